Context: an optimization exercise on an open-source flow, tuned for small area, a short achievable clock period and few clock cycles per item. The choices shown serve that exercise and are no tape-out recipe.
At most, simulation tests tie the RTL to the original design; equivalence was not proved.
Order is by start time. A run may have started before the one above it ended, and the first run may already hold edits.
The series may have gaps, and a smaller design here may also do less where the tests do not look.
No functional check of the RTL was part of runs 2 and 7.
Power figures rest on the tool's default switching activity, not on a simulated workload.

$ cat design/flow/run.sh
#!/bin/bash
# synth_recipe.tcl (not shown) runs the flow's synth.tcl, then flattens the netlist and writes it again
# the make line also repeats each setting of config.mk as NAME=value (left out here)
make -C /OpenROAD-flow-scripts/flow DESIGN_CONFIG=/design/flow/config.mk WORK_HOME=/design/flow/orfs CLKGATE_MAP_FILE= SYNTH_SCRIPT=/design/flow/synth_recipe.tcl finish
$ cat design/flow/config.mk
export PLATFORM = sky130hd
export DESIGN_NAME = alu_exec_ctrl
export DESIGN_NICKNAME = alu_exec_ctrl
export VERILOG_FILES = /design/flow/design.v
export SDC_FILE = /design/flow/constraint.sdc
export NUM_CORES = 4
export LEC_CHECK = 0
export CAP_MARGIN = 20
export CORE_MARGIN = 2
export CORE_UTILIZATION = 40
export PLACE_DENSITY = 0.6
export SLEW_MARGIN = 20
$ cat design/flow/constraint.sdc
create_clock -name core_clock -period 10.0 [get_ports {clk}]
set_input_delay 2.0000 -clock core_clock [delete_from_list [all_inputs] [get_ports {clk}]]
set_output_delay 2.0000 -clock core_clock [all_outputs]
set_load 0.01 [all_outputs]
$ cat design/flow/design.v
module alu_exec_ctrl #(
  parameter int MUL_LAT = 3
) (
  input  logic        clk,
  input  logic        rst_n,
  input  logic        instr_valid,
  output logic        instr_ready,
  input  logic [31:0] instr,
  output logic        busy,
  output logic        done,
  output logic        illegal,
  output logic [4:0]  wb_addr,
  output logic [15:0] wb_data,
  output logic [15:0] sgpr_out,
  input  logic [4:0]  dbg_addr,
  output logic [15:0] dbg_data
);
  typedef enum logic [1:0] {IDLE, DECODE, EXEC, WB} state_t;
  state_t state, state_nx;
  logic [31:0] ir;
  logic [15:0] gpr [32];
  logic [15:0] sgpr, op_a, op_b, res, res_hi;
  logic [31:0] prod;
  logic [3:0]  cnt;
  logic [4:0]  opc, rdst, rsrc1, rsrc2;
  logic        imm, is_mul, is_ill, exec_last;
  assign opc       = ir[31:27];
  assign rdst      = ir[26:22];
  assign rsrc1     = ir[21:17];
  assign imm       = ir[16];
  assign rsrc2     = ir[15:11];
  assign is_mul    = opc == 5'd4;
  assign is_ill    = opc > 5'd11;
  assign exec_last = !is_mul || cnt == 4'(MUL_LAT - 1);
  assign prod      = {16'd0, op_a} * {16'd0, op_b};
  assign sgpr_out  = sgpr;
  assign dbg_data  = gpr[dbg_addr];
  always_ff @(posedge clk or negedge rst_n)
    if (!rst_n) state <= IDLE;
    else        state <= state_nx;
  always_comb begin
    state_nx = state;
    case (state)
      IDLE:    state_nx = (instr_valid && instr_ready) ? DECODE : IDLE;
      DECODE:  state_nx = EXEC;
      EXEC:    state_nx = exec_last ? WB : EXEC;
      default: state_nx = IDLE;
    endcase
  end
  always_comb begin
    instr_ready = state == IDLE && rst_n;
    busy        = state != IDLE;
    done        = state == WB;
    illegal     = state == WB && is_ill;
  end
  always_comb begin
    res = '0;
    case (opc)
      5'd0:    res = op_a;
      5'd1:    res = imm ? op_b : op_a;
      5'd2:    res = op_a + op_b;
      5'd3:    res = op_a - op_b;
      5'd4:    res = prod[15:0];
      5'd5:    res = op_a | op_b;
      5'd6:    res = op_a & op_b;
      5'd7:    res = op_a ^ op_b;
      5'd8:    res = ~(op_a ^ op_b);
      5'd9:    res = ~(op_a & op_b);
      5'd10:   res = ~(op_a | op_b);
      5'd11:   res = ~(imm ? op_b : op_a);
      default: res = '0;
    endcase
  end
  always_ff @(posedge clk or negedge rst_n)
    if (!rst_n) begin
      ir      <= '0;
      op_a    <= '0;
      op_b    <= '0;
      cnt     <= '0;
      res_hi  <= '0;
      sgpr    <= '0;
      wb_addr <= '0;
      wb_data <= '0;
      for (int i = 0; i < 32; i++) gpr[i] <= '0;
    end else begin
      if (state == IDLE && instr_valid) ir <= instr;
      if (state == DECODE) begin
        op_a <= opc == 5'd0 ? sgpr : gpr[rsrc1];
        op_b <= imm ? ir[15:0] : gpr[rsrc2];
        cnt  <= '0;
      end
      if (state == EXEC) begin
        cnt <= cnt + 4'd1;
        if (exec_last) begin
          wb_addr <= rdst;
          wb_data <= res;
          res_hi  <= prod[31:16];
        end
      end
      if (state == WB && !is_ill) begin
        gpr[wb_addr] <= wb_data;
        if (is_mul) sgpr <= res_hi;
      end
    end
endmodule
==> results of run 1 <==
cells by family (layout without fill, tap and decap cells):
group | count (synthesis) | count (layout) | synth area share [%]
flip-flops | 635 | 635 | 35.6
other | 0 | 16 | 0
adder cells (fa/ha/maj) | 354 | 354 | 13.2
XOR/XNOR | 45 | 45 | 0.883
buffers and inverters | 604 | 725 | 5.37
AO/OA/AOI/OAI | 1124 | 1124 | 18.8
AND/OR/NAND/NOR | 1116 | 1116 | 11.6
multiplexers | 578 | 578 | 14.5
per-layer routing:
metal	share of wire (%)	routed length (µm)	vias up
li1	-	-	16700
met1	36	104000	22500
met2	41	117000	3910
met3	12	34700	1454
met4	11	30900	32
met5	0.16	461	-
worst reg2reg max path: cells and delay by family, from the launching register on:
kind / cells / cell delay [ns]
and+or+nand+nor: 6 / 2.14
adders and majority gates: 7 / 3.25
AOI/OAI and AO/OA: 3 / 0.85
buffers and inverters: 5 / 0.80
DFF: 1 / 0.83
power breakdown:
part           switching [mW]  internal, mW  total (mW)
clock network            1.24          1.64        2.88
logic                    4.48          1.88        6.37
registers                1.11          3.16        4.27
total                    6.83          6.69        13.5
worst max-delay path by stage:
stage	endpoint	cells past startpoint	slack [ns]
after floorplan	res_hi[9]$_DFFE_PN0P_	23	3.94
after global placement	dbg_data[14]	10	1.72
after detailed placement	dbg_data[14]	11	1.71
after CTS	dbg_data[14]	11	1.68
after global routing	dbg_data[14]	11	1.53
final	dbg_data[14]	11	1.39
cell usage in the layout (no fill, tap or decap), types with 16 or more instances in the layout:
master / netlist / layout
inv_1: 261 / 261
ha_1: 160 / 159
o221ai_1: 34 / 34
a21o_1: 20 / 20
nor4_1: 27 / 23
nor3_1: 62 / 42
nand2b_1: 30 / 30
buf_4: 8 / 215
nor2_2: 10 / 43
a22oi_1: 421 / 421
a22o_1: 122 / 122
diode_2: 0 / 16
nor2_1: 329 / 255
a222oi_1: 20 / 20
xnor2_1: 31 / 31
o21ai_0: 114 / 114
nor2_4: 0 / 41
a221oi_1: 131 / 131
clkdlybuf4s50_1: 0 / 95
nand3_1: 120 / 120
nand4_1: 102 / 102
mux2_1: 69 / 69
a31oi_1: 28 / 28
nand2_1: 332 / 331
a21oi_1: 98 / 98
mux2_2: 494 / 494
clkbuf_16: 0 / 73
nor3_2: 6 / 16
dfrtp_1: 635 / 635
fa_1: 194 / 194
sequential cells by signal, indices dropped and copies added (netlist names):
| register | count |
|---|---|
| cnt | 4 |
| gpr | 512 |
| ir | 32 |
| op_a | 16 |
| op_b | 16 |
| res_hi | 16 |
| sgpr | 16 |
| state | 2 |
| wb_addr | 5 |
| wb_data | 16 |
cell type report:
type / instances / area share (%)
Clock inverter: 34 / 0.991
Multi-Input combinational cell: 3217 / 52.9
Sequential cell: 635 / 31.2
Inverter: 277 / 2.04
Clock buffer: 97 / 3.94
Antenna cell: 16 / 0.0785
Timing Repair Buffer: 317 / 5.27
Tap cell: 1488 / 3.65
==> flow_metrics.py, run 1 <==
metrics = {
    "floorplan": {
        "placementRows": 122,
        "die_h_um": 338,
        "dieWidth_um": 338,
        "coreArea_mm2": 0.111,
        "dieArea_mm2": 0.114,
        "start_util_pct": 40.3,
        "ios": 97,
    },
    "global_routing": {
        "grt_pass1_wl_um": 383000,
        "grt_pass1_vias": 42500,
        "overflow": 0,
        "gr-usage-met3_pct": 18.7,
        "grtUsageMet1_pct": 59.4,
        "grt_util_met2_pct": 71.3,
        "grt_usage_pct": 49.9,
        "grt.busiest_layer": "met2",
        "grt_max_degree": 147,
        "antenna_found_initial": 31,
    },
    "route": {
        "vias": 44500,
        "detail_route.wirelength_um": 287000,
        "via_per_inst": 7.32,
        "postRouteAntennaNets": 0,
        "drtIter0Drc": 6730,
        "post_drt_wl_per_cell_um": 47.2,
        "dr.pass1.iters": 7,
        "remaining_drc_errors": 0,
    },
    "power": {
        "leakagePower_nw": 22.8,
        "power_mw": 13.5,
        "cellPowerDensity_mw_per_mm2": 265,
        "ir_drop_v": 0.000191,
    },
    "synthesis": {
        "yosysSeqAreaShare_pct": 35.6,
        "netlist_area_mm2": 0.0446,
        "synth_commonest_cells": "dfrtp_1, mux2_2, a22oi_1",
        "synth.area.top_cells": "dfrtp_1, mux2_2, fa_1, a22oi_1, ha_1",
        "ys.flop_type": "dfrtp_1",
        "synth_edf_count": 0,
        "post_synth.cell_area_avg_um2": 10.0,
        "syn_inst": 4456,
        "synth-seq-cells": 635,
        "synthArstFlopShare_pct": 100,
        "synth_nets": 4850,
        "ys_warn_count": 2,
        "synth_top_area_share_pct": 35.6,
        "yosysUniqueCellTypes": 84,
        "synth_top_area_cell": "dfrtp_1",
        "yosysMostFrequentCell": "dfrtp_1",
    },
    "critical_path": {
        "r2r-end": "res_hi[9]$_DFFE_PN0P_",
        "critical_path.top_delay_family": "buffers and inverters",
        "worstSetupPathType": "in -> out",
        "crit_path_start": "dbg_addr[4]",
        "cp.arrival_ns": 6.61,
        "reg2reg_from": "op_a[6]$_DFFE_PN0N_",
        "crit_buf_inv": 4,
        "crit_path_max_incr_delay_ns": 1.02,
        "critPathLaunchType": "input pin",
        "cp-end-kind": "output port",
        "cp_cell_sequence": "clkdlybuf4s50_1 > nand2_1 > nor2_1 > buf_4 > a22o_1 > a221oi_1 > nand3_1 > nor4_1 > buf_4 > nor2_1 > clkdlybuf4s50_1",
        "ff2ff_setup_slack_ns": 2.06,
        "worst-endpoint-required_ns": 8.00,
        "critPathSlowestCell": "nor2_1",
        "path_max_fanout": 10,
        "reg2reg_depth": 21,
    },
    "placed_design": {
        "gp_congestion": 1.13,
        "io_buffers": 96,
        "dp_cells": 5933,
        "place_ws_ns": 1.71,
        "place_hpwl_um": 200000,
        "placedInstanceArea_mm2": 0.0484,
    },
    "job": {
        "maxCapViolCount": 0,
    },
    "sta": {
        "drv_slew": 0,
        "rsz0062_at_grt": "no",
        "skew_ns": 0.0249,
        "fmax_mhz": 116,
        "period_share_pct": 86.1,
        "setup_viol": 0,
        "finalSetupTns_ns": 0,
        "tightest_slew_ns": 1.34,
        "finalWorstSetupSlack_ns": 1.39,
        "hold_violations": 0,
        "slew_headroom_pct": 9.92,
        "timing.hold.ws_ns": 0.464,
        "finalCriticalPeriod_ns": 8.61,
    },
    "cells_and_area": {
        "nets": 4915,
        "fill_cells": 10500,
        "seq_area_mm2": 0.0159,
        "layout-drive-gt1-share_pct": 21.3,
        "synthToLayoutAreaGrowth_pct": 14.2,
        "final_util_pct": 46.1,
        "stdcell_count": 6081,
        "multi_input_area_mm2": 0.0270,
        "fin_area_mm2": 0.0510,
    },
    "hold_path": {
        "holdPathEnd": "wb_addr[0]$_DFFE_PN0P_",
        "min-delay-start": "ir[22]$_DFFE_PN0P_",
        "holdPathStages": 2,
        "hp-class": "reg -> reg",
    },
    "cts": {
        "ctsResizeCount": 0,
        "cts_buffer_depth": 3,
        "cts_hold_buf": 0,
        "clock_latency_ns": 0.70,
        "numCtsBuffers": 73,
        "cts_setup_buffers": 0,
        "cts_max_level": 3,
        "clkSinkCount": 635,
        "cts_root_buf": "clkbuf_16",
        "tritoncts": "built",
        "clk_pin_slew_ns": 0.06,
    },
    "outcome": {
        "status": "finished clean",
    },
}
Testbench counts, summed over its fixed seeds: cycles 133,250, instrs 32,000.
==> run 2, diff against run 1 <==
==> design/flow/design.v (replaced) <==
module alu_exec_ctrl #(
  parameter int MUL_LAT = 3
) (
  input  logic        clk,
  input  logic        rst_n,
  input  logic        instr_valid,
  output logic        instr_ready,
  input  logic [31:0] instr,
  output logic        busy,
  output logic        done,
  output logic        illegal,
  output logic [4:0]  wb_addr,
  output logic [15:0] wb_data,
  output logic [15:0] sgpr_out,
  input  logic [4:0]  dbg_addr,
  output logic [15:0] dbg_data
);
  logic [15:0] gpr [32];
  logic [31:0] gv;
  logic [15:0] sgpr;
  logic        s1_v;
  logic [31:0] ir;
  logic [4:0]  rs1, rs2;
  logic        imm;
  assign rs1 = ir[21:17];
  assign imm = ir[16];
  assign rs2 = ir[15:11];
  logic        s2_v, s2_we, s2_mul, s2_fa, s2_fb;
  logic [4:0]  s2_opc, s2_rd;
  logic        s2_imm;
  logic [15:0] ra, rb;
  logic        s3_v, s3_we;
  logic [4:0]  addr_a;
  logic [31:0] sel_a, sel_b;
  logic [15:0] rd_a, rd_b;
  logic        w3a, w3b;
  assign addr_a = s1_v ? rs1 : dbg_addr;
  assign sel_a  = (32'd1 << addr_a) & gv;
  assign sel_b  = (32'd1 << rs2) & gv;
  always_comb begin
    rd_a = '0;
    rd_b = '0;
    for (int i = 0; i < 32; i++) begin
      rd_a = rd_a | (gpr[i] & {16{sel_a[i]}});
      rd_b = rd_b | (gpr[i] & {16{sel_b[i]}});
    end
  end
  assign dbg_data = rd_a;
  assign sgpr_out = sgpr;
  assign w3a      = s3_v && s3_we && wb_addr == rs1;
  assign w3b      = s3_v && s3_we && wb_addr == rs2;
  always_ff @(posedge clk) begin
    ir     <= instr;
    s2_opc <= ir[31:27];
    s2_rd  <= ir[26:22];
    s2_imm <= imm;
    s2_we  <= ir[31:27] <= 5'd11;
    s2_mul <= ir[31:27] == 5'd4;
    s2_fa  <= s2_v && s2_we && s2_rd == rs1;
    s2_fb  <= !imm && s2_v && s2_we && s2_rd == rs2;
    ra     <= w3a ? wb_data : rd_a;
    rb     <= imm ? ir[15:0] : w3b ? wb_data : rd_b;
  end
  logic [15:0] a, b, alu;
  logic [31:0] prod;
  assign a = s2_fa ? wb_data : ra;
  assign b = s2_fb ? wb_data : rb;
  mul16 u_mul (.a(a), .b(b), .p(prod));
  always_comb begin
    case (s2_opc)
      5'd0:    alu = sgpr;
      5'd1:    alu = s2_imm ? b : a;
      5'd2:    alu = a + b;
      5'd3:    alu = a - b;
      5'd5:    alu = a | b;
      5'd6:    alu = a & b;
      5'd7:    alu = a ^ b;
      5'd8:    alu = ~(a ^ b);
      5'd9:    alu = ~(a & b);
      5'd10:   alu = ~(a | b);
      5'd11:   alu = ~(s2_imm ? b : a);
      default: alu = '0;
    endcase
  end
  always_ff @(posedge clk) begin
    s3_we   <= s2_we;
    illegal <= !s2_we;
    wb_addr <= s2_rd;
    wb_data <= s2_mul ? prod[15:0] : alu;
    if (s3_v && s3_we) gpr[wb_addr] <= wb_data;
  end
  always_ff @(posedge clk or negedge rst_n)
    if (!rst_n) begin
      s1_v <= 1'b0;
      s2_v <= 1'b0;
      s3_v <= 1'b0;
      sgpr <= '0;
      gv   <= '0;
    end else begin
      s1_v <= instr_valid;
      s2_v <= s1_v;
      s3_v <= s2_v;
      if (s2_v && s2_mul) sgpr <= prod[31:16];
      if (s3_v && s3_we) gv[wb_addr] <= 1'b1;
    end
  assign instr_ready = rst_n;
  assign busy = s1_v || s2_v || s3_v;
  assign done = s3_v;
endmodule
module mul16(input [15:0] a, input [15:0] b, output [31:0] p);
  wire pp0_0 = a[0] & b[0];
  wire pp0_1 = a[1] & b[0];
  wire pp0_2 = a[2] & b[0];
  wire pp0_3 = a[3] & b[0];
  wire pp0_4 = a[4] & b[0];
  wire pp0_5 = a[5] & b[0];
  wire pp0_6 = a[6] & b[0];
  wire pp0_7 = a[7] & b[0];
  wire pp0_8 = a[8] & b[0];
  wire pp0_9 = a[9] & b[0];
  wire pp0_10 = a[10] & b[0];
  wire pp0_11 = a[11] & b[0];
  wire pp0_12 = a[12] & b[0];
  wire pp0_13 = a[13] & b[0];
  wire pp0_14 = a[14] & b[0];
  wire pp0_15 = a[15] & b[0];
  wire pp1_0 = a[0] & b[1];
  wire pp1_1 = a[1] & b[1];
  wire pp1_2 = a[2] & b[1];
  wire pp1_3 = a[3] & b[1];
  wire pp1_4 = a[4] & b[1];
  wire pp1_5 = a[5] & b[1];
  wire pp1_6 = a[6] & b[1];
  wire pp1_7 = a[7] & b[1];
  wire pp1_8 = a[8] & b[1];
  wire pp1_9 = a[9] & b[1];
  wire pp1_10 = a[10] & b[1];
  wire pp1_11 = a[11] & b[1];
  wire pp1_12 = a[12] & b[1];
  wire pp1_13 = a[13] & b[1];
  wire pp1_14 = a[14] & b[1];
  wire pp1_15 = a[15] & b[1];
  wire pp2_0 = a[0] & b[2];
  wire pp2_1 = a[1] & b[2];
  wire pp2_2 = a[2] & b[2];
  wire pp2_3 = a[3] & b[2];
  wire pp2_4 = a[4] & b[2];
  wire pp2_5 = a[5] & b[2];
  wire pp2_6 = a[6] & b[2];
  wire pp2_7 = a[7] & b[2];
  wire pp2_8 = a[8] & b[2];
  wire pp2_9 = a[9] & b[2];
  wire pp2_10 = a[10] & b[2];
  wire pp2_11 = a[11] & b[2];
  wire pp2_12 = a[12] & b[2];
  wire pp2_13 = a[13] & b[2];
  wire pp2_14 = a[14] & b[2];
  wire pp2_15 = a[15] & b[2];
  wire pp3_0 = a[0] & b[3];
  wire pp3_1 = a[1] & b[3];
  wire pp3_2 = a[2] & b[3];
  wire pp3_3 = a[3] & b[3];
  wire pp3_4 = a[4] & b[3];
  wire pp3_5 = a[5] & b[3];
  wire pp3_6 = a[6] & b[3];
  wire pp3_7 = a[7] & b[3];
  wire pp3_8 = a[8] & b[3];
  wire pp3_9 = a[9] & b[3];
  wire pp3_10 = a[10] & b[3];
  wire pp3_11 = a[11] & b[3];
  wire pp3_12 = a[12] & b[3];
  wire pp3_13 = a[13] & b[3];
  wire pp3_14 = a[14] & b[3];
  wire pp3_15 = a[15] & b[3];
  wire pp4_0 = a[0] & b[4];
  wire pp4_1 = a[1] & b[4];
  wire pp4_2 = a[2] & b[4];
  wire pp4_3 = a[3] & b[4];
  wire pp4_4 = a[4] & b[4];
  wire pp4_5 = a[5] & b[4];
  wire pp4_6 = a[6] & b[4];
  wire pp4_7 = a[7] & b[4];
  wire pp4_8 = a[8] & b[4];
  wire pp4_9 = a[9] & b[4];
  wire pp4_10 = a[10] & b[4];
  wire pp4_11 = a[11] & b[4];
  wire pp4_12 = a[12] & b[4];
  wire pp4_13 = a[13] & b[4];
  wire pp4_14 = a[14] & b[4];
  wire pp4_15 = a[15] & b[4];
  wire pp5_0 = a[0] & b[5];
  wire pp5_1 = a[1] & b[5];
  wire pp5_2 = a[2] & b[5];
  wire pp5_3 = a[3] & b[5];
  wire pp5_4 = a[4] & b[5];
  wire pp5_5 = a[5] & b[5];
  wire pp5_6 = a[6] & b[5];
  wire pp5_7 = a[7] & b[5];
  wire pp5_8 = a[8] & b[5];
  wire pp5_9 = a[9] & b[5];
  wire pp5_10 = a[10] & b[5];
  wire pp5_11 = a[11] & b[5];
  wire pp5_12 = a[12] & b[5];
  wire pp5_13 = a[13] & b[5];
  wire pp5_14 = a[14] & b[5];
  wire pp5_15 = a[15] & b[5];
  wire pp6_0 = a[0] & b[6];
  wire pp6_1 = a[1] & b[6];
  wire pp6_2 = a[2] & b[6];
  wire pp6_3 = a[3] & b[6];
  wire pp6_4 = a[4] & b[6];
  wire pp6_5 = a[5] & b[6];
  wire pp6_6 = a[6] & b[6];
  wire pp6_7 = a[7] & b[6];
  wire pp6_8 = a[8] & b[6];
  wire pp6_9 = a[9] & b[6];
  wire pp6_10 = a[10] & b[6];
  wire pp6_11 = a[11] & b[6];
  wire pp6_12 = a[12] & b[6];
  wire pp6_13 = a[13] & b[6];
  wire pp6_14 = a[14] & b[6];
  wire pp6_15 = a[15] & b[6];
  wire pp7_0 = a[0] & b[7];
  wire pp7_1 = a[1] & b[7];
  wire pp7_2 = a[2] & b[7];
  wire pp7_3 = a[3] & b[7];
  wire pp7_4 = a[4] & b[7];
  wire pp7_5 = a[5] & b[7];
  wire pp7_6 = a[6] & b[7];
  wire pp7_7 = a[7] & b[7];
  wire pp7_8 = a[8] & b[7];
  wire pp7_9 = a[9] & b[7];
  wire pp7_10 = a[10] & b[7];
  wire pp7_11 = a[11] & b[7];
  wire pp7_12 = a[12] & b[7];
  wire pp7_13 = a[13] & b[7];
  wire pp7_14 = a[14] & b[7];
  wire pp7_15 = a[15] & b[7];
  wire pp8_0 = a[0] & b[8];
  wire pp8_1 = a[1] & b[8];
  wire pp8_2 = a[2] & b[8];
  wire pp8_3 = a[3] & b[8];
  wire pp8_4 = a[4] & b[8];
  wire pp8_5 = a[5] & b[8];
  wire pp8_6 = a[6] & b[8];
  wire pp8_7 = a[7] & b[8];
  wire pp8_8 = a[8] & b[8];
  wire pp8_9 = a[9] & b[8];
  wire pp8_10 = a[10] & b[8];
  wire pp8_11 = a[11] & b[8];
  wire pp8_12 = a[12] & b[8];
  wire pp8_13 = a[13] & b[8];
  wire pp8_14 = a[14] & b[8];
  wire pp8_15 = a[15] & b[8];
  wire pp9_0 = a[0] & b[9];
  wire pp9_1 = a[1] & b[9];
  wire pp9_2 = a[2] & b[9];
  wire pp9_3 = a[3] & b[9];
  wire pp9_4 = a[4] & b[9];
  wire pp9_5 = a[5] & b[9];
  wire pp9_6 = a[6] & b[9];
  wire pp9_7 = a[7] & b[9];
  wire pp9_8 = a[8] & b[9];
  wire pp9_9 = a[9] & b[9];
  wire pp9_10 = a[10] & b[9];
  wire pp9_11 = a[11] & b[9];
  wire pp9_12 = a[12] & b[9];
  wire pp9_13 = a[13] & b[9];
  wire pp9_14 = a[14] & b[9];
  wire pp9_15 = a[15] & b[9];
  wire pp10_0 = a[0] & b[10];
  wire pp10_1 = a[1] & b[10];
  wire pp10_2 = a[2] & b[10];
  wire pp10_3 = a[3] & b[10];
  wire pp10_4 = a[4] & b[10];
  wire pp10_5 = a[5] & b[10];
  wire pp10_6 = a[6] & b[10];
  wire pp10_7 = a[7] & b[10];
  wire pp10_8 = a[8] & b[10];
  wire pp10_9 = a[9] & b[10];
  wire pp10_10 = a[10] & b[10];
  wire pp10_11 = a[11] & b[10];
  wire pp10_12 = a[12] & b[10];
  wire pp10_13 = a[13] & b[10];
  wire pp10_14 = a[14] & b[10];
  wire pp10_15 = a[15] & b[10];
  wire pp11_0 = a[0] & b[11];
  wire pp11_1 = a[1] & b[11];
  wire pp11_2 = a[2] & b[11];
  wire pp11_3 = a[3] & b[11];
  wire pp11_4 = a[4] & b[11];
  wire pp11_5 = a[5] & b[11];
  wire pp11_6 = a[6] & b[11];
  wire pp11_7 = a[7] & b[11];
  wire pp11_8 = a[8] & b[11];
  wire pp11_9 = a[9] & b[11];
  wire pp11_10 = a[10] & b[11];
  wire pp11_11 = a[11] & b[11];
  wire pp11_12 = a[12] & b[11];
  wire pp11_13 = a[13] & b[11];
  wire pp11_14 = a[14] & b[11];
  wire pp11_15 = a[15] & b[11];
  wire pp12_0 = a[0] & b[12];
  wire pp12_1 = a[1] & b[12];
  wire pp12_2 = a[2] & b[12];
  wire pp12_3 = a[3] & b[12];
  wire pp12_4 = a[4] & b[12];
  wire pp12_5 = a[5] & b[12];
  wire pp12_6 = a[6] & b[12];
  wire pp12_7 = a[7] & b[12];
  wire pp12_8 = a[8] & b[12];
  wire pp12_9 = a[9] & b[12];
  wire pp12_10 = a[10] & b[12];
  wire pp12_11 = a[11] & b[12];
  wire pp12_12 = a[12] & b[12];
  wire pp12_13 = a[13] & b[12];
  wire pp12_14 = a[14] & b[12];
  wire pp12_15 = a[15] & b[12];
  wire pp13_0 = a[0] & b[13];
  wire pp13_1 = a[1] & b[13];
  wire pp13_2 = a[2] & b[13];
  wire pp13_3 = a[3] & b[13];
  wire pp13_4 = a[4] & b[13];
  wire pp13_5 = a[5] & b[13];
  wire pp13_6 = a[6] & b[13];
  wire pp13_7 = a[7] & b[13];
  wire pp13_8 = a[8] & b[13];
  wire pp13_9 = a[9] & b[13];
  wire pp13_10 = a[10] & b[13];
  wire pp13_11 = a[11] & b[13];
  wire pp13_12 = a[12] & b[13];
  wire pp13_13 = a[13] & b[13];
  wire pp13_14 = a[14] & b[13];
  wire pp13_15 = a[15] & b[13];
  wire pp14_0 = a[0] & b[14];
  wire pp14_1 = a[1] & b[14];
  wire pp14_2 = a[2] & b[14];
  wire pp14_3 = a[3] & b[14];
  wire pp14_4 = a[4] & b[14];
  wire pp14_5 = a[5] & b[14];
  wire pp14_6 = a[6] & b[14];
  wire pp14_7 = a[7] & b[14];
  wire pp14_8 = a[8] & b[14];
  wire pp14_9 = a[9] & b[14];
  wire pp14_10 = a[10] & b[14];
  wire pp14_11 = a[11] & b[14];
  wire pp14_12 = a[12] & b[14];
  wire pp14_13 = a[13] & b[14];
  wire pp14_14 = a[14] & b[14];
  wire pp14_15 = a[15] & b[14];
  wire pp15_0 = a[0] & b[15];
  wire pp15_1 = a[1] & b[15];
  wire pp15_2 = a[2] & b[15];
  wire pp15_3 = a[3] & b[15];
  wire pp15_4 = a[4] & b[15];
  wire pp15_5 = a[5] & b[15];
  wire pp15_6 = a[6] & b[15];
  wire pp15_7 = a[7] & b[15];
  wire pp15_8 = a[8] & b[15];
  wire pp15_9 = a[9] & b[15];
  wire pp15_10 = a[10] & b[15];
  wire pp15_11 = a[11] & b[15];
  wire pp15_12 = a[12] & b[15];
  wire pp15_13 = a[13] & b[15];
  wire pp15_14 = a[14] & b[15];
  wire pp15_15 = a[15] & b[15];
  wire s0 = pp0_13 ^ pp1_12;
  wire c0 = pp0_13 & pp1_12;
  wire s1 = pp0_14 ^ pp1_13 ^ pp2_12;
  wire c1 = (pp0_14 & pp1_13) | (pp0_14 & pp2_12) | (pp1_13 & pp2_12);
  wire s2 = pp3_11 ^ pp4_10;
  wire c2 = pp3_11 & pp4_10;
  wire s3 = pp0_15 ^ pp1_14 ^ pp2_13;
  wire c3 = (pp0_15 & pp1_14) | (pp0_15 & pp2_13) | (pp1_14 & pp2_13);
  wire s4 = pp3_12 ^ pp4_11 ^ pp5_10;
  wire c4 = (pp3_12 & pp4_11) | (pp3_12 & pp5_10) | (pp4_11 & pp5_10);
  wire s5 = pp6_9 ^ pp7_8;
  wire c5 = pp6_9 & pp7_8;
  wire s6 = pp1_15 ^ pp2_14 ^ pp3_13;
  wire c6 = (pp1_15 & pp2_14) | (pp1_15 & pp3_13) | (pp2_14 & pp3_13);
  wire s7 = pp4_12 ^ pp5_11 ^ pp6_10;
  wire c7 = (pp4_12 & pp5_11) | (pp4_12 & pp6_10) | (pp5_11 & pp6_10);
  wire s8 = pp7_9 ^ pp8_8;
  wire c8 = pp7_9 & pp8_8;
  wire s9 = pp2_15 ^ pp3_14 ^ pp4_13;
  wire c9 = (pp2_15 & pp3_14) | (pp2_15 & pp4_13) | (pp3_14 & pp4_13);
  wire s10 = pp5_12 ^ pp6_11 ^ pp7_10;
  wire c10 = (pp5_12 & pp6_11) | (pp5_12 & pp7_10) | (pp6_11 & pp7_10);
  wire s11 = pp3_15 ^ pp4_14 ^ pp5_13;
  wire c11 = (pp3_15 & pp4_14) | (pp3_15 & pp5_13) | (pp4_14 & pp5_13);
  wire s12 = pp0_9 ^ pp1_8;
  wire c12 = pp0_9 & pp1_8;
  wire s13 = pp0_10 ^ pp1_9 ^ pp2_8;
  wire c13 = (pp0_10 & pp1_9) | (pp0_10 & pp2_8) | (pp1_9 & pp2_8);
  wire s14 = pp3_7 ^ pp4_6;
  wire c14 = pp3_7 & pp4_6;
  wire s15 = pp0_11 ^ pp1_10 ^ pp2_9;
  wire c15 = (pp0_11 & pp1_10) | (pp0_11 & pp2_9) | (pp1_10 & pp2_9);
  wire s16 = pp3_8 ^ pp4_7 ^ pp5_6;
  wire c16 = (pp3_8 & pp4_7) | (pp3_8 & pp5_6) | (pp4_7 & pp5_6);
  wire s17 = pp6_5 ^ pp7_4;
  wire c17 = pp6_5 & pp7_4;
  wire s18 = pp0_12 ^ pp1_11 ^ pp2_10;
  wire c18 = (pp0_12 & pp1_11) | (pp0_12 & pp2_10) | (pp1_11 & pp2_10);
  wire s19 = pp3_9 ^ pp4_8 ^ pp5_7;
  wire c19 = (pp3_9 & pp4_8) | (pp3_9 & pp5_7) | (pp4_8 & pp5_7);
  wire s20 = pp6_6 ^ pp7_5 ^ pp8_4;
  wire c20 = (pp6_6 & pp7_5) | (pp6_6 & pp8_4) | (pp7_5 & pp8_4);
  wire s21 = pp9_3 ^ pp10_2;
  wire c21 = pp9_3 & pp10_2;
  wire s22 = pp2_11 ^ pp3_10 ^ pp4_9;
  wire c22 = (pp2_11 & pp3_10) | (pp2_11 & pp4_9) | (pp3_10 & pp4_9);
  wire s23 = pp5_8 ^ pp6_7 ^ pp7_6;
  wire c23 = (pp5_8 & pp6_7) | (pp5_8 & pp7_6) | (pp6_7 & pp7_6);
  wire s24 = pp8_5 ^ pp9_4 ^ pp10_3;
  wire c24 = (pp8_5 & pp9_4) | (pp8_5 & pp10_3) | (pp9_4 & pp10_3);
  wire s25 = pp11_2 ^ pp12_1 ^ pp13_0;
  wire c25 = (pp11_2 & pp12_1) | (pp11_2 & pp13_0) | (pp12_1 & pp13_0);
  wire s26 = pp5_9 ^ pp6_8 ^ pp7_7;
  wire c26 = (pp5_9 & pp6_8) | (pp5_9 & pp7_7) | (pp6_8 & pp7_7);
  wire s27 = pp8_6 ^ pp9_5 ^ pp10_4;
  wire c27 = (pp8_6 & pp9_5) | (pp8_6 & pp10_4) | (pp9_5 & pp10_4);
  wire s28 = pp11_3 ^ pp12_2 ^ pp13_1;
  wire c28 = (pp11_3 & pp12_2) | (pp11_3 & pp13_1) | (pp12_2 & pp13_1);
  wire s29 = pp14_0 ^ s1 ^ s2;
  wire c29 = (pp14_0 & s1) | (pp14_0 & s2) | (s1 & s2);
  wire s30 = pp8_7 ^ pp9_6 ^ pp10_5;
  wire c30 = (pp8_7 & pp9_6) | (pp8_7 & pp10_5) | (pp9_6 & pp10_5);
  wire s31 = pp11_4 ^ pp12_3 ^ pp13_2;
  wire c31 = (pp11_4 & pp12_3) | (pp11_4 & pp13_2) | (pp12_3 & pp13_2);
  wire s32 = pp14_1 ^ pp15_0 ^ s3;
  wire c32 = (pp14_1 & pp15_0) | (pp14_1 & s3) | (pp15_0 & s3);
  wire s33 = s4 ^ s5 ^ c1;
  wire c33 = (s4 & s5) | (s4 & c1) | (s5 & c1);
  wire s34 = pp9_7 ^ pp10_6 ^ pp11_5;
  wire c34 = (pp9_7 & pp10_6) | (pp9_7 & pp11_5) | (pp10_6 & pp11_5);
  wire s35 = pp12_4 ^ pp13_3 ^ pp14_2;
  wire c35 = (pp12_4 & pp13_3) | (pp12_4 & pp14_2) | (pp13_3 & pp14_2);
  wire s36 = pp15_1 ^ s6 ^ s7;
  wire c36 = (pp15_1 & s6) | (pp15_1 & s7) | (s6 & s7);
  wire s37 = s8 ^ c3 ^ c4;
  wire c37 = (s8 & c3) | (s8 & c4) | (c3 & c4);
  wire s38 = pp8_9 ^ pp9_8 ^ pp10_7;
  wire c38 = (pp8_9 & pp9_8) | (pp8_9 & pp10_7) | (pp9_8 & pp10_7);
  wire s39 = pp11_6 ^ pp12_5 ^ pp13_4;
  wire c39 = (pp11_6 & pp12_5) | (pp11_6 & pp13_4) | (pp12_5 & pp13_4);
  wire s40 = pp14_3 ^ pp15_2 ^ s9;
  wire c40 = (pp14_3 & pp15_2) | (pp14_3 & s9) | (pp15_2 & s9);
  wire s41 = s10 ^ c6 ^ c7;
  wire c41 = (s10 & c6) | (s10 & c7) | (c6 & c7);
  wire s42 = pp6_12 ^ pp7_11 ^ pp8_10;
  wire c42 = (pp6_12 & pp7_11) | (pp6_12 & pp8_10) | (pp7_11 & pp8_10);
  wire s43 = pp9_9 ^ pp10_8 ^ pp11_7;
  wire c43 = (pp9_9 & pp10_8) | (pp9_9 & pp11_7) | (pp10_8 & pp11_7);
  wire s44 = pp12_6 ^ pp13_5 ^ pp14_4;
  wire c44 = (pp12_6 & pp13_5) | (pp12_6 & pp14_4) | (pp13_5 & pp14_4);
  wire s45 = pp15_3 ^ s11 ^ c9;
  wire c45 = (pp15_3 & s11) | (pp15_3 & c9) | (s11 & c9);
  wire s46 = pp4_15 ^ pp5_14 ^ pp6_13;
  wire c46 = (pp4_15 & pp5_14) | (pp4_15 & pp6_13) | (pp5_14 & pp6_13);
  wire s47 = pp7_12 ^ pp8_11 ^ pp9_10;
  wire c47 = (pp7_12 & pp8_11) | (pp7_12 & pp9_10) | (pp8_11 & pp9_10);
  wire s48 = pp10_9 ^ pp11_8 ^ pp12_7;
  wire c48 = (pp10_9 & pp11_8) | (pp10_9 & pp12_7) | (pp11_8 & pp12_7);
  wire s49 = pp13_6 ^ pp14_5 ^ pp15_4;
  wire c49 = (pp13_6 & pp14_5) | (pp13_6 & pp15_4) | (pp14_5 & pp15_4);
  wire s50 = pp5_15 ^ pp6_14 ^ pp7_13;
  wire c50 = (pp5_15 & pp6_14) | (pp5_15 & pp7_13) | (pp6_14 & pp7_13);
  wire s51 = pp8_12 ^ pp9_11 ^ pp10_10;
  wire c51 = (pp8_12 & pp9_11) | (pp8_12 & pp10_10) | (pp9_11 & pp10_10);
  wire s52 = pp11_9 ^ pp12_8 ^ pp13_7;
  wire c52 = (pp11_9 & pp12_8) | (pp11_9 & pp13_7) | (pp12_8 & pp13_7);
  wire s53 = pp6_15 ^ pp7_14 ^ pp8_13;
  wire c53 = (pp6_15 & pp7_14) | (pp6_15 & pp8_13) | (pp7_14 & pp8_13);
  wire s54 = pp9_12 ^ pp10_11 ^ pp11_10;
  wire c54 = (pp9_12 & pp10_11) | (pp9_12 & pp11_10) | (pp10_11 & pp11_10);
  wire s55 = pp7_15 ^ pp8_14 ^ pp9_13;
  wire c55 = (pp7_15 & pp8_14) | (pp7_15 & pp9_13) | (pp8_14 & pp9_13);
  wire s56 = pp0_6 ^ pp1_5;
  wire c56 = pp0_6 & pp1_5;
  wire s57 = pp0_7 ^ pp1_6 ^ pp2_5;
  wire c57 = (pp0_7 & pp1_6) | (pp0_7 & pp2_5) | (pp1_6 & pp2_5);
  wire s58 = pp3_4 ^ pp4_3;
  wire c58 = pp3_4 & pp4_3;
  wire s59 = pp0_8 ^ pp1_7 ^ pp2_6;
  wire c59 = (pp0_8 & pp1_7) | (pp0_8 & pp2_6) | (pp1_7 & pp2_6);
  wire s60 = pp3_5 ^ pp4_4 ^ pp5_3;
  wire c60 = (pp3_5 & pp4_4) | (pp3_5 & pp5_3) | (pp4_4 & pp5_3);
  wire s61 = pp6_2 ^ pp7_1;
  wire c61 = pp6_2 & pp7_1;
  wire s62 = pp2_7 ^ pp3_6 ^ pp4_5;
  wire c62 = (pp2_7 & pp3_6) | (pp2_7 & pp4_5) | (pp3_6 & pp4_5);
  wire s63 = pp5_4 ^ pp6_3 ^ pp7_2;
  wire c63 = (pp5_4 & pp6_3) | (pp5_4 & pp7_2) | (pp6_3 & pp7_2);
  wire s64 = pp8_1 ^ pp9_0 ^ s12;
  wire c64 = (pp8_1 & pp9_0) | (pp8_1 & s12) | (pp9_0 & s12);
  wire s65 = pp5_5 ^ pp6_4 ^ pp7_3;
  wire c65 = (pp5_5 & pp6_4) | (pp5_5 & pp7_3) | (pp6_4 & pp7_3);
  wire s66 = pp8_2 ^ pp9_1 ^ pp10_0;
  wire c66 = (pp8_2 & pp9_1) | (pp8_2 & pp10_0) | (pp9_1 & pp10_0);
  wire s67 = s13 ^ s14 ^ c12;
  wire c67 = (s13 & s14) | (s13 & c12) | (s14 & c12);
  wire s68 = pp8_3 ^ pp9_2 ^ pp10_1;
  wire c68 = (pp8_3 & pp9_2) | (pp8_3 & pp10_1) | (pp9_2 & pp10_1);
  wire s69 = pp11_0 ^ s15 ^ s16;
  wire c69 = (pp11_0 & s15) | (pp11_0 & s16) | (s15 & s16);
  wire s70 = s17 ^ c13 ^ c14;
  wire c70 = (s17 & c13) | (s17 & c14) | (c13 & c14);
  wire s71 = pp11_1 ^ pp12_0 ^ s18;
  wire c71 = (pp11_1 & pp12_0) | (pp11_1 & s18) | (pp12_0 & s18);
  wire s72 = s19 ^ s20 ^ s21;
  wire c72 = (s19 & s20) | (s19 & s21) | (s20 & s21);
  wire s73 = c15 ^ c16 ^ c17;
  wire c73 = (c15 & c16) | (c15 & c17) | (c16 & c17);
  wire s74 = s0 ^ s22 ^ s23;
  wire c74 = (s0 & s22) | (s0 & s23) | (s22 & s23);
  wire s75 = s24 ^ s25 ^ c18;
  wire c75 = (s24 & s25) | (s24 & c18) | (s25 & c18);
  wire s76 = c19 ^ c20 ^ c21;
  wire c76 = (c19 & c20) | (c19 & c21) | (c20 & c21);
  wire s77 = c0 ^ s26 ^ s27;
  wire c77 = (c0 & s26) | (c0 & s27) | (s26 & s27);
  wire s78 = s28 ^ s29 ^ c22;
  wire c78 = (s28 & s29) | (s28 & c22) | (s29 & c22);
  wire s79 = c23 ^ c24 ^ c25;
  wire c79 = (c23 & c24) | (c23 & c25) | (c24 & c25);
  wire s80 = c2 ^ s30 ^ s31;
  wire c80 = (c2 & s30) | (c2 & s31) | (s30 & s31);
  wire s81 = s32 ^ s33 ^ c26;
  wire c81 = (s32 & s33) | (s32 & c26) | (s33 & c26);
  wire s82 = c27 ^ c28 ^ c29;
  wire c82 = (c27 & c28) | (c27 & c29) | (c28 & c29);
  wire s83 = c5 ^ s34 ^ s35;
  wire c83 = (c5 & s34) | (c5 & s35) | (s34 & s35);
  wire s84 = s36 ^ s37 ^ c30;
  wire c84 = (s36 & s37) | (s36 & c30) | (s37 & c30);
  wire s85 = c31 ^ c32 ^ c33;
  wire c85 = (c31 & c32) | (c31 & c33) | (c32 & c33);
  wire s86 = c8 ^ s38 ^ s39;
  wire c86 = (c8 & s38) | (c8 & s39) | (s38 & s39);
  wire s87 = s40 ^ s41 ^ c34;
  wire c87 = (s40 & s41) | (s40 & c34) | (s41 & c34);
  wire s88 = c35 ^ c36 ^ c37;
  wire c88 = (c35 & c36) | (c35 & c37) | (c36 & c37);
  wire s89 = c10 ^ s42 ^ s43;
  wire c89 = (c10 & s42) | (c10 & s43) | (s42 & s43);
  wire s90 = s44 ^ s45 ^ c38;
  wire c90 = (s44 & s45) | (s44 & c38) | (s45 & c38);
  wire s91 = c39 ^ c40 ^ c41;
  wire c91 = (c39 & c40) | (c39 & c41) | (c40 & c41);
  wire s92 = c11 ^ s46 ^ s47;
  wire c92 = (c11 & s46) | (c11 & s47) | (s46 & s47);
  wire s93 = s48 ^ s49 ^ c42;
  wire c93 = (s48 & s49) | (s48 & c42) | (s49 & c42);
  wire s94 = c43 ^ c44 ^ c45;
  wire c94 = (c43 & c44) | (c43 & c45) | (c44 & c45);
  wire s95 = pp14_6 ^ pp15_5 ^ s50;
  wire c95 = (pp14_6 & pp15_5) | (pp14_6 & s50) | (pp15_5 & s50);
  wire s96 = s51 ^ s52 ^ c46;
  wire c96 = (s51 & s52) | (s51 & c46) | (s52 & c46);
  wire s97 = c47 ^ c48 ^ c49;
  wire c97 = (c47 & c48) | (c47 & c49) | (c48 & c49);
  wire s98 = pp12_9 ^ pp13_8 ^ pp14_7;
  wire c98 = (pp12_9 & pp13_8) | (pp12_9 & pp14_7) | (pp13_8 & pp14_7);
  wire s99 = pp15_6 ^ s53 ^ s54;
  wire c99 = (pp15_6 & s53) | (pp15_6 & s54) | (s53 & s54);
  wire s100 = c50 ^ c51 ^ c52;
  wire c100 = (c50 & c51) | (c50 & c52) | (c51 & c52);
  wire s101 = pp10_12 ^ pp11_11 ^ pp12_10;
  wire c101 = (pp10_12 & pp11_11) | (pp10_12 & pp12_10) | (pp11_11 & pp12_10);
  wire s102 = pp13_9 ^ pp14_8 ^ pp15_7;
  wire c102 = (pp13_9 & pp14_8) | (pp13_9 & pp15_7) | (pp14_8 & pp15_7);
  wire s103 = s55 ^ c53 ^ c54;
  wire c103 = (s55 & c53) | (s55 & c54) | (c53 & c54);
  wire s104 = pp8_15 ^ pp9_14 ^ pp10_13;
  wire c104 = (pp8_15 & pp9_14) | (pp8_15 & pp10_13) | (pp9_14 & pp10_13);
  wire s105 = pp11_12 ^ pp12_11 ^ pp13_10;
  wire c105 = (pp11_12 & pp12_11) | (pp11_12 & pp13_10) | (pp12_11 & pp13_10);
  wire s106 = pp14_9 ^ pp15_8 ^ c55;
  wire c106 = (pp14_9 & pp15_8) | (pp14_9 & c55) | (pp15_8 & c55);
  wire s107 = pp9_15 ^ pp10_14 ^ pp11_13;
  wire c107 = (pp9_15 & pp10_14) | (pp9_15 & pp11_13) | (pp10_14 & pp11_13);
  wire s108 = pp12_12 ^ pp13_11 ^ pp14_10;
  wire c108 = (pp12_12 & pp13_11) | (pp12_12 & pp14_10) | (pp13_11 & pp14_10);
  wire s109 = pp10_15 ^ pp11_14 ^ pp12_13;
  wire c109 = (pp10_15 & pp11_14) | (pp10_15 & pp12_13) | (pp11_14 & pp12_13);
  wire s110 = pp0_4 ^ pp1_3;
  wire c110 = pp0_4 & pp1_3;
  wire s111 = pp0_5 ^ pp1_4 ^ pp2_3;
  wire c111 = (pp0_5 & pp1_4) | (pp0_5 & pp2_3) | (pp1_4 & pp2_3);
  wire s112 = pp3_2 ^ pp4_1;
  wire c112 = pp3_2 & pp4_1;
  wire s113 = pp2_4 ^ pp3_3 ^ pp4_2;
  wire c113 = (pp2_4 & pp3_3) | (pp2_4 & pp4_2) | (pp3_3 & pp4_2);
  wire s114 = pp5_1 ^ pp6_0 ^ s56;
  wire c114 = (pp5_1 & pp6_0) | (pp5_1 & s56) | (pp6_0 & s56);
  wire s115 = pp5_2 ^ pp6_1 ^ pp7_0;
  wire c115 = (pp5_2 & pp6_1) | (pp5_2 & pp7_0) | (pp6_1 & pp7_0);
  wire s116 = s57 ^ s58 ^ c56;
  wire c116 = (s57 & s58) | (s57 & c56) | (s58 & c56);
  wire s117 = pp8_0 ^ s59 ^ s60;
  wire c117 = (pp8_0 & s59) | (pp8_0 & s60) | (s59 & s60);
  wire s118 = s61 ^ c57 ^ c58;
  wire c118 = (s61 & c57) | (s61 & c58) | (c57 & c58);
  wire s119 = s62 ^ s63 ^ s64;
  wire c119 = (s62 & s63) | (s62 & s64) | (s63 & s64);
  wire s120 = c59 ^ c60 ^ c61;
  wire c120 = (c59 & c60) | (c59 & c61) | (c60 & c61);
  wire s121 = s65 ^ s66 ^ s67;
  wire c121 = (s65 & s66) | (s65 & s67) | (s66 & s67);
  wire s122 = c62 ^ c63 ^ c64;
  wire c122 = (c62 & c63) | (c62 & c64) | (c63 & c64);
  wire s123 = s68 ^ s69 ^ s70;
  wire c123 = (s68 & s69) | (s68 & s70) | (s69 & s70);
  wire s124 = c65 ^ c66 ^ c67;
  wire c124 = (c65 & c66) | (c65 & c67) | (c66 & c67);
  wire s125 = s71 ^ s72 ^ s73;
  wire c125 = (s71 & s72) | (s71 & s73) | (s72 & s73);
  wire s126 = c68 ^ c69 ^ c70;
  wire c126 = (c68 & c69) | (c68 & c70) | (c69 & c70);
  wire s127 = s74 ^ s75 ^ s76;
  wire c127 = (s74 & s75) | (s74 & s76) | (s75 & s76);
  wire s128 = c71 ^ c72 ^ c73;
  wire c128 = (c71 & c72) | (c71 & c73) | (c72 & c73);
  wire s129 = s77 ^ s78 ^ s79;
  wire c129 = (s77 & s78) | (s77 & s79) | (s78 & s79);
  wire s130 = c74 ^ c75 ^ c76;
  wire c130 = (c74 & c75) | (c74 & c76) | (c75 & c76);
  wire s131 = s80 ^ s81 ^ s82;
  wire c131 = (s80 & s81) | (s80 & s82) | (s81 & s82);
  wire s132 = c77 ^ c78 ^ c79;
  wire c132 = (c77 & c78) | (c77 & c79) | (c78 & c79);
  wire s133 = s83 ^ s84 ^ s85;
  wire c133 = (s83 & s84) | (s83 & s85) | (s84 & s85);
  wire s134 = c80 ^ c81 ^ c82;
  wire c134 = (c80 & c81) | (c80 & c82) | (c81 & c82);
  wire s135 = s86 ^ s87 ^ s88;
  wire c135 = (s86 & s87) | (s86 & s88) | (s87 & s88);
  wire s136 = c83 ^ c84 ^ c85;
  wire c136 = (c83 & c84) | (c83 & c85) | (c84 & c85);
  wire s137 = s89 ^ s90 ^ s91;
  wire c137 = (s89 & s90) | (s89 & s91) | (s90 & s91);
  wire s138 = c86 ^ c87 ^ c88;
  wire c138 = (c86 & c87) | (c86 & c88) | (c87 & c88);
  wire s139 = s92 ^ s93 ^ s94;
  wire c139 = (s92 & s93) | (s92 & s94) | (s93 & s94);
  wire s140 = c89 ^ c90 ^ c91;
  wire c140 = (c89 & c90) | (c89 & c91) | (c90 & c91);
  wire s141 = s95 ^ s96 ^ s97;
  wire c141 = (s95 & s96) | (s95 & s97) | (s96 & s97);
  wire s142 = c92 ^ c93 ^ c94;
  wire c142 = (c92 & c93) | (c92 & c94) | (c93 & c94);
  wire s143 = s98 ^ s99 ^ s100;
  wire c143 = (s98 & s99) | (s98 & s100) | (s99 & s100);
  wire s144 = c95 ^ c96 ^ c97;
  wire c144 = (c95 & c96) | (c95 & c97) | (c96 & c97);
  wire s145 = s101 ^ s102 ^ s103;
  wire c145 = (s101 & s102) | (s101 & s103) | (s102 & s103);
  wire s146 = c98 ^ c99 ^ c100;
  wire c146 = (c98 & c99) | (c98 & c100) | (c99 & c100);
  wire s147 = s104 ^ s105 ^ s106;
  wire c147 = (s104 & s105) | (s104 & s106) | (s105 & s106);
  wire s148 = c101 ^ c102 ^ c103;
  wire c148 = (c101 & c102) | (c101 & c103) | (c102 & c103);
  wire s149 = pp15_9 ^ s107 ^ s108;
  wire c149 = (pp15_9 & s107) | (pp15_9 & s108) | (s107 & s108);
  wire s150 = c104 ^ c105 ^ c106;
  wire c150 = (c104 & c105) | (c104 & c106) | (c105 & c106);
  wire s151 = pp13_12 ^ pp14_11 ^ pp15_10;
  wire c151 = (pp13_12 & pp14_11) | (pp13_12 & pp15_10) | (pp14_11 & pp15_10);
  wire s152 = s109 ^ c107 ^ c108;
  wire c152 = (s109 & c107) | (s109 & c108) | (c107 & c108);
  wire s153 = pp11_15 ^ pp12_14 ^ pp13_13;
  wire c153 = (pp11_15 & pp12_14) | (pp11_15 & pp13_13) | (pp12_14 & pp13_13);
  wire s154 = pp14_12 ^ pp15_11 ^ c109;
  wire c154 = (pp14_12 & pp15_11) | (pp14_12 & c109) | (pp15_11 & c109);
  wire s155 = pp12_15 ^ pp13_14 ^ pp14_13;
  wire c155 = (pp12_15 & pp13_14) | (pp12_15 & pp14_13) | (pp13_14 & pp14_13);
  wire s156 = pp0_3 ^ pp1_2;
  wire c156 = pp0_3 & pp1_2;
  wire s157 = pp2_2 ^ pp3_1 ^ pp4_0;
  wire c157 = (pp2_2 & pp3_1) | (pp2_2 & pp4_0) | (pp3_1 & pp4_0);
  wire s158 = pp5_0 ^ s111 ^ s112;
  wire c158 = (pp5_0 & s111) | (pp5_0 & s112) | (s111 & s112);
  wire s159 = s113 ^ s114 ^ c111;
  wire c159 = (s113 & s114) | (s113 & c111) | (s114 & c111);
  wire s160 = s115 ^ s116 ^ c113;
  wire c160 = (s115 & s116) | (s115 & c113) | (s116 & c113);
  wire s161 = s117 ^ s118 ^ c115;
  wire c161 = (s117 & s118) | (s117 & c115) | (s118 & c115);
  wire s162 = s119 ^ s120 ^ c117;
  wire c162 = (s119 & s120) | (s119 & c117) | (s120 & c117);
  wire s163 = s121 ^ s122 ^ c119;
  wire c163 = (s121 & s122) | (s121 & c119) | (s122 & c119);
  wire s164 = s123 ^ s124 ^ c121;
  wire c164 = (s123 & s124) | (s123 & c121) | (s124 & c121);
  wire s165 = s125 ^ s126 ^ c123;
  wire c165 = (s125 & s126) | (s125 & c123) | (s126 & c123);
  wire s166 = s127 ^ s128 ^ c125;
  wire c166 = (s127 & s128) | (s127 & c125) | (s128 & c125);
  wire s167 = s129 ^ s130 ^ c127;
  wire c167 = (s129 & s130) | (s129 & c127) | (s130 & c127);
  wire s168 = s131 ^ s132 ^ c129;
  wire c168 = (s131 & s132) | (s131 & c129) | (s132 & c129);
  wire s169 = s133 ^ s134 ^ c131;
  wire c169 = (s133 & s134) | (s133 & c131) | (s134 & c131);
  wire s170 = s135 ^ s136 ^ c133;
  wire c170 = (s135 & s136) | (s135 & c133) | (s136 & c133);
  wire s171 = s137 ^ s138 ^ c135;
  wire c171 = (s137 & s138) | (s137 & c135) | (s138 & c135);
  wire s172 = s139 ^ s140 ^ c137;
  wire c172 = (s139 & s140) | (s139 & c137) | (s140 & c137);
  wire s173 = s141 ^ s142 ^ c139;
  wire c173 = (s141 & s142) | (s141 & c139) | (s142 & c139);
  wire s174 = s143 ^ s144 ^ c141;
  wire c174 = (s143 & s144) | (s143 & c141) | (s144 & c141);
  wire s175 = s145 ^ s146 ^ c143;
  wire c175 = (s145 & s146) | (s145 & c143) | (s146 & c143);
  wire s176 = s147 ^ s148 ^ c145;
  wire c176 = (s147 & s148) | (s147 & c145) | (s148 & c145);
  wire s177 = s149 ^ s150 ^ c147;
  wire c177 = (s149 & s150) | (s149 & c147) | (s150 & c147);
  wire s178 = s151 ^ s152 ^ c149;
  wire c178 = (s151 & s152) | (s151 & c149) | (s152 & c149);
  wire s179 = s153 ^ s154 ^ c151;
  wire c179 = (s153 & s154) | (s153 & c151) | (s154 & c151);
  wire s180 = pp15_12 ^ s155 ^ c153;
  wire c180 = (pp15_12 & s155) | (pp15_12 & c153) | (s155 & c153);
  wire s181 = pp13_15 ^ pp14_14 ^ pp15_13;
  wire c181 = (pp13_15 & pp14_14) | (pp13_15 & pp15_13) | (pp14_14 & pp15_13);
  wire s182 = pp0_2 ^ pp1_1;
  wire c182 = pp0_2 & pp1_1;
  wire s183 = pp2_1 ^ pp3_0 ^ s156;
  wire c183 = (pp2_1 & pp3_0) | (pp2_1 & s156) | (pp3_0 & s156);
  wire s184 = s110 ^ s157 ^ c156;
  wire c184 = (s110 & s157) | (s110 & c156) | (s157 & c156);
  wire s185 = c110 ^ s158 ^ c157;
  wire c185 = (c110 & s158) | (c110 & c157) | (s158 & c157);
  wire s186 = c112 ^ s159 ^ c158;
  wire c186 = (c112 & s159) | (c112 & c158) | (s159 & c158);
  wire s187 = c114 ^ s160 ^ c159;
  wire c187 = (c114 & s160) | (c114 & c159) | (s160 & c159);
  wire s188 = c116 ^ s161 ^ c160;
  wire c188 = (c116 & s161) | (c116 & c160) | (s161 & c160);
  wire s189 = c118 ^ s162 ^ c161;
  wire c189 = (c118 & s162) | (c118 & c161) | (s162 & c161);
  wire s190 = c120 ^ s163 ^ c162;
  wire c190 = (c120 & s163) | (c120 & c162) | (s163 & c162);
  wire s191 = c122 ^ s164 ^ c163;
  wire c191 = (c122 & s164) | (c122 & c163) | (s164 & c163);
  wire s192 = c124 ^ s165 ^ c164;
  wire c192 = (c124 & s165) | (c124 & c164) | (s165 & c164);
  wire s193 = c126 ^ s166 ^ c165;
  wire c193 = (c126 & s166) | (c126 & c165) | (s166 & c165);
  wire s194 = c128 ^ s167 ^ c166;
  wire c194 = (c128 & s167) | (c128 & c166) | (s167 & c166);
  wire s195 = c130 ^ s168 ^ c167;
  wire c195 = (c130 & s168) | (c130 & c167) | (s168 & c167);
  wire s196 = c132 ^ s169 ^ c168;
  wire c196 = (c132 & s169) | (c132 & c168) | (s169 & c168);
  wire s197 = c134 ^ s170 ^ c169;
  wire c197 = (c134 & s170) | (c134 & c169) | (s170 & c169);
  wire s198 = c136 ^ s171 ^ c170;
  wire c198 = (c136 & s171) | (c136 & c170) | (s171 & c170);
  wire s199 = c138 ^ s172 ^ c171;
  wire c199 = (c138 & s172) | (c138 & c171) | (s172 & c171);
  wire s200 = c140 ^ s173 ^ c172;
  wire c200 = (c140 & s173) | (c140 & c172) | (s173 & c172);
  wire s201 = c142 ^ s174 ^ c173;
  wire c201 = (c142 & s174) | (c142 & c173) | (s174 & c173);
  wire s202 = c144 ^ s175 ^ c174;
  wire c202 = (c144 & s175) | (c144 & c174) | (s175 & c174);
  wire s203 = c146 ^ s176 ^ c175;
  wire c203 = (c146 & s176) | (c146 & c175) | (s176 & c175);
  wire s204 = c148 ^ s177 ^ c176;
  wire c204 = (c148 & s177) | (c148 & c176) | (s177 & c176);
  wire s205 = c150 ^ s178 ^ c177;
  wire c205 = (c150 & s178) | (c150 & c177) | (s178 & c177);
  wire s206 = c152 ^ s179 ^ c178;
  wire c206 = (c152 & s179) | (c152 & c178) | (s179 & c178);
  wire s207 = c154 ^ s180 ^ c179;
  wire c207 = (c154 & s180) | (c154 & c179) | (s180 & c179);
  wire s208 = c155 ^ s181 ^ c180;
  wire c208 = (c155 & s181) | (c155 & c180) | (s181 & c180);
  wire s209 = pp14_15 ^ pp15_14 ^ c181;
  wire c209 = (pp14_15 & pp15_14) | (pp14_15 & c181) | (pp15_14 & c181);
  wire [31:0] r0 = {1'b0, pp15_15, s209, s208, s207, s206, s205, s204, s203, s202, s201, s200, s199, s198, s197, s196, s195, s194, s193, s192, s191, s190, s189, s188, s187, s186, s185, s184, s183, pp2_0, pp0_1, pp0_0};
  wire [31:0] r1 = {1'b0, c209, c208, c207, c206, c205, c204, c203, c202, c201, c200, c199, c198, c197, c196, c195, c194, c193, c192, c191, c190, c189, c188, c187, c186, c185, c184, c183, c182, s182, pp1_0, 1'b0};
  assign p = r0 + r1;
endmodule
--- a/design/flow/config.mk
+++ b/design/flow/config.mk
@@ -9,4 +9,5 @@
 export CORE_MARGIN = 2
 export CORE_UTILIZATION = 40
 export PLACE_DENSITY = 0.6
+export SETUP_SLACK_MARGIN = 4
 export SLEW_MARGIN = 20
==> flow_metrics.py, run 2 <==
metrics = {
    "synthesis": {
        "yosysMostFrequentCell": "edfxtp_1",
        "synth_commonest_cells": "edfxtp_1, a22oi_1, nor2_1",
        "ys_warn_count": 1,
        "synth_top_area_cell": "edfxtp_1",
        "synthArstFlopShare_pct": 7.67,
        "synth_edf_count": 512,
        "synth_nets": 3540,
        "ys.flop_type": "edfxtp_1",
        "synth.area.top_cells": "edfxtp_1, fa_1, a22oi_1, dfxtp_1, dfrtp_1",
        "netlist_area_mm2": 0.0373,
        "post_synth.cell_area_avg_um2": 11.6,
        "yosysSeqAreaShare_pct": 50.2,
        "synth-seq-cells": 665,
        "syn_inst": 3206,
        "synth_top_area_share_pct": 41.3,
        "yosysUniqueCellTypes": 80,
    },
    "power": {
        "cellPowerDensity_mw_per_mm2": 173,
        "leakagePower_nw": 17.8,
        "swShare_pct": 32.1,
        "internal_power_mw": 5.54,
        "net-switching-power_mw": 2.61,
        "combPwrFrac_pct": 25.5,
        "pwr-share-clk_pct": 34.3,
        "p_seq_share_pct": 40.1,
        "ir_drop_v": 0.000156,
    },
    "critical_path": {
        "crit_path_max_incr_delay_ns": 0.54,
        "critPathLaunchType": "input pin",
        "reg2reg_depth": 22,
        "cp-end-kind": "output port",
        "cp.arrival_ns": 4.33,
        "crit_path_start": "dbg_addr[2]",
        "worstSetupPathType": "in -> out",
        "cp_cell_sequence": "buf_8 > nor3_4 > a21oi_2 > buf_4 > buf_6 > nor2_4 > and3_4 > buf_12 > buf_8 > a22o_1 > a221oi_2 > nand3_1 > or4_4 > buf_6",
        "path_max_fanout": 6,
        "critPathCapture": "dbg_data[6]",
        "critPathSlowestCell": "or4_4",
        "worst-endpoint-required_ns": 8.00,
        "reg2reg_from": "s2_fb$_DFF_P_",
        "r2r-end": "sgpr[13]$_DFFE_PN0P_",
        "ff2ff_setup_slack_ns": 3.72,
    },
    "cts": {
        "clkSinkCount": 665,
        "numCtsBuffers": 74,
        "clk_pin_slew_ns": 0.06,
        "cts_hold_buf": 0,
        "tritoncts": "built",
        "clock_latency_ns": 0.67,
        "cts_root_buf": "clkbuf_16",
        "cts_buffer_depth": 3,
        "cts_max_level": 3,
    },
    "global_routing": {
        "grt_pass1_vias": 31600,
        "overflow": 0,
        "antenna_found_initial": 10,
        "grt_pass1_wl_um": 245000,
        "grt_usage_pct": 37.0,
        "grt_max_degree": 52,
    },
    "cells_and_area": {
        "largestRegisters": "gpr (512), gv (32), ir (32)",
        "nets": 3906,
        "final_common_cell": "edfxtp_1",
        "synthToLayoutAreaGrowth_pct": 26.6,
        "final_cell_mix": "edfxtp_1, a22oi_1, buf_4",
        "largest-register": "gpr",
        "fin_area_mm2": 0.0472,
        "largest_register_ffs": 512,
        "layout-drive-gt1-share_pct": 25.0,
    },
    "floorplan": {
        "die_h_um": 309,
        "dieWidth_um": 309,
        "ios": 97,
        "dieArea_mm2": 0.0956,
        "coreArea_mm2": 0.0919,
        "start_util_pct": 40.5,
        "placementRows": 111,
    },
    "route": {
        "dr.pass1.iters": 15,
        "vias": 33300,
        "postRouteAntennaNets": 0,
        "post_drt_wl_per_cell_um": 36.8,
        "detail_route.wirelength_um": 180000,
        "via_per_inst": 6.81,
        "remaining_drc_errors": 0,
        "drtIter0Drc": 6364,
    },
    "sta": {
        "finalCriticalPeriod_ns": 6.33,
        "tightest_slew_ns": 1.28,
        "period_share_pct": 63.3,
        "drv_slew": 0,
        "finalSetupTns_ns": 0,
        "fmax_mhz": 158,
        "setup_viol": 0,
        "rsz0062_at_grt": "yes",
        "skew_ns": 0.0540,
        "slew_headroom_pct": 13.6,
        "hold_violations": 0,
    },
    "job": {
        "maxCapViolCount": 0,
    },
    "placed_design": {
        "io_buffers": 96,
        "gp_congestion": 0.982,
        "place_hpwl_um": 105000,
        "placedInstanceArea_mm2": 0.0402,
    },
    "outcome": {
        "status": "finished clean",
    },
    "hold_path": {
        "hp-class": "reg -> reg",
    },
}
run 2: cell families (layout without fill, tap and decap cells):
logic type      Yosys count  in the layout  synth area share [%]
compound gates          826            828                  16.6
xor+xnor                 76             76                  1.79
fa+ha+maj               294            294                  13.8
buf+inv                 455            880                  5.06
flops                   665            665                  50.2
mux                      68             69                  2.01
other cells               0             11                     0
simple gates            822            822                  10.6
run 2: worst min-delay path by stage:
stage,from,to,slack [ns],cells past startpoint
finish,ir[22]$_DFF_P_,s2_rd[0]$_DFF_P_,0.33,0
global route,ir[24]$_DFF_P_,s2_rd[2]$_DFF_P_,0.34,0
CTS,ir[24]$_DFF_P_,s2_rd[2]$_DFF_P_,0.33,0
detailed placement,ir[25]$_DFF_P_,s2_rd[3]$_DFF_P_,0.31,0
global placement,ir[22]$_DFF_P_,s2_rd[0]$_DFF_P_,0.31,0
floorplan,ir[22]$_DFF_P_,s2_rd[0]$_DFF_P_,0.31,0
run 2: layout make-up:
type	count	area (µm²)
Fill cell	7956	44800
Sequential cell	665	18700
Multi-Input combinational cell	2089	18200
Timing Repair Buffer	501	5170
Clock buffer	98	2050
Tap cell	1243	1560
Inverter	241	993
Clock inverter	40	419
Antenna cell	11	27.5
run 2: repair_timing:
item | 4_1_cts | 5_1_grt
endpoints found under the setup margin | 38 | 32
gates resized for setup | 445 | 116
pin swaps | 125 | 93
setup buffers | 207 | 56
cloned | 9 | 0
run 2: critical path, delay by kind of cell:
family,cells,cell delay [ns]
compound gates,3,0.62
simple gates,5,0.89
buf+inv,6,0.82
run 2: metal layers:
metal  part of all wire [%]  GRT usage (%)  routed length (µm)
met4                    9.1           25.1               16400
met2                     40           51.7               71800
met5                   0.11          0.961                 196
met1                     34           45.5               61500
met3                     17           17.1               29900
run 2: through the flow:
stage / hold slack (ns) / total power, mW / std cells / worst slack, ns / utilization [%]
2_1_floorplan: 0.310 / 4.26 / 3206 / 3.93 / -
3_5_place_dp: 0.312 / 4.89 / 4466 / 1.89 / 43.7
4_1_cts: 0.327 / 7.94 / 4820 / 3.73 / 50.2
5_1_grt: 0.339 / 8.40 / 4880 / 3.58 / 51.3
6_report: 0.327 / 8.15 / 4888 / 3.67 / 51.3
3_3_place_gp: 0.314 / 4.89 / 4466 / 1.98 / 43.7
run 2: power by group through the flow:
stage / combinational [mW] / clock (mW) / sequential [mW]
2_1_floorplan: 0.980 / 0 / 3.28
3_3_place_gp: 1.57 / 0 / 3.32
3_5_place_dp: 1.58 / 0 / 3.32
4_1_cts: 1.88 / 2.81 / 3.26
5_1_grt: 2.21 / 2.92 / 3.27
6_report: 2.08 / 2.80 / 3.27
==> run 3, diff against run 2 <==
--- a/design/flow/design.v
+++ b/design/flow/design.v
@@ -20,16 +20,24 @@
   logic [15:0] sgpr;
   logic        s1_v;
   logic [31:0] ir;
-  logic [4:0]  rs1, rs2;
+  logic [4:0]  s1_opc, rs1, rs2;
   logic        imm;
-  assign rs1 = ir[21:17];
-  assign imm = ir[16];
-  assign rs2 = ir[15:11];
+  assign s1_opc = ir[31:27];
+  assign rs1    = ir[21:17];
+  assign imm    = ir[16];
+  assign rs2    = ir[15:11];
   logic        s2_v, s2_we, s2_mul, s2_fa, s2_fb;
   logic [4:0]  s2_opc, s2_rd;
   logic        s2_imm;
   logic [15:0] ra, rb;
-  logic        s3_v, s3_we;
+  logic        s3_v, s3_we, s3_mul;
+  logic [15:0] hs0, hs1, hi;
+  logic        hc, s3_hc;
+  assign hi = hs0 + hs1 + {15'd0, s3_hc};
+  logic        stall;
+  assign stall = s1_v && s1_opc == 5'd4 && s2_v && s2_we &&
+                 (s2_rd == rs1 || (!imm && s2_rd == rs2));
+  assign instr_ready = rst_n && !stall;
   logic [4:0]  addr_a;
   logic [31:0] sel_a, sel_b;
   logic [15:0] rd_a, rd_b;
@@ -50,43 +58,53 @@
   assign w3a      = s3_v && s3_we && wb_addr == rs1;
   assign w3b      = s3_v && s3_we && wb_addr == rs2;
   always_ff @(posedge clk) begin
-    ir     <= instr;
-    s2_opc <= ir[31:27];
+    if (!stall) ir <= instr;
+    s2_opc <= s1_opc;
     s2_rd  <= ir[26:22];
     s2_imm <= imm;
-    s2_we  <= ir[31:27] <= 5'd11;
-    s2_mul <= ir[31:27] == 5'd4;
+    s2_we  <= s1_opc <= 5'd11;
+    s2_mul <= s1_opc == 5'd4;
     s2_fa  <= s2_v && s2_we && s2_rd == rs1;
     s2_fb  <= !imm && s2_v && s2_we && s2_rd == rs2;
     ra     <= w3a ? wb_data : rd_a;
     rb     <= imm ? ir[15:0] : w3b ? wb_data : rd_b;
   end
-  logic [15:0] a, b, alu;
-  logic [31:0] prod;
+  logic [15:0] a, b, alu, sg, sum, mv, lo;
+  logic [31:0] r0, r1;
+  logic        sub;
   assign a = s2_fa ? wb_data : ra;
   assign b = s2_fb ? wb_data : rb;
-  mul16 u_mul (.a(a), .b(b), .p(prod));
+  mul16_csa u_mul (.a(ra), .b(rb), .r0(r0), .r1(r1));
+  assign {hc, lo} = {1'b0, r0[15:0]} + {1'b0, r1[15:0]};
+  assign sg  = s3_v && s3_mul ? hi : sgpr;
+  assign sub = s2_opc[0];
+  assign sum = a + (b ^ {16{sub}}) + {15'd0, sub};
+  assign mv  = s2_imm ? b : a;
   always_comb begin
     case (s2_opc)
-      5'd0:    alu = sgpr;
-      5'd1:    alu = s2_imm ? b : a;
-      5'd2:    alu = a + b;
-      5'd3:    alu = a - b;
+      5'd0:    alu = sg;
+      5'd1:    alu = mv;
+      5'd2:    alu = sum;
+      5'd3:    alu = sum;
       5'd5:    alu = a | b;
       5'd6:    alu = a & b;
       5'd7:    alu = a ^ b;
       5'd8:    alu = ~(a ^ b);
       5'd9:    alu = ~(a & b);
       5'd10:   alu = ~(a | b);
-      5'd11:   alu = ~(s2_imm ? b : a);
+      5'd11:   alu = ~mv;
       default: alu = '0;
     endcase
   end
   always_ff @(posedge clk) begin
     s3_we   <= s2_we;
+    s3_mul  <= s2_mul;
     illegal <= !s2_we;
     wb_addr <= s2_rd;
-    wb_data <= s2_mul ? prod[15:0] : alu;
+    wb_data <= s2_mul ? lo : alu;
+    hs0     <= r0[31:16];
+    hs1     <= r1[31:16];
+    s3_hc   <= hc;
     if (s3_v && s3_we) gpr[wb_addr] <= wb_data;
   end
   always_ff @(posedge clk or negedge rst_n)
@@ -97,17 +115,16 @@
       sgpr <= '0;
       gv   <= '0;
     end else begin
-      s1_v <= instr_valid;
-      s2_v <= s1_v;
+      s1_v <= stall || instr_valid;
+      s2_v <= s1_v && !stall;
       s3_v <= s2_v;
-      if (s2_v && s2_mul) sgpr <= prod[31:16];
+      if (s3_v && s3_mul) sgpr <= hi;
       if (s3_v && s3_we) gv[wb_addr] <= 1'b1;
     end
-  assign instr_ready = rst_n;
   assign busy = s1_v || s2_v || s3_v;
   assign done = s3_v;
 endmodule
-module mul16(input [15:0] a, input [15:0] b, output [31:0] p);
+module mul16_csa(input [15:0] a, input [15:0] b, output [31:0] r0, output [31:0] r1);
   wire pp0_0 = a[0] & b[0];
   wire pp0_1 = a[1] & b[0];
   wire pp0_2 = a[2] & b[0];
@@ -784,7 +801,6 @@
   wire c208 = (c155 & s181) | (c155 & c180) | (s181 & c180);
   wire s209 = pp14_15 ^ pp15_14 ^ c181;
   wire c209 = (pp14_15 & pp15_14) | (pp14_15 & c181) | (pp15_14 & c181);
-  wire [31:0] r0 = {1'b0, pp15_15, s209, s208, s207, s206, s205, s204, s203, s202, s201, s200, s199, s198, s197, s196, s195, s194, s193, s192, s191, s190, s189, s188, s187, s186, s185, s184, s183, pp2_0, pp0_1, pp0_0};
-  wire [31:0] r1 = {1'b0, c209, c208, c207, c206, c205, c204, c203, c202, c201, c200, c199, c198, c197, c196, c195, c194, c193, c192, c191, c190, c189, c188, c187, c186, c185, c184, c183, c182, s182, pp1_0, 1'b0};
-  assign p = r0 + r1;
+  assign r0 = {1'b0, pp15_15, s209, s208, s207, s206, s205, s204, s203, s202, s201, s200, s199, s198, s197, s196, s195, s194, s193, s192, s191, s190, s189, s188, s187, s186, s185, s184, s183, pp2_0, pp0_1, pp0_0};
+  assign r1 = {1'b0, c209, c208, c207, c206, c205, c204, c203, c202, c201, c200, c199, c198, c197, c196, c195, c194, c193, c192, c191, c190, c189, c188, c187, c186, c185, c184, c183, c182, s182, pp1_0, 1'b0};
 endmodule
--- a/design/flow/config.mk
+++ b/design/flow/config.mk
@@ -7,7 +7,9 @@
 export LEC_CHECK = 0
 export CAP_MARGIN = 20
 export CORE_MARGIN = 2
-export CORE_UTILIZATION = 40
-export PLACE_DENSITY = 0.6
+export CORE_UTILIZATION = 60
+export CTS_BUF_LIST = sky130_fd_sc_hd__clkbuf_8
+export CTS_CLUSTER_SIZE = 20
+export PLACE_DENSITY = 0.75
 export SETUP_SLACK_MARGIN = 4
 export SLEW_MARGIN = 20
==> flow_metrics.py, run 3 <==
metrics = {
    "critical_path": {
        "worst-endpoint-required_ns": 8.00,
        "cp_cell_sequence": "buf_6 > mux2i_4 > a21oi_2 > and3_4 > buf_4 > a22oi_1 > nand4_1 > or4_4 > buf_6",
        "cpMostUsedCell": "buf_6",
        "cp.arrival_ns": 4.21,
        "r2r-end": "wb_data[15]$_DFF_P_",
        "critical_path.top_delay_family": "simple AND/OR/NAND/NOR gates",
        "crit_buf_inv": 3,
        "path_max_fanout": 7,
        "crit_path_max_incr_delay_ns": 0.57,
        "worstSetupPathType": "in -> out",
        "critPathLaunchType": "input pin",
        "ff2ff_setup_slack_ns": 4.05,
        "critPathSlowestCell": "or4_4",
        "cp-end-kind": "output port",
        "reg2reg_depth": 17,
        "reg2reg_from": "ra[6]$_DFF_P_",
    },
    "hold_path": {
        "hp-class": "reg -> reg",
        "holdPathStages": 0,
        "holdPathEnd": "s2_rd[0]$_DFF_P_",
        "min-delay-start": "ir[22]$_DFFE_PN_",
    },
    "floorplan": {
        "placementRows": 92,
        "coreArea_mm2": 0.0631,
        "start_util_pct": 60.8,
        "dieArea_mm2": 0.0659,
        "die_h_um": 257,
        "dieWidth_um": 257,
        "ios": 97,
    },
    "synthesis": {
        "ys_warn_count": 1,
        "synth_edf_count": 544,
        "synth_top_area_share_pct": 42.6,
        "yosysUniqueCellTypes": 72,
        "ys.flop_type": "edfxtp_1",
        "yosysMostFrequentCell": "edfxtp_1",
        "syn_inst": 3218,
        "synth_top_area_cell": "edfxtp_1",
        "netlist_area_mm2": 0.0383,
        "synth_nets": 3551,
        "synth_commonest_cells": "edfxtp_1, a22oi_1, inv_1",
        "synth-seq-cells": 697,
        "synthArstFlopShare_pct": 7.32,
        "synth.area.top_cells": "edfxtp_1, fa_1, a22oi_1, dfxtp_1, and2_1",
        "yosysSeqAreaShare_pct": 51.3,
        "post_synth.cell_area_avg_um2": 11.9,
    },
    "sta": {
        "fmax_mhz": 161,
        "finalCriticalPeriod_ns": 6.21,
        "setup_viol": 0,
        "drv_slew": 0,
        "tightest_slew_ns": 1.32,
        "hold_violations": 0,
        "rsz0062_at_grt": "yes",
        "slew_headroom_pct": 11.0,
        "finalWorstSetupSlack_ns": 3.79,
        "period_share_pct": 62.1,
        "skew_ns": 0.0596,
        "finalSetupTns_ns": 0,
    },
    "cells_and_area": {
        "largestRegisters": "gpr (512), gv (32), ir (32)",
        "final_common_cell": "edfxtp_1",
        "layout-drive-gt1-share_pct": 17.9,
        "multi_input_area_mm2": 0.0176,
        "final_cell_mix": "edfxtp_1, a22oi_1, inv_1",
        "synthToLayoutAreaGrowth_pct": 17.6,
        "fill_cells": 4444,
        "seq_area_mm2": 0.0197,
        "largest-register": "gpr",
        "nets": 3792,
        "largest_register_ffs": 512,
    },
    "route": {
        "via_per_inst": 7.50,
        "dr.pass1.iters": 10,
        "detail_route.wirelength_um": 166000,
        "vias": 33000,
        "post_drt_wl_per_cell_um": 37.6,
        "postRouteAntennaNets": 0,
        "drtIter0Drc": 6283,
        "remaining_drc_errors": 0,
    },
    "cts": {
        "clk_pin_slew_ns": 0.06,
        "cts_root_buf": "clkbuf_8",
        "cts_buffer_depth": 3,
        "numCtsBuffers": 109,
        "clock_latency_ns": 0.78,
        "tritoncts": "built",
        "clkSinkCount": 697,
        "cts_max_level": 3,
        "cts_hold_buf": 0,
    },
    "global_routing": {
        "overflow": 0,
        "grt_usage_pct": 49.8,
        "grt_pass1_vias": 32400,
        "grt_pass1_wl_um": 231000,
        "grt_max_degree": 53,
        "antenna_found_initial": 7,
    },
    "placed_design": {
        "place_hpwl_um": 95500,
        "place_ws_ns": 2.49,
        "io_buffers": 96,
        "gp_congestion": 1.01,
    },
    "job": {
        "maxCapViolCount": 0,
    },
    "outcome": {
        "status": "finished clean",
    },
    "power": {
        "leakagePower_nw": 17.3,
        "ir_drop_v": 0.000163,
        "cellPowerDensity_mw_per_mm2": 166,
    },
}
-- run 3: changes by cell type in the layout (fill, tap and decap cells not counted), sizes merged, moves of 34 or more --
cell and delta:
a22o -57, and2 +211, a221oi -40, nor2 -166, buf -162, a22oi +96, inv +34
-- run 3: timing repair --
action / CTS / global route
pin swaps: 53 / 44
gates cloned: 2 / 0
setup buffers: 124 / 5
endpoints found under the setup margin: 16 / 17
hold endpoints to repair: 0 / 0
resized for setup: 245 / 57
-- run 3: cell families after synthesis --
group | share of synthesized area (%)
adders and majority gates | 13.5
buffers and inverters | 4.61
AOI/OAI and AO/OA | 15.3
and+or+nand+nor | 11.8
DFF | 51.3
xor gates and xnor gates | 1.78
muxes | 1.76
-- run 3: report_power, final --
group / switching [mW] / internal, mW / leakage, nW / total, mW
clock network: 1.23 / 1.35 / 1.28 / 2.57
registers: 0.139 / 3.29 / 6.56 / 3.43
logic: 0.916 / 0.545 / 9.44 / 1.46
-- run 3: cell type report --
| cell class | instances | area share, % |
|---|---|---|
| antenna | 9 | 0.0500 |
| clock buffer | 113 | 3.45 |
| clock inverter | 88 | 1.58 |
| inverter | 235 | 1.96 |
| multi-input combinational | 2076 | 39.1 |
| sequential | 697 | 43.6 |
| tap | 846 | 2.35 |
| timing repair buffer | 340 | 7.85 |
-- run 3: worst register-to-register path, cell delays in order (launching register included) --
cell and delay [ns]:
dfxtp_1 0.92, and2_1 0.24, ha_1 0.25, fa_1 0.51
inv_1 0.06, fa_1 0.50, fa_1 0.49, inv_1 0.05
fa_1 0.45, ha_1 0.37, and2_1 0.17, o221a_2 0.17
o21ai_0 0.15, a311oi_1 0.48, a31oi_1 0.17, xnor2_1 0.61
a221oi_1 0.19, o31ai_1 0.11
-- run 3: layer usage --
| layer | global-route usage, % | share of wire (%) | vias up |
|---|---|---|---|
| li1 | - | - | 12400 |
| met1 | 59.3 | 32 | 15900 |
| met2 | 71.5 | 41 | 3482 |
| met3 | 22.9 | 16 | 1187 |
| met4 | 35.5 | 9.9 | 16 |
| met5 | 1.61 | 0.21 | - |
-- run 3: how the worst max path moves through the flow --
stage           startpoint           end  slack [ns]  cells past startpoint
2_1_floorplan  dbg_addr[3]   dbg_data[7]        4.30                      9
3_3_place_gp   dbg_addr[2]   dbg_data[1]        2.52                      9
3_5_place_dp   dbg_addr[2]   dbg_data[1]        2.49                      9
4_1_cts        dbg_addr[4]  dbg_data[15]        3.89                     12
5_1_grt        dbg_addr[4]   dbg_data[0]        3.80                     11
6_report       dbg_addr[4]   dbg_data[0]        3.79                      9
-- run 3: per-stage QoR --
stage	std cells	hold WS [ns]	power (mW)	instance area [µm²]	util (%)
detailed placement	4062	0.331	4.84	40500	64.2
global placement	4061	0.331	4.78	40500	64.1
global route	4396	0.360	7.66	45000	71.4
CTS	4389	0.353	7.38	44800	70.9
finish	4404	0.348	7.46	45100	71.4
floorplan	3218	0.323	4.26	38300	-
Testbench counts for the RTL of run 3, summed over its fixed seeds: cycles 32,137, instrs 32,000.
==> run 4, diff against run 3 <==
--- a/design/flow/config.mk
+++ b/design/flow/config.mk
@@ -8,8 +8,6 @@
 export CAP_MARGIN = 20
 export CORE_MARGIN = 2
 export CORE_UTILIZATION = 60
-export CTS_BUF_LIST = sky130_fd_sc_hd__clkbuf_8
-export CTS_CLUSTER_SIZE = 20
 export PLACE_DENSITY = 0.75
-export SETUP_SLACK_MARGIN = 4
+export SETUP_SLACK_MARGIN = 5
 export SLEW_MARGIN = 20
==> flow_metrics.py, run 4 <==
metrics = {
    "route": {
        "detail_route.wirelength_um": 166000,
        "vias": 32800,
        "drtIter0Drc": 6301,
        "via_per_inst": 7.55,
        "post_drt_wl_per_cell_um": 38.2,
        "dr.pass1.iters": 13,
        "remaining_drc_errors": 0,
        "postRouteAntennaNets": 0,
    },
    "sta": {
        "rsz0062_at_grt": "yes",
        "tightest_slew_ns": 1.31,
        "setup_viol": 0,
        "fmax_mhz": 162,
        "finalSetupTns_ns": 0,
        "timing.hold.ws_ns": 0.344,
        "drv_slew": 0,
        "skew_ns": 0.0438,
        "slew_headroom_pct": 12.3,
        "period_share_pct": 61.7,
        "finalWorstSetupSlack_ns": 3.83,
        "finalCriticalPeriod_ns": 6.17,
        "hold_violations": 0,
    },
    "global_routing": {
        "grtUsageMet1_pct": 59.6,
        "grt_usage_pct": 49.6,
        "overflow": 0,
        "grt_max_degree": 40,
        "gr-usage-met3_pct": 21.4,
        "grt_pass1_wl_um": 229000,
        "grt_util_met2_pct": 70.9,
        "grt.busiest_layer": "met2",
        "grt_pass1_vias": 31700,
        "antenna_found_initial": 13,
    },
    "floorplan": {
        "start_util_pct": 60.8,
        "placementRows": 92,
        "coreArea_mm2": 0.0631,
        "ios": 97,
        "dieArea_mm2": 0.0659,
        "dieWidth_um": 257,
        "die_h_um": 257,
    },
    "cts": {
        "clkSinkCount": 697,
        "numCtsBuffers": 73,
        "tritoncts": "built",
        "cts_max_level": 3,
        "clk_pin_slew_ns": 0.06,
        "clock_latency_ns": 0.66,
        "cts_hold_buf": 0,
        "cts_root_buf": "clkbuf_16",
        "cts_buffer_depth": 3,
    },
    "placed_design": {
        "place_hpwl_um": 95600,
        "placedInstanceArea_mm2": 0.0405,
        "place_ws_ns": 2.56,
        "io_buffers": 96,
        "dp_cells": 4049,
        "gp_congestion": 0.997,
    },
    "critical_path": {
        "path_max_fanout": 9,
        "worst-endpoint-required_ns": 8.00,
        "cpMostUsedCell": "buf_6",
        "reg2reg_depth": 17,
        "critPathSlowestCell": "or4_4",
        "cp.arrival_ns": 4.17,
        "worstSetupPathType": "in -> out",
        "crit_path_max_incr_delay_ns": 0.59,
        "critical_path.top_delay_family": "simple AND/OR/NAND/NOR gates",
        "crit_buf_inv": 6,
        "cp_num_cells": 12,
        "critPathLaunchType": "input pin",
        "cp_cell_sequence": "buf_8 > mux2i_4 > buf_6 > buf_6 > a21oi_4 > and3_4 > buf_12 > buf_4 > a22oi_1 > nand3_1 > or4_4 > buf_6",
        "cp-end-kind": "output port",
    },
    "cells_and_area": {
        "largest-register": "gpr",
        "final_common_cell": "edfxtp_1",
        "stdcell_count": 4339,
        "nets": 3764,
        "fin_area_mm2": 0.0457,
        "largestRegisters": "gpr (512), gv (32), ir (32)",
        "layout-drive-gt1-share_pct": 18.5,
        "synthToLayoutAreaGrowth_pct": 19.2,
        "largest_register_ffs": 512,
        "final_util_pct": 72.4,
        "fill_cells": 4251,
        "final_cell_mix": "edfxtp_1, a22oi_1, inv_1",
    },
    "synthesis": {
        "post_synth.cell_area_avg_um2": 11.9,
        "yosysUniqueCellTypes": 72,
        "synth_commonest_cells": "edfxtp_1, a22oi_1, inv_1",
        "synth_edf_count": 544,
        "yosysSeqAreaShare_pct": 51.3,
        "synthArstFlopShare_pct": 7.32,
        "syn_inst": 3218,
        "netlist_area_mm2": 0.0383,
        "synth_nets": 3551,
        "synth_top_area_share_pct": 42.6,
        "synth-seq-cells": 697,
        "synth_top_area_cell": "edfxtp_1",
        "ys.flop_type": "edfxtp_1",
        "ys_warn_count": 1,
        "synth.area.top_cells": "edfxtp_1, fa_1, a22oi_1, dfxtp_1, and2_1",
        "yosysMostFrequentCell": "edfxtp_1",
    },
    "outcome": {
        "status": "finished clean",
    },
    "power": {
        "ir_drop_v": 0.000169,
        "power_mw": 7.79,
        "cellPowerDensity_mw_per_mm2": 171,
        "leakagePower_nw": 17.3,
    },
    "hold_path": {
        "hp-class": "reg -> reg",
        "holdPathStages": 0,
    },
    "job": {
        "maxCapViolCount": 0,
    },
}
==> run 4: routing by layer <==
metal	vias up	share of wire [%]
li1	12400	-
met1	15600	32
met2	3496	41
met3	1244	17
met4	12	11
met5	-	0.19
==> run 4: report_power, final <==
group / total, mW / switching (mW) / internal, mW
logic: 1.56 / 0.954 / 0.610
clock network: 2.80 / 1.22 / 1.58
registers: 3.43 / 0.139 / 3.29
==> run 4: final cells by class <==
class                      instances  area [µm²]  share of cell area, %
tap                              846        1060                   2.32
clock inverter                    37         437                  0.956
antenna                            3        7.51                 0.0164
timing repair buffer             347        3710                   8.11
inverter                         235         882                   1.93
clock buffer                      97        2020                   4.42
sequential                       697       19700                   43.1
multi-input combinational       2077       17900                   39.1
==> run 4: timing repair <==
item	in CTS	in global routing
pin swaps	76	70
setup buffers	129	17
endpoints found under the setup margin	23	21
gates resized for setup	314	68
gates cloned	3	2
==> run 4: worst reg2reg max path, stage by stage, from the launching register on <==
cell	delay [ns]
dfxtp_2	0.33
buf_12	0.14
buf_4	0.16
and2_1	0.16
fa_1	0.47
fa_1	0.55
inv_1	0.05
fa_1	0.47
fa_1	0.51
inv_1	0.06
fa_1	0.54
ha_2	0.28
nor2_1	0.11
a311oi_4	0.38
a31oi_4	0.16
xnor2_4	0.20
a221oi_2	0.24
o31ai_1	0.10
==> run 4: cell families after synthesis <==
kind of cell	share of synthesized area, %
AOI/OAI and AO/OA	15.3
xor gates and xnor gates	1.78
adders and majority gates	13.5
buffers and inverters	4.61
DFF	51.3
muxes	1.76
and+or+nand+nor	11.8
==> run 4: path summary, 6_finish.rpt <==
path	from	endpoint	slack (ns)
min reg2reg	ir[23]$_DFFE_PN_	s2_rd[1]$_DFF_P_	0.34
max reg2reg	ra[8]$_DFF_P_	wb_data[15]$_DFF_P_	4.94
min in group asynchronous	rst_n	gv[9]$_DFFE_PN0P_	1.33
max	dbg_addr[4]	dbg_data[9]	3.83
max in group asynchronous	rst_n	sgpr[7]$_DFF_PN0_	8.31
min	ir[23]$_DFFE_PN_	s2_rd[1]$_DFF_P_	0.34
==> run 5, diff against run 4 <==
--- a/design/flow/config.mk
+++ b/design/flow/config.mk
@@ -9,5 +9,5 @@
 export CORE_MARGIN = 2
 export CORE_UTILIZATION = 60
 export PLACE_DENSITY = 0.75
-export SETUP_SLACK_MARGIN = 5
+export SETUP_SLACK_MARGIN = 4
 export SLEW_MARGIN = 20
==> flow_metrics.py, run 5 <==
metrics = {
    "global_routing": {
        "grt_usage_pct": 49.5,
        "grt_pass1_vias": 32000,
        "grt_pass1_wl_um": 229000,
        "antenna_found_initial": 11,
        "overflow": 0,
        "grt_max_degree": 53,
    },
    "sta": {
        "drv_slew": 0,
        "skew_ns": 0.0542,
        "timing.hold.ws_ns": 0.347,
        "fmax_mhz": 163,
        "hold_violations": 0,
        "finalSetupTns_ns": 0,
        "tightest_slew_ns": 1.32,
        "finalCriticalPeriod_ns": 6.15,
        "rsz0062_at_grt": "yes",
        "finalWorstSetupSlack_ns": 3.85,
        "setup_viol": 0,
        "period_share_pct": 61.5,
        "slew_headroom_pct": 11.4,
    },
    "synthesis": {
        "yosysUniqueCellTypes": 72,
        "ys_warn_count": 1,
        "synth.area.top_cells": "edfxtp_1, fa_1, a22oi_1, dfxtp_1, and2_1",
        "synth_commonest_cells": "edfxtp_1, a22oi_1, inv_1",
        "yosysSeqAreaShare_pct": 51.3,
        "synth_top_area_cell": "edfxtp_1",
        "synth_edf_count": 544,
        "yosysMostFrequentCell": "edfxtp_1",
        "synthArstFlopShare_pct": 7.32,
        "synth_nets": 3551,
        "netlist_area_mm2": 0.0383,
        "syn_inst": 3218,
        "ys.flop_type": "edfxtp_1",
        "post_synth.cell_area_avg_um2": 11.9,
        "synth-seq-cells": 697,
        "synth_top_area_share_pct": 42.6,
    },
    "floorplan": {
        "placementRows": 92,
        "start_util_pct": 60.8,
        "die_h_um": 257,
        "ios": 97,
        "coreArea_mm2": 0.0631,
        "dieWidth_um": 257,
        "dieArea_mm2": 0.0659,
    },
    "critical_path": {
        "critPathLaunchType": "input pin",
        "worstSetupPathType": "in -> out",
        "path_max_fanout": 5,
        "worst-endpoint-required_ns": 8.00,
        "crit_path_start": "dbg_addr[4]",
        "reg2reg_depth": 17,
        "cp-end-kind": "output port",
        "ff2ff_setup_slack_ns": 4.06,
        "cp.arrival_ns": 4.15,
        "r2r-end": "wb_data[15]$_DFF_P_",
        "critPathCapture": "dbg_data[0]",
        "reg2reg_from": "rb[2]$_DFF_P_",
    },
    "cts": {
        "numCtsBuffers": 73,
        "tritoncts": "built",
        "cts_buffer_depth": 3,
        "cts_hold_buf": 0,
        "clock_latency_ns": 0.68,
        "clk_pin_slew_ns": 0.06,
        "clkSinkCount": 697,
        "cts_max_level": 3,
        "cts_root_buf": "clkbuf_16",
    },
    "cells_and_area": {
        "layout-drive-gt1-share_pct": 17.0,
        "synthToLayoutAreaGrowth_pct": 18.5,
        "largestRegisters": "gpr (512), gv (32), ir (32)",
        "nets": 3770,
        "largest-register": "gpr",
        "final_common_cell": "edfxtp_1",
        "largest_register_ffs": 512,
        "final_cell_mix": "edfxtp_1, a22oi_1, inv_1",
    },
    "power": {
        "cellPowerDensity_mw_per_mm2": 169,
        "power_mw": 7.70,
        "leakagePower_nw": 17.3,
        "ir_drop_v": 0.000166,
    },
    "placed_design": {
        "gp_congestion": 1.01,
        "place_ws_ns": 2.49,
        "place_hpwl_um": 95500,
        "io_buffers": 96,
    },
    "job": {
        "maxCapViolCount": 0,
    },
    "hold_path": {
        "hp-class": "reg -> reg",
        "min-delay-start": "ir[22]$_DFFE_PN_",
        "holdPathStages": 0,
    },
    "route": {
        "dr.pass1.iters": 9,
        "post_drt_wl_per_cell_um": 37.8,
        "drtIter0Drc": 6149,
        "remaining_drc_errors": 0,
        "detail_route.wirelength_um": 164000,
        "via_per_inst": 7.47,
        "vias": 32500,
        "postRouteAntennaNets": 0,
    },
    "outcome": {
        "status": "finished clean",
    },
}
-- run 5: cell families after synthesis --
| logic type | after synthesis | synth area share (%) |
|---|---|---|
| and+or+nand+nor | 838 | 11.8 |
| AOI/OAI and AO/OA | 807 | 15.3 |
| DFF | 697 | 51.3 |
| buffers and inverters | 445 | 4.61 |
| adders and majority gates | 293 | 13.5 |
| xor gates and xnor gates | 78 | 1.78 |
| muxes | 60 | 1.76 |
-- run 5: what timing repair did --
item,in CTS,in global routing
gates resized for setup,256,45
setup buffers,130,13
pin swaps,52,40
endpoints found under the setup margin,16,17
gates cloned,1,1
-- run 5: layout make-up --
type,instances,area (µm²)
Tap cell,846,1060
Multi-Input combinational cell,2076,17600
Clock inverter,44,556
Sequential cell,697,19700
Inverter,235,882
Antenna cell,5,12.5
Timing Repair Buffer,354,3760
Clock buffer,89,1920
Fill cell,4352,17700
-- run 5: worst min-delay path by stage --
stage / to / slack, ns
5_1_grt: s2_rd[0]$_DFF_P_ / 0.36
3_3_place_gp: s2_rd[4]$_DFF_P_ / 0.33
4_1_cts: s2_rd[4]$_DFF_P_ / 0.35
2_1_floorplan: s2_rd[0]$_DFF_P_ / 0.32
6_report: s2_rd[0]$_DFF_P_ / 0.35
3_5_place_dp: s2_rd[1]$_DFF_P_ / 0.33
-- run 5: metrics by stage --
stage	std cells	cell area, µm²	utilization (%)
5_1_grt	4343	45400	72.0
4_1_cts	4326	45100	71.4
3_5_place_dp	4062	40500	64.2
2_1_floorplan	3218	38300	-
3_3_place_gp	4061	40500	64.1
6_report	4346	45400	72.0
-- run 5: power breakdown --
group | internal [mW] | switching [mW]
combinational | 0.543 | 0.910
clock | 1.56 | 1.26
sequential | 3.29 | 0.140
-- run 5: per-layer routing --
layer	track usage, %	share of wire, %	vias up
met2	71.8	41	3382
met3	23.8	17	1131
met1	58.0	32	15600
met4	34.0	9.9	15
met5	0.439	0.10	-
li1	-	-	12400
-- run 5: critical path, stage by stage --
cell	delay [ns]
buf_8	0.10
mux2i_4	0.20
buf_6	0.14
a21oi_4	0.04
and3_4	0.20
buf_12	0.14
buf_12	0.13
buf_12	0.14
a221oi_2	0.25
nand3_1	0.14
or4_4	0.50
buf_6	0.15
==> run 6, diff against run 5 <==
--- a/design/flow/config.mk
+++ b/design/flow/config.mk
@@ -11,3 +11,4 @@
 export PLACE_DENSITY = 0.75
 export SETUP_SLACK_MARGIN = 4
 export SLEW_MARGIN = 20
+export TNS_END_PERCENT = 5
==> flow_metrics.py, run 6 <==
metrics = {
    "outcome": {
        "status": "finished clean",
    },
    "job": {
        "maxCapViolCount": 0,
    },
    "critical_path": {
        "cp.arrival_ns": 4.18,
        "worst-endpoint-required_ns": 8.00,
        "cp-end-kind": "output port",
        "critPathLaunchType": "input pin",
        "cp_cell_sequence": "buf_2 > or3b_4 > a21oi_4 > and3_1 > buf_12 > buf_12 > a22oi_1 > nand3_1 > or4_4 > buf_6",
        "ff2ff_setup_slack_ns": 4.05,
        "reg2reg_depth": 17,
        "cpMostUsedCell": "buf_12",
        "crit_path_max_incr_delay_ns": 0.62,
        "r2r-end": "wb_data[15]$_DFF_P_",
        "worstSetupPathType": "in -> out",
        "critPathSlowestCell": "or4_4",
        "reg2reg_from": "rb[1]$_DFF_P_",
        "path_max_fanout": 8,
    },
    "synthesis": {
        "synth_commonest_cells": "edfxtp_1, a22oi_1, inv_1",
        "synth_edf_count": 544,
        "synth_top_area_share_pct": 42.6,
        "synth_top_area_cell": "edfxtp_1",
        "yosysMostFrequentCell": "edfxtp_1",
        "syn_inst": 3218,
        "synth.area.top_cells": "edfxtp_1, fa_1, a22oi_1, dfxtp_1, and2_1",
        "ys_warn_count": 1,
        "yosysUniqueCellTypes": 72,
        "post_synth.cell_area_avg_um2": 11.9,
        "ys.flop_type": "edfxtp_1",
        "netlist_area_mm2": 0.0383,
        "synth-seq-cells": 697,
        "synthArstFlopShare_pct": 7.32,
        "yosysSeqAreaShare_pct": 51.3,
        "synth_nets": 3551,
    },
    "floorplan": {
        "dieWidth_um": 257,
        "coreArea_mm2": 0.0631,
        "dieArea_mm2": 0.0659,
        "placementRows": 92,
        "die_h_um": 257,
        "ios": 97,
        "start_util_pct": 60.8,
    },
    "power": {
        "ir_drop_v": 0.000168,
        "leakagePower_nw": 17.0,
        "cellPowerDensity_mw_per_mm2": 172,
    },
    "sta": {
        "period_share_pct": 61.8,
        "fmax_mhz": 162,
        "finalCriticalPeriod_ns": 6.18,
        "tightest_slew_ns": 1.27,
        "drv_slew": 0,
        "setup_viol": 0,
        "timing.hold.ws_ns": 0.350,
        "rsz0062_at_grt": "yes",
        "slew_headroom_pct": 14.8,
        "hold_violations": 0,
        "skew_ns": 0.0639,
        "finalSetupTns_ns": 0,
    },
    "cells_and_area": {
        "largest_register_ffs": 512,
        "largest-register": "gpr",
        "largestRegisters": "gpr (512), gv (32), ir (32)",
        "final_common_cell": "edfxtp_1",
        "synthToLayoutAreaGrowth_pct": 17.0,
        "nets": 3738,
        "final_cell_mix": "edfxtp_1, a22oi_1, inv_1",
        "layout-drive-gt1-share_pct": 15.5,
    },
    "route": {
        "via_per_inst": 7.52,
        "detail_route.wirelength_um": 163000,
        "vias": 32400,
        "postRouteAntennaNets": 0,
        "drtIter0Drc": 6080,
        "remaining_drc_errors": 0,
        "dr.pass1.iters": 14,
        "post_drt_wl_per_cell_um": 37.8,
    },
    "hold_path": {
        "holdPathStages": 0,
        "holdPathEnd": "s2_rd[0]$_DFF_P_",
        "min-delay-start": "ir[22]$_DFFE_PN_",
        "hp-class": "reg -> reg",
    },
    "cts": {
        "cts_buffer_depth": 3,
        "tritoncts": "built",
        "numCtsBuffers": 73,
        "clkSinkCount": 697,
        "cts_root_buf": "clkbuf_16",
        "clock_latency_ns": 0.69,
        "cts_max_level": 3,
        "clk_pin_slew_ns": 0.06,
    },
    "placed_design": {
        "io_buffers": 96,
        "place_hpwl_um": 95500,
        "gp_congestion": 1.01,
    },
    "global_routing": {
        "grt_usage_pct": 49.0,
        "overflow": 0,
        "grt_pass1_vias": 31800,
        "grt_util_met2_pct": 71.7,
        "grt_pass1_wl_um": 228000,
        "grt.busiest_layer": "met2",
        "gr-usage-met3_pct": 22.0,
        "grtUsageMet1_pct": 58.0,
        "antenna_found_initial": 7,
        "grt_max_degree": 53,
    },
}
[run 6: critical path, delay by kind of cell]
family,cells,cell delay [ns]
and+or+nand+nor,4,1.22
AOI/OAI and AO/OA,2,0.33
buffers and inverters,4,0.62
[run 6: metrics by stage]
step           worst slack [ns]  power [mW]  util, %  area (µm²)  cells
2_1_floorplan              4.30        4.26        -       38300   3218
3_3_place_gp               2.52        4.78     64.1       40500   4061
3_5_place_dp               2.49        4.84     64.2       40500   4062
4_1_cts                    3.89        7.62     70.8       44700   4302
5_1_grt                    3.80        7.89     71.1       44800   4312
6_report                   3.82        7.69     71.1       44800   4317
[run 6: worst max-delay path by stage]
stage	startpoint	to	cells past startpoint	slack, ns
after floorplan	dbg_addr[3]	dbg_data[7]	9	4.30
after global placement	dbg_addr[2]	dbg_data[1]	9	2.52
after detailed placement	dbg_addr[2]	dbg_data[1]	9	2.49
after CTS	dbg_addr[4]	dbg_data[15]	12	3.89
after global routing	dbg_addr[2]	dbg_data[9]	10	3.80
final	dbg_addr[0]	dbg_data[12]	10	3.82
[run 6: cells by family (layout without fill, tap and decap cells)]
logic type	after synthesis	count (layout)	share of synthesized area, %
buffers and inverters	445	690	4.61
adders and majority gates	293	293	13.5
DFF	697	697	51.3
AOI/OAI and AO/OA	807	807	15.3
muxes	60	60	1.76
and+or+nand+nor	838	838	11.8
other	0	8	0
xor gates and xnor gates	78	78	1.78
[run 6: timing repair]
item                       in CTS  in global routing
cloned                          1                  0
pin swaps                      37                 15
resized for setup             223                 16
hold buffers                    0                  0
setup buffers                 106                  7
setup endpoints to repair      16                 17
[run 6: cell type report]
cell class | instances | area (µm²)
antenna | 8 | 20.0
timing repair buffer | 322 | 3280
multi-input combinational | 2076 | 17500
fill | 4417 | 18200
clock buffer | 89 | 1920
clock inverter | 44 | 556
tap | 846 | 1060
inverter | 235 | 882
sequential | 697 | 19700
[run 6: layer usage]
metal | up-vias | part of all wire, %
met1 | 15600 | 32
met3 | 1167 | 17
met4 | 8 | 9.8
li1 | 12300 | -
met5 | - | 0.094
met2 | 3374 | 42
[run 6: power by group]
part	internal (mW)	switching [mW]	total (mW)
clock	1.56	1.27	2.83
sequential	3.29	0.139	3.43
combinational	0.537	0.903	1.44
total	5.38	2.31	7.69
==> run 7, diff against run 6 <==
--- a/design/flow/design.v
+++ b/design/flow/design.v
@@ -43,7 +43,7 @@
   logic [15:0] rd_a, rd_b;
   logic        w3a, w3b;
   assign addr_a = s1_v ? rs1 : dbg_addr;
-  assign sel_a  = (32'd1 << addr_a) & gv;
+  assign sel_a  = (s1_v ? (32'd1 << rs1) : (32'd1 << dbg_addr)) & gv;
   assign sel_b  = (32'd1 << rs2) & gv;
   always_comb begin
     rd_a = '0;
==> flow_metrics.py, run 7 <==
metrics = {
    "critical_path": {
        "path_max_fanout": 5,
        "worst-endpoint-required_ns": 8.00,
        "critPathLaunchType": "input pin",
        "cp-end-kind": "output port",
        "cp.arrival_ns": 4.19,
        "worstSetupPathType": "in -> out",
    },
    "cts": {
        "numCtsBuffers": 76,
        "cts_root_buf": "clkbuf_16",
        "clock_latency_ns": 0.67,
        "tritoncts": "built",
        "clk_pin_slew_ns": 0.06,
        "cts_buffer_depth": 3,
        "clkSinkCount": 697,
        "cts_max_level": 3,
    },
    "power": {
        "combPwrFrac_pct": 17.9,
        "p_seq_share_pct": 43.8,
        "net-switching-power_mw": 2.27,
        "internal_power_mw": 5.55,
        "ir_drop_v": 0.000170,
        "pwr-share-clk_pct": 38.2,
        "leakagePower_nw": 16.9,
        "power_mw": 7.82,
        "swShare_pct": 29.0,
        "cellPowerDensity_mw_per_mm2": 176,
    },
    "route": {
        "via_per_inst": 7.45,
        "dr_wl_met2_um": 66900,
        "dr.max_layer_used": "met5",
        "remaining_drc_errors": 0,
        "wl_met3_um": 25600,
        "postRouteAntennaNets": 0,
        "drtIter0Drc": 5505,
        "dr.pass1.iters": 11,
        "vias": 31800,
        "post_drt_wl_per_cell_um": 37.8,
        "detail_route.wirelength_um": 161000,
        "m1WireLength_um": 52700,
    },
    "floorplan": {
        "dieArea_mm2": 0.0663,
        "coreArea_mm2": 0.0633,
        "dieWidth_um": 258,
        "placementRows": 92,
        "die_h_um": 258,
        "start_util_pct": 60.9,
        "ios": 97,
    },
    "placed_design": {
        "placedInstanceArea_mm2": 0.0406,
        "dp_cells": 4055,
        "io_buffers": 96,
        "place_ws_ns": 2.41,
        "place_hpwl_um": 94700,
        "gp_congestion": 1.01,
    },
    "sta": {
        "period_share_pct": 61.9,
        "slew_headroom_pct": 14.3,
        "skew_ns": 0.0414,
        "finalCriticalPeriod_ns": 6.19,
        "finalWorstSetupSlack_ns": 3.81,
        "finalSetupTns_ns": 0,
        "drv_slew": 0,
        "hold_violations": 0,
        "tightest_slew_ns": 1.28,
        "setup_viol": 0,
        "fmax_mhz": 162,
        "rsz0062_at_grt": "yes",
    },
    "synthesis": {
        "synthArstFlopShare_pct": 7.32,
        "synth_commonest_cells": "edfxtp_1, a22oi_1, inv_1",
        "syn_inst": 3217,
        "yosysSeqAreaShare_pct": 51.0,
        "synth_nets": 3550,
        "synth_top_area_cell": "edfxtp_1",
        "synth.area.top_cells": "edfxtp_1, fa_1, a22oi_1, dfxtp_1, and2_1",
        "post_synth.cell_area_avg_um2": 12.0,
        "ys_warn_count": 1,
        "synth-seq-cells": 697,
        "yosysMostFrequentCell": "edfxtp_1",
        "yosysUniqueCellTypes": 75,
        "netlist_area_mm2": 0.0386,
        "synth_edf_count": 544,
        "ys.flop_type": "edfxtp_1",
        "synth_top_area_share_pct": 42.4,
    },
    "cells_and_area": {
        "final_cell_mix": "edfxtp_1, a22oi_1, inv_1",
        "largest_register_ffs": 512,
        "largest-register": "gpr",
        "layout-drive-gt1-share_pct": 14.3,
        "final_common_cell": "edfxtp_1",
        "fin_area_mm2": 0.0446,
        "largestRegisters": "gpr (512), gv (32), ir (32)",
        "synthToLayoutAreaGrowth_pct": 15.6,
        "stdcell_count": 4264,
        "nets": 3685,
    },
    "outcome": {
        "status": "finished clean",
    },
    "global_routing": {
        "grt_max_degree": 53,
        "antenna_found_initial": 10,
        "grt_usage_pct": 48.3,
        "overflow": 0,
        "grt_pass1_wl_um": 225000,
        "grt_pass1_vias": 31100,
    },
    "hold_path": {
        "hp-class": "reg -> reg",
    },
    "job": {
        "maxCapViolCount": 0,
    },
}
[run 7: cell count changes after synthesis, moves of 7 or more]
cell,previous run,this run
nor2_1,128,114
o21ai_0,81,88
clkbuf_1,179,151
buf_6,9,18
nand4_1,111,89
nor2b_1,7,17
a22oi_1,445,372
a22o_1,34,73
buf_2,14,35
a221oi_2,9,19
a221oi_1,35,58
o22ai_1,9,1
nand3_1,36,58
or4_4,5,14
[run 7: cells by family after synthesis]
kind of cell,share of synthesized area (%)
muxes,1.68
adders and majority gates,13.4
and+or+nand+nor,11.7
AOI/OAI and AO/OA,15.7
buffers and inverters,4.93
xor gates and xnor gates,1.66
DFF,51.0
[run 7: stage by stage]
step / hold slack, ns / utilization (%)
final: 0.343 / 70.4
after global placement: 0.324 / 64.2
after detailed placement: 0.330 / 64.2
after floorplan: 0.323 / -
after CTS: 0.345 / 70.2
after global routing: 0.349 / 70.4
[run 7: worst paths after layout]
kind	startpoint	end	slack (ns)	depth (start not counted)
setup reg to reg	rb[0]$_DFF_P_	wb_data[15]$_DFF_P_	4.39	14
hold / removal	ir[26]$_DFFE_PN_	s2_rd[4]$_DFF_P_	0.34	0
min in group asynchronous	rst_n	sgpr[12]$_DFF_PN0_	1.52	2
max in group asynchronous	rst_n	gv[23]$_DFFE_PN0P_	7.98	2
setup / recovery	dbg_addr[4]	dbg_data[1]	3.81	11
hold reg to reg	ir[26]$_DFFE_PN_	s2_rd[4]$_DFF_P_	0.34	0
[run 7: layout make-up]
cell class	count	area, µm²
sequential	697	19700
timing repair buffer	270	2700
tap	846	1060
clock buffer	94	2010
fill	4418	18700
antenna	4	10.0
multi-input combinational	2068	17600
inverter	239	900
clock inverter	46	629
[run 7: critical path: stages]
cell	delay (ns)
buf_8	0.10
mux2i_4	0.17
buf_12	0.16
nor2_4	0.05
and3_4	0.25
buf_8	0.17
a22o_1	0.19
a221oi_2	0.25
nand3_1	0.13
or4_4	0.57
buf_6	0.15
[run 7: repair_timing]
| action | in CTS | in global routing |
|---|---|---|
| setup buffers | 59 | 4 |
| endpoints found under the setup margin | 16 | 16 |
| pin swaps | 46 | 11 |
| resized for setup | 238 | 8 |
| hold buffers | 0 | 0 |
| gates cloned | 2 | 0 |
[run 7: per-layer routing]
layer	up-vias	GRT usage, %
met5	-	0
met4	12	33.3
met3	1088	20.9
met2	3139	70.0
met1	15300	58.4
li1	12200	-
[run 7: power groups by stage]
stage	combinational (mW)	clock (mW)	sequential, mW
3_5_place_dp	1.34	0	3.48
3_3_place_gp	1.29	0	3.47
6_report	1.40	2.99	3.43
2_1_floorplan	0.805	0	3.46
5_1_grt	1.51	3.10	3.44
4_1_cts	1.37	2.98	3.42
==> run 8, diff against run 7 <==
--- a/design/flow/design.v
+++ b/design/flow/design.v
@@ -43,7 +43,7 @@
   logic [15:0] rd_a, rd_b;
   logic        w3a, w3b;
   assign addr_a = s1_v ? rs1 : dbg_addr;
-  assign sel_a  = (s1_v ? (32'd1 << rs1) : (32'd1 << dbg_addr)) & gv;
+  assign sel_a  = (32'd1 << addr_a) & gv;
   assign sel_b  = (32'd1 << rs2) & gv;
   always_comb begin
     rd_a = '0;
==> design/flow/flow/run.sh (new file) <==
#!/bin/bash
set -o pipefail
cp standard.sh standard_sh_copy.log
export CTS_ARGS="-sink_clustering_enable -repair_clock_nets -dont_use_dummy_load"
bash standard.sh > standard_flow.log 2>&1
==> design/flow/standard.sh (new file) <==
#!/bin/bash
# synth_recipe.tcl (not shown) runs the flow's synth.tcl, then flattens the netlist and writes it again
# the make line also repeats each setting of config.mk as NAME=value (left out here)
make -C /OpenROAD-flow-scripts/flow DESIGN_CONFIG=/design/flow/config.mk WORK_HOME=/design/flow/orfs CLKGATE_MAP_FILE= SYNTH_SCRIPT=/design/flow/synth_recipe.tcl "${@:-finish}"
removed: design/flow/run.sh
==> flow_metrics.py, run 8 <==
metrics = {
    "cells_and_area": {
        "final_cell_mix": "edfxtp_1, a22oi_1, inv_1",
        "fin_area_mm2": 0.0442,
        "largest_register_ffs": 512,
        "final_common_cell": "edfxtp_1",
        "stdcell_count": 4263,
        "layout-drive-gt1-share_pct": 14.5,
        "largestRegisters": "gpr (512), gv (32), ir (32)",
        "final_util_pct": 70.1,
        "fill_cells": 4476,
        "nets": 3743,
        "synthToLayoutAreaGrowth_pct": 15.4,
        "largest-register": "gpr",
    },
    "synthesis": {
        "yosysUniqueCellTypes": 72,
        "synth_compound_gate_area_share_pct": 15.3,
        "netlist_area_mm2": 0.0383,
        "yosysSeqAreaShare_pct": 51.3,
        "synth_commonest_cells": "edfxtp_1, a22oi_1, inv_1",
        "synth_nets": 3551,
        "ys_warn_count": 1,
        "yosysMostFrequentCell": "edfxtp_1",
        "post_synth.cell_area_avg_um2": 11.9,
        "synth_top_area_cell": "edfxtp_1",
        "synthArstFlopShare_pct": 7.32,
        "synth_edf_count": 544,
        "synthSimpleGateAreaFrac_pct": 11.8,
        "synthAdderAreaFrac_pct": 13.5,
        "synth.area.top_cells": "edfxtp_1, fa_1, a22oi_1, dfxtp_1, and2_1",
        "synth-xor-area-share_pct": 1.78,
        "ys.flop_type": "edfxtp_1",
        "synth-seq-cells": 697,
        "synth_top_area_share_pct": 42.6,
        "syn_inst": 3218,
        "synth_comb_area_leader": "compound AO/OA/AOI/OAI gates",
        "muxShareOfSynthArea_pct": 1.76,
    },
    "route": {
        "post_drt_wl_per_cell_um": 38.2,
        "dr.pass1.iters": 7,
        "drtIter0Drc": 6076,
        "via_per_inst": 7.58,
        "detail_route.wirelength_um": 163000,
        "postRouteAntennaNets": 0,
        "vias": 32300,
        "remaining_drc_errors": 0,
    },
    "sta": {
        "rsz0062_at_grt": "yes",
        "period_share_pct": 62.4,
        "hold_violations": 0,
        "finalWorstSetupSlack_ns": 3.76,
        "drv_slew": 0,
        "fmax_mhz": 160,
        "setup_viol": 0,
        "tightest_slew_ns": 1.24,
        "finalCriticalPeriod_ns": 6.24,
        "skew_ns": 0.108,
        "slew_headroom_pct": 17.4,
        "finalSetupTns_ns": 0,
    },
    "critical_path": {
        "critPathLaunchType": "input pin",
        "reg2reg_from": "rb[1]$_DFF_P_",
        "crit_path_start": "dbg_addr[4]",
        "cp.arrival_ns": 4.24,
        "cp-end-kind": "output port",
        "worst-endpoint-required_ns": 8.00,
        "worstSetupPathType": "in -> out",
        "path_max_fanout": 10,
    },
    "floorplan": {
        "dieWidth_um": 257,
        "die_h_um": 257,
        "start_util_pct": 60.8,
        "dieArea_mm2": 0.0659,
        "ios": 97,
        "placementRows": 92,
        "coreArea_mm2": 0.0631,
    },
    "placed_design": {
        "place_hpwl_um": 95500,
        "place_ws_ns": 2.49,
        "gp_congestion": 1.01,
        "dp_cells": 4062,
        "placedInstanceArea_mm2": 0.0405,
        "io_buffers": 96,
    },
    "cts": {
        "clock_latency_ns": 0.68,
        "cts_max_level": 3,
        "numCtsBuffers": 73,
        "cts_buffer_depth": 3,
        "tritoncts": "built",
        "clkSinkCount": 697,
        "cts_root_buf": "clkbuf_16",
        "clk_pin_slew_ns": 0.04,
        "cts_hold_buf": 0,
    },
    "power": {
        "cellPowerDensity_mw_per_mm2": 163,
        "ir_drop_v": 0.000159,
        "leakagePower_nw": 16.8,
    },
    "hold_path": {
        "hp-class": "reg -> reg",
        "min-delay-start": "ir[22]$_DFFE_PN_",
    },
    "global_routing": {
        "grt_pass1_vias": 31700,
        "grt_pass1_wl_um": 228000,
        "grt_max_degree": 53,
        "grt_usage_pct": 49.1,
        "antenna_found_initial": 10,
        "overflow": 0,
    },
    "job": {
        "maxCapViolCount": 0,
    },
    "outcome": {
        "status": "finished clean",
    },
}
[run 8: layer usage]
layer  track usage (%)  routed length, µm
met5             0.512                 54
met4              34.4              16100
met3              21.8              27400
met2              71.5              67800
met1              58.4              51500
[run 8: repair_timing]
action | in CTS | in global routing
endpoints found under the setup margin | 16 | 17
gates cloned | 1 | 0
gates resized for setup | 225 | 2
pin swaps | 40 | 4
setup buffers | 117 | 1
[run 8: where the power goes]
part / internal [mW] / switching [mW] / leakage (nW) / total, mW
Combinational: 0.537 / 0.904 / 9.33 / 1.44
Sequential: 3.29 / 0.139 / 6.56 / 3.43
Clock: 1.28 / 1.06 / 0.900 / 2.34
[run 8: cell families after synthesis]
group                      count (synthesis)
AOI/OAI and AO/OA                        807
adders and majority gates                293
xor gates and xnor gates                  78
and+or+nand+nor                          838
buffers and inverters                    445
muxes                                     60
DFF                                      697
[run 8: through the flow]
step / power (mW) / hold slack, ns
5_1_grt: 7.40 / 0.354
6_report: 7.21 / 0.346
3_3_place_gp: 4.78 / 0.331
3_5_place_dp: 4.84 / 0.331
4_1_cts: 7.14 / 0.348
2_1_floorplan: 4.26 / 0.323
[run 8: path summary, 6_finish.rpt]
check | end | slack, ns | depth (start not counted)
setup / recovery | dbg_data[5] | 3.76 | 12
hold / removal | s2_rd[0]$_DFF_P_ | 0.35 | 0
setup reg to reg | wb_data[15]$_DFF_P_ | 4.00 | 17
hold reg to reg | s2_rd[0]$_DFF_P_ | 0.35 | 0
max in group asynchronous | gv[24]$_DFFE_PN0P_ | 7.91 | 2
min in group asynchronous | s1_v$_DFF_PN0_ | 1.55 | 2
[run 8: critical path, stage by stage]
cell	delay (ns)
buf_6	0.10
mux2i_4	0.25
buf_6	0.15
a21oi_4	0.04
and3_4	0.20
buf_12	0.16
buf_4	0.15
a22oi_1	0.15
nand2_1	0.11
nor4_2	0.33
nand2_1	0.22
dlygate4sd2_1	0.34
[run 8: area by class of cell]
cell class | count | area [µm²] | area share [%]
sequential | 697 | 19700 | 44.4
multi-input combinational | 2076 | 17400 | 39.4
timing repair buffer | 327 | 3390 | 7.65
clock buffer | 73 | 1830 | 4.13
tap | 846 | 1060 | 2.39
inverter | 235 | 882 | 1.99
antenna | 9 | 22.5 | 0.0509
Testbench counts for the RTL of run 8, summed over its fixed seeds: cycles 32,137, instrs 32,000.
==> run 9, diff against run 8 <==
--- a/design/flow/design.v
+++ b/design/flow/design.v
@@ -43,7 +43,7 @@
   logic [15:0] rd_a, rd_b;
   logic        w3a, w3b;
   assign addr_a = s1_v ? rs1 : dbg_addr;
-  assign sel_a  = (32'd1 << addr_a) & gv;
+  assign sel_a  = (s1_v ? (32'd1 << rs1) : (32'd1 << dbg_addr)) & gv;
   assign sel_b  = (32'd1 << rs2) & gv;
   always_comb begin
     rd_a = '0;
@@ -99,7 +99,6 @@
   always_ff @(posedge clk) begin
     s3_we   <= s2_we;
     s3_mul  <= s2_mul;
-    illegal <= !s2_we;
     wb_addr <= s2_rd;
     wb_data <= s2_mul ? lo : alu;
     hs0     <= r0[31:16];
@@ -121,6 +120,7 @@
       if (s3_v && s3_mul) sgpr <= hi;
       if (s3_v && s3_we) gv[wb_addr] <= 1'b1;
     end
+  assign illegal = !s3_we;
   assign busy = s1_v || s2_v || s3_v;
   assign done = s3_v;
 endmodule
==> flow_metrics.py, run 9 <==
metrics = {
    "synthesis": {
        "synth_top_area_cell": "edfxtp_1",
        "yosysMostFrequentCell": "edfxtp_1",
        "synthAdderAreaFrac_pct": 13.5,
        "synthSimpleGateAreaFrac_pct": 11.3,
        "yosysSeqAreaShare_pct": 51.3,
        "synth_compound_gate_area_share_pct": 15.5,
        "synth_commonest_cells": "edfxtp_1, a22oi_1, inv_1",
        "synth-xor-area-share_pct": 1.74,
        "post_synth.cell_area_avg_um2": 12.0,
        "ys.flop_type": "edfxtp_1",
        "muxShareOfSynthArea_pct": 1.97,
        "yosysUniqueCellTypes": 66,
        "synth_top_area_share_pct": 42.7,
        "synth-seq-cells": 696,
        "synth.area.top_cells": "edfxtp_1, fa_1, a22oi_1, dfxtp_1, and2_1",
        "synth_nets": 3515,
        "syn_inst": 3182,
        "synthArstFlopShare_pct": 7.33,
        "netlist_area_mm2": 0.0383,
        "synth_comb_area_leader": "compound AO/OA/AOI/OAI gates",
        "synth_edf_count": 544,
        "ys_warn_count": 1,
    },
    "sta": {
        "period_share_pct": 62.8,
        "finalWorstSetupSlack_ns": 3.72,
        "finalSetupTns_ns": 0,
        "rsz0062_at_grt": "yes",
        "fmax_mhz": 159,
        "drv_slew": 0,
        "setup_viol": 0,
        "skew_ns": 0.111,
        "slew_headroom_pct": 11.6,
        "tightest_slew_ns": 1.31,
        "finalCriticalPeriod_ns": 6.28,
        "hold_violations": 0,
    },
    "route": {
        "remaining_drc_errors": 0,
        "post_drt_wl_per_cell_um": 38.2,
        "via_per_inst": 7.62,
        "drtIter0Drc": 5951,
        "dr.pass1.iters": 14,
        "detail_route.wirelength_um": 160000,
        "vias": 31800,
        "postRouteAntennaNets": 0,
    },
    "floorplan": {
        "dieArea_mm2": 0.0658,
        "placementRows": 92,
        "ios": 97,
        "start_util_pct": 60.6,
        "coreArea_mm2": 0.0631,
        "dieWidth_um": 257,
        "die_h_um": 257,
    },
    "cts": {
        "cts_root_buf": "clkbuf_16",
        "clkSinkCount": 696,
        "clk_pin_slew_ns": 0.06,
        "cts_hold_buf": 0,
        "cts_buffer_depth": 3,
        "cts_max_level": 3,
        "clock_latency_ns": 0.68,
        "tritoncts": "built",
        "numCtsBuffers": 74,
    },
    "cells_and_area": {
        "final_cell_mix": "edfxtp_1, a22oi_1, inv_1",
        "multi_input_area_mm2": 0.0175,
        "seq_area_mm2": 0.0196,
        "largestRegisters": "gpr (512), gv (32), ir (32)",
        "synthToLayoutAreaGrowth_pct": 14.7,
        "nets": 3660,
        "layout-drive-gt1-share_pct": 14.0,
        "final_common_cell": "edfxtp_1",
        "largest-register": "gpr",
        "largest_register_ffs": 512,
        "fill_cells": 4481,
    },
    "global_routing": {
        "antenna_found_initial": 9,
        "grt_pass1_wl_um": 223000,
        "grt_usage_pct": 48.2,
        "grt_pass1_vias": 31200,
        "overflow": 0,
        "grt_max_degree": 53,
    },
    "outcome": {
        "status": "finished clean",
    },
    "placed_design": {
        "place_hpwl_um": 93700,
        "io_buffers": 96,
        "gp_congestion": 1.03,
        "place_ws_ns": 2.42,
    },
    "hold_path": {
        "holdPathEnd": "s2_rd[3]$_DFF_P_",
        "holdPathStages": 0,
        "min-delay-start": "ir[25]$_DFFE_PN_",
        "hp-class": "reg -> reg",
    },
    "power": {
        "leakagePower_nw": 16.7,
        "cellPowerDensity_mw_per_mm2": 162,
        "ir_drop_v": 0.000159,
    },
    "critical_path": {
        "worst-endpoint-required_ns": 8.00,
        "critPathLaunchType": "input pin",
        "reg2reg_from": "ra[8]$_DFF_P_",
        "ff2ff_setup_slack_ns": 4.50,
        "cp.arrival_ns": 4.28,
        "worstSetupPathType": "in -> out",
        "path_max_fanout": 6,
        "reg2reg_depth": 17,
        "cp-end-kind": "output port",
        "crit_path_start": "dbg_addr[4]",
        "r2r-end": "wb_data[15]$_DFF_P_",
    },
    "job": {
        "maxCapViolCount": 0,
    },
}
run 9: cell count changes after synthesis, moves of 14 or more:
cell,change
a221oi_1,+21
a22o_1,+26
a22oi_1,-45
nand2_1,-21
nand3_1,+23
nor2_1,-25
o21ai_0,-21
o21ai_1,+14
run 9: worst max path at each step:
stage,depth (start not counted),slack [ns],to
5_1_grt,10,3.71,dbg_data[7]
3_3_place_gp,8,2.46,dbg_data[4]
6_report,10,3.72,dbg_data[8]
2_1_floorplan,8,4.30,dbg_data[14]
3_5_place_dp,8,2.42,dbg_data[4]
4_1_cts,10,3.87,dbg_data[6]
run 9: area by class of cell:
type | instances | area share, %
Antenna cell | 6 | 0.0342
Inverter | 245 | 2.10
Timing Repair Buffer | 281 | 6.56
Clock buffer | 74 | 4.22
Tap cell | 846 | 2.41
Sequential cell | 696 | 44.8
Multi-Input combinational cell | 2029 | 39.9
run 9: kinds of logic (layout without fill, tap and decap cells):
logic type	count (synthesis)	count (layout)
xor+xnor	76	76
simple gates	789	789
fa+ha+maj	293	293
buf+inv	457	600
other cells	0	6
mux	69	69
flops	696	696
compound gates	802	802
run 9: power breakdown:
| part | leakage, nW | internal [mW] | switching, mW |
|---|---|---|---|
| combinational | 9.19 | 0.511 | 0.787 |
| clock | 0.912 | 1.29 | 1.06 |
| sequential | 6.56 | 3.27 | 0.175 |
| total | 16.7 | 5.08 | 2.03 |
run 9: what timing repair did:
item                                    4_1_cts  5_1_grt
resized for setup                           263        3
setup buffers                                76        0
gates cloned                                  3        0
endpoints found under the setup margin       16       16
pin swaps                                    57        2
run 9: worst max-delay path: stages:
cell and delay, ns:
buf_8 0.10, mux2i_4 0.37, a21oi_4 0.09, and3_4 0.27, buf_12 0.17, buf_4 0.15
a22oi_1 0.22, nand4_1 0.16, or4_4 0.57, buf_2 0.16
run 9: stage by stage:
step / utilization (%) / cells / instance area [µm²] / total power, mW / hold WS (ns)
floorplan: - / 3182 / 38300 / 4.22 / 0.323
global placement: 64.0 / 4017 / 40400 / 4.68 / 0.328
detailed placement: 64.0 / 4017 / 40400 / 4.72 / 0.329
CTS: 69.4 / 4170 / 43800 / 7.04 / 0.333
global route: 69.5 / 4171 / 43800 / 7.31 / 0.348
finish: 69.5 / 4177 / 43900 / 7.10 / 0.330
run 9: layer usage:
metal | up-vias | track usage [%] | wire [µm]
met2 | 3332 | 69.6 | 66100
met5 | - | 0.0731 | 163
met4 | 12 | 34.2 | 15700
met1 | 15200 | 57.4 | 50800
li1 | 12100 | - | -
met3 | 1149 | 21.9 | 26700
Testbench counts for the RTL of run 9, summed over its fixed seeds: cycles 32,137, instrs 32,000.
==> run 10, diff against run 9 <==
--- a/design/flow/config.mk
+++ b/design/flow/config.mk
@@ -9,6 +9,6 @@
 export CORE_MARGIN = 2
 export CORE_UTILIZATION = 60
 export PLACE_DENSITY = 0.75
-export SETUP_SLACK_MARGIN = 4
+export SETUP_SLACK_MARGIN = 3.5
 export SLEW_MARGIN = 20
 export TNS_END_PERCENT = 5
==> flow_metrics.py, run 10 <==
metrics = {
    "sta": {
        "fmax_mhz": 152,
        "timing.hold.ws_ns": 0.328,
        "tightest_slew_ns": 1.29,
        "period_share_pct": 65.9,
        "slew_headroom_pct": 13.7,
        "finalSetupTns_ns": 0,
        "skew_ns": 0.106,
        "finalCriticalPeriod_ns": 6.59,
        "finalWorstSetupSlack_ns": 3.41,
        "setup_viol": 0,
        "drv_slew": 0,
        "hold_violations": 0,
        "rsz0062_at_grt": "yes",
    },
    "critical_path": {
        "reg2reg_depth": 17,
        "crit_buf_inv": 5,
        "path_max_fanout": 16,
        "crit_path_max_incr_delay_ns": 0.55,
        "cp-end-kind": "output port",
        "worst-endpoint-required_ns": 8.00,
        "cp.arrival_ns": 4.59,
        "critPathSlowestCell": "or4_4",
        "ff2ff_setup_slack_ns": 4.49,
        "r2r-end": "wb_data[15]$_DFF_P_",
        "critPathLaunchType": "input pin",
        "cp_cell_sequence": "clkdlybuf4s15_2 > inv_2 > o32ai_1 > buf_4 > and3_1 > buf_12 > a22o_1 > a221oi_1 > nand3_1 > or4_4 > dlygate4sd2_1",
        "reg2reg_from": "ra[8]$_DFF_P_",
        "worstSetupPathType": "in -> out",
        "critical_path.top_delay_family": "buffers and inverters",
    },
    "cells_and_area": {
        "final_cell_mix": "edfxtp_1, a22oi_1, inv_1",
        "synthToLayoutAreaGrowth_pct": 12.0,
        "layout-drive-gt1-share_pct": 11.1,
        "largest_register_ffs": 512,
        "largest-register": "gpr",
        "final_common_cell": "edfxtp_1",
        "largestRegisters": "gpr (512), gv (32), ir (32)",
        "nets": 3596,
    },
    "synthesis": {
        "post_synth.cell_area_avg_um2": 12.0,
        "synth_nets": 3515,
        "synth-seq-cells": 696,
        "synth_top_area_share_pct": 42.7,
        "synth_edf_count": 544,
        "synthArstFlopShare_pct": 7.33,
        "yosysMostFrequentCell": "edfxtp_1",
        "synth_top_area_cell": "edfxtp_1",
        "synth.area.top_cells": "edfxtp_1, fa_1, a22oi_1, dfxtp_1, and2_1",
        "ys_warn_count": 1,
        "netlist_area_mm2": 0.0383,
        "syn_inst": 3182,
        "yosysSeqAreaShare_pct": 51.3,
        "ys.flop_type": "edfxtp_1",
        "synth_commonest_cells": "edfxtp_1, a22oi_1, inv_1",
        "yosysUniqueCellTypes": 66,
    },
    "global_routing": {
        "overflow": 0,
        "antenna_found_initial": 10,
        "grt_usage_pct": 46.8,
        "grt_pass1_vias": 30700,
        "grt_pass1_wl_um": 218000,
        "grt_max_degree": 53,
    },
    "cts": {
        "cts_buffer_depth": 3,
        "cts_hold_buf": 0,
        "cts_max_level": 3,
        "clkSinkCount": 696,
        "tritoncts": "built",
        "clock_latency_ns": 0.67,
        "numCtsBuffers": 74,
        "cts_root_buf": "clkbuf_16",
        "clk_pin_slew_ns": 0.06,
    },
    "route": {
        "detail_route.wirelength_um": 156000,
        "dr_wl_met2_um": 65100,
        "postRouteAntennaNets": 0,
        "dr.max_layer_used": "met5",
        "wl_met3_um": 26000,
        "via_per_inst": 7.62,
        "remaining_drc_errors": 0,
        "m1WireLength_um": 50100,
        "dr.pass1.iters": 8,
        "vias": 31300,
        "drtIter0Drc": 5731,
        "post_drt_wl_per_cell_um": 37.9,
    },
    "hold_path": {
        "holdPathStages": 0,
        "min-delay-start": "ir[25]$_DFFE_PN_",
        "hp-class": "reg -> reg",
        "holdPathEnd": "s2_rd[3]$_DFF_P_",
    },
    "power": {
        "pwr-share-clk_pct": 33.2,
        "cellPowerDensity_mw_per_mm2": 165,
        "ir_drop_v": 0.000158,
        "net-switching-power_mw": 2.00,
        "p_seq_share_pct": 48.8,
        "internal_power_mw": 5.06,
        "combPwrFrac_pct": 18.0,
        "leakagePower_nw": 16.2,
        "swShare_pct": 28.3,
    },
    "floorplan": {
        "start_util_pct": 60.6,
        "dieWidth_um": 257,
        "coreArea_mm2": 0.0631,
        "ios": 97,
        "dieArea_mm2": 0.0658,
        "placementRows": 92,
        "die_h_um": 257,
    },
    "job": {
        "maxCapViolCount": 0,
    },
    "placed_design": {
        "io_buffers": 96,
        "gp_congestion": 1.03,
        "place_hpwl_um": 93700,
        "place_ws_ns": 2.42,
    },
    "outcome": {
        "status": "finished clean",
    },
}
run 10: cell counts after synthesis:
Identical to the previous run, type by type.
run 10: metrics by stage:
step,utilization (%),instance area [µm²],power [mW],instances
2_1_floorplan,-,38300,4.22,3182
3_3_place_gp,64.0,40400,4.68,4017
3_5_place_dp,64.0,40400,4.72,4017
4_1_cts,67.6,42600,7.02,4101
5_1_grt,67.9,42900,7.28,4107
6_report,68.0,42900,7.06,4110
run 10: timing repair:
action | 4_1_cts | 5_1_grt
endpoints found under the setup margin | 16 | 15
gates resized for setup | 114 | 37
pin swaps | 12 | 9
setup buffers | 9 | 6
cloned | 1 | 0
run 10: final cells by class:
type,instances,area [µm²]
diodes,3,7.51
clock buffers,74,1850
fillers,4600,20200
inverters,245,920
multi-input cells,2029,17400
flip-flops and latches,696,19600
well taps,846,1060
repair buffers,217,2040
run 10: cell families after synthesis:
family	synth area share (%)
AO/OA/AOI/OAI	15.5
XOR/XNOR	1.74
AND/OR/NAND/NOR	11.3
multiplexers	1.97
adder cells (fa/ha/maj)	13.5
buffers and inverters	4.73
flip-flops	51.3
run 10: worst register-to-register path, cell delays in order, from the launching register on:
cell and delay [ns]:
dfxtp_1 0.94, and2_1 0.29, fa_1 0.42, fa_1 0.49, inv_1 0.06, fa_1 0.51
fa_1 0.49, inv_1 0.05, fa_1 0.45, ha_1 0.36, a21oi_1 0.20, o21bai_1 0.11
a21o_1 0.18, a41oi_1 0.26, o21ai_0 0.18, xor2_1 0.16, nand2_1 0.09, o211ai_1 0.10
run 10: power groups by stage:
stage / Clock [mW] / Sequential, mW / Combinational [mW]
2_1_floorplan: 0 / 3.43 / 0.790
3_3_place_gp: 0 / 3.49 / 1.19
3_5_place_dp: 0 / 3.49 / 1.23
4_1_cts: 2.34 / 3.43 / 1.24
5_1_grt: 2.44 / 3.45 / 1.39
6_report: 2.34 / 3.45 / 1.27
run 10: how the worst max path moves through the flow:
stage | from | end | slack [ns] | cells past startpoint
floorplan | dbg_addr[3] | dbg_data[14] | 4.30 | 8
detailed placement | dbg_addr[0] | dbg_data[4] | 2.42 | 8
global placement | dbg_addr[0] | dbg_data[4] | 2.46 | 8
global route | dbg_addr[4] | dbg_data[2] | 3.38 | 10
finish | dbg_addr[1] | dbg_data[13] | 3.41 | 11
CTS | dbg_addr[4] | dbg_data[15] | 3.48 | 10
run 10: metal layers:
metal	global-route usage, %	up-vias
met5	0	-
met4	30.6	10
met3	21.0	1014
met2	68.6	3216
met1	56.2	15100
li1	-	11900
==> run 11, diff against run 10 <==
==> design/flow/config.mk (replaced) <==
export PLATFORM = sky130hd
export DESIGN_NAME = alu_exec_ctrl
export DESIGN_NICKNAME = alu_exec_ctrl
export VERILOG_FILES = /design/flow/design.v
export SDC_FILE = /design/flow/constraint.sdc
export NUM_CORES = 4
export LEC_CHECK = 0
export CAP_MARGIN = 5
export CORE_MARGIN = 2
export CORE_UTILIZATION = 60
export PLACE_DENSITY = 0.75
export SETUP_SLACK_MARGIN = 4
export SLEW_MARGIN = 5
export TNS_END_PERCENT = 5
==> flow_metrics.py, run 11 <==
metrics = {
    "sta": {
        "finalSetupTns_ns": 0,
        "slew_headroom_pct": 6.41,
        "rsz0062_at_grt": "yes",
        "hold_violations": 0,
        "setup_viol": 0,
        "fmax_mhz": 159,
        "skew_ns": 0.0816,
        "drv_slew": 0,
        "tightest_slew_ns": 1.39,
        "period_share_pct": 63.0,
        "finalCriticalPeriod_ns": 6.30,
    },
    "cells_and_area": {
        "layout-drive-gt1-share_pct": 13.4,
        "fill_cells": 4501,
        "final_common_cell": "edfxtp_1",
        "final_cell_mix": "edfxtp_1, a22oi_1, inv_1",
        "largest-register": "gpr",
        "largest_register_ffs": 512,
        "nets": 3651,
        "largestRegisters": "gpr (512), gv (32), ir (32)",
        "synthToLayoutAreaGrowth_pct": 14.0,
        "stdcell_count": 4168,
    },
    "synthesis": {
        "synth_top_area_cell": "edfxtp_1",
        "ys.flop_type": "edfxtp_1",
        "synth-seq-cells": 696,
        "ys_warn_count": 1,
        "synth_top_area_share_pct": 42.7,
        "yosysMostFrequentCell": "edfxtp_1",
        "post_synth.cell_area_avg_um2": 12.0,
        "syn_inst": 3182,
        "synth_edf_count": 544,
        "synth_commonest_cells": "edfxtp_1, a22oi_1, inv_1",
        "netlist_area_mm2": 0.0383,
        "synth.area.top_cells": "edfxtp_1, fa_1, a22oi_1, dfxtp_1, and2_1",
        "yosysSeqAreaShare_pct": 51.3,
        "synthArstFlopShare_pct": 7.33,
        "yosysUniqueCellTypes": 66,
        "synth_nets": 3515,
    },
    "route": {
        "vias": 31700,
        "detail_route.wirelength_um": 159000,
        "drtIter0Drc": 5977,
        "via_per_inst": 7.61,
        "remaining_drc_errors": 0,
        "dr.pass1.iters": 9,
        "post_drt_wl_per_cell_um": 38.2,
        "postRouteAntennaNets": 0,
    },
    "floorplan": {
        "placementRows": 92,
        "coreArea_mm2": 0.0631,
        "dieArea_mm2": 0.0658,
        "ios": 97,
        "start_util_pct": 60.6,
        "dieWidth_um": 257,
        "die_h_um": 257,
    },
    "hold_path": {
        "min-delay-start": "ir[25]$_DFFE_PN_",
        "holdPathEnd": "s2_rd[3]$_DFF_P_",
        "holdPathStages": 0,
        "hp-class": "reg -> reg",
    },
    "power": {
        "pwr-share-clk_pct": 33.0,
        "combPwrFrac_pct": 18.3,
        "internal_power_mw": 5.06,
        "net-switching-power_mw": 2.02,
        "swShare_pct": 28.5,
        "ir_drop_v": 0.000151,
        "cellPowerDensity_mw_per_mm2": 162,
        "p_seq_share_pct": 48.7,
        "leakagePower_nw": 16.6,
    },
    "global_routing": {
        "grt_usage_pct": 47.9,
        "antenna_found_initial": 9,
        "overflow": 0,
        "grt.busiest_layer": "met2",
        "gr-usage-met3_pct": 22.9,
        "grt_util_met2_pct": 68.9,
        "grt_pass1_vias": 31200,
        "grt_pass1_wl_um": 221000,
        "grtUsageMet1_pct": 56.6,
        "grt_max_degree": 53,
    },
    "critical_path": {
        "path_max_fanout": 9,
        "r2r-end": "wb_data[15]$_DFF_P_",
        "worst-endpoint-required_ns": 8.00,
        "reg2reg_depth": 17,
        "crit_path_start": "dbg_addr[3]",
        "reg2reg_from": "ra[8]$_DFF_P_",
        "worstSetupPathType": "in -> out",
        "ff2ff_setup_slack_ns": 4.47,
        "cp-end-kind": "output port",
        "cp.arrival_ns": 4.30,
        "critPathLaunchType": "input pin",
    },
    "placed_design": {
        "dp_cells": 4017,
        "gp_congestion": 1.03,
        "place_hpwl_um": 93600,
        "io_buffers": 96,
    },
    "cts": {
        "cts_max_level": 3,
        "cts_buffer_depth": 3,
        "clkSinkCount": 696,
        "cts_hold_buf": 0,
        "clock_latency_ns": 0.66,
        "numCtsBuffers": 73,
        "tritoncts": "built",
        "cts_root_buf": "clkbuf_16",
        "clk_pin_slew_ns": 0.06,
    },
    "outcome": {
        "status": "finished clean",
    },
    "job": {
        "maxCapViolCount": 0,
    },
}
run 11: worst max-delay path, cell delays in order:
cell and delay, ns:
clkdlybuf4s15_2 0.22, or3b_4 0.29, a21oi_4 0.09, and3_4 0.21, buf_12 0.16, buf_4 0.19, a221oi_2 0.24, nand3_1 0.12
or4_4 0.59, buf_6 0.16
run 11: power groups by stage:
stage	clock network (mW)	registers, mW	logic, mW
global placement	0	3.49	1.19
floorplan	0	3.43	0.790
finish	2.33	3.45	1.29
CTS	2.31	3.44	1.26
detailed placement	0	3.49	1.23
global route	2.42	3.45	1.41
run 11: cell type report:
cell class	instances	area, µm²	area share, %
inverter	245	920	2.11
sequential	696	19600	45.0
timing repair buffer	273	2710	6.21
multi-input combinational	2029	17400	40.0
tap	846	1060	2.43
clock buffer	73	1830	4.19
antenna	6	15.0	0.0344
run 11: logic make-up after synthesis:
logic type / synth area share [%]
muxes: 1.97
and+or+nand+nor: 11.3
AOI/OAI and AO/OA: 15.5
DFF: 51.3
xor gates and xnor gates: 1.74
adders and majority gates: 13.5
buffers and inverters: 4.73
run 11: layer usage:
metal,up-vias,part of all wire [%]
li1,12100,-
met4,12,9.9
met2,3321,41
met3,1151,17
met1,15200,32
met5,-,0.10
run 11: repair_timing:
action | in CTS | in global routing
cloned | 3 | 0
setup buffers | 65 | 4
resized for setup | 243 | 11
setup endpoints to repair | 16 | 16
pin swaps | 42 | 15
run 11: stage by stage:
stage	total power, mW	utilization [%]	instance area, µm²	setup WS [ns]	hold WS, ns
final	7.08	69.1	43600	3.70	0.336
after detailed placement	4.72	64.0	40400	2.43	0.329
after CTS	7.01	69.0	43500	3.80	0.342
after global routing	7.28	69.1	43600	3.69	0.353
after floorplan	4.22	-	38300	4.30	0.323
after global placement	4.68	64.0	40400	2.46	0.328
run 11: how the worst max path moves through the flow:
stage                               to  cells after the start
after CTS                  dbg_data[2]                     11
final                      dbg_data[7]                     10
after detailed placement   dbg_data[4]                      8
after global routing       dbg_data[7]                     10
after floorplan           dbg_data[14]                      8
after global placement     dbg_data[4]                      8
==> run 12, diff against run 11 <==
==> design/flow/flow/run.sh (replaced) <==
#!/bin/bash
set -o pipefail
export CTS_ARGS="-sink_clustering_enable -repair_clock_nets -dont_use_dummy_load"
export BUFFER_PORTS_ARGS="-buffer_cell sky130_fd_sc_hd__buf_1"
bash standard.sh > standard_flow.log 2>&1
--- a/design/flow/config.mk
+++ b/design/flow/config.mk
@@ -5,10 +5,10 @@
 export SDC_FILE = /design/flow/constraint.sdc
 export NUM_CORES = 4
 export LEC_CHECK = 0
-export CAP_MARGIN = 5
+export CAP_MARGIN = 20
 export CORE_MARGIN = 2
 export CORE_UTILIZATION = 60
 export PLACE_DENSITY = 0.75
 export SETUP_SLACK_MARGIN = 4
-export SLEW_MARGIN = 5
+export SLEW_MARGIN = 20
 export TNS_END_PERCENT = 5
==> flow_metrics.py, run 12 <==
metrics = {
    "outcome": {
        "status": "finished clean",
    },
    "critical_path": {
        "crit_buf_inv": 3,
        "cp.arrival_ns": 4.24,
        "critical_path.top_delay_family": "simple AND/OR/NAND/NOR gates",
        "critPathSlowestCell": "or4_4",
        "cp-end-kind": "output port",
        "path_max_fanout": 16,
        "crit_path_max_incr_delay_ns": 0.61,
        "worstSetupPathType": "in -> out",
        "worst-endpoint-required_ns": 8.00,
        "critPathLaunchType": "input pin",
        "cp_cell_sequence": "buf_2 > mux2i_4 > a21oi_2 > and3_1 > buf_4 > a221oi_1 > nand3_1 > or4_4 > buf_6",
    },
    "sta": {
        "timing.hold.ws_ns": 0.343,
        "rsz0062_at_grt": "yes",
        "setup_viol": 0,
        "drv_slew": 0,
        "hold_violations": 0,
        "skew_ns": 0.0955,
        "period_share_pct": 62.4,
        "fmax_mhz": 160,
        "finalSetupTns_ns": 0,
        "finalCriticalPeriod_ns": 6.24,
        "tightest_slew_ns": 1.34,
        "slew_headroom_pct": 9.52,
    },
    "cts": {
        "clock_latency_ns": 0.65,
        "cts_buffer_depth": 3,
        "clkSinkCount": 696,
        "cts_hold_buf": 0,
        "cts_max_level": 3,
        "clk_pin_slew_ns": 0.06,
        "cts_root_buf": "clkbuf_16",
        "numCtsBuffers": 74,
        "tritoncts": "built",
    },
    "route": {
        "dr.max_layer_used": "met5",
        "vias": 31500,
        "drtIter0Drc": 6201,
        "dr.pass1.iters": 13,
        "dr_wl_met2_um": 64100,
        "wl_met3_um": 26100,
        "postRouteAntennaNets": 0,
        "post_drt_wl_per_cell_um": 37.7,
        "detail_route.wirelength_um": 155000,
        "m1WireLength_um": 49600,
        "via_per_inst": 7.68,
        "remaining_drc_errors": 0,
    },
    "synthesis": {
        "synth-seq-cells": 696,
        "syn_inst": 3182,
        "synth_edf_count": 544,
        "ys_warn_count": 1,
        "synth.area.top_cells": "edfxtp_1, fa_1, a22oi_1, dfxtp_1, and2_1",
        "synthArstFlopShare_pct": 7.33,
        "synth_top_area_share_pct": 42.7,
        "yosysUniqueCellTypes": 66,
        "synth_nets": 3515,
        "ys.flop_type": "edfxtp_1",
        "synth_top_area_cell": "edfxtp_1",
        "yosysMostFrequentCell": "edfxtp_1",
        "yosysSeqAreaShare_pct": 51.3,
        "netlist_area_mm2": 0.0383,
        "post_synth.cell_area_avg_um2": 12.0,
        "synth_commonest_cells": "edfxtp_1, a22oi_1, inv_1",
    },
    "placed_design": {
        "gp_congestion": 1.02,
        "place_hpwl_um": 91800,
        "io_buffers": 96,
    },
    "floorplan": {
        "start_util_pct": 60.6,
        "dieArea_mm2": 0.0658,
        "ios": 97,
        "coreArea_mm2": 0.0631,
        "die_h_um": 257,
        "dieWidth_um": 257,
        "placementRows": 92,
    },
    "global_routing": {
        "overflow": 0,
        "grt_usage_pct": 46.6,
        "grt_pass1_vias": 30900,
        "grt_max_degree": 53,
        "grt_pass1_wl_um": 217000,
        "antenna_found_initial": 12,
    },
    "job": {
        "maxCapViolCount": 0,
    },
    "cells_and_area": {
        "fill_cells": 4759,
        "final_cell_mix": "edfxtp_1, a22oi_1, inv_1",
        "multi_input_area_mm2": 0.0172,
        "layout-drive-gt1-share_pct": 10.5,
        "nets": 3590,
        "seq_area_mm2": 0.0196,
        "largestRegisters": "gpr (512), gv (32), ir (32)",
        "final_common_cell": "edfxtp_1",
        "largest-register": "gpr",
        "synthToLayoutAreaGrowth_pct": 10.3,
        "largest_register_ffs": 512,
    },
    "power": {
        "ir_drop_v": 0.000165,
        "leakagePower_nw": 16.0,
        "cellPowerDensity_mw_per_mm2": 167,
    },
    "hold_path": {
        "hp-class": "reg -> reg",
    },
}
[run 12: cell counts after synthesis]
Identical to the previous run, type by type.
[run 12: worst paths after layout]
check,start,endpoint,slack (ns),depth (start not counted)
max,dbg_addr[4],dbg_data[7],3.76,9
min,ir[24]$_DFFE_PN_,s2_rd[2]$_DFF_P_,0.34,0
max reg2reg,ra[8]$_DFF_P_,wb_data[15]$_DFF_P_,4.41,17
min reg2reg,ir[24]$_DFFE_PN_,s2_rd[2]$_DFF_P_,0.34,0
max in group asynchronous,rst_n,gv[26]$_DFFE_PN0P_,7.92,2
min in group asynchronous,rst_n,s1_v$_DFF_PN0_,1.53,2
[run 12: power breakdown]
part / internal, mW / switching (mW) / leakage [nW]
clock: 1.29 / 1.05 / 0.912
sequential: 3.27 / 0.174 / 6.56
combinational: 0.460 / 0.782 / 8.51
total: 5.03 / 2.01 / 16.0
[run 12: area by class of cell]
cell class | count | share of cell area [%]
multi-input combinational | 2030 | 40.9
antenna | 7 | 0.0415
tap | 846 | 2.51
sequential | 696 | 46.6
inverter | 245 | 2.19
timing repair buffer | 210 | 3.43
clock buffer | 74 | 4.39
[run 12: per-layer routing]
layer / track usage [%] / vias up
met5: 0.146 / -
met4: 32.1 / 8
met3: 22.2 / 1201
met2: 67.1 / 3226
met1: 55.2 / 15200
li1: - / 11900
[run 12: cells by family (layout without fill, tap and decap cells)]
| group | Yosys count | after routing | synth area share, % |
|---|---|---|---|
| AOI/OAI and AO/OA | 802 | 803 | 15.5 |
| other | 0 | 7 | 0 |
| adders and majority gates | 293 | 293 | 13.5 |
| and+or+nand+nor | 789 | 789 | 11.3 |
| DFF | 696 | 696 | 51.3 |
| muxes | 69 | 69 | 1.97 |
| buffers and inverters | 457 | 529 | 4.73 |
| xor gates and xnor gates | 76 | 76 | 1.74 |
[run 12: what timing repair did]
action | in CTS | in global routing
setup buffers | 7 | 0
resized for setup | 87 | 21
cloned | 1 | 0
endpoints found under the setup margin | 16 | 16
pin swaps | 12 | 4
[run 12: metrics by stage]
stage | util, % | setup slack, ns | total power [mW] | std cells | cell area [µm²]
4_1_cts | 66.7 | 3.85 | 6.99 | 4101 | 42100
2_1_floorplan | - | 4.30 | 4.22 | 3182 | 38300
3_3_place_gp | 63.1 | 3.53 | 4.64 | 4019 | 39800
6_report | 66.9 | 3.76 | 7.03 | 4108 | 42200
3_5_place_dp | 63.1 | 3.40 | 4.69 | 4019 | 39800
5_1_grt | 66.8 | 3.75 | 7.25 | 4101 | 42200
==> run 13, diff against run 12 <==
==> design/flow/flow/run.sh (replaced) <==
#!/bin/bash
set -o pipefail
cp standard.sh standard_sh_copy.log
export CTS_ARGS="-sink_clustering_enable -repair_clock_nets -dont_use_dummy_load -buf_list sky130_fd_sc_hd__clkbuf_4"
bash standard.sh > standard_flow.log 2>&1
==> flow_metrics.py, run 13 <==
metrics = {
    "outcome": {
        "status": "finished clean",
    },
    "floorplan": {
        "dieWidth_um": 257,
        "ios": 97,
        "coreArea_mm2": 0.0631,
        "placementRows": 92,
        "start_util_pct": 60.6,
        "die_h_um": 257,
        "dieArea_mm2": 0.0658,
    },
    "synthesis": {
        "synth_commonest_cells": "edfxtp_1, a22oi_1, inv_1",
        "synth_comb_area_leader": "compound AO/OA/AOI/OAI gates",
        "synth.area.top_cells": "edfxtp_1, fa_1, a22oi_1, dfxtp_1, and2_1",
        "synthSimpleGateAreaFrac_pct": 11.3,
        "synth-xor-area-share_pct": 1.74,
        "ys.flop_type": "edfxtp_1",
        "post_synth.cell_area_avg_um2": 12.0,
        "yosysMostFrequentCell": "edfxtp_1",
        "synth_edf_count": 544,
        "muxShareOfSynthArea_pct": 1.97,
        "synthAdderAreaFrac_pct": 13.5,
        "yosysSeqAreaShare_pct": 51.3,
        "synth-seq-cells": 696,
        "yosysUniqueCellTypes": 66,
        "synth_top_area_share_pct": 42.7,
        "synth_compound_gate_area_share_pct": 15.5,
        "synth_nets": 3515,
        "ys_warn_count": 1,
        "syn_inst": 3182,
        "synth_top_area_cell": "edfxtp_1",
        "netlist_area_mm2": 0.0383,
        "synthArstFlopShare_pct": 7.33,
    },
    "critical_path": {
        "cp-end-kind": "output port",
        "worstSetupPathType": "in -> out",
        "path_max_fanout": 12,
        "critPathLaunchType": "input pin",
        "worst-endpoint-required_ns": 8.00,
        "cp.arrival_ns": 4.23,
    },
    "cells_and_area": {
        "fill_cells": 4591,
        "final_cell_mix": "edfxtp_1, a22oi_1, inv_1",
        "largest-register": "gpr",
        "nets": 3774,
        "largest_register_ffs": 512,
        "layout-drive-gt1-share_pct": 16.7,
        "synthToLayoutAreaGrowth_pct": 13.5,
        "largestRegisters": "gpr (512), gv (32), ir (32)",
        "final_util_pct": 68.8,
        "stdcell_count": 4293,
        "fin_area_mm2": 0.0434,
        "final_common_cell": "edfxtp_1",
    },
    "power": {
        "power_mw": 6.60,
        "leakagePower_nw": 16.6,
        "ir_drop_v": 0.000114,
        "cellPowerDensity_mw_per_mm2": 152,
    },
    "placed_design": {
        "dp_cells": 4017,
        "place_hpwl_um": 93700,
        "io_buffers": 96,
        "placedInstanceArea_mm2": 0.0404,
        "gp_congestion": 1.03,
    },
    "hold_path": {
        "hp-class": "reg -> reg",
    },
    "route": {
        "drtIter0Drc": 6348,
        "remaining_drc_errors": 0,
        "detail_route.wirelength_um": 160000,
        "vias": 32500,
        "dr.pass1.iters": 15,
        "postRouteAntennaNets": 0,
        "via_per_inst": 7.57,
        "post_drt_wl_per_cell_um": 37.3,
    },
    "cts": {
        "clk_pin_slew_ns": 0.06,
        "numCtsBuffers": 178,
        "cts_buffer_depth": 3,
        "clkSinkCount": 696,
        "clock_latency_ns": 1.11,
        "cts_hold_buf": 0,
        "cts_max_level": 4,
        "tritoncts": "built",
        "cts_root_buf": "clkbuf_4",
    },
    "sta": {
        "finalSetupTns_ns": 0,
        "hold_violations": 0,
        "slew_headroom_pct": 10.9,
        "finalCriticalPeriod_ns": 6.23,
        "drv_slew": 0,
        "fmax_mhz": 161,
        "rsz0062_at_grt": "yes",
        "period_share_pct": 62.3,
        "tightest_slew_ns": 1.33,
        "skew_ns": 0.151,
        "setup_viol": 0,
    },
    "global_routing": {
        "antenna_found_initial": 14,
        "grt_max_degree": 53,
        "overflow": 0,
        "grt_pass1_wl_um": 224000,
        "grt_pass1_vias": 31800,
        "grt_usage_pct": 48.6,
    },
    "job": {
        "maxCapViolCount": 0,
    },
}
[run 13: cell counts after synthesis]
Identical to the previous run, type by type.
[run 13: final timing paths]
check / end / cells past startpoint / slack (ns) / from
max in group asynchronous: s1_v$_DFF_PN0_ / 2 / 8.29 / rst_n
min: s2_rd[3]$_DFF_P_ / 0 / 0.33 / ir[25]$_DFFE_PN_
max: dbg_data[2] / 10 / 3.77 / dbg_addr[4]
min reg2reg: s2_rd[3]$_DFF_P_ / 0 / 0.33 / ir[25]$_DFFE_PN_
min in group asynchronous: gv[30]$_DFFE_PN0P_ / 2 / 1.16 / rst_n
max reg2reg: wb_data[15]$_DFF_P_ / 17 / 4.51 / ra[8]$_DFF_P_
[run 13: timing repair]
item | CTS | global route
pin swaps | 50 | 11
setup buffers | 76 | 10
cloned | 2 | 1
endpoints found under the setup margin | 16 | 16
gates resized for setup | 260 | 8
endpoints found under the hold margin | 0 | 0
[run 13: final cells by class]
class | instances | area [µm²] | area share [%]
Sequential cell | 696 | 19600 | 45.2
Multi-Input combinational cell | 2030 | 17500 | 40.3
Timing Repair Buffer | 290 | 2950 | 6.79
Clock buffer | 178 | 1340 | 3.08
Tap cell | 846 | 1060 | 2.44
Inverter | 245 | 920 | 2.12
Antenna cell | 8 | 20.0 | 0.0461
[run 13: layer usage]
metal | GRT usage, % | vias up | wire length [µm] | part of all wire [%]
li1 | - | 12400 | - | -
met1 | 58.1 | 15500 | 51100 | 32
met2 | 69.4 | 3460 | 66000 | 41
met3 | 22.7 | 1166 | 27400 | 17
met4 | 33.8 | 18 | 15400 | 9.6
met5 | 1.97 | - | 400 | 0.25
[run 13: logic make-up after synthesis]
logic type,Yosys count
xor gates and xnor gates,76
muxes,69
adders and majority gates,293
AOI/OAI and AO/OA,802
and+or+nand+nor,789
buffers and inverters,457
DFF,696
[run 13: through the flow]
stage	setup WS (ns)	hold WS (ns)
6_report	3.77	0.335
5_1_grt	3.77	0.356
4_1_cts	3.88	0.333
3_5_place_dp	2.42	0.329
3_3_place_gp	2.46	0.328
2_1_floorplan	4.30	0.323
[run 13: where the power goes]
| part | switching, mW | leakage (nW) | internal [mW] | total, mW |
|---|---|---|---|---|
| Combinational | 0.787 | 9.23 | 0.510 | 1.30 |
| Sequential | 0.176 | 6.55 | 3.27 | 3.45 |
| Clock | 1.05 | 0.819 | 0.801 | 1.85 |
| Total | 2.02 | 16.6 | 4.58 | 6.60 |
[run 13: critical path: stages]
cell and delay, ns:
buf_8 0.10, mux2i_4 0.35, a21oi_2 0.13, and3_4 0.25, buf_12 0.17, a22o_1 0.20
a221oi_2 0.18, nand3_1 0.13, or4_4 0.55, buf_6 0.15
==> run 14, diff against run 13 <==
==> design/flow/flow/run.sh (replaced) <==
#!/bin/bash
# The standard layout (standard.sh: standard synthesis through finish), with clock tree
# synthesis using clkbuf_4 buffers and no dummy loads. All tool output goes to
# standard_flow.log here; ORFS's per-step logs stay under orfs/logs/.
set -o pipefail
export CTS_ARGS="-sink_clustering_enable -repair_clock_nets -dont_use_dummy_load -buf_list sky130_fd_sc_hd__clkbuf_4"
bash standard.sh > standard_flow.log 2>&1
--- a/design/flow/config.mk
+++ b/design/flow/config.mk
@@ -5,10 +5,10 @@
 export SDC_FILE = /design/flow/constraint.sdc
 export NUM_CORES = 4
 export LEC_CHECK = 0
-export CAP_MARGIN = 20
+export CAP_MARGIN = 5
 export CORE_MARGIN = 2
 export CORE_UTILIZATION = 60
 export PLACE_DENSITY = 0.75
 export SETUP_SLACK_MARGIN = 4
-export SLEW_MARGIN = 20
+export SLEW_MARGIN = 5
 export TNS_END_PERCENT = 5
==> flow_metrics.py, run 14 <==
metrics = {
    "cts": {
        "clk_pin_slew_ns": 0.07,
        "tritoncts": "built",
        "clock_latency_ns": 1.04,
        "cts_buffer_depth": 3,
        "cts_max_level": 4,
        "numCtsBuffers": 175,
        "clkSinkCount": 696,
        "cts_hold_buf": 0,
        "cts_root_buf": "clkbuf_4",
    },
    "route": {
        "via_per_inst": 7.60,
        "post_drt_wl_per_cell_um": 37.6,
        "postRouteAntennaNets": 0,
        "remaining_drc_errors": 0,
        "dr.pass1.iters": 29,
        "vias": 32500,
        "detail_route.wirelength_um": 161000,
        "drtIter0Drc": 6471,
    },
    "placed_design": {
        "gp_congestion": 1.03,
        "place_hpwl_um": 93600,
        "io_buffers": 96,
        "dp_cells": 4017,
        "place_ws_ns": 2.43,
    },
    "sta": {
        "finalSetupTns_ns": 0,
        "hold_violations": 0,
        "finalCriticalPeriod_ns": 6.27,
        "fmax_mhz": 160,
        "slew_headroom_pct": 7.93,
        "setup_viol": 0,
        "skew_ns": 0.136,
        "timing.hold.ws_ns": 0.327,
        "rsz0062_at_grt": "yes",
        "finalWorstSetupSlack_ns": 3.73,
        "tightest_slew_ns": 1.37,
        "drv_slew": 0,
        "period_share_pct": 62.7,
    },
    "cells_and_area": {
        "final_cell_mix": "edfxtp_1, a22oi_1, inv_1",
        "largest-register": "gpr",
        "layout-drive-gt1-share_pct": 16.6,
        "largest_register_ffs": 512,
        "stdcell_count": 4282,
        "largestRegisters": "gpr (512), gv (32), ir (32)",
        "final_common_cell": "edfxtp_1",
        "synthToLayoutAreaGrowth_pct": 13.1,
        "nets": 3763,
    },
    "global_routing": {
        "grt.busiest_layer": "met2",
        "grt_util_met2_pct": 69.7,
        "gr-usage-met3_pct": 25.0,
        "grt_pass1_vias": 31900,
        "antenna_found_initial": 14,
        "grt_pass1_wl_um": 225000,
        "overflow": 0,
        "grt_max_degree": 53,
        "grtUsageMet1_pct": 56.8,
        "grt_usage_pct": 48.7,
    },
    "synthesis": {
        "synth_commonest_cells": "edfxtp_1, a22oi_1, inv_1",
        "yosysUniqueCellTypes": 66,
        "ys_warn_count": 1,
        "synth.area.top_cells": "edfxtp_1, fa_1, a22oi_1, dfxtp_1, and2_1",
        "synth-seq-cells": 696,
        "synth_nets": 3515,
        "yosysSeqAreaShare_pct": 51.3,
        "netlist_area_mm2": 0.0383,
        "ys.flop_type": "edfxtp_1",
        "synth_edf_count": 544,
        "syn_inst": 3182,
        "synthArstFlopShare_pct": 7.33,
        "synth_top_area_share_pct": 42.7,
        "synth_top_area_cell": "edfxtp_1",
        "yosysMostFrequentCell": "edfxtp_1",
        "post_synth.cell_area_avg_um2": 12.0,
    },
    "critical_path": {
        "path_max_fanout": 13,
        "critPathLaunchType": "input pin",
        "crit_path_max_incr_delay_ns": 0.61,
        "reg2reg_depth": 15,
        "cpMostUsedCell": "buf_4",
        "cp-end-kind": "output port",
        "cp.arrival_ns": 4.27,
        "critPathSlowestCell": "or4_4",
        "worst-endpoint-required_ns": 8.00,
        "cp_cell_sequence": "buf_2 > o32ai_2 > buf_4 > and3_4 > buf_12 > buf_4 > a22oi_1 > nand3_1 > or4_4 > buf_6",
        "worstSetupPathType": "in -> out",
    },
    "hold_path": {
        "holdPathStages": 0,
        "hp-class": "reg -> reg",
    },
    "power": {
        "ir_drop_v": 0.000118,
        "combPwrFrac_pct": 19.7,
        "cellPowerDensity_mw_per_mm2": 152,
        "leakagePower_nw": 16.6,
        "net-switching-power_mw": 2.02,
        "p_seq_share_pct": 52.3,
        "power_mw": 6.59,
        "swShare_pct": 30.7,
        "internal_power_mw": 4.57,
        "pwr-share-clk_pct": 27.9,
    },
    "floorplan": {
        "placementRows": 92,
        "dieWidth_um": 257,
        "die_h_um": 257,
        "ios": 97,
        "coreArea_mm2": 0.0631,
        "dieArea_mm2": 0.0658,
        "start_util_pct": 60.6,
    },
    "job": {
        "maxCapViolCount": 0,
    },
    "outcome": {
        "status": "finished clean",
    },
}
## run 14: cell counts after synthesis
No cell type changed its count.
## run 14: area by class of cell
class | instances | area (µm²)
Tap cell | 846 | 1060
Inverter | 245 | 920
Clock buffer | 175 | 1310
Multi-Input combinational cell | 2029 | 17500
Sequential cell | 696 | 19600
Antenna cell | 8 | 20.0
Timing Repair Buffer | 283 | 2820
Fill cell | 4645 | 19800
## run 14: per-stage QoR
| step | area (µm²) | utilization (%) |
|---|---|---|
| 2_1_floorplan | 38300 | - |
| 3_3_place_gp | 40400 | 64.0 |
| 3_5_place_dp | 40400 | 64.0 |
| 4_1_cts | 43200 | 68.4 |
| 5_1_grt | 43300 | 68.6 |
| 6_report | 43300 | 68.6 |
## run 14: cell families (layout without fill, tap and decap cells)
kind of cell,count (synthesis),in the layout,synth area share [%]
AOI/OAI and AO/OA,802,802,15.5
xor gates and xnor gates,76,76,1.74
adders and majority gates,293,293,13.5
buffers and inverters,457,703,4.73
DFF,696,696,51.3
muxes,69,69,1.97
other,0,8,0
and+or+nand+nor,789,789,11.3
## run 14: power by group through the flow
stage / Sequential [mW] / Clock [mW] / Combinational, mW
3_5_place_dp: 3.49 / 0 / 1.23
4_1_cts: 3.43 / 1.84 / 1.27
3_3_place_gp: 3.49 / 0 / 1.19
2_1_floorplan: 3.43 / 0 / 0.790
5_1_grt: 3.45 / 1.97 / 1.41
6_report: 3.45 / 1.84 / 1.30
## run 14: repair_timing
action,in CTS,in global routing
resized for setup,256,18
pin swaps,44,15
gates cloned,4,0
endpoints found under the setup margin,16,16
setup buffers,77,1
## run 14: routing by layer
layer | wire length (µm) | vias to the layer above | share of wire (%)
met5 | 444 | - | 0.28
li1 | - | 12300 | -
met4 | 14800 | 22 | 9.2
met3 | 28700 | 1160 | 18
met2 | 66700 | 3542 | 41
met1 | 50600 | 15500 | 31
## run 14: path summary, 6_finish.rpt
path                                            end  slack, ns             start
worst min-delay path               s2_rd[0]$_DFF_P_       0.33  ir[22]$_DFFE_PN_
worst min register to register     s2_rd[0]$_DFF_P_       0.33  ir[22]$_DFFE_PN_
worst max register to register  wb_data[15]$_DFF_P_       4.50     ra[5]$_DFF_P_
max in group asynchronous         sgpr[2]$_DFF_PN0_       8.26             rst_n
min in group asynchronous        gv[15]$_DFFE_PN0P_       1.17             rst_n
worst max-delay path                    dbg_data[7]       3.73       dbg_addr[0]
## run 14: critical path: cells and delay by family
| kind | cells | cell delay, ns |
|---|---|---|
| AND/OR/NAND/NOR | 3 | 0.94 |
| buffers and inverters | 5 | 0.88 |
| AO/OA/AOI/OAI | 2 | 0.44 |
==> run 15, diff against run 14 <==
==> design/flow/flow/run.sh (replaced) <==
#!/bin/bash
# The standard layout (standard.sh: standard synthesis through finish), with clock tree
# synthesis using clkbuf_4 buffers and no dummy loads, and the port buffers made from buf_1.
# All tool output goes to standard_flow.log here; ORFS's per-step logs stay under orfs/logs/.
set -o pipefail
export CTS_ARGS="-sink_clustering_enable -repair_clock_nets -dont_use_dummy_load -buf_list sky130_fd_sc_hd__clkbuf_4"
export BUFFER_PORTS_ARGS="-buffer_cell sky130_fd_sc_hd__buf_1"
bash standard.sh > standard_flow.log 2>&1
==> flow_metrics.py, run 15 <==
metrics = {
    "cts": {
        "cts_max_level": 4,
        "cts_root_buf": "clkbuf_4",
        "clkSinkCount": 696,
        "cts_hold_buf": 0,
        "cts_buffer_depth": 3,
        "clk_pin_slew_ns": 0.07,
        "clock_latency_ns": 1.07,
        "tritoncts": "built",
        "numCtsBuffers": 172,
    },
    "placed_design": {
        "place_ws_ns": 3.45,
        "placedInstanceArea_mm2": 0.0398,
        "gp_congestion": 1.02,
        "place_hpwl_um": 91700,
        "io_buffers": 96,
        "dp_cells": 4019,
    },
    "synthesis": {
        "synth_edf_count": 544,
        "synth_top_area_share_pct": 42.7,
        "synth.area.top_cells": "edfxtp_1, fa_1, a22oi_1, dfxtp_1, and2_1",
        "synthArstFlopShare_pct": 7.33,
        "synth_top_area_cell": "edfxtp_1",
        "syn_inst": 3182,
        "synth-seq-cells": 696,
        "ys_warn_count": 1,
        "ys.flop_type": "edfxtp_1",
        "yosysUniqueCellTypes": 66,
        "synth_commonest_cells": "edfxtp_1, a22oi_1, inv_1",
        "post_synth.cell_area_avg_um2": 12.0,
        "synth_nets": 3515,
        "netlist_area_mm2": 0.0383,
        "yosysSeqAreaShare_pct": 51.3,
        "yosysMostFrequentCell": "edfxtp_1",
    },
    "cells_and_area": {
        "final_util_pct": 66.6,
        "final_common_cell": "edfxtp_1",
        "largest_register_ffs": 512,
        "nets": 3711,
        "synthToLayoutAreaGrowth_pct": 9.83,
        "final_cell_mix": "edfxtp_1, a22oi_1, inv_1",
        "seq_area_mm2": 0.0196,
        "multi_input_area_mm2": 0.0174,
        "largest-register": "gpr",
        "fin_area_mm2": 0.0420,
        "fill_cells": 4834,
        "largestRegisters": "gpr (512), gv (32), ir (32)",
        "layout-drive-gt1-share_pct": 14.3,
        "stdcell_count": 4227,
    },
    "critical_path": {
        "worst-endpoint-required_ns": 8.00,
        "cp.arrival_ns": 4.21,
        "cp_cell_sequence": "buf_8 > mux2i_4 > a21oi_4 > and3_1 > buf_6 > a221oi_1 > nand3_1 > or4_4 > clkbuf_2",
        "crit_buf_inv": 3,
        "cp-end-kind": "output port",
        "r2r-end": "wb_data[15]$_DFF_P_",
        "worstSetupPathType": "in -> out",
        "critical_path.top_delay_family": "simple AND/OR/NAND/NOR gates",
        "crit_path_max_incr_delay_ns": 0.53,
        "reg2reg_from": "ra[8]$_DFF_P_",
        "critPathLaunchType": "input pin",
        "critPathSlowestCell": "or4_4",
        "path_max_fanout": 16,
        "ff2ff_setup_slack_ns": 4.38,
        "reg2reg_depth": 17,
    },
    "route": {
        "drtIter0Drc": 6171,
        "detail_route.wirelength_um": 155000,
        "via_per_inst": 7.59,
        "post_drt_wl_per_cell_um": 36.6,
        "vias": 32100,
        "dr.pass1.iters": 14,
        "postRouteAntennaNets": 0,
        "remaining_drc_errors": 0,
    },
    "power": {
        "cellPowerDensity_mw_per_mm2": 155,
        "power_mw": 6.50,
        "ir_drop_v": 0.000115,
        "leakagePower_nw": 16.0,
    },
    "sta": {
        "finalCriticalPeriod_ns": 6.21,
        "finalSetupTns_ns": 0,
        "finalWorstSetupSlack_ns": 3.79,
        "setup_viol": 0,
        "period_share_pct": 62.1,
        "skew_ns": 0.153,
        "slew_headroom_pct": -13.3,
        "drv_slew": 3,
        "tightest_slew_ns": 1.68,
        "fmax_mhz": 161,
        "rsz0062_at_grt": "yes",
        "hold_violations": 0,
        "timing.hold.ws_ns": 0.333,
    },
    "global_routing": {
        "grt_usage_pct": 46.5,
        "grt_max_degree": 53,
        "grt_pass1_vias": 31500,
        "grt_pass1_wl_um": 216000,
        "antenna_found_initial": 7,
        "overflow": 0,
    },
    "outcome": {
        "check.faults": "capacitance limit, slew limit",
        "status": "complete, but fails checks",
    },
    "floorplan": {
        "ios": 97,
        "coreArea_mm2": 0.0631,
        "start_util_pct": 60.6,
        "die_h_um": 257,
        "placementRows": 92,
        "dieArea_mm2": 0.0658,
        "dieWidth_um": 257,
    },
    "hold_path": {
        "holdPathStages": 0,
        "hp-class": "reg -> reg",
        "min-delay-start": "ir[22]$_DFFE_PN_",
        "holdPathEnd": "s2_rd[0]$_DFF_P_",
    },
    "job": {
        "maxCapViolCount": 1,
    },
}
-- run 15: cell counts after synthesis --
No cell type changed its count.
-- run 15: per-layer routing --
layer	global-route usage, %	vias to the layer above	part of all wire [%]
met5	0.439	-	0.052
met4	33.2	8	9.3
met3	21.2	1137	18
met2	66.6	3332	41
met1	55.7	15400	32
li1	-	12200	-
-- run 15: where the power goes --
group,switching (mW),internal (mW)
Sequential,0.176,3.27
Combinational,0.785,0.466
Clock,1.03,0.776
-- run 15: worst reg2reg max path, cell delays in order, from the launching register on --
cell	delay, ns
dfxtp_1	1.00
and2_1	0.28
fa_1	0.42
fa_1	0.50
inv_1	0.06
fa_1	0.50
fa_1	0.49
inv_1	0.05
fa_1	0.45
ha_1	0.36
a21oi_1	0.21
o21bai_1	0.12
a21o_1	0.20
a41oi_1	0.30
o21ai_0	0.18
xor2_1	0.16
nand2_1	0.07
o211ai_1	0.12
-- run 15: cell type report --
cell class	instances	share of cell area [%]
antenna	5	0.0298
sequential	696	46.7
timing repair buffer	233	4.15
clock buffer	172	3.07
multi-input combinational	2030	41.3
inverter	245	2.19
tap	846	2.52
-- run 15: repair_timing --
item                                   in CTS  in global routing
pin swaps                                  11                 28
endpoints found under the hold margin       0                  0
setup endpoints to repair                  16                 16
setup buffers                               1                 28
cloned                                      1                  1
gates resized for setup                    87                 70
-- run 15: kinds of logic (layout without fill, tap and decap cells) --
logic type	after synthesis	after routing	share of synthesized area (%)
other cells	0	5	0
fa+ha+maj	293	293	13.5
flops	696	696	51.3
simple gates	789	789	11.3
xor+xnor	76	76	1.74
buf+inv	457	650	4.73
mux	69	69	1.97
compound gates	802	803	15.5
-- run 15: worst max path at each step --
stage	start	end	slack, ns	cells past startpoint
2_1_floorplan	dbg_addr[3]	dbg_data[14]	4.30	8
3_3_place_gp	dbg_addr[1]	dbg_data[10]	3.53	10
3_5_place_dp	dbg_addr[1]	dbg_data[10]	3.45	10
4_1_cts	dbg_addr[4]	dbg_data[2]	3.84	10
5_1_grt	dbg_addr[4]	dbg_data[11]	3.77	10
6_report	dbg_addr[4]	dbg_data[11]	3.79	9
==> run 16, diff against run 15 <==
--- a/design/flow/config.mk
+++ b/design/flow/config.mk
@@ -5,10 +5,10 @@
 export SDC_FILE = /design/flow/constraint.sdc
 export NUM_CORES = 4
 export LEC_CHECK = 0
-export CAP_MARGIN = 5
+export CAP_MARGIN = 20
 export CORE_MARGIN = 2
 export CORE_UTILIZATION = 60
 export PLACE_DENSITY = 0.75
 export SETUP_SLACK_MARGIN = 4
-export SLEW_MARGIN = 5
+export SLEW_MARGIN = 20
 export TNS_END_PERCENT = 5
==> flow_metrics.py, run 16 <==
metrics = {
    "sta": {
        "finalCriticalPeriod_ns": 6.23,
        "slew_headroom_pct": 11.5,
        "fmax_mhz": 161,
        "tightest_slew_ns": 1.31,
        "finalSetupTns_ns": 0,
        "skew_ns": 0.101,
        "period_share_pct": 62.3,
        "timing.hold.ws_ns": 0.337,
        "drv_slew": 0,
        "hold_violations": 0,
        "setup_viol": 0,
        "rsz0062_at_grt": "yes",
    },
    "synthesis": {
        "post_synth.cell_area_avg_um2": 12.0,
        "yosysUniqueCellTypes": 66,
        "yosysSeqAreaShare_pct": 51.3,
        "synth_edf_count": 544,
        "netlist_area_mm2": 0.0383,
        "yosysMostFrequentCell": "edfxtp_1",
        "ys.flop_type": "edfxtp_1",
        "synth_top_area_share_pct": 42.7,
        "synthArstFlopShare_pct": 7.33,
        "synth_commonest_cells": "edfxtp_1, a22oi_1, inv_1",
        "synth.area.top_cells": "edfxtp_1, fa_1, a22oi_1, dfxtp_1, and2_1",
        "syn_inst": 3182,
        "ys_warn_count": 1,
        "synth_nets": 3515,
        "synth-seq-cells": 696,
        "synth_top_area_cell": "edfxtp_1",
    },
    "power": {
        "combPwrFrac_pct": 19.1,
        "internal_power_mw": 4.53,
        "pwr-share-clk_pct": 28.2,
        "cellPowerDensity_mw_per_mm2": 156,
        "ir_drop_v": 0.000113,
        "leakagePower_nw": 16.0,
        "p_seq_share_pct": 52.7,
        "swShare_pct": 30.8,
        "net-switching-power_mw": 2.01,
    },
    "critical_path": {
        "cp.arrival_ns": 4.23,
        "path_max_fanout": 16,
        "worstSetupPathType": "in -> out",
        "critPathLaunchType": "input pin",
        "worst-endpoint-required_ns": 8.00,
        "r2r-end": "wb_data[15]$_DFF_P_",
        "ff2ff_setup_slack_ns": 4.33,
        "reg2reg_from": "ra[8]$_DFF_P_",
        "cp-end-kind": "output port",
        "reg2reg_depth": 17,
    },
    "cells_and_area": {
        "largestRegisters": "gpr (512), gv (32), ir (32)",
        "fill_cells": 4863,
        "seq_area_mm2": 0.0196,
        "layout-drive-gt1-share_pct": 14.5,
        "largest_register_ffs": 512,
        "final_common_cell": "edfxtp_1",
        "nets": 3717,
        "multi_input_area_mm2": 0.0174,
        "final_cell_mix": "edfxtp_1, a22oi_1, inv_1",
        "synthToLayoutAreaGrowth_pct": 9.97,
        "largest-register": "gpr",
    },
    "floorplan": {
        "start_util_pct": 60.6,
        "dieWidth_um": 257,
        "die_h_um": 257,
        "ios": 97,
        "dieArea_mm2": 0.0658,
        "placementRows": 92,
        "coreArea_mm2": 0.0631,
    },
    "route": {
        "postRouteAntennaNets": 0,
        "via_per_inst": 7.61,
        "remaining_drc_errors": 0,
        "dr.pass1.iters": 14,
        "drtIter0Drc": 6065,
        "vias": 32200,
        "detail_route.wirelength_um": 156000,
        "post_drt_wl_per_cell_um": 36.9,
    },
    "cts": {
        "cts_root_buf": "clkbuf_4",
        "numCtsBuffers": 176,
        "cts_buffer_depth": 3,
        "clock_latency_ns": 1.09,
        "clkSinkCount": 696,
        "cts_max_level": 4,
        "tritoncts": "built",
        "clk_pin_slew_ns": 0.07,
    },
    "placed_design": {
        "place_hpwl_um": 91800,
        "gp_congestion": 1.02,
        "io_buffers": 96,
    },
    "hold_path": {
        "min-delay-start": "ir[23]$_DFFE_PN_",
        "holdPathStages": 0,
        "hp-class": "reg -> reg",
        "holdPathEnd": "s2_rd[1]$_DFF_P_",
    },
    "global_routing": {
        "grt_usage_pct": 46.9,
        "grt_pass1_vias": 31600,
        "grt_max_degree": 53,
        "grt_pass1_wl_um": 217000,
        "overflow": 0,
        "antenna_found_initial": 10,
    },
    "outcome": {
        "status": "finished clean",
    },
    "job": {
        "maxCapViolCount": 0,
    },
}
run 16: cell counts after synthesis:
No cell type changed its count.
run 16: cells by family (layout without fill, tap and decap cells):
kind of cell | count (synthesis) | in the layout | synth area share, %
buf+inv | 457 | 656 | 4.73
xor+xnor | 76 | 76 | 1.74
fa+ha+maj | 293 | 293 | 13.5
compound gates | 802 | 803 | 15.5
flops | 696 | 696 | 51.3
other cells | 0 | 7 | 0
simple gates | 789 | 789 | 11.3
mux | 69 | 69 | 1.97
run 16: final cells by class:
type	count	share of cell area, %
antenna	7	0.0416
clock buffer	176	3.14
inverter	245	2.19
multi-input combinational	2030	41.3
sequential	696	46.7
tap	846	2.52
timing repair buffer	235	4.18
run 16: worst max path at each step:
stage                     cells after the start           end  slack, ns   startpoint
after floorplan                               8  dbg_data[14]       4.30  dbg_addr[3]
after global placement                       10  dbg_data[10]       3.53  dbg_addr[1]
after detailed placement                     10  dbg_data[10]       3.40  dbg_addr[1]
after CTS                                    10   dbg_data[5]       3.85  dbg_addr[4]
after global routing                         10   dbg_data[7]       3.77  dbg_addr[2]
final                                        10   dbg_data[5]       3.77  dbg_addr[3]
run 16: worst max-delay path, cell delays in order:
cell	delay, ns
buf_2	0.13
nand3b_1	0.19
a21oi_2	0.13
and3_1	0.20
buf_4	0.26
a22o_1	0.29
a221oi_1	0.27
nand3_1	0.11
or4_4	0.46
buf_2	0.16
run 16: routing by layer:
metal / global-route usage [%] / up-vias / part of all wire (%)
li1: - / 12200 / -
met2: 67.1 / 3415 / 41
met5: 2.05 / - / 0.22
met4: 32.9 / 19 / 10
met1: 55.7 / 15300 / 31
met3: 22.0 / 1266 / 17
run 16: stage by stage:
stage | setup WS (ns) | instance area (µm²) | utilization [%] | instances | power, mW
2_1_floorplan | 4.30 | 38300 | - | 3182 | 4.22
3_3_place_gp | 3.53 | 39800 | 63.1 | 4019 | 4.64
3_5_place_dp | 3.40 | 39800 | 63.1 | 4019 | 4.69
4_1_cts | 3.85 | 41500 | 65.8 | 4203 | 6.48
5_1_grt | 3.77 | 42100 | 66.7 | 4231 | 6.78
6_report | 3.77 | 42100 | 66.7 | 4235 | 6.54
run 16: repair_timing:
item,in CTS,in global routing
setup buffers,7,24
endpoints found under the setup margin,16,16
hold buffers,0,0
gates resized for setup,86,57
pin swaps,11,20
gates cloned,1,1
run 16: power groups by stage:
| stage | clock network (mW) | logic, mW | registers [mW] |
|---|---|---|---|
| final | 1.85 | 1.25 | 3.45 |
| after CTS | 1.84 | 1.21 | 3.44 |
| after global routing | 1.97 | 1.36 | 3.45 |
| after floorplan | 0 | 0.790 | 3.43 |
| after detailed placement | 0 | 1.20 | 3.49 |
| after global placement | 0 | 1.15 | 3.49 |
==> run 17, diff against run 16 <==
--- a/design/flow/config.mk
+++ b/design/flow/config.mk
@@ -9,6 +9,6 @@
 export CORE_MARGIN = 2
 export CORE_UTILIZATION = 60
 export PLACE_DENSITY = 0.75
-export SETUP_SLACK_MARGIN = 4
+export SETUP_SLACK_MARGIN = 4.3
 export SLEW_MARGIN = 20
 export TNS_END_PERCENT = 5
==> flow_metrics.py, run 17 <==
metrics = {
    "outcome": {
        "status": "finished clean",
    },
    "cts": {
        "clk_pin_slew_ns": 0.07,
        "clock_latency_ns": 1.09,
        "clkSinkCount": 696,
        "cts_buffer_depth": 3,
        "numCtsBuffers": 176,
        "cts_max_level": 4,
        "cts_hold_buf": 0,
        "cts_root_buf": "clkbuf_4",
        "tritoncts": "built",
    },
    "synthesis": {
        "synthAdderAreaFrac_pct": 13.5,
        "post_synth.cell_area_avg_um2": 12.0,
        "synth-xor-area-share_pct": 1.74,
        "ys.flop_type": "edfxtp_1",
        "synth_top_area_share_pct": 42.7,
        "muxShareOfSynthArea_pct": 1.97,
        "synth_comb_area_leader": "compound AO/OA/AOI/OAI gates",
        "synth.area.top_cells": "edfxtp_1, fa_1, a22oi_1, dfxtp_1, and2_1",
        "syn_inst": 3182,
        "synth-seq-cells": 696,
        "synthSimpleGateAreaFrac_pct": 11.3,
        "synth_nets": 3515,
        "synth_edf_count": 544,
        "synth_compound_gate_area_share_pct": 15.5,
        "ys_warn_count": 1,
        "synthArstFlopShare_pct": 7.33,
        "yosysSeqAreaShare_pct": 51.3,
        "yosysUniqueCellTypes": 66,
        "synth_top_area_cell": "edfxtp_1",
        "netlist_area_mm2": 0.0383,
        "yosysMostFrequentCell": "edfxtp_1",
        "synth_commonest_cells": "edfxtp_1, a22oi_1, inv_1",
    },
    "route": {
        "dr.pass1.iters": 14,
        "dr_wl_met2_um": 64100,
        "detail_route.wirelength_um": 156000,
        "via_per_inst": 7.61,
        "dr.max_layer_used": "met5",
        "vias": 32200,
        "wl_met3_um": 26800,
        "remaining_drc_errors": 0,
        "m1WireLength_um": 49200,
        "postRouteAntennaNets": 0,
        "post_drt_wl_per_cell_um": 36.9,
        "drtIter0Drc": 6065,
    },
    "cells_and_area": {
        "synthToLayoutAreaGrowth_pct": 9.97,
        "largest-register": "gpr",
        "final_cell_mix": "edfxtp_1, a22oi_1, inv_1",
        "largestRegisters": "gpr (512), gv (32), ir (32)",
        "final_util_pct": 66.7,
        "final_common_cell": "edfxtp_1",
        "largest_register_ffs": 512,
        "nets": 3717,
        "layout-drive-gt1-share_pct": 14.5,
        "fill_cells": 4863,
    },
    "critical_path": {
        "cp.arrival_ns": 4.23,
        "path_max_fanout": 16,
        "r2r-end": "wb_data[15]$_DFF_P_",
        "crit_path_start": "dbg_addr[3]",
        "critPathSlowestCell": "or4_4",
        "reg2reg_depth": 17,
        "worstSetupPathType": "in -> out",
        "critPathCapture": "dbg_data[5]",
        "critPathLaunchType": "input pin",
        "cp_num_cells": 10,
        "ff2ff_setup_slack_ns": 4.33,
        "crit_path_max_incr_delay_ns": 0.46,
        "critical_path.top_delay_family": "simple AND/OR/NAND/NOR gates",
        "cp-end-kind": "output port",
        "reg2reg_from": "ra[8]$_DFF_P_",
        "cpMostUsedCell": "buf_2",
        "cp_cell_sequence": "buf_2 > nand3b_1 > a21oi_2 > and3_1 > buf_4 > a22o_1 > a221oi_1 > nand3_1 > or4_4 > buf_2",
        "crit_buf_inv": 3,
        "worst-endpoint-required_ns": 8.00,
    },
    "sta": {
        "hold_violations": 0,
        "setup_viol": 0,
        "drv_slew": 0,
        "finalCriticalPeriod_ns": 6.23,
        "rsz0062_at_grt": "yes",
        "skew_ns": 0.101,
        "period_share_pct": 62.3,
        "tightest_slew_ns": 1.31,
        "slew_headroom_pct": 11.5,
        "finalSetupTns_ns": 0,
        "fmax_mhz": 161,
    },
    "power": {
        "leakagePower_nw": 16.0,
        "combPwrFrac_pct": 19.1,
        "p_seq_share_pct": 52.7,
        "internal_power_mw": 4.53,
        "net-switching-power_mw": 2.01,
        "swShare_pct": 30.8,
        "ir_drop_v": 0.000113,
        "cellPowerDensity_mw_per_mm2": 156,
        "pwr-share-clk_pct": 28.2,
    },
    "floorplan": {
        "die_h_um": 257,
        "coreArea_mm2": 0.0631,
        "placementRows": 92,
        "start_util_pct": 60.6,
        "dieArea_mm2": 0.0658,
        "dieWidth_um": 257,
        "ios": 97,
    },
    "job": {
        "maxCapViolCount": 0,
    },
    "global_routing": {
        "grt_usage_pct": 46.9,
        "antenna_found_initial": 10,
        "overflow": 0,
        "grt_pass1_wl_um": 217000,
        "grt_max_degree": 53,
        "grt_pass1_vias": 31600,
    },
    "placed_design": {
        "gp_congestion": 1.02,
        "io_buffers": 96,
        "place_hpwl_um": 91800,
    },
    "hold_path": {
        "hp-class": "reg -> reg",
    },
}
==> run 17: cell counts in the layout (fill, tap and decap cells not counted) <==
Identical to the previous run, type by type.
==> run 17: cell families after synthesis <==
group	count (synthesis)
simple gates	789
mux	69
xor+xnor	76
buf+inv	457
compound gates	802
fa+ha+maj	293
flops	696
==> run 17: metal layers <==
layer / track usage [%] / vias to the layer above
met5: 2.05 / -
met4: 32.9 / 19
met3: 22.0 / 1266
met2: 67.1 / 3415
met1: 55.7 / 15300
li1: - / 12200
==> run 17: worst min-delay path by stage <==
stage	from	end	slack (ns)	cells past startpoint
floorplan	ir[22]$_DFFE_PN_	s2_rd[0]$_DFF_P_	0.32	0
global placement	ir[23]$_DFFE_PN_	s2_rd[1]$_DFF_P_	0.33	0
detailed placement	ir[23]$_DFFE_PN_	s2_rd[1]$_DFF_P_	0.33	0
CTS	ir[23]$_DFFE_PN_	s2_rd[1]$_DFF_P_	0.34	0
global route	ir[23]$_DFFE_PN_	s2_rd[1]$_DFF_P_	0.35	0
finish	ir[23]$_DFFE_PN_	s2_rd[1]$_DFF_P_	0.34	0
==> run 17: what timing repair did <==
action | 4_1_cts | 5_1_grt
cloned | 1 | 1
gates resized for setup | 86 | 57
hold endpoints to repair | 0 | 0
setup endpoints to repair | 16 | 17
setup buffers | 7 | 24
pin swaps | 11 | 20
==> run 17: metrics by stage <==
stage                     hold slack (ns)  total power [mW]  cell area [µm²]  setup WS [ns]  instances
after floorplan                     0.323              4.22            38300           4.30       3182
after global placement              0.329              4.64            39800           3.53       4019
after detailed placement            0.334              4.69            39800           3.40       4019
after CTS                           0.341              6.48            41500           3.85       4203
after global routing                0.352              6.78            42100           3.77       4231
final                               0.337              6.54            42100           3.77       4235
==> run 17: cell type report <==
class / instances / area, µm² / area share, %
multi-input cells: 2030 / 17400 / 41.3
repair buffers: 235 / 1760 / 4.18
flip-flops and latches: 696 / 19600 / 46.7
inverters: 245 / 922 / 2.19
clock buffers: 176 / 1320 / 3.14
well taps: 846 / 1060 / 2.52
diodes: 7 / 17.5 / 0.0416
==> run 17: worst register-to-register path, stage by stage (launching register included) <==
cell and delay, ns:
dfxtp_1 0.98, and2_1 0.28, fa_1 0.42, fa_1 0.50, inv_1 0.06, fa_1 0.49
fa_1 0.49, inv_1 0.05, fa_1 0.45, ha_1 0.36, a21oi_1 0.21, o21bai_1 0.12
a21o_1 0.20, a41oi_1 0.31, o21ai_0 0.17, xor2_1 0.17, nand2_1 0.08, o211ai_1 0.12
==> run 17: power by group through the flow <==
stage	Clock (mW)	Sequential [mW]	Combinational, mW
2_1_floorplan	0	3.43	0.790
3_3_place_gp	0	3.49	1.15
3_5_place_dp	0	3.49	1.20
4_1_cts	1.84	3.44	1.21
5_1_grt	1.97	3.45	1.36
6_report	1.85	3.45	1.25
==> run 18, diff against run 17 <==
--- a/design/flow/design.v
+++ b/design/flow/design.v
@@ -43,7 +43,13 @@
   logic [15:0] rd_a, rd_b;
   logic        w3a, w3b;
   assign addr_a = s1_v ? rs1 : dbg_addr;
-  assign sel_a  = (s1_v ? (32'd1 << rs1) : (32'd1 << dbg_addr)) & gv;
+  logic [3:0] dh;
+  logic [7:0] dl;
+  assign dh = 4'd1 << dbg_addr[4:3];
+  assign dl = 8'd1 << dbg_addr[2:0];
+  always_comb
+    for (int i = 0; i < 32; i++)
+      sel_a[i] = gv[i] && (s1_v ? rs1 == 5'(i) : dh[i / 8] && dl[i % 8]);
   assign sel_b  = (32'd1 << rs2) & gv;
   always_comb begin
     rd_a = '0;
--- a/design/flow/config.mk
+++ b/design/flow/config.mk
@@ -9,6 +9,6 @@
 export CORE_MARGIN = 2
 export CORE_UTILIZATION = 60
 export PLACE_DENSITY = 0.75
-export SETUP_SLACK_MARGIN = 4.3
+export SETUP_SLACK_MARGIN = 4
 export SLEW_MARGIN = 20
 export TNS_END_PERCENT = 5
==> flow_metrics.py, run 18 <==
metrics = {
    "hold_path": {
        "holdPathStages": 0,
        "hp-class": "reg -> reg",
        "holdPathEnd": "s2_rd[4]$_DFF_P_",
        "min-delay-start": "ir[26]$_DFFE_PN_",
    },
    "critical_path": {
        "cp-end-kind": "output port",
        "worstSetupPathType": "in -> out",
        "cp.arrival_ns": 4.12,
        "r2r-end": "wb_data[15]$_DFF_P_",
        "reg2reg_depth": 16,
        "ff2ff_setup_slack_ns": 4.37,
        "critPathLaunchType": "input pin",
        "worst-endpoint-required_ns": 8.00,
        "reg2reg_from": "ra[9]$_DFF_P_",
        "path_max_fanout": 7,
    },
    "floorplan": {
        "dieWidth_um": 258,
        "coreArea_mm2": 0.0642,
        "dieArea_mm2": 0.0667,
        "start_util_pct": 60.4,
        "ios": 97,
        "die_h_um": 258,
        "placementRows": 93,
    },
    "global_routing": {
        "grt_pass1_wl_um": 224000,
        "overflow": 0,
        "grt_pass1_vias": 31900,
        "antenna_found_initial": 7,
        "grt_usage_pct": 47.9,
        "grt_max_degree": 53,
    },
    "synthesis": {
        "synth.area.top_cells": "edfxtp_1, fa_1, a22oi_1, dfxtp_1, and2_1",
        "ys.flop_type": "edfxtp_1",
        "post_synth.cell_area_avg_um2": 12.0,
        "netlist_area_mm2": 0.0388,
        "synth_top_area_cell": "edfxtp_1",
        "synth-seq-cells": 696,
        "synth_top_area_share_pct": 42.1,
        "yosysMostFrequentCell": "edfxtp_1",
        "yosysSeqAreaShare_pct": 50.6,
        "synthArstFlopShare_pct": 7.33,
        "synth_nets": 3579,
        "synth_edf_count": 544,
        "syn_inst": 3246,
        "synth_commonest_cells": "edfxtp_1, a22oi_1, and2_1",
        "yosysUniqueCellTypes": 74,
        "ys_warn_count": 1,
    },
    "cells_and_area": {
        "final_common_cell": "edfxtp_1",
        "multi_input_area_mm2": 0.0176,
        "seq_area_mm2": 0.0196,
        "final_util_pct": 66.0,
        "layout-drive-gt1-share_pct": 14.4,
        "largest_register_ffs": 512,
        "nets": 3779,
        "final_cell_mix": "edfxtp_1, a22oi_1, inv_1",
        "synthToLayoutAreaGrowth_pct": 9.25,
        "largestRegisters": "gpr (512), gv (32), ir (32)",
        "fill_cells": 4902,
        "largest-register": "gpr",
    },
    "power": {
        "swShare_pct": 31.0,
        "pwr-share-clk_pct": 27.4,
        "leakagePower_nw": 16.0,
        "p_seq_share_pct": 51.9,
        "combPwrFrac_pct": 20.7,
        "net-switching-power_mw": 2.07,
        "ir_drop_v": 0.000136,
        "cellPowerDensity_mw_per_mm2": 157,
        "internal_power_mw": 4.60,
    },
    "route": {
        "post_drt_wl_per_cell_um": 37.1,
        "remaining_drc_errors": 0,
        "dr.pass1.iters": 11,
        "vias": 32000,
        "drtIter0Drc": 5977,
        "detail_route.wirelength_um": 160000,
        "postRouteAntennaNets": 0,
        "via_per_inst": 7.44,
    },
    "sta": {
        "tightest_slew_ns": 1.27,
        "fmax_mhz": 164,
        "setup_viol": 0,
        "drv_slew": 0,
        "period_share_pct": 61.2,
        "slew_headroom_pct": 14.5,
        "finalSetupTns_ns": 0,
        "finalCriticalPeriod_ns": 6.12,
        "hold_violations": 0,
        "rsz0062_at_grt": "yes",
        "skew_ns": 0.146,
    },
    "cts": {
        "clock_latency_ns": 1.04,
        "clkSinkCount": 696,
        "numCtsBuffers": 176,
        "tritoncts": "built",
        "cts_max_level": 4,
        "clk_pin_slew_ns": 0.07,
        "cts_buffer_depth": 3,
        "cts_root_buf": "clkbuf_4",
    },
    "job": {
        "maxCapViolCount": 0,
    },
    "placed_design": {
        "gp_congestion": 0.997,
        "place_hpwl_um": 95300,
        "io_buffers": 96,
    },
    "outcome": {
        "status": "finished clean",
    },
}
-- run 18: cell types whose count changed after synthesis, moves of 19 or more --
| cell | previous run | this run |
|---|---|---|
| a221oi_1 | 56 | 26 |
| a22oi_1 | 400 | 422 |
| and2_1 | 215 | 248 |
| and3_1 | 69 | 34 |
| nand2_1 | 141 | 165 |
| o22ai_1 | 14 | 33 |
-- run 18: through the flow --
| step | hold WS [ns] | setup WS [ns] | instance area, µm² | std cells | total power [mW] |
|---|---|---|---|---|---|
| floorplan | 0.323 | 4.39 | 38800 | 3246 | 4.32 |
| global placement | 0.329 | 3.47 | 40300 | 4095 | 4.78 |
| detailed placement | 0.328 | 3.46 | 40300 | 4095 | 4.83 |
| CTS | 0.323 | 3.95 | 42200 | 4296 | 6.62 |
| global route | 0.332 | 3.88 | 42400 | 4302 | 6.93 |
| finish | 0.320 | 3.88 | 42400 | 4306 | 6.66 |
-- run 18: power groups by stage --
stage | registers [mW] | clock network, mW | logic, mW
global route | 3.46 | 1.96 | 1.51
floorplan | 3.46 | 0 | 0.864
detailed placement | 3.50 | 0 | 1.33
CTS | 3.44 | 1.83 | 1.35
global placement | 3.50 | 0 | 1.28
finish | 3.46 | 1.83 | 1.38
-- run 18: timing repair --
item	CTS	global route
cloned	0	1
resized for setup	97	46
endpoints found under the setup margin	16	16
setup buffers	25	1
pin swaps	15	22
hold buffers	0	0
endpoints found under the hold margin	0	0
-- run 18: logic make-up after synthesis --
kind of cell | after synthesis | synth area share, %
buffers and inverters | 457 | 4.91
xor gates and xnor gates | 73 | 1.65
AOI/OAI and AO/OA | 825 | 15.7
adders and majority gates | 293 | 13.3
DFF | 696 | 50.6
and+or+nand+nor | 832 | 11.8
muxes | 70 | 2.04
-- run 18: how the worst max path moves through the flow --
stage	start	end	slack, ns	depth (start not counted)
2_1_floorplan	dbg_addr[0]	dbg_data[15]	4.39	9
3_3_place_gp	dbg_addr[0]	dbg_data[8]	3.47	10
3_5_place_dp	dbg_addr[4]	dbg_data[8]	3.46	11
4_1_cts	dbg_addr[2]	dbg_data[8]	3.95	10
5_1_grt	dbg_addr[4]	dbg_data[0]	3.88	11
6_report	dbg_addr[3]	dbg_data[11]	3.88	10
-- run 18: critical path, stage by stage --
cell      delay, ns
buf_12         0.12
nand4b_1       0.23
o22ai_1        0.13
and2_4         0.20
buf_12         0.17
buf_4          0.18
a22oi_1        0.19
nand4_1        0.13
or4_4          0.59
buf_2          0.16
-- run 18: final cells by class --
class / count / area share, %
timing repair buffer: 242 / 4.36
clock buffer: 176 / 3.12
multi-input combinational: 2093 / 41.6
inverter: 237 / 2.10
antenna: 7 / 0.0413
tap: 855 / 2.52
sequential: 696 / 46.3
-- run 18: routing by layer --
metal,wire (µm),global-route usage [%],up-vias
met5,241,1.78,-
met4,13800,30.9,13
met3,26300,20.9,999
met2,66400,69.5,3098
met1,52900,58.5,15500
li1,-,-,12500
Testbench counts for the RTL of run 18, summed over its fixed seeds: cycles 32,137, instrs 32,000.
==> run 19, diff against run 18 <==
--- a/design/flow/design.v
+++ b/design/flow/design.v
@@ -43,13 +43,7 @@
   logic [15:0] rd_a, rd_b;
   logic        w3a, w3b;
   assign addr_a = s1_v ? rs1 : dbg_addr;
-  logic [3:0] dh;
-  logic [7:0] dl;
-  assign dh = 4'd1 << dbg_addr[4:3];
-  assign dl = 8'd1 << dbg_addr[2:0];
-  always_comb
-    for (int i = 0; i < 32; i++)
-      sel_a[i] = gv[i] && (s1_v ? rs1 == 5'(i) : dh[i / 8] && dl[i % 8]);
+  assign sel_a  = (s1_v ? (32'd1 << rs1) : (32'd1 << dbg_addr)) & gv;
   assign sel_b  = (32'd1 << rs2) & gv;
   always_comb begin
     rd_a = '0;
--- a/design/flow/config.mk
+++ b/design/flow/config.mk
@@ -8,7 +8,7 @@
 export CAP_MARGIN = 20
 export CORE_MARGIN = 2
 export CORE_UTILIZATION = 60
-export PLACE_DENSITY = 0.75
+export PLACE_DENSITY = 0.85
 export SETUP_SLACK_MARGIN = 4
 export SLEW_MARGIN = 20
 export TNS_END_PERCENT = 5
==> flow_metrics.py, run 19 <==
metrics = {
    "floorplan": {
        "placementRows": 92,
        "coreArea_mm2": 0.0631,
        "ios": 97,
        "dieArea_mm2": 0.0658,
        "die_h_um": 257,
        "dieWidth_um": 257,
        "start_util_pct": 60.6,
    },
    "placed_design": {
        "place_hpwl_um": 91800,
        "place_ws_ns": 3.42,
        "io_buffers": 96,
        "gp_congestion": 1.01,
    },
    "power": {
        "swShare_pct": 31.2,
        "p_seq_share_pct": 52.1,
        "leakagePower_nw": 16.0,
        "net-switching-power_mw": 2.05,
        "pwr-share-clk_pct": 27.9,
        "combPwrFrac_pct": 19.9,
        "power_mw": 6.58,
        "cellPowerDensity_mw_per_mm2": 157,
        "ir_drop_v": 0.000177,
        "internal_power_mw": 4.53,
    },
    "synthesis": {
        "synthSimpleGateAreaFrac_pct": 11.3,
        "syn_inst": 3182,
        "yosysSeqAreaShare_pct": 51.3,
        "synth_commonest_cells": "edfxtp_1, a22oi_1, inv_1",
        "post_synth.cell_area_avg_um2": 12.0,
        "synthArstFlopShare_pct": 7.33,
        "synth_edf_count": 544,
        "synth-seq-cells": 696,
        "synth_nets": 3515,
        "muxShareOfSynthArea_pct": 1.97,
        "yosysUniqueCellTypes": 66,
        "ys_warn_count": 1,
        "synth.area.top_cells": "edfxtp_1, fa_1, a22oi_1, dfxtp_1, and2_1",
        "synth_compound_gate_area_share_pct": 15.5,
        "yosysMostFrequentCell": "edfxtp_1",
        "synth-xor-area-share_pct": 1.74,
        "synth_top_area_cell": "edfxtp_1",
        "synthAdderAreaFrac_pct": 13.5,
        "synth_top_area_share_pct": 42.7,
        "netlist_area_mm2": 0.0383,
        "synth_comb_area_leader": "compound AO/OA/AOI/OAI gates",
        "ys.flop_type": "edfxtp_1",
    },
    "outcome": {
        "status": "finished clean",
    },
    "global_routing": {
        "grt_pass1_wl_um": 216000,
        "grt_usage_pct": 46.6,
        "grt_pass1_vias": 31100,
        "grt_max_degree": 53,
        "overflow": 0,
        "antenna_found_initial": 9,
    },
    "sta": {
        "skew_ns": 0.122,
        "hold_violations": 0,
        "slew_headroom_pct": 12.9,
        "finalWorstSetupSlack_ns": 3.78,
        "finalCriticalPeriod_ns": 6.22,
        "setup_viol": 0,
        "tightest_slew_ns": 1.30,
        "rsz0062_at_grt": "yes",
        "period_share_pct": 62.2,
        "finalSetupTns_ns": 0,
        "drv_slew": 0,
        "fmax_mhz": 161,
    },
    "cts": {
        "clock_latency_ns": 1.08,
        "numCtsBuffers": 174,
        "cts_buffer_depth": 3,
        "tritoncts": "built",
        "clkSinkCount": 696,
        "clk_pin_slew_ns": 0.06,
        "cts_max_level": 4,
        "cts_root_buf": "clkbuf_4",
    },
    "critical_path": {
        "cp.arrival_ns": 4.22,
        "crit_path_start": "dbg_addr[4]",
        "worst-endpoint-required_ns": 8.00,
        "cp-end-kind": "output port",
        "critPathLaunchType": "input pin",
        "worstSetupPathType": "in -> out",
        "path_max_fanout": 16,
        "reg2reg_from": "rb[2]$_DFF_P_",
    },
    "route": {
        "post_drt_wl_per_cell_um": 36.5,
        "drtIter0Drc": 6899,
        "dr.pass1.iters": 11,
        "detail_route.wirelength_um": 155000,
        "remaining_drc_errors": 0,
        "vias": 31900,
        "postRouteAntennaNets": 0,
        "via_per_inst": 7.53,
    },
    "cells_and_area": {
        "nets": 3715,
        "largest-register": "gpr",
        "layout-drive-gt1-share_pct": 14.1,
        "fill_cells": 4738,
        "final_cell_mix": "edfxtp_1, a22oi_1, inv_1",
        "final_common_cell": "edfxtp_1",
        "largest_register_ffs": 512,
        "synthToLayoutAreaGrowth_pct": 9.58,
        "largestRegisters": "gpr (512), gv (32), ir (32)",
    },
    "hold_path": {
        "min-delay-start": "ir[25]$_DFFE_PN_",
        "hp-class": "reg -> reg",
    },
    "job": {
        "maxCapViolCount": 0,
    },
}
==> run 19: cell types whose count changed after synthesis, moves of 13 or more <==
cell,change
nand3_1,+13
and2_1,-33
and3_1,+35
mux2_2,+15
o22ai_1,-19
nand2_1,-24
a22oi_1,-22
a221oi_2,-15
a221oi_1,+30
==> run 19: logic make-up (layout without fill, tap and decap cells) <==
| logic type | Yosys count | in the layout |
|---|---|---|
| AO/OA/AOI/OAI | 802 | 803 |
| AND/OR/NAND/NOR | 789 | 789 |
| flip-flops | 696 | 696 |
| buffers and inverters | 457 | 654 |
| adder cells (fa/ha/maj) | 293 | 293 |
| XOR/XNOR | 76 | 76 |
| multiplexers | 69 | 69 |
| other | 0 | 14 |
==> run 19: power by group through the flow <==
stage / Sequential, mW / Combinational (mW) / Clock (mW)
6_report: 3.43 / 1.31 / 1.84
5_1_grt: 3.43 / 1.42 / 1.96
4_1_cts: 3.42 / 1.27 / 1.83
2_1_floorplan: 3.43 / 0.790 / 0
3_5_place_dp: 3.47 / 1.25 / 0
3_3_place_gp: 3.47 / 1.21 / 0
==> run 19: cell type report <==
class | count | area (µm²) | share of cell area (%)
diodes | 14 | 35.0 | 0.0836
clock buffers | 174 | 1310 | 3.12
inverters | 245 | 922 | 2.20
multi-input cells | 2030 | 17300 | 41.2
flip-flops and latches | 696 | 19600 | 46.8
well taps | 846 | 1060 | 2.53
repair buffers | 235 | 1680 | 4.02
==> run 19: final timing paths <==
path,end,slack (ns),cells after the start
min reg2reg,s2_rd[3]$_DFF_P_,0.35,0
max,dbg_data[2],3.78,10
min in group asynchronous,gv[12]$_DFFE_PN0P_,1.12,2
max reg2reg,wb_data[15]$_DFF_P_,4.41,17
max in group asynchronous,gv[8]$_DFFE_PN0P_,8.37,2
min,s2_rd[3]$_DFF_P_,0.35,0
==> run 19: critical path, stage by stage <==
cell and delay, ns:
buf_2 0.12, mux2i_4 0.24, a21oi_2 0.11, and3_1 0.20, buf_6 0.21, a22o_1 0.27
a221oi_2 0.18, nand3_1 0.12, or4_4 0.60, buf_6 0.16
==> run 19: metal layers <==
metal / GRT usage (%) / wire length (µm) / up-vias
met2: 65.9 / 62300 / 3460
met5: 1.32 / 124 / -
met3: 24.8 / 29000 / 1113
li1: - / - / 12200
met4: 30.3 / 14300 / 4
met1: 55.3 / 49100 / 15100
==> run 19: what timing repair did <==
| action | in CTS | in global routing |
|---|---|---|
| gates resized for setup | 68 | 56 |
| pin swaps | 9 | 14 |
| setup buffers | 11 | 8 |
| setup endpoints to repair | 16 | 16 |
| cloned | 1 | 0 |
| hold buffers | 0 | 0 |
==> run 19: per-stage QoR <==
stage / hold WS [ns] / utilization [%] / area (µm²) / std cells
2_1_floorplan: 0.323 / - / 38300 / 3182
3_3_place_gp: 0.324 / 63.2 / 39900 / 4032
3_5_place_dp: 0.330 / 63.2 / 39900 / 4032
4_1_cts: 0.348 / 65.9 / 41600 / 4218
5_1_grt: 0.350 / 66.4 / 41900 / 4233
6_report: 0.348 / 66.5 / 41900 / 4240
Testbench counts for the RTL of run 19, summed over its fixed seeds: cycles 32,137, instrs 32,000.

-- afterwards: timing with drivers on the ports --
Ports are ideal in the flow. The routed layouts listed here were re-timed in OpenROAD.
Step 1 (the two cells are an assumption about what drives the block):
set clk [get_ports {clk}]
set_driving_cell -lib_cell sky130_fd_sc_hd__clkbuf_16 $clk
set_driving_cell -lib_cell sky130_fd_sc_hd__buf_2 [delete_from_list [all_inputs] $clk]
Step 2 also shifts input and output timing later by t, the mid clock arrival at the registers, as if the neighbouring blocks saw the same clock.
Three values: ideal ports, drivers, drivers and shift; two values: the first two.
run | t, ns | setup slack, ns | worst slew at a driven data input, ns
run 1 | 0.762 | 1.387 / 1.363 / 1.363 | 0.17
run 2 | 0.718 | 3.671 / 3.597 / 3.597 | 0.07
run 3 | 0.822 | 3.795 / 3.739 / 3.739 | 0.07
run 4 | 0.708 | 3.832 / 3.774 / 3.774 | 0.07
run 5 | 0.724 | 3.849 / 3.794 / 3.794 | 0.07
run 6 | 0.726 | 3.816 / 3.774 / 3.774 | 0.07
run 7 | 0.718 | 3.811 / 3.746 / 3.746 | 0.10
run 8 | 0.701 | 3.756 / 3.711 / 3.711 | 0.07
run 9 | 0.693 | 3.716 / 3.665 / 3.665 | 0.07
run 10 | 0.690 | 3.405 / 3.365 / 3.365 | 0.06
run 11 | 0.685 | 3.704 / 3.647 / 3.647 | 0.07
run 12 | 0.669 | 3.760 / 3.722 / 3.722 | 0.11
run 13 | 1.105 | 3.774 / 3.722 / 3.722 | 0.07
run 14 | 1.044 | 3.731 / 3.688 / 3.688 | 0.07
run 15 | 1.051 | 3.787 / 3.734 / 3.734 | 0.11
run 16 | 1.095 | 3.772 / 3.720 / 3.720 | 0.12
run 17 | 1.095 | 3.772 / 3.720 / 3.720 | 0.12
run 18 | 1.030 | 3.884 / 3.830 / 3.830 | 0.13
run 19 | 1.079 | 3.775 / 3.716 / 3.716 | 0.08
The setup slack of run 2, which loses most, moves by -0.074 ns with the drivers and by -0.074 ns with both steps.
